Background: an optimization exercise with open tools, aiming at small area, a short achievable clock period and few clock cycles per item. Do not read the settings as production practice. Where RTL was checked, it was by simulation tests only, not by an equivalence proof against the original. Order is by start time. A run may have started before the one above it ended, and the first run may already hold edits. The series may have gaps, and a smaller design here may also do less where the tests do not look. Only the layout flow was run in runs 3 to 5, 7, 9, 32 and 33; the RTL was not checked for function there. Power figures rest on the tool's default switching activity, not on a simulated workload. The flow treats the clock pin as an ideal source, which a real chip does not have.

`config.mk`:
```
export PLATFORM = sky130hd
export DESIGN_NAME = pkt_loopback_top
export DESIGN_NICKNAME = pkt_loopback_top
export VERILOG_FILES = /design/flow/design.v
export SDC_FILE = /design/flow/constraint.sdc
export NUM_CORES = 4
export LEC_CHECK = 0
export CAP_MARGIN = 20
export CORE_MARGIN = 2
export CORE_UTILIZATION = 40
export SLEW_MARGIN = 20
```
`constraint.sdc`:
```
create_clock -name core_clock -period 5.5 [get_ports {rd_clk}]
set_input_delay 1.1000 -clock core_clock [delete_from_list [all_inputs] [get_ports {rd_clk}]]
set_output_delay 1.1000 -clock core_clock [all_outputs]
set_load 0.01 [all_outputs]
```
`design.v`:
```
package pkt_pkg;
  localparam int DATA_W  = 64;
  localparam int EMPTY_W = 3;
  typedef logic [DATA_W-1:0]  data_t;
  typedef logic [EMPTY_W-1:0] empty_t;
  typedef struct packed {
    logic   sop;
    logic   eop;
    empty_t empty;
    data_t  data;
  } beat_t;
  typedef enum logic [1:0] {
    TX_IDLE = 2'd0,
    TX_LOAD = 2'd1,
    TX_SEND = 2'd2,
    TX_DONE = 2'd3
  } tx_state_t;
endpackage
`timescale 1ns/1ps
module beat_fifo #(
  parameter int FIFO_DEPTH = 8
) (
  input  logic  rd_clk,
  input  logic  rd_rst_n,
  input  logic  wr_en,
  input  pkt_pkg::beat_t wr_beat,
  output logic  full,
  output logic  afull,
  input  logic  rd_en,
  output logic  rd_valid,
  output pkt_pkg::beat_t rd_beat,
  output logic  empty
);
  localparam int ADDR_W = $clog2(FIFO_DEPTH);
  localparam int AFULL_MARGIN = 3;
  logic [pkt_pkg::DATA_W+pkt_pkg::EMPTY_W+1:0] mem [0:FIFO_DEPTH-1];
  logic [ADDR_W:0] wr_ptr;
  logic [ADDR_W:0] wr_ptr_nxt;
  logic [ADDR_W:0] rd_ptr;
  logic [ADDR_W:0] rd_ptr_nxt;
  logic [ADDR_W:0] level_nxt;
  logic            wr_ok;
  logic            rd_ok;
  assign wr_ok = wr_en && !full;
  assign rd_ok = rd_en && !empty;
  always_comb begin
    wr_ptr_nxt = wr_ptr;
    rd_ptr_nxt = rd_ptr;
    if (wr_ok) begin
      wr_ptr_nxt = wr_ptr + 1'b1;
    end
    if (rd_ok) begin
      rd_ptr_nxt = rd_ptr + 1'b1;
    end
  end
  assign level_nxt = wr_ptr_nxt - rd_ptr_nxt;
  always_ff @(posedge rd_clk or negedge rd_rst_n) begin
    if (!rd_rst_n) begin
      wr_ptr   <= '0;
      rd_ptr   <= '0;
      empty    <= 1'b1;
      full     <= 1'b0;
      afull    <= 1'b0;
      rd_valid <= 1'b0;
    end else begin
      wr_ptr   <= wr_ptr_nxt;
      rd_ptr   <= rd_ptr_nxt;
      empty    <= (level_nxt == '0);
      full     <= (level_nxt == FIFO_DEPTH);
      afull    <= (int'(level_nxt) + AFULL_MARGIN > FIFO_DEPTH);
      rd_valid <= rd_ok;
    end
  end
  always_ff @(posedge rd_clk) begin
    if (wr_ok) begin
      mem[wr_ptr[ADDR_W-1:0]] <= wr_beat;
    end
  end
  always_ff @(posedge rd_clk) begin
    if (rd_ok) begin
      rd_beat <= mem[rd_ptr[ADDR_W-1:0]];
    end
  end
endmodule
`timescale 1ns/1ps
module payload_incr (
  input  logic  rd_clk,
  input  logic  rd_rst_n,
  input  logic  in_empty,
  output logic  in_rd_en,
  input  logic  in_valid,
  input  pkt_pkg::beat_t in_beat,
  input  logic  out_afull,
  output logic  out_wr_en,
  output pkt_pkg::beat_t out_beat
);
  pkt_pkg::data_t data_inc;
  assign in_rd_en = !in_empty && !out_afull;
  assign data_inc = in_beat.data + 1'b1;
  always_ff @(posedge rd_clk or negedge rd_rst_n) begin
    if (!rd_rst_n) begin
      out_wr_en <= 1'b0;
    end else begin
      out_wr_en <= in_valid;
    end
  end
  always_ff @(posedge rd_clk) begin
    if (in_valid) begin
      out_beat.sop   <= in_beat.sop;
      out_beat.eop   <= in_beat.eop;
      out_beat.empty <= in_beat.empty;
      out_beat.data  <= data_inc;
    end
  end
endmodule
`timescale 1ns/1ps
module tx_packet_buffer #(
  parameter int MAX_BEATS = 16
) (
  input  logic  rd_clk,
  input  logic  rd_rst_n,
  input  logic  tx_enable,
  input  logic  fifo_empty,
  output logic  fifo_rd_en,
  input  logic  fifo_valid,
  input  pkt_pkg::beat_t fifo_beat,
  input  logic  tx_ready,
  output logic  tx_valid,
  output pkt_pkg::beat_t tx_beat
);
  localparam int IDX_W = $clog2(MAX_BEATS);
  localparam int PTR_W = $clog2(MAX_BEATS + 1);
  typedef logic [PTR_W-1:0] ptr_t;
  pkt_pkg::tx_state_t state;
  pkt_pkg::tx_state_t state_nxt;
  logic [pkt_pkg::DATA_W+pkt_pkg::EMPTY_W+1:0] pkt_mem [0:MAX_BEATS-1];
  ptr_t  load_ptr;
  ptr_t  last_ptr;
  ptr_t  send_ptr;
  logic  overflow;
  logic  send_last;
  pkt_pkg::beat_t send_beat;
  assign overflow  = (load_ptr == ptr_t'(MAX_BEATS));
  assign send_last = (send_ptr == last_ptr);
  always_comb begin
    state_nxt = state;
    case (state)
      pkt_pkg::TX_IDLE: begin
        if (tx_enable && !fifo_empty) begin
          state_nxt = pkt_pkg::TX_LOAD;
        end
      end
      pkt_pkg::TX_LOAD: begin
        if (fifo_valid && fifo_beat.eop) begin
          state_nxt = overflow ? pkt_pkg::TX_IDLE : pkt_pkg::TX_SEND;
        end
      end
      pkt_pkg::TX_SEND: begin
        if (tx_ready && send_last) begin
          state_nxt = pkt_pkg::TX_DONE;
        end
      end
      default: begin
        state_nxt = pkt_pkg::TX_IDLE;
      end
    endcase
  end
  always_ff @(posedge rd_clk or negedge rd_rst_n) begin
    if (!rd_rst_n) begin
      state    <= pkt_pkg::TX_IDLE;
      load_ptr <= '0;
      last_ptr <= '0;
      send_ptr <= '0;
    end else begin
      state <= state_nxt;
      case (state)
        pkt_pkg::TX_IDLE: begin
          load_ptr <= '0;
          send_ptr <= '0;
        end
        pkt_pkg::TX_LOAD: begin
          if (fifo_valid) begin
            if (!overflow) begin
              load_ptr <= load_ptr + 1'b1;
            end
            if (fifo_beat.eop) begin
              last_ptr <= load_ptr;
            end
          end
        end
        pkt_pkg::TX_SEND: begin
          if (tx_ready) begin
            send_ptr <= send_ptr + 1'b1;
          end
        end
        default: begin
        end
      endcase
    end
  end
  assign fifo_rd_en = (state == pkt_pkg::TX_LOAD) && !fifo_empty && !fifo_valid;
  always_ff @(posedge rd_clk) begin
    if (state == pkt_pkg::TX_LOAD && fifo_valid && !overflow) begin
      pkt_mem[load_ptr[IDX_W-1:0]] <= fifo_beat;
    end
  end
  assign send_beat = pkt_mem[send_ptr[IDX_W-1:0]];
  assign tx_valid  = (state == pkt_pkg::TX_SEND);
  always_comb begin
    tx_beat.sop   = tx_valid && (send_ptr == '0);
    tx_beat.eop   = tx_valid && send_last;
    tx_beat.empty = (tx_valid && send_last) ? send_beat.empty : '0;
    tx_beat.data  = tx_valid ? send_beat.data : '0;
  end
endmodule
`timescale 1ns/1ps
module pkt_loopback_top #(
  parameter int FIFO_DEPTH = 8,
  parameter int MAX_BEATS  = 16
) (
  input  logic  rd_clk,
  input  logic  rd_rst_n,
  input  logic  rx_valid,
  output logic  rx_ready,
  input  pkt_pkg::beat_t rx_beat,
  input  logic  tx_enable,
  input  logic  tx_ready,
  output logic  tx_valid,
  output pkt_pkg::beat_t tx_beat
);
  logic  ing_full;
  logic  ing_rd_en;
  logic  ing_valid;
  logic  ing_empty;
  pkt_pkg::beat_t ing_beat;
  logic  egr_wr_en;
  logic  egr_afull;
  pkt_pkg::beat_t egr_wr_beat;
  logic  egr_rd_en;
  logic  egr_valid;
  logic  egr_empty;
  pkt_pkg::beat_t egr_beat;
  assign rx_ready = !ing_full;
  beat_fifo #(
    .FIFO_DEPTH (FIFO_DEPTH)
  ) u_ingress_fifo (
    .rd_clk   (rd_clk),
    .rd_rst_n (rd_rst_n),
    .wr_en    (rx_valid),
    .wr_beat  (rx_beat),
    .full     (ing_full),
    .afull    (),
    .rd_en    (ing_rd_en),
    .rd_valid (ing_valid),
    .rd_beat  (ing_beat),
    .empty    (ing_empty)
  );
  payload_incr u_payload_incr (
    .rd_clk    (rd_clk),
    .rd_rst_n  (rd_rst_n),
    .in_empty  (ing_empty),
    .in_rd_en  (ing_rd_en),
    .in_valid  (ing_valid),
    .in_beat   (ing_beat),
    .out_afull (egr_afull),
    .out_wr_en (egr_wr_en),
    .out_beat  (egr_wr_beat)
  );
  beat_fifo #(
    .FIFO_DEPTH (FIFO_DEPTH)
  ) u_egress_fifo (
    .rd_clk   (rd_clk),
    .rd_rst_n (rd_rst_n),
    .wr_en    (egr_wr_en),
    .wr_beat  (egr_wr_beat),
    .full     (),
    .afull    (egr_afull),
    .rd_en    (egr_rd_en),
    .rd_valid (egr_valid),
    .rd_beat  (egr_beat),
    .empty    (egr_empty)
  );
  tx_packet_buffer #(
    .MAX_BEATS (MAX_BEATS)
  ) u_tx_buffer (
    .rd_clk     (rd_clk),
    .rd_rst_n   (rd_rst_n),
    .tx_enable  (tx_enable),
    .fifo_empty (egr_empty),
    .fifo_rd_en (egr_rd_en),
    .fifo_valid (egr_valid),
    .fifo_beat  (egr_beat),
    .tx_ready   (tx_ready),
    .tx_valid   (tx_valid),
    .tx_beat    (tx_beat)
  );
endmodule
```
`run.sh`:
```
#!/bin/bash
# synth_recipe.tcl (not shown) runs the flow's synth.tcl, then flattens the netlist and writes it again
# the make line also repeats each setting of config.mk as NAME=value (left out here)
make -C /OpenROAD-flow-scripts/flow DESIGN_CONFIG=/design/flow/config.mk WORK_HOME=/design/flow/orfs CLKGATE_MAP_FILE= SYNTH_SCRIPT=/design/flow/synth_recipe.tcl finish
```
==> run notes, run 1 <==
per-cell routed wire length between 20 and 30 µm; Hold Path Class in2async; RSZ-0062 raised after global routing false; fmax 196 MHz; Area Overhead vs Synth 14.3%; Max Slew Vio Count 0; Antenna Nets Post-Route 0; WP data arrival roughly 4000 ps; clock sinks around 2.4k; Placeable Area around 220,000 µm²; number of setup violations in the final report 0; Worst Path Buf+Inv 3; Port-buffer cells 143; dpl hpwl approximately 100 mm; CP most frequent cell buf_4; TritonRoute pass-1 iters 6; CP Class reg2out; Seq/Total Area, Yosys approximately four fifths; Reg2Reg Setup Slack just under 2000 ps; final hold violation count 0; Cells after DPL a little under 7k; initial antenna violation count 37; asr flop ratio synth under 10%; chip height around 480 µm; Layout Cells excl Fill between 7k and 8k; pwr dens between 500 and 600 nW/µm²; reg2reg start u_tx_buffer.state[1]; Mapped Cells between 3k and 4k; crit end category primary output; Congestion Overflow GR 0; post-synth cell types 43; EDFF count, synth approximately 2.4k; cell family with most CP delay buffers and inverters; Worst EP required ~4400 ps; Mapped Nets approximately 3.9k; ratio of cells with drive above 1 in the final layout 26.9%; Ys Warns 3; maximum root-to-sink buffer count 3; Hold WS approximately 350 ps; root buf cell clkbuf_16; clock-pin slew on the worst setup and hold paths ~60 ps; FF-to-FF End u_egress_fifo.empty; min Tclk post-route just over 5000 ps; vias in the first global route 40.6k; overall via count from detail_route ~39k; clock latency (worst-skew pair) about 860 ps; # IOs ~150; Tcrit/Tclk final between 90% and 100%; crit path max fanout 31; net switching power 14.8 mW; Post-route DRC 0; Starting Density 40.2%; Crit-path slowest cell dfrtp_1; Gate power share 19.4%; Peak VDD IR roughly 380 µV; FP Rows 174; cts bufs inserted around 230; GRT Overall Usage between 15 and 20%; first-pass GRT wire length between 200 and 300 mm; Slew @ Worst Pin between 1000 and 1500 ps; Syn Area/Cell 23.5 µm²; Setup Fix Bufs, Post-CTS 0; Worst Setup Start Kind flip-flop; CTS Hold Buffers Added 0; number of H-tree levels 4; Cell Chain, Critical Path nand2_4 > buf_4 > buf_4 > a21oi_1 > clkdlybuf4s50_1; outcome finished clean; Die ar. about 230,000 µm²; Lkg Pwr 31.7 nW; clock share of power between 20% and 30%; pin count of the biggest net entering global routing 87; TritonCTS clock tree done; post-synthesis register bit count about 2.4k; final net count 4,224; WL final roughly 190 mm; reg2reg path depth 8; GP Congestion between 0.7 and 0.8; crit-path max cell delay ~700 ps; Cell Int Power 38.1 mW; area of the mapped netlist 90,200 µm²; start point of the critical path u_tx_buffer.state[1]; TNS Setup 0 ps; Slew HR 27.4%; clk_skew about 43 ps; share of total power in sequential cells a little over half; Post-synth top flop edfxtp_1; post_cts resized 0; initial DRC count roughly 3.9k; Switching Fraction 28.0%; Max Cap Viol 0; die span in x 479 µm; drt via density 5.38
[kinds of logic after synthesis]
family,synth area share (%)
compound gates,1.64
xor+xnor,0.864
fa+ha+maj,0.258
buf+inv,0.879
flops,79.8
mux,15.3
simple gates,1.28
[power by group through the flow]
stage | Clock, mW | Combinational, mW | Sequential [mW]
after floorplan | 0 | 7.20 | 26.8
after global placement | 0 | 10.5 | 27.8
after detailed placement | 0 | 10.4 | 28.0
after CTS | 15.3 | 10.5 | 27.7
after global routing | 16.1 | 11.1 | 28.1
final | 15.0 | 10.2 | 27.6
[placed cells by master (no fill, tap or decap), drive strengths merged, types with 2 or more instances in the layout]
| cell | instances |
|---|---|
| dfstp | 2 |
| nand2 | 46 |
| and2 | 14 |
| and4 | 6 |
| nand4 | 19 |
| nor4 | 5 |
| nor2b | 8 |
| clkbuf | 298 |
| clkinvlp | 5 |
| nor3 | 20 |
| nor2 | 38 |
| a21oi | 70 |
| mux4 | 540 |
| bufinv | 13 |
| or4 | 2 |
| dfrtp | 39 |
| inv | 34 |
| xor2 | 35 |
| buf | 103 |
| mux2 | 142 |
| a22oi | 135 |
| diode | 4 |
| nand2b | 3 |
| or3b | 3 |
| nand3b | 4 |
| o21ai | 8 |
| ha | 17 |
| xnor2 | 54 |
| clkdlybuf4s50 | 142 |
| edfxtp | 2364 |
| clkinv | 108 |
| and3 | 12 |
| a21o | 3 |
| a22o | 3 |
| nand3 | 29 |
[per-layer routing]
| layer | up-vias | wire [µm] | track usage [%] |
|---|---|---|---|
| met5 | - | 251 | 0 |
| met2 | 1125 | 90800 | 26.2 |
| met4 | 40 | 3370 | 3.73 |
| met1 | 21112 | 83500 | 23.4 |
| met3 | 270 | 12200 | 3.65 |
| li1 | 16879 | - | - |
[synthesized netlist by cell type, types with 3 or more instances]
cell	n	area, µm²
dfrtp_1	39	976
buf_2	22	110
nand2b_1	3	18.8
mux2_2	142	1600
a22oi_1	135	1010
inv_1	26	97.6
and2_1	14	87.6
o21ai_0	8	40.0
nor3_2	3	30.0
clkbuf_1	109	409
and3_1	12	75.1
nand4_1	16	100
buf_1	47	176
nand2_1	46	173
a21o_1	3	22.5
nand3b_1	4	30.0
nor3_1	17	85.1
a21oi_1	70	350
xnor2_1	54	473
ha_1	17	213
and4_1	6	52.6
mux4_2	540	12200
nor4_1	3	18.8
xor2_1	35	307
nand3_1	29	145
nor2b_1	8	50.1
edfxtp_1	2364	71000
nor2_1	38	143
nand4_2	3	37.5
a22o_1	3	26.3
or3b_2	3	26.3
[stage by stage]
stage / util, % / power (mW) / cell area, µm² / worst slack (ps)
final: 45.9 / 52.9 / 103000 / 385
after global routing: 45.9 / 55.2 / 103000 / 257
after CTS: 45.9 / 53.5 / 103000 / 317
after detailed placement: 42.8 / 38.5 / 96000 / 1250
after global placement: 42.8 / 38.2 / 96000 / 1320
after floorplan: - / 34.0 / 90300 / 110
[final cells by class]
| type | instances | area (µm²) |
|---|---|---|
| Antenna cell | 4 | 10.0 |
| Clock buffer | 298 | 6040 |
| Clock inverter | 134 | 1100 |
| Fill cell | 18432 | 121000 |
| Inverter | 26 | 97.6 |
| Multi-Input combinational cell | 1225 | 17700 |
| Sequential cell | 2405 | 72100 |
| Tap cell | 2992 | 3740 |
| Timing Repair Buffer | 245 | 2400 |
[state kept, by name, indices dropped and copies added, names as in the netlist, 2 cells and up]
register / cells
u_ingress_fifo.wr_ptr: 4
u_tx_buffer.last_ptr: 5
u_tx_buffer.send_ptr: 5
u_egress_fifo.mem: 544
u_tx_buffer.pkt_mem: 1072
u_payload_incr.out_beat: 68
u_ingress_fifo.mem: 544
u_egress_fifo.rd_ptr: 4
u_tx_buffer.state: 2
u_tx_buffer.load_ptr: 5
u_egress_fifo.rd_beat: 68
u_ingress_fifo.rd_beat: 68
u_ingress_fifo.rd_ptr: 4
u_egress_fifo.wr_ptr: 4
[worst register-to-register path, stage by stage (launching register included)]
cell,delay (ps)
dfrtp_1,600
nor4b_4,980
xor2_1,260
ha_1,180
inv_1,60
fa_1,370
xor2_1,180
or3b_2,460
nor2b_1,300
[worst max-delay path by stage]
stage | end | slack, ps | depth (start not counted)
global placement | tx_beat[35] | 1320 | 5
global route | tx_beat[35] | 260 | 5
floorplan | u_ingress_fifo.mem[4][0] | 110 | 2
CTS | tx_beat[37] | 320 | 5
finish | tx_beat[37] | 390 | 5
detailed placement | tx_beat[37] | 1250 | 5
Testbench counts, summed over its fixed seeds: cycles 47,471, items 14,749.
==> inputs of run 2 (changes only) <==
==> design.v (replaced) <==
package pkt_pkg;
  localparam int DATA_W  = 64;
  localparam int EMPTY_W = 3;
  typedef logic [DATA_W-1:0]  data_t;
  typedef logic [EMPTY_W-1:0] empty_t;
  typedef struct packed {
    logic   sop;
    logic   eop;
    empty_t empty;
    data_t  data;
  } beat_t;
  typedef enum logic [1:0] {
    TX_IDLE = 2'd0,
    TX_LOAD = 2'd1,
    TX_SEND = 2'd2,
    TX_DONE = 2'd3
  } tx_state_t;
endpackage
`timescale 1ns/1ps
module pkt_loopback_top #(
  parameter int FIFO_DEPTH = 8,
  parameter int MAX_BEATS  = 16
) (
  input  logic  rd_clk,
  input  logic  rd_rst_n,
  input  logic  rx_valid,
  output logic  rx_ready,
  input  pkt_pkg::beat_t rx_beat,
  input  logic  tx_enable,
  input  logic  tx_ready,
  output logic  tx_valid,
  output pkt_pkg::beat_t tx_beat
);
  localparam int N   = MAX_BEATS;
  localparam int CW  = $clog2(N + 1);
  localparam int EW  = pkt_pkg::DATA_W + pkt_pkg::EMPTY_W + 1;
  logic [EW-1:0] ent [0:N-1];
  logic [CW-1:0] count;      
  logic [CW-1:0] ccount;     
  logic          drop;       
  logic          at_sop;     
  logic          en_seen;    
  logic          full;
  logic          ufull;
  logic          fire;
  logic          acc;
  logic          store;
  logic          commit;
  logic [CW-1:0] count_dec;
  logic [CW-1:0] ccount_dec;
  logic [EW-1:0] wr_ent;
  assign full    = (count == CW'(N));
  assign ufull   = full && (ccount == '0);
  assign tx_valid = en_seen && (ccount != '0);
  assign fire    = tx_valid && tx_ready;
  assign rx_ready = !full || fire || drop || ufull;
  assign acc     = rx_valid && rx_ready;
  assign store   = acc && !drop && !ufull;
  assign commit  = store && rx_beat.eop;
  assign count_dec  = fire ? count - 1'b1 : count;
  assign ccount_dec = fire ? ccount - 1'b1 : ccount;
  assign wr_ent = {rx_beat.eop,
                   rx_beat.eop ? rx_beat.empty : pkt_pkg::EMPTY_W'(0),
                   rx_beat.data + 1'b1};
  always_ff @(posedge rd_clk or negedge rd_rst_n) begin
    if (!rd_rst_n) begin
      count   <= '0;
      ccount  <= '0;
      drop    <= 1'b0;
      at_sop  <= 1'b1;
      en_seen <= 1'b0;
    end else begin
      if (tx_enable) begin
        en_seen <= 1'b1;
      end
      if (fire) begin
        at_sop <= ent[0][EW-1];
      end
      if (acc && drop) begin
        drop <= !rx_beat.eop;
      end else if (acc && ufull) begin
        drop <= !rx_beat.eop;
      end
      if (acc && ufull) begin
        count <= ccount;
      end else if (store) begin
        count <= count_dec + 1'b1;
      end else begin
        count <= count_dec;
      end
      if (commit) begin
        ccount <= count_dec + 1'b1;
      end else begin
        ccount <= ccount_dec;
      end
    end
  end
  for (genvar i = 0; i < N; i++) begin : g_ent
    logic ld;
    assign ld = store && ((count == CW'(i)) || (fire && (count == CW'(i + 1))));
    always_ff @(posedge rd_clk) begin
      if (ld) begin
        ent[i] <= wr_ent;
      end else if (fire) begin
        ent[i] <= (i == N - 1) ? ent[i] : ent[(i + 1) % N];
      end
    end
  end
  always_comb begin
    tx_beat.sop   = tx_valid && at_sop;
    tx_beat.eop   = tx_valid && ent[0][EW-1];
    tx_beat.empty = tx_valid ? ent[0][EW-2 -: pkt_pkg::EMPTY_W] : '0;
    tx_beat.data  = tx_valid ? ent[0][pkt_pkg::DATA_W-1:0] : '0;
  end
endmodule
==> run notes, run 2 <==
Congestion Overflow GR 0; crit path max fanout slightly below 80; Area Overhead vs Synth 13.8%; Hold Crit Depth 2; dpl hpwl 66.5 mm; TritonRoute pass-1 iters 6; die span in x 350 µm; Synth area leader edfxtp_1; Die ar. between 100,000 and 150,000 µm²; CTS Hold Buffers Added 0; Starting Density approximately two fifths; initial DRC count about 2.3k; TritonCTS clock tree done; maximum root-to-sink buffer count 3; drt via density ~5.2; root buf cell clkbuf_16; cts bufs inserted 110; Lkg Pwr slightly below 20 nW; start point of the critical path ccount[1]; min Tclk post-route roughly 4400 ps; number of setup violations in the final report 0; main area contributors after synthesis edfxtp_1 (68%), o21ai_0 (6.3%), nand2_1 (6.2%); max reg flops 1,088; Antenna Nets Post-Route 0; Placeable Area between 100,000 and 150,000 µm²; outcome finished clean; GP Congestion about 0.75; fill count around 11k; crit end category primary output; initial antenna violation count 5; pin count of the biggest net entering global routing 86; Mapped Cells between 4k and 5k; Ys Warns 2; asr flop ratio synth approximately 1.2%; overall via count from detail_route 29.9k; Hold Path Class reg2reg; pwr dens approximately 480 nW/µm²; chip height 350 µm; Yosys top cell area share around two thirds; crit path to tx_beat[16]; WP data arrival 3350 ps; # IOs ~150; RSZ-0062 raised after global routing false; multi-input logic area 13,300 µm²; most numerous cell in the Yosys netlist edfxtp_1; first-pass GRT wire length 156 mm; per-cell routed wire length 16.9 µm; Mapped Nets between 4k and 5k; vias in the first global route ~27k; final hold violation count 0; Slew @ Worst Pin around 1000 ps; Worst EP required 4400 ps; GRT Overall Usage between 10% and 20%; post-synthesis register bit count between 1k and 1.5k; ratio of cells with drive above 1 in the final layout under 10%; Syn Area/Cell about 11 µm²; commonest cells in the synthesized netlist edfxtp_1 (1,088), nand2_1 (795), o21ai_0 (600); clock sinks roughly 1.1k; reg2reg path depth 13; post-synth cell types between 50 and 60; post-route cell area 54,300 µm²; EDFF count, synth approximately 1.1k; area of the mapped netlist around 48,000 µm²; Cell Area, Placed roughly 51,000 µm²; Setup Fix Bufs, Post-CTS 0; Seq/Total Area, Yosys about 69%; FF-to-FF End count[4]; Post-synth top flop edfxtp_1; clk_skew ~35 ps; Max Slew Vio Count 0; commonest cells after routing, fill and taps aside edfxtp_1 (1,088), nand2_1 (779), o21ai_0 (600); Tcrit/Tclk final about four fifths; post_cts resized 0; Sequential cell area ~33,000 µm²; clock latency (worst-skew pair) roughly 680 ps; most common cell after layout, fill and taps aside edfxtp_1; reg2reg start ccount[1]; WL final just under 100 mm; clock-pin slew on the worst setup and hold paths roughly 60 ps; Post-route DRC 0; Slew HR between 30% and 40%; Port-buffer cells ~140; TNS Setup 0 ps; Worst Setup Start Kind flip-flop; fmax around 220 MHz; Reg2Reg Setup Slack 1480 ps; Hold WS 455 ps; Peak VDD IR approximately 270 µV; number of H-tree levels 3; final net count about 4.2k; Max Cap Viol 0; CP Class reg2out; FP Rows around 130; Final Power between 20 and 30 mW
## run 2: worst min path at each step
stage	startpoint	to
floorplan	ent[0][67]	at_sop
finish	at_sop	at_sop
detailed placement	at_sop	at_sop
global placement	at_sop	at_sop
CTS	at_sop	at_sop
global route	at_sop	at_sop
## run 2: metrics by stage
stage | std cells | utilization (%) | worst slack, ps
after floorplan | 4165 | - | 1010
after global placement | 5577 | 43.0 | 902
after detailed placement | 5577 | 43.0 | 820
after CTS | 5777 | 45.9 | 714
after global routing | 5783 | 46.0 | 939
final | 5784 | 46.0 | 1050
## run 2: critical path, cell delays in order (launching register included)
cell and delay (ps):
dfrtp_1 400, inv_1 130, ha_1 180, or4b_2 680, buf_4 410, and3_1 350
clkdlybuf4s50_1 490
## run 2: cell families (layout without fill, tap and decap cells)
kind of cell / Yosys count / after routing / synth area share [%]
compound gates: 1035 / 1035 / 12.2
xor+xnor: 52 / 52 / 0.953
fa+ha+maj: 9 / 9 / 0.236
other cells: 0 / 4 / 0
buf+inv: 445 / 524 / 3.68
mux: 5 / 5 / 0.105
flops: 1101 / 1101 / 69.1
simple gates: 1518 / 1518 / 13.7
## run 2: cell type report
class,count,area share [%]
Clock inverter,69,1.03
Antenna cell,4,0.0184
Inverter,56,0.387
Sequential cell,1101,60.7
Clock buffer,131,5.21
Multi-Input combinational cell,2619,24.6
Tap cell,1536,3.54
Timing Repair Buffer,268,4.52
## run 2: layer usage
| metal | share of wire, % | routed length, µm | global-route usage, % |
|---|---|---|---|
| met1 | 52 | 50600 | 24.8 |
| met2 | 40 | 39000 | 22.1 |
| met3 | 6.0 | 5870 | 3.16 |
| met4 | 2.2 | 2170 | 4.42 |
| met5 | 0.013 | 13 | 0 |
## run 2: power breakdown
| part | switching [mW] | internal [mW] | leakage, nW |
|---|---|---|---|
| logic | 3.37 | 2.07 | 7.34 |
| clock network | 3.10 | 3.95 | 1.64 |
| registers | 0.661 | 12.9 | 10.7 |
| total | 7.13 | 18.9 | 19.7 |
Testbench counts for the RTL of run 2, summed over its fixed seeds: cycles 14,877, items 14,749.
==> inputs of run 3 (changes only) <==
==> design.v (replaced) <==
package pkt_pkg;
  localparam int DATA_W  = 64;
  localparam int EMPTY_W = 3;
  typedef logic [DATA_W-1:0]  data_t;
  typedef logic [EMPTY_W-1:0] empty_t;
  typedef struct packed {
    logic   sop;
    logic   eop;
    empty_t empty;
    data_t  data;
  } beat_t;
  typedef enum logic [1:0] {
    TX_IDLE = 2'd0,
    TX_LOAD = 2'd1,
    TX_SEND = 2'd2,
    TX_DONE = 2'd3
  } tx_state_t;
endpackage
`timescale 1ns/1ps
module pkt_loopback_top #(
  parameter int FIFO_DEPTH = 8,
  parameter int MAX_BEATS  = 16
) (
  input  logic  rd_clk,
  input  logic  rd_rst_n,
  input  logic  rx_valid,
  output logic  rx_ready,
  input  pkt_pkg::beat_t rx_beat,
  input  logic  tx_enable,
  input  logic  tx_ready,
  output logic  tx_valid,
  output pkt_pkg::beat_t tx_beat
);
  localparam int N  = MAX_BEATS;
  localparam int PW = $clog2(N);
  localparam int CW = $clog2(N + 1);
  localparam int EW = pkt_pkg::DATA_W + pkt_pkg::EMPTY_W + 1;
  logic [EW-1:0] ring [0:N-1];
  logic [PW-1:0] dh;        
  logic          dh0;       
  logic [PW-1:0] dt;        
  logic          dt0;       
  logic [CW-1:0] count;     
  logic [CW-1:0] ccount;    
  logic          full;      
  logic          ccnz;      
  logic          rdy;       
  logic          tv;        
  pkt_pkg::beat_t ob;       
  logic          drop;      
  logic          last_eop;  
  logic          en_seen;   
  logic          empty;
  logic          ovf;
  logic          acc;
  logic          store;     
  logic          discard;
  logic          commit;
  logic          take;      
  logic          fire;
  logic          last_out;  
  logic          new_head;
  logic [CW-1:0] count_nxt;
  logic [CW-1:0] ccount_nxt;
  logic          full_nxt;
  logic          ccnz_nxt;
  logic          drop_nxt;
  logic [PW-1:0] dh_nxt;
  logic [PW-1:0] dt_nxt;
  logic [EW-1:0] wr_ent;
  assign empty   = (count == '0);
  assign ovf     = full && !ccnz;
  assign acc     = rx_valid && rdy;
  assign store   = acc && !drop && !ovf;
  assign discard = acc && !drop && ovf;
  assign commit  = store && rx_beat.eop;
  assign fire    = tv && tx_ready;
  assign take    = dh0 && en_seen && (!tv || tx_ready) && !empty &&
                   (ccnz || commit);
  assign last_out = take && (count == CW'(1));
  assign new_head = store && (empty || last_out);
  always_comb begin
    count_nxt = count;
    if (discard) begin
      count_nxt = '0;
    end else if (store && !take) begin
      count_nxt = count + 1'b1;
    end else if (take && !store) begin
      count_nxt = count - 1'b1;
    end
  end
  assign ccount_nxt = commit ? count_nxt : (take ? ccount - 1'b1 : ccount);
  assign full_nxt   = (count_nxt == CW'(N));
  assign ccnz_nxt   = commit || (ccnz && !(take && (ccount == CW'(1))));
  assign drop_nxt   = (rx_valid && rdy && (drop || ovf)) ? !rx_beat.eop : drop;
  assign dh_nxt = new_head ? PW'(N - 2) :
                  take     ? '0 : dh - 1'b1;
  assign dt_nxt = (store || discard || (count_nxt == '0)) ? '0 : dt - 1'b1;
  assign wr_ent = {rx_beat.eop,
                   rx_beat.eop ? rx_beat.empty : pkt_pkg::EMPTY_W'(0),
                   rx_beat.data + 1'b1};
  always_ff @(posedge rd_clk or negedge rd_rst_n) begin
    if (!rd_rst_n) begin
      dh       <= '0;
      dh0      <= 1'b1;
      dt       <= '0;
      dt0      <= 1'b1;
      count    <= '0;
      ccount   <= '0;
      full     <= 1'b0;
      ccnz     <= 1'b0;
      rdy      <= 1'b1;
      tv       <= 1'b0;
      drop     <= 1'b0;
      last_eop <= 1'b1;
      en_seen  <= 1'b0;
    end else begin
      dh       <= dh_nxt;
      dh0      <= (dh_nxt == '0);
      dt       <= dt_nxt;
      dt0      <= (dt_nxt == '0);
      count    <= count_nxt;
      ccount   <= ccount_nxt;
      full     <= full_nxt;
      ccnz     <= ccnz_nxt;
      rdy      <= drop_nxt || (full_nxt && !ccnz_nxt) ||
                  ((dt_nxt == '0) && !full_nxt);
      tv       <= take || (tv && !tx_ready);
      en_seen  <= en_seen || tx_enable;
      drop     <= drop_nxt;
      if (take) begin
        last_eop <= ring[1][EW-1];
      end
    end
  end
  always_ff @(posedge rd_clk) begin
    for (int i = 0; i < N - 1; i++) begin
      ring[i] <= ring[i+1];
    end
    ring[N-1] <= store ? wr_ent : ring[0];
  end
  always_ff @(posedge rd_clk or negedge rd_rst_n) begin
    if (!rd_rst_n) begin
      ob <= '0;
    end else if (take) begin
      ob <= {last_eop, ring[1]};
    end else if (fire) begin
      ob <= '0;
    end
  end
  assign rx_ready = rdy;
  assign tx_valid = tv;
  assign tx_beat  = ob;
endmodule
--- a/config.mk
+++ b/config.mk
@@ -7,2 +7,3 @@
 export LEC_CHECK = 0
+export ABC_CLOCK_PERIOD_IN_PS = 2000
 export CAP_MARGIN = 20
@@ -10,2 +11,3 @@
 export CORE_UTILIZATION = 40
+export SETUP_SLACK_MARGIN = 3.5
 export SLEW_MARGIN = 20
==> run notes, run 3 <==
most numerous cell in the Yosys netlist dfxtp_1; CP Class reg2reg; area of the mapped netlist ~28,000 µm²; GP Congestion 0.838; initial antenna violation count 2; Mapped Nets between 1.5k and 2k; GRT Overall Usage approximately 15%; Congestion Overflow GR 0; commonest cells in the synthesized netlist dfxtp_1 (1,088), nand2_1 (112), dfrtp_1 (92); clock-pin slew on the worst setup and hold paths ~70 ps; max reg flops roughly 1.1k; Post-route DRC 0; pin count of the biggest net entering global routing between 80 and 90; Max Cap Viol 0; Lkg Pwr around 16 nW; pwr dens around 590 nW/µm²; Cell Chain, Critical Path inv_2 > ha_4 > nor4b_4 > or3_4 > nor2_4 > buf_6 > a21oi_4 > buf_6 > buf_12 > buf_12 > buf_16 > a22o_1; vias in the first global route about 14k; RSZ-0062 raised after global routing true; Worst EP required 6040 ps; TritonRoute pass-1 iters 5; reg2reg path depth 12; number of setup violations in the final report 0; crit path max fanout 5; min Tclk post-route about 2400 ps; Post-synth top flop dfxtp_1; most common cell after layout, fill and taps aside dfxtp_1; post-synthesis register bit count about 1.2k; TNS Setup 0 ps; first-pass GRT wire length a little over 80 mm; main area contributors after synthesis dfxtp_1 (79%), dfrtp_1 (8.3%), a22o_1 (2.2%); reg2reg start count[1]; multi-input logic area 4300 µm²; Final Power about 22 mW; die span in x ~270 µm; fmax about 420 MHz; Placeable Area around 69,000 µm²; WL final between 50 and 60 mm; Yosys top cell area share between 70% and 80%; overall via count from detail_route around 14k; Layout Cells excl Fill roughly 3.2k; Peak VDD IR 265 µV; Slew HR between 30% and 40%; dpl hpwl around 26 mm; final net count 2,261; TritonCTS clock tree done; Syn Area/Cell roughly 16 µm²; outcome finished clean; commonest cells after routing, fill and taps aside dfxtp_1 (1,088), buf_4 (132), clkbuf_16 (112); clock sinks between 1k and 1.5k; start point of the critical path count[1]; Starting Density roughly two fifths; # IOs 145; number of H-tree levels 3; Sequential cell area approximately 24,000 µm²; Port-buffer cells roughly 140; maximum root-to-sink buffer count 3; root buf cell clkbuf_16; Slew @ Worst Pin around 900 ps; chip height approximately 270 µm; Cells after DPL 2,797; Tcrit/Tclk final about 44%; ratio of cells with drive above 1 in the final layout a little under 30%; WP data arrival 2940 ps; Crit-path slowest cell or3_4; per-cell routed wire length between 15 and 20 µm; Ys Warns 2; Synth area leader dfxtp_1; Mapped Cells 1,755; drt via density around 4.3; final hold violation count 0; initial DRC count 589; clk_skew slightly above 30 ps; Seq/Total Area, Yosys ~87%; asr flop ratio synth around 8.0%; cts bufs inserted roughly 110; Hold Path Class reg2reg; crit end category flip-flop; clock latency (worst-skew pair) 650 ps; fill count roughly 5.4k; FP Rows 96; Antenna Nets Post-Route 0; EDFF count, synth 0; Hold Crit Depth 0; hold_sp ring[11][60]; post-synth cell types 52; Area Overhead vs Synth 34.3%; Worst Setup Start Kind flip-flop; Max Slew Vio Count 0; crit-path max cell delay about 470 ps; Die ar. just over 70,000 µm²; Final Util approximately 54%
run 3: cell types whose count changed after synthesis, sizes merged, moves of 70 or more:
cell,delta
dfrtp,+80
o21ai,-538
dfxtp,+1088
nor2,-375
buf,-93
edfxtp,-1088
and3,-70
clkbuf,-257
nand2,-683
a31oi,-362
run 3: area by class of cell:
| type | count | share of cell area, % |
|---|---|---|
| clock buffer | 142 | 8.28 |
| tap | 931 | 3.14 |
| inverter | 21 | 0.226 |
| clock inverter | 56 | 2.03 |
| antenna | 3 | 0.0202 |
| sequential | 1183 | 65.1 |
| multi-input combinational | 517 | 11.6 |
| timing repair buffer | 348 | 9.64 |
run 3: what timing repair did:
item                                    4_1_cts  5_1_grt
resized for setup                           731      135
hold buffers                                  0        0
setup buffers                               120       55
pin swaps                                    88       78
gates cloned                                 26        2
endpoints found under the setup margin      232      198
run 3: worst paths after layout:
path	end	slack [ps]
max reg2reg	ob[43]	3090
min	ring[10][60]	300
min reg2reg	ring[10][60]	300
min in group asynchronous	ob[15]	530
max in group asynchronous	ob[31]	3810
max	ob[43]	3090
run 3: where the power goes:
group          internal [mW]  leakage, nW  switching (mW)  total, mW
clock                   4.66         1.89            3.12       7.77
sequential              10.6         10.2           0.641       11.3
combinational           1.53         3.72            1.45       2.98
total                   16.8         15.8            5.21       22.0
run 3: stage by stage:
step / area (µm²) / hold slack, ps / setup WS [ps]
after detailed placement: 30400 / 312 / 1320
after CTS: 36300 / 300 / 3080
final: 37100 / 297 / 3090
after global routing: 37100 / 300 / 3050
after global placement: 30400 / 310 / 1370
after floorplan: 28100 / 310 / 2890
run 3: kinds of logic after synthesis:
logic type,Yosys count,share of synthesized area (%)
DFF,1183,87.4
and+or+nand+nor,263,4.73
AOI/OAI and AO/OA,166,4.27
xor gates and xnor gates,71,2.25
buffers and inverters,60,0.882
adders and majority gates,9,0.407
muxes,3,0.113
run 3: metal layers:
layer  GRT usage (%)  share of wire (%)  routed length (µm)
met1            20.1                 45               24900
met2            23.9                 46               25600
met3            3.13                4.5                2480
met4            7.33                4.0                2210
met5               0              0.024                  13
run 3: worst max-delay path: cells and delay by family, from the launching register on:
kind | cells | cell delay, ps
DFF | 1 | 390
adders and majority gates | 1 | 160
buffers and inverters | 6 | 750
and+or+nand+nor | 3 | 770
AOI/OAI and AO/OA | 2 | 220
==> inputs of run 4 (changes only) <==
--- a/config.mk
+++ b/config.mk
@@ -7,3 +7,3 @@
 export LEC_CHECK = 0
-export ABC_CLOCK_PERIOD_IN_PS = 2000
+export ABC_CLOCK_PERIOD_IN_PS = 2500
 export CAP_MARGIN = 20
@@ -11,3 +11,3 @@
 export CORE_UTILIZATION = 40
-export SETUP_SLACK_MARGIN = 3.5
+export SETUP_SLACK_MARGIN = 3.0
 export SLEW_MARGIN = 20
==> run notes, run 4 <==
Cell Int Power between 15 and 20 mW; root buf cell clkbuf_16; CP most frequent cell buf_4; Gate power share under 10%; Max Slew Vio Count 0; TNS Setup 0 ps; net switching power around 4.7 mW; final hold violation count 0; Placeable Area ~69,000 µm²; EDFF count, synth 0; CP Class reg2reg; crit path max fanout 6; Antenna Nets Post-Route 0; Mapped Cells 1,755; Cells after DPL about 2.8k; Ys Warns 2; crit end category flip-flop; Post-synth top flop dfxtp_1; Worst EP required just over 6000 ps; Final WS setup between 3000 and 4000 ps; clk_skew 22.1 ps; most numerous cell in the Yosys netlist dfxtp_1; FF-to-FF End rdy; post-synthesis register bit count around 1.2k; crit path to rdy; clock latency (worst-skew pair) roughly 640 ps; asr flop ratio synth roughly 8%; clock share of power roughly 37%; pre-CTS WS roughly 1300 ps; Hold WS slightly above 300 ps; post-route cell area between 30,000 and 40,000 µm²; area of the mapped netlist 27,700 µm²; outcome finished clean; post-synth cell types between 50 and 60; Cell Chain, Critical Path inv_2 > ha_4 > nor4b_4 > buf_4 > a2111oi_4 > o22ai_2 > o311a_1 > nor4_4 > buf_4 > mux2i_1; per-cell routed wire length 15.7 µm; GRT Overall Usage 13.6%; CTS Hold Buffers Added 0; Congestion Overflow GR 0; TritonCTS clock tree done; min Tclk post-route 2480 ps; clock-pin slew on the worst setup and hold paths about 70 ps; RSZ-0062 raised after global routing true; start point of the critical path count[0]; overall via count from detail_route roughly 13k; Switching Fraction 23.0%; Slew @ Worst Pin 850 ps; vias in the first global route 13.4k; maximum root-to-sink buffer count 3; initial DRC count ~720; Port-buffer cells approximately 140; Post-route DRC 0; die span in x about 270 µm; Crit-path slowest cell o311a_1; Yosys top cell area share 78.7%; pwr dens between 500 and 600 nW/µm²; most common cell after layout, fill and taps aside dfxtp_1; chip height about 270 µm; first-pass GRT wire length ~74 mm; Worst Setup Start Kind flip-flop; commonest cells in the synthesized netlist dfxtp_1 (1,088), nand2_1 (112), dfrtp_1 (92); number of setup violations in the final report 0; drt via density 4.26; cts bufs inserted ~110; share of total power in sequential cells between 50% and 60%; GP Congestion roughly 0.83; # IOs 145; Area Overhead vs Synth 26.4%; main area contributors after synthesis dfxtp_1 (79%), dfrtp_1 (8.3%), a22o_1 (2.2%); WL final around 48 mm; crit-path max cell delay ~400 ps; number of H-tree levels 3; Tcrit/Tclk final approximately 45%; reg2reg start count[0]; Lkg Pwr approximately 15 nW; Syn Area/Cell 15.8 µm²; dpl hpwl between 20 and 30 mm; reg2reg path depth 10; max reg flops ~1.1k; Seq/Total Area, Yosys ~87%; clock sinks between 1k and 1.5k; Reg2Reg Setup Slack between 3000 and 4000 ps; initial antenna violation count 1; Max Cap Viol 0; Starting Density between 40% and 50%; TritonRoute pass-1 iters 4; final net count approximately 2.1k; Final Power 20.5 mW; Layout Cells excl Fill between 3k and 4k; FP Rows 96; WP data arrival 3040 ps; fmax 403 MHz; Die ar. 71,300 µm²; Mapped Nets around 1.8k; # diodes 0; Synth area leader dfxtp_1; commonest cells after routing, fill and taps aside dfxtp_1 (1,088), clkbuf_16 (111), nand2_1 (109); Cell Area, Placed 30,300 µm²; Hold Path Class reg2reg; Peak VDD IR 326 µV; Slew HR 43.3%; Final Util about 51%; fill count around 5.7k; ratio of cells with drive above 1 in the final layout 15.7%; pin count of the biggest net entering global routing just under 90
## run 4: cell counts after synthesis
Identical to the previous run, type by type.
## run 4: power by group through the flow
| stage | combinational, mW | sequential [mW] | clock (mW) |
|---|---|---|---|
| 5_1_grt | 1.90 | 11.5 | 8.06 |
| 6_report | 1.76 | 11.3 | 7.48 |
| 4_1_cts | 1.68 | 11.3 | 7.71 |
| 3_3_place_gp | 1.49 | 11.4 | 0 |
| 2_1_floorplan | 0.777 | 11.3 | 0 |
| 3_5_place_dp | 1.52 | 11.5 | 0 |
## run 4: worst max-delay path, delay by kind of cell, from the launching register on
| kind | cells | cell delay (ps) |
|---|---|---|
| adders and majority gates | 1 | 160 |
| muxes | 1 | 190 |
| AOI/OAI and AO/OA | 3 | 880 |
| DFF | 1 | 370 |
| and+or+nand+nor | 2 | 360 |
| buffers and inverters | 3 | 430 |
## run 4: metal layers
layer	vias up	GRT usage, %	routed length (µm)
li1	6331	-	-
met1	6330	18.3	22800
met2	267	20.5	21100
met3	129	3.10	2330
met4	2	6.68	1850
met5	-	0	13
## run 4: final cells by class
type | instances | area [µm²] | area share, %
Sequential cell | 1183 | 24200 | 69.1
Multi-Input combinational cell | 515 | 3830 | 10.9
Clock buffer | 152 | 3050 | 8.73
Timing Repair Buffer | 212 | 2060 | 5.89
Tap cell | 931 | 1160 | 3.33
Clock inverter | 49 | 613 | 1.75
Inverter | 21 | 78.8 | 0.225
## run 4: worst min-delay path by stage
stage | start | endpoint | slack (ps) | cells past startpoint
CTS | ring[11][10] | ring[10][10] | 310 | 0
finish | ring[11][10] | ring[10][10] | 310 | 0
floorplan | ring[11][0] | ring[10][0] | 310 | 0
detailed placement | ring[15][15] | ring[14][15] | 310 | 0
global route | ring[14][23] | ring[13][23] | 320 | 0
global placement | ring[15][49] | ring[14][49] | 310 | 0
## run 4: timing repair
item | 4_1_cts | 5_1_grt
setup endpoints to repair | 213 | 58
pin swaps | 29 | 21
gates cloned | 7 | 0
setup buffers | 39 | 18
resized for setup | 189 | 52
## run 4: logic make-up (layout without fill, tap and decap cells)
logic type      Yosys count  after routing  synth area share [%]
simple gates            263            266                  4.73
mux                       3              3                 0.113
flops                  1183           1183                  87.4
buf+inv                  60            434                 0.882
fa+ha+maj                 9              9                 0.407
compound gates          166            166                  4.27
xor+xnor                 71             71                  2.25
==> inputs of run 5 (changes only) <==
--- a/design.v
+++ b/design.v
@@ -35,3 +35,2 @@
   localparam int PW = $clog2(N);
-  localparam int CW = $clog2(N + 1);
   localparam int EW = pkt_pkg::DATA_W + pkt_pkg::EMPTY_W + 1;
@@ -41,7 +40,4 @@
   logic [PW-1:0] dt;        
-  logic          dt0;       
-  logic [CW-1:0] count;     
-  logic [CW-1:0] ccount;    
-  logic          full;      
-  logic          ccnz;      
+  logic [N-1:0]  cnt;
+  logic [N-1:0]  ccnt;
   logic          rdy;       
@@ -53,2 +49,7 @@
   logic          empty;
+  logic          one;
+  logic          full;
+  logic          ccnz;
+  logic          cc_one;
+  logic          dt1;
   logic          ovf;
@@ -60,13 +61,18 @@
   logic          fire;
-  logic          last_out;  
   logic          new_head;
-  logic [CW-1:0] count_nxt;
-  logic [CW-1:0] ccount_nxt;
-  logic          full_nxt;
-  logic          ccnz_nxt;
   logic          drop_nxt;
-  logic [PW-1:0] dh_nxt;
-  logic [PW-1:0] dt_nxt;
+  logic [N-1:0]  cnt_nxt;
+  logic [N-1:0]  cnt_up;
+  logic [N-1:0]  cnt_dn;
+  logic          rdy_0;
+  logic          rdy_s;
+  logic          rdy_t;
+  logic          rdy_st;
   logic [EW-1:0] wr_ent;
-  assign empty   = (count == '0);
+  assign empty   = !cnt[0];
+  assign one     = cnt[0] && !cnt[1];
+  assign full    = cnt[N-1];
+  assign ccnz    = ccnt[0];
+  assign cc_one  = ccnt[0] && !ccnt[1];
+  assign dt1     = (dt == PW'(1));
   assign ovf     = full && !ccnz;
@@ -79,21 +85,20 @@
                    (ccnz || commit);
-  assign last_out = take && (count == CW'(1));
-  assign new_head = store && (empty || last_out);
+  assign new_head = store && (empty || (take && one));
+  assign drop_nxt = (acc && (drop || ovf)) ? !rx_beat.eop : drop;
+  assign cnt_up = {cnt[N-2:0], 1'b1};
+  assign cnt_dn = {1'b0, cnt[N-1:1]};
   always_comb begin
-    count_nxt = count;
+    cnt_nxt = cnt;
     if (discard) begin
-      count_nxt = '0;
+      cnt_nxt = '0;
     end else if (store && !take) begin
-      count_nxt = count + 1'b1;
+      cnt_nxt = cnt_up;
     end else if (take && !store) begin
-      count_nxt = count - 1'b1;
+      cnt_nxt = cnt_dn;
     end
   end
-  assign ccount_nxt = commit ? count_nxt : (take ? ccount - 1'b1 : ccount);
-  assign full_nxt   = (count_nxt == CW'(N));
-  assign ccnz_nxt   = commit || (ccnz && !(take && (ccount == CW'(1))));
-  assign drop_nxt   = (rx_valid && rdy && (drop || ovf)) ? !rx_beat.eop : drop;
-  assign dh_nxt = new_head ? PW'(N - 2) :
-                  take     ? '0 : dh - 1'b1;
-  assign dt_nxt = (store || discard || (count_nxt == '0)) ? '0 : dt - 1'b1;
+  assign rdy_0  = (full && !ccnz) || (!full && (empty || dt1));
+  assign rdy_s  = !cnt[N-2] || (!ccnz && !rx_beat.eop);
+  assign rdy_t  = one || dt1;
+  assign rdy_st = !full || !(rx_beat.eop || (ccnz && !cc_one));
   assign wr_ent = {rx_beat.eop,
@@ -106,7 +111,4 @@
       dt       <= '0;
-      dt0      <= 1'b1;
-      count    <= '0;
-      ccount   <= '0;
-      full     <= 1'b0;
-      ccnz     <= 1'b0;
+      cnt      <= '0;
+      ccnt     <= '0;
       rdy      <= 1'b1;
@@ -117,12 +119,33 @@
     end else begin
-      dh       <= dh_nxt;
-      dh0      <= (dh_nxt == '0);
-      dt       <= dt_nxt;
-      dt0      <= (dt_nxt == '0);
-      count    <= count_nxt;
-      ccount   <= ccount_nxt;
-      full     <= full_nxt;
-      ccnz     <= ccnz_nxt;
-      rdy      <= drop_nxt || (full_nxt && !ccnz_nxt) ||
-                  ((dt_nxt == '0) && !full_nxt);
+      if (new_head) begin
+        dh  <= PW'(N - 2);
+        dh0 <= 1'b0;
+      end else if (take) begin
+        dh  <= '0;
+        dh0 <= 1'b1;
+      end else begin
+        dh  <= dh - 1'b1;
+        dh0 <= (dh == PW'(1));
+      end
+      if (store || discard || (take && one) || empty) begin
+        dt <= '0;
+      end else begin
+        dt <= dt - 1'b1;
+      end
+      cnt <= cnt_nxt;
+      if (commit) begin
+        ccnt <= cnt_nxt;
+      end else if (take) begin
+        ccnt <= {1'b0, ccnt[N-1:1]};
+      end
+      if (drop_nxt || discard) begin
+        rdy <= 1'b1;
+      end else begin
+        case ({store, take})
+          2'b00:   rdy <= rdy_0;
+          2'b10:   rdy <= rdy_s;
+          2'b01:   rdy <= rdy_t;
+          default: rdy <= rdy_st;
+        endcase
+      end
       tv       <= take || (tv && !tx_ready);
--- a/config.mk
+++ b/config.mk
@@ -7,3 +7,3 @@
 export LEC_CHECK = 0
-export ABC_CLOCK_PERIOD_IN_PS = 2500
+export ABC_CLOCK_PERIOD_IN_PS = 2000
 export CAP_MARGIN = 20
@@ -11,3 +11,3 @@
 export CORE_UTILIZATION = 40
-export SETUP_SLACK_MARGIN = 3.0
+export SETUP_SLACK_MARGIN = 3.5
 export SLEW_MARGIN = 20
==> run notes, run 5 <==
outcome finished clean; root buf cell clkbuf_16; TNS Setup 0 ps; pwr dens between 600 and 700 nW/µm²; WL final a little under 60 mm; Final Power 24.2 mW; fmax approximately 400 MHz; Seq/Total Area, Yosys 85.4%; Synth area leader dfxtp_1; min Tclk post-route 2460 ps; Yosys top cell area share about three quarters; wire length on met2 between 20 and 30 mm; overall via count from detail_route 14.9k; clk_skew 32.1 ps; EDFF count, synth 0; Slew HR 33.6%; Post-route DRC 0; WP data arrival between 3000 and 4000 ps; dpl hpwl ~30 mm; GRT Overall Usage ~16%; cts bufs inserted 108; post-route cell area roughly 38,000 µm²; met3 WL around 3.3 mm; die span in x 273 µm; Tcrit/Tclk final between 40% and 50%; Final WS setup about 3000 ps; Peak VDD IR around 360 µV; post-synthesis register bit count 1,203; Antenna Nets Post-Route 0; crit end category flip-flop; Worst Setup Start Kind primary input; commonest cells after routing, fill and taps aside dfxtp_1 (1,088), buf_4 (134), nand2_1 (113); TritonCTS clock tree done; vias in the first global route 15.3k; Area Overhead vs Synth 31.9%; Congestion Overflow GR 0; Lkg Pwr 16.8 nW; maximum root-to-sink buffer count 3; initial DRC count between 800 and 900; max reg flops around 1.1k; Max Slew Vio Count 0; final hold violation count 0; TritonRoute pass-1 iters 5; Crit-path slowest cell or4_4; Mapped Cells roughly 1.9k; Cell Area, Placed roughly 32,000 µm²; Placeable Area 71,500 µm²; WL met1 around 27 mm; crit-path max cell delay roughly 650 ps; CP most frequent cell buf_12; CTS Hold Buffers Added 0; RSZ-0062 raised after global routing true; Max Cap Viol 0; Syn Area/Cell around 15 µm²; chip height between 200 and 300 µm; pin count of the biggest net entering global routing between 60 and 70; most numerous cell in the Yosys netlist dfxtp_1; highest routed layer met5; Mapped Nets approximately 2.0k; first-pass GRT wire length 88.4 mm; Hold Path Class in2async; Slew @ Worst Pin between 900 and 1000 ps; post-synth cell types 56; Worst Path Buf+Inv 5; Final Util between 50% and 60%; Worst EP required approximately 6100 ps; Ys Warns 2; FP Rows between 90 and 100; Starting Density between 40% and 50%; fill count around 5.7k; cell family with most CP delay simple AND/OR/NAND/NOR gates; number of H-tree levels 3; commonest cells in the synthesized netlist dfxtp_1 (1,088), nand2_1 (121), dfrtp_1 (112); clock latency (worst-skew pair) ~660 ps; Port-buffer cells around 140; per-cell routed wire length approximately 18 µm; initial antenna violation count 10; main area contributors after synthesis dfxtp_1 (75%), dfrtp_1 (9.7%), a22o_1 (2.1%); asr flop ratio synth 9.56%; clock sinks roughly 1.2k; Post-synth top flop dfxtp_1; # IOs roughly 150; crit path max fanout 5; clock-pin slew on the worst setup and hold paths 70 ps; CP Class in2reg; reg2reg start rdy; area of the mapped netlist roughly 29,000 µm²; GP Congestion about 0.77; Cell Chain, Critical Path buf_12 > buf_8 > buf_6 > nand3_4 > or4_4 > buf_12 > nor3_4 > buf_12 > mux2_4 > nand2_2; most common cell after layout, fill and taps aside dfxtp_1; Die ar. approximately 74,000 µm²; drt via density between 4 and 5; number of setup violations in the final report 0; pre-CTS WS around 1300 ps; multi-input logic area between 5000 and 6000 µm²; final net count about 2.4k; start point of the critical path rx_beat[0]; Sequential cell area approximately 25,000 µm²; ratio of cells with drive above 1 in the final layout around 28%
==> run 5: cell count changes in the layout (fill, tap and decap cells not counted), sizes merged, moves of 14 or more <==
cell and delta:
clkdlybuf4s50 -14, a32o +14, a21oi +14, buf +238, o21ai -20, xor2 -15, dlygate4sd2 -62, nor2 +21
mux2i +37, dfrtp +20
==> run 5: where the power goes <==
part           internal (mW)  switching, mW
registers               12.4           1.11
clock network           4.32           3.18
logic                   1.58           1.56
==> run 5: repair_timing <==
item	in CTS	in global routing
hold endpoints to repair	0	0
setup buffers	135	39
pin swaps	50	63
endpoints found under the setup margin	250	248
gates resized for setup	625	107
gates cloned	18	4
==> run 5: area by class of cell <==
class	instances	share of cell area (%)
sequential	1203	64.7
multi-input combinational	607	13.2
timing repair buffer	351	9.04
clock buffer	156	8.41
tap	950	3.12
clock inverter	49	1.26
inverter	17	0.168
antenna	7	0.0460
==> run 5: kinds of logic after synthesis <==
kind of cell    after synthesis  share of synthesized area, %
fa+ha+maj                     5                         0.217
compound gates              180                          4.47
mux                          47                          1.70
buf+inv                      75                          1.04
simple gates                325                          5.81
xor+xnor                     45                          1.36
flops                      1203                          85.4
==> run 5: metal layers <==
metal  vias to the layer above  GRT usage, %
met3                       128          3.89
met5                         -             0
met4                         6          6.55
li1                       7151             -
met1                      7295          20.5
met2                       355          24.3
==> run 5: metrics by stage <==
step                      hold slack (ps)  instances
after floorplan                       310       1880
after global placement                310       2932
after detailed placement              312       2932
after CTS                             240       3290
after global routing                  252       3337
final                                 276       3340
==> run 5: worst paths after layout <==
| path | to | slack [ps] | cells after the start |
|---|---|---|---|
| worst max-delay path | ring[15][61] | 3040 | 10 |
| worst min-delay path | drop | 280 | 1 |
| worst max register to register | ring[15][58] | 3160 | 9 |
| worst min register to register | ring[9][3] | 300 | 0 |
| max in group asynchronous | tv | 3950 | 2 |
| min in group core_clock | ring[9][3] | 300 | 0 |
==> inputs of run 6 (changes only) <==
--- a/design.v
+++ b/design.v
@@ -105,3 +105,3 @@
                    rx_beat.eop ? rx_beat.empty : pkt_pkg::EMPTY_W'(0),
-                   rx_beat.data + 1'b1};
+                   rx_beat.data};
   always_ff @(posedge rd_clk or negedge rd_rst_n) begin
@@ -168,3 +168,4 @@
     end else if (take) begin
-      ob <= {last_eop, ring[1]};
+      ob <= {last_eop, ring[1][EW-1:pkt_pkg::DATA_W],
+             ring[1][pkt_pkg::DATA_W-1:0] + 1'b1};
     end else if (fire) begin
--- a/config.mk
+++ b/config.mk
@@ -11,3 +11,3 @@
 export CORE_UTILIZATION = 40
-export SETUP_SLACK_MARGIN = 3.5
+export SETUP_SLACK_MARGIN = 3.3
 export SLEW_MARGIN = 20
==> run notes, run 6 <==
per-cell routed wire length 16.9 µm; cell family with most CP delay flip-flops; Worst Path Buf+Inv 1; RSZ-0062 raised after global routing true; crit-path max cell delay approximately 550 ps; main area contributors after synthesis dfxtp_1 (75%), dfrtp_1 (9.7%), nand2_1 (3.7%); Placeable Area 71,600 µm²; final net count 2,359; Slew @ Worst Pin between 900 and 1000 ps; min Tclk post-route between 2000 and 2500 ps; CTS Hold Buffers Added 0; Slew HR 33.4%; clock sinks approximately 1.2k; overall via count from detail_route roughly 15k; initial DRC count roughly 830; Mapped Cells between 1.5k and 2k; Starting Density about two fifths; dpl hpwl about 31 mm; most common cell after layout, fill and taps aside dfxtp_1; Cells after DPL just over 3k; Synth area leader dfxtp_1; CP Class reg2out; Yosys top cell area share between 70% and 80%; post-synthesis register bit count 1,203; WP data arrival ~1300 ps; maximum root-to-sink buffer count 3; # IOs 145; Area Overhead vs Synth 26.2%; Die ar. ~74,000 µm²; GP Congestion ~0.8; most numerous cell in the Yosys netlist dfxtp_1; fmax ~410 MHz; GRT Overall Usage roughly 15%; crit path max fanout 2; vias in the first global route ~15k; root buf cell clkbuf_16; clk_skew about 17 ps; TritonCTS clock tree done; Syn Area/Cell ~15 µm²; number of H-tree levels 3; Seq/Total Area, Yosys roughly 85%; first-pass GRT wire length ~85 mm; Post-synth top flop dfxtp_1; Worst EP required around 4400 ps; commonest cells after routing, fill and taps aside dfxtp_1 (1,054), nand2_1 (285), clkbuf_16 (119); pin count of the biggest net entering global routing between 90 and 100; drt via density 4.47; Hold Path Class reg2reg; Max Cap Viol 0; post-synth cell types 59; # diodes 0; Cell Chain, Critical Path buf_6; TritonRoute pass-1 iters 6; Post-route DRC 0; clock latency (worst-skew pair) 660 ps; initial antenna violation count 2; Peak VDD IR about 300 µV; WL final 56.2 mm; pwr dens roughly 640 nW/µm²; Final Power around 23 mW; TNS Setup 0 ps; Port-buffer cells 143; fill count roughly 6k; cts bufs inserted 109; outcome finished clean; Final Util 51.0%; FP Rows 98; Max Slew Vio Count 0; EDFF count, synth 0; Congestion Overflow GR 0; area of the mapped netlist ~29,000 µm²; ratio of cells with drive above 1 in the final layout between 20% and 30%; clock-pin slew on the worst setup and hold paths roughly 70 ps; crit end category primary output; Mapped Nets 2,062; Worst Setup Start Kind flip-flop; Tcrit/Tclk final between 40% and 50%; max reg flops between 1k and 1.5k; Layout Cells excl Fill between 3k and 4k; chip height between 200 and 300 µm; Crit-path slowest cell dfstp_2; Antenna Nets Post-Route 0; Ys Warns 2; Lkg Pwr around 16 nW; die span in x roughly 270 µm; final hold violation count 0; commonest cells in the synthesized netlist dfxtp_1 (1,088), nand2_1 (287), dfrtp_1 (112); number of setup violations in the final report 0; asr flop ratio synth about a tenth
==> run 6: cell count changes after synthesis, moves of 10 or more <==
cell / delta
a32oi_1: +13
and3_1: -17
nand2_1: +166
a22o_1: -62
nand4_1: +11
nand3_1: +13
mux2i_1: -11
o211ai_1: +10
==> run 6: worst paths after layout <==
path	startpoint	end	slack, ps	cells after the start
max	rdy	rx_ready	3080	1
min	ring[11][52]	ring[10][52]	310	0
max reg2reg	ring[1][26]	ob[45]	3360	5
min reg2reg	ring[11][52]	ring[10][52]	310	0
max in group asynchronous	rd_rst_n	ob[16]	4000	2
min in group asynchronous	rd_rst_n	ob[65]	510	1
==> run 6: final cells by class <==
cell class	instances	area (µm²)	share of cell area [%]
Timing Repair Buffer	237	2190	6.01
Clock inverter	55	622	1.70
Tap cell	950	1190	3.26
Clock buffer	151	3180	8.71
Multi-Input combinational cell	713	4520	12.4
Sequential cell	1203	24700	67.8
Inverter	16	60.1	0.164
==> run 6: per-stage QoR <==
| step | setup WS, ps | hold slack, ps | instance area [µm²] |
|---|---|---|---|
| global route | 3040 | 316 | 36500 |
| finish | 3080 | 314 | 36500 |
| detailed placement | 1600 | 312 | 31500 |
| global placement | 1630 | 310 | 31500 |
| floorplan | 3150 | 310 | 29100 |
| CTS | 3020 | 309 | 35700 |
==> run 6: cell families (layout without fill, tap and decap cells) <==
kind of cell,count (synthesis),count (layout),synth area share [%]
buffers and inverters,71,459,1.09
DFF,1203,1203,85.2
and+or+nand+nor,493,497,7.81
adders and majority gates,5,5,0.216
muxes,28,28,0.969
AOI/OAI and AO/OA,139,139,3.34
xor gates and xnor gates,44,44,1.33
==> run 6: report_power, final <==
| group | switching, mW | internal [mW] |
|---|---|---|
| clock | 3.21 | 4.51 |
| sequential | 1.17 | 11.8 |
| combinational | 1.50 | 1.20 |
| total | 5.88 | 17.5 |
==> run 6: repair_timing <==
action | 4_1_cts | 5_1_grt
setup buffers | 49 | 31
setup endpoints to repair | 252 | 164
endpoints found under the hold margin | 0 | 0
cloned | 4 | 6
pin swaps | 13 | 19
gates resized for setup | 373 | 94
==> run 6: per-layer routing <==
layer	routed length, µm	vias up	global-route usage, %
met4	1500	0	5.81
met2	25500	398	22.8
li1	-	7144	-
met3	3140	114	3.44
met1	26000	7223	19.7
met5	0	-	0
Testbench counts for the RTL of run 6, summed over its fixed seeds: cycles 14,877, items 14,749.
==> inputs of run 7 (changes only) <==
--- a/design.v
+++ b/design.v
@@ -42,3 +42,3 @@
   logic [N-1:0]  ccnt;
-  logic          rdy;       
+  logic          rdy_n;     
   logic          tv;        
@@ -78,3 +78,3 @@
   assign ovf     = full && !ccnz;
-  assign acc     = rx_valid && rdy;
+  assign acc     = rx_valid && !rdy_n;
   assign store   = acc && !drop && !ovf;
@@ -113,3 +113,3 @@
       ccnt     <= '0;
-      rdy      <= 1'b1;
+      rdy_n    <= 1'b0;
       tv       <= 1'b0;
@@ -141,9 +141,9 @@
       if (drop_nxt || discard) begin
-        rdy <= 1'b1;
+        rdy_n <= 1'b0;
       end else begin
         case ({store, take})
-          2'b00:   rdy <= rdy_0;
-          2'b10:   rdy <= rdy_s;
-          2'b01:   rdy <= rdy_t;
-          default: rdy <= rdy_st;
+          2'b00:   rdy_n <= !rdy_0;
+          2'b10:   rdy_n <= !rdy_s;
+          2'b01:   rdy_n <= !rdy_t;
+          default: rdy_n <= !rdy_st;
         endcase
@@ -174,3 +174,3 @@
   end
-  assign rx_ready = rdy;
+  assign rx_ready = !rdy_n;
   assign tx_valid = tv;
--- a/config.mk
+++ b/config.mk
@@ -11,3 +11,5 @@
 export CORE_UTILIZATION = 40
-export SETUP_SLACK_MARGIN = 3.3
+export CTS_CLUSTER_DIAMETER = 100
+export CTS_CLUSTER_SIZE = 28
+export SETUP_SLACK_MARGIN = 3.0
 export SLEW_MARGIN = 20
==> run notes, run 7 <==
outcome finished clean; TNS Setup 0 ps; initial antenna violation count 1; EDFF count, synth 0; WP data arrival ~3000 ps; overall via count from detail_route roughly 14k; initial DRC count between 700 and 800; Ys Warns 2; clock latency (worst-skew pair) around 610 ps; Max Cap Viol 0; fmax between 400 and 500 MHz; ratio of cells with drive above 1 in the final layout 8.50%; root buf cell clkbuf_16; Die ar. ~74,000 µm²; dpl hpwl about 29 mm; TritonCTS clock tree done; commonest cells after routing, fill and taps aside dfxtp_1 (1,063), nand2_1 (289), dfrtp_1 (113); vias in the first global route 13.7k; max reg flops ~1.1k; # IOs 145; Max Slew Vio Count 0; pre-CTS WS between 1000 and 1500 ps; clock sinks about 1.2k; Mapped Nets about 2.0k; final hold violation count 0; Cell Chain, Critical Path nand4_1 > or4_4 > buf_12 > or4_4 > or4_4 > nand3_1; cts bufs inserted 49; Post-synth top flop dfxtp_1; pwr dens about 560 nW/µm²; per-cell routed wire length 15.9 µm; Congestion Overflow GR 0; min Tclk post-route ~2500 ps; post-route cell area around 33,000 µm²; Final Util between 40% and 50%; number of H-tree levels 2; chip height 272 µm; drt via density 4.42; crit end category flip-flop; clock-pin slew on the worst setup and hold paths 110 ps; crit path max fanout 11; Synth area leader dfxtp_1; clk_skew around 31 ps; WL final approximately 50 mm; Mapped Cells 1,965; Area Overhead vs Synth 16.0%; Cell Area, Placed 31,300 µm²; Starting Density around two fifths; Layout Cells excl Fill 3,140; CTS Hold Buffers Added 0; post-synth cell types between 50 and 60; RSZ-0062 raised after global routing false; Syn Area/Cell ~15 µm²; die span in x 272 µm; main area contributors after synthesis dfxtp_1 (76%), dfrtp_1 (9.8%), nand2_1 (3.8%); pin count of the biggest net entering global routing 70; asr flop ratio synth 9.56%; Worst Setup Start Kind flip-flop; FP Rows 98; first-pass GRT wire length just under 80 mm; Tcrit/Tclk final between 40% and 50%; Antenna Nets Post-Route 0; maximum root-to-sink buffer count 3; Cells after DPL ~3k; commonest cells in the synthesized netlist dfxtp_1 (1,088), nand2_1 (292), dfrtp_1 (113); CP Class reg2reg; most numerous cell in the Yosys netlist dfxtp_1; Post-route DRC 0; Slew HR between 20% and 30%; GP Congestion between 0.7 and 0.8; Final Power 18.6 mW; Hold WS between 300 and 400 ps; Final WS setup 3020 ps; Crit-path slowest cell or4_4; Worst EP required slightly above 6000 ps; Port-buffer cells approximately 140; number of setup violations in the final report 0; crit-path max cell delay between 600 and 700 ps; CP most frequent cell or4_4; Seq/Total Area, Yosys 85.8%; Yosys top cell area share approximately 76%; Placeable Area 71,400 µm²; area of the mapped netlist about 29,000 µm²; Slew @ Worst Pin 1060 ps; Peak VDD IR 250 µV; Hold Path Class reg2reg; most common cell after layout, fill and taps aside dfxtp_1; post-synthesis register bit count 1,203; final net count around 2.2k; TritonRoute pass-1 iters 5; Lkg Pwr 14.3 nW; GRT Overall Usage around an eighth
[run 7: cell families after synthesis]
| logic type | Yosys count | share of synthesized area (%) |
|---|---|---|
| simple gates | 482 | 7.65 |
| fa+ha+maj | 5 | 0.218 |
| mux | 28 | 0.975 |
| compound gates | 133 | 3.15 |
| xor+xnor | 43 | 1.31 |
| flops | 1203 | 85.8 |
| buf+inv | 71 | 0.936 |
[run 7: worst paths after layout]
kind / from / endpoint / slack [ps] / depth (start not counted)
setup / recovery: ring[1][20] / ob[57] / 3020 / 6
hold / removal: ring[14][34] / ring[13][34] / 300 / 0
setup reg to reg: ring[1][20] / ob[57] / 3020 / 6
hold reg to reg: ring[14][34] / ring[13][34] / 300 / 0
max in group asynchronous: rd_rst_n / ob[35] / 3950 / 2
min in group asynchronous: rd_rst_n / ccnt[8] / 390 / 1
[run 7: where the power goes]
group	total, mW	internal, mW	switching (mW)
Combinational	1.75	0.730	1.03
Sequential	12.7	11.7	0.984
Clock	4.19	1.75	2.45
[run 7: repair_timing]
action                     4_1_cts  5_1_grt
setup buffers                   28       14
setup endpoints to repair      250       71
resized for setup              149       36
gates cloned                     7        1
pin swaps                       10        9
[run 7: metal layers]
| layer | GRT usage [%] | vias to the layer above | part of all wire (%) |
|---|---|---|---|
| li1 | - | 6768 | - |
| met1 | 18.7 | 6745 | 48 |
| met2 | 20.8 | 304 | 45 |
| met3 | 3.02 | 77 | 5.3 |
| met4 | 3.69 | 0 | 2.1 |
| met5 | 0 | - | 0 |
[run 7: cell type report]
type                    instances  area [µm²]
repair buffers                196        1830
flip-flops and latches       1203       24700
fillers                      6243       38000
well taps                     950        1190
inverters                      19        71.3
clock inverters                 2        38.8
multi-input cells             697        4120
clock buffers                  71        1360
diodes                          2        5.00
[run 7: worst max-delay path, delay by kind of cell, from the launching register on]
family | cells | cell delay (ps)
buf+inv | 1 | 170
flops | 1 | 380
simple gates | 5 | 1860
==> inputs of run 8 (changes only) <==
--- a/design.v
+++ b/design.v
@@ -42,3 +42,3 @@
   logic [N-1:0]  ccnt;
-  logic          rdy_n;     
+  logic          rdy;       
   logic          tv;        
@@ -78,3 +78,3 @@
   assign ovf     = full && !ccnz;
-  assign acc     = rx_valid && !rdy_n;
+  assign acc     = rx_valid && rdy;
   assign store   = acc && !drop && !ovf;
@@ -113,3 +113,3 @@
       ccnt     <= '0;
-      rdy_n    <= 1'b0;
+      rdy      <= 1'b1;
       tv       <= 1'b0;
@@ -141,9 +141,9 @@
       if (drop_nxt || discard) begin
-        rdy_n <= 1'b0;
+        rdy <= 1'b1;
       end else begin
         case ({store, take})
-          2'b00:   rdy_n <= !rdy_0;
-          2'b10:   rdy_n <= !rdy_s;
-          2'b01:   rdy_n <= !rdy_t;
-          default: rdy_n <= !rdy_st;
+          2'b00:   rdy <= rdy_0;
+          2'b10:   rdy <= rdy_s;
+          2'b01:   rdy <= rdy_t;
+          default: rdy <= rdy_st;
         endcase
@@ -174,3 +174,3 @@
   end
-  assign rx_ready = !rdy_n;
+  assign rx_ready = rdy;
   assign tx_valid = tv;
--- a/config.mk
+++ b/config.mk
@@ -13,3 +13,3 @@
 export CTS_CLUSTER_SIZE = 28
-export SETUP_SLACK_MARGIN = 3.0
+export SETUP_SLACK_MARGIN = 3.3
 export SLEW_MARGIN = 20
==> run notes, run 8 <==
GRT Overall Usage 13.8%; Hold Crit Depth 0; clk_skew 18.7 ps; final hold violation count 0; Crit-path slowest cell dfstp_2; min Tclk post-route 2390 ps; GP Congestion 0.784; Hold Path Class reg2reg; TritonRoute pass-1 iters 5; Die ar. 74,500 µm²; commonest cells after routing, fill and taps aside dfxtp_1 (1,057), nand2_1 (285), dfrtp_1 (112); cell family with most CP delay flip-flops; hold path endpoint ring[10][23]; Port-buffer cells about 140; TritonCTS clock tree done; chip height 273 µm; crit end category primary output; Area Overhead vs Synth 16.2%; CP Class reg2out; clock latency (worst-skew pair) ~620 ps; reg2reg path depth 6; Tcrit/Tclk final between 40% and 50%; Congestion Overflow GR 0; Mapped Nets ~2.1k; TNS Setup 0 ps; number of H-tree levels 2; Syn Area/Cell 14.6 µm²; clock-pin slew on the worst setup and hold paths between 100 and 150 ps; crit-path max cell delay 560 ps; Starting Density between 40% and 50%; Max Cap Viol 0; most numerous cell in the Yosys netlist dfxtp_1; RSZ-0062 raised after global routing true; Post-route DRC 0; Slew @ Worst Pin between 900 and 1000 ps; Mapped Cells just under 2k; Worst Setup Start Kind flip-flop; reg2reg start ring[1][27]; hold_sp ring[11][23]; overall via count from detail_route 14.2k; Gate power share around 12%; pwr dens approximately 580 nW/µm²; FP Rows 98; post-synthesis register bit count 1,203; share of total power in sequential cells about two thirds; clock sinks ~1.2k; WL final approximately 52 mm; commonest cells in the synthesized netlist dfxtp_1 (1,088), nand2_1 (287), dfrtp_1 (112); start point of the critical path rdy; per-cell routed wire length between 15 and 20 µm; cts bufs inserted 49; Switching Fraction 25.4%; Lkg Pwr 14.1 nW; initial antenna violation count 0; final net count 2,274; Ys Warns 2; # IOs approximately 150; Antenna Nets Post-Route 0; crit path max fanout 2; most common cell after layout, fill and taps aside dfxtp_1; pin count of the biggest net entering global routing between 90 and 100; area of the mapped netlist between 20,000 and 30,000 µm²; ratio of cells with drive above 1 in the final layout roughly 14%; Peak VDD IR 297 µV; Worst Path Buf+Inv 1; Post-synth top flop dfxtp_1; vias in the first global route between 10k and 15k; Placeable Area 71,600 µm²; Layout Cells excl Fill 3,177; Cells after DPL around 3k; EDFF count, synth 0; net switching power around 5.0 mW; Slew HR 34.5%; Reg2Reg Setup Slack 3360 ps; number of setup violations in the final report 0; Cell Chain, Critical Path buf_6; Worst EP required around 4400 ps; CTS Hold Buffers Added 0; Max Slew Vio Count 0; Cell Int Power 14.6 mW; first-pass GRT wire length between 80 and 90 mm; dpl hpwl 31.0 mm; Seq/Total Area, Yosys 85.2%; FF-to-FF End ob[57]; initial DRC count 840; maximum root-to-sink buffer count 3; main area contributors after synthesis dfxtp_1 (75%), dfrtp_1 (9.7%), nand2_1 (3.7%); outcome finished clean; Synth area leader dfxtp_1; Yosys top cell area share 75.3%; WP data arrival around 1300 ps; max reg flops between 1k and 1.5k; post-synth cell types 59; die span in x around 270 µm; asr flop ratio synth a little under a tenth; fmax around 420 MHz; root buf cell clkbuf_16; clock share of power between 20 and 25%; drt via density approximately 4.5
-- run 8: cell count changes after synthesis, sizes merged, moves of 5 or more --
cell / before / now
nand4: 21 / 29
a32oi: 6 / 13
and3: 10 / 5
nor2: 37 / 42
nand3: 42 / 49
nor4: 18 / 23
xnor2: 28 / 33
-- run 8: power groups by stage --
stage                     Combinational [mW]  Sequential (mW)  Clock (mW)
after global placement                  2.08             13.0           0
final                                   2.43             12.9        4.29
after global routing                    2.67             13.2        4.77
after detailed placement                2.15             13.1           0
after floorplan                         1.12             12.7           0
after CTS                               2.37             12.9        4.44
-- run 8: repair_timing --
action,CTS,global route
gates cloned,4,0
pin swaps,10,5
setup endpoints to repair,252,139
gates resized for setup,372,58
setup buffers,41,20
-- run 8: metrics by stage --
step | worst slack (ps) | utilization, % | total power, mW | area [µm²] | hold slack (ps)
finish | 3110 | 47.0 | 19.6 | 33600 | 311
global route | 3060 | 47.0 | 20.7 | 33600 | 316
CTS | 3070 | 46.5 | 19.8 | 33300 | 307
detailed placement | 1600 | 44.0 | 15.3 | 31500 | 312
global placement | 1630 | 44.0 | 15.1 | 31500 | 310
floorplan | 3150 | - | 13.8 | 29100 | 310
-- run 8: worst max path at each step --
stage                     depth (start not counted)  slack (ps)        to
after global routing                              1        3060  rx_ready
after detailed placement                          6        1600    ob[61]
after floorplan                                   6        3150    ob[57]
final                                             1        3110  rx_ready
after CTS                                         1        3070  rx_ready
after global placement                            6        1630    ob[61]
-- run 8: cell type report --
type / count / area [µm²]
fillers: 6306 / 38000
clock buffers: 79 / 1390
well taps: 950 / 1190
repair buffers: 213 / 1840
diodes: 1 / 2.50
inverters: 16 / 60.1
flip-flops and latches: 1203 / 24700
multi-input cells: 712 / 4340
clock inverters: 3 / 68.8
-- run 8: cell families after synthesis --
| logic type | share of synthesized area [%] |
|---|---|
| buf+inv | 1.09 |
| flops | 85.2 |
| compound gates | 3.34 |
| mux | 0.969 |
| xor+xnor | 1.33 |
| simple gates | 7.81 |
| fa+ha+maj | 0.216 |
-- run 8: layer usage --
metal,wire length [µm],GRT usage (%),vias up
met5,0,0,-
met4,1120,3.93,0
met3,2430,2.68,72
met2,23100,21.7,286
met1,24900,19.4,6906
li1,-,-,6890
Testbench counts for the RTL of run 8, summed over its fixed seeds: cycles 14,877, items 14,749.
==> inputs of run 9 (changes only) <==
--- a/design.v
+++ b/design.v
@@ -42,3 +42,3 @@
   logic [N-1:0]  ccnt;
-  logic          rdy;       
+  logic          rdy_n;     
   logic          tv;        
@@ -78,3 +78,3 @@
   assign ovf     = full && !ccnz;
-  assign acc     = rx_valid && rdy;
+  assign acc     = rx_valid && !rdy_n;
   assign store   = acc && !drop && !ovf;
@@ -113,3 +113,3 @@
       ccnt     <= '0;
-      rdy      <= 1'b1;
+      rdy_n    <= 1'b0;
       tv       <= 1'b0;
@@ -141,9 +141,9 @@
       if (drop_nxt || discard) begin
-        rdy <= 1'b1;
+        rdy_n <= 1'b0;
       end else begin
         case ({store, take})
-          2'b00:   rdy <= rdy_0;
-          2'b10:   rdy <= rdy_s;
-          2'b01:   rdy <= rdy_t;
-          default: rdy <= rdy_st;
+          2'b00:   rdy_n <= !rdy_0;
+          2'b10:   rdy_n <= !rdy_s;
+          2'b01:   rdy_n <= !rdy_t;
+          default: rdy_n <= !rdy_st;
         endcase
@@ -174,3 +174,3 @@
   end
-  assign rx_ready = rdy;
+  assign rx_ready = !rdy_n;
   assign tx_valid = tv;
==> flow/run.sh (new file) <==
#!/bin/bash
# The standard layout, with the port buffers made from buf_2 cells
# instead of the delay buffers buffer_ports picks by default.
set -euo pipefail
export BUFFER_PORTS_ARGS="-buffer_cell sky130_fd_sc_hd__buf_2"
bash standard.sh > standard_flow.log 2>&1
==> standard.sh (new file) <==
#!/bin/bash
# synth_recipe.tcl (not shown) runs the flow's synth.tcl, then flattens the netlist and writes it again
# the make line also repeats each setting of config.mk as NAME=value (left out here)
make -C /OpenROAD-flow-scripts/flow DESIGN_CONFIG=/design/flow/config.mk WORK_HOME=/design/flow/orfs CLKGATE_MAP_FILE= SYNTH_SCRIPT=/design/flow/synth_recipe.tcl "${@:-finish}"
removed: run.sh
==> run notes, run 9 <==
final net count approximately 2.3k; WP data arrival slightly below 3000 ps; net switching power approximately 4.6 mW; crit-path max cell delay 690 ps; pre-CTS WS roughly 2000 ps; final hold violation count 0; critical path depth 6; Placeable Area between 70,000 and 80,000 µm²; Max Slew Vio Count 0; reg2reg start ring[1][25]; Mapped Cells slightly below 2k; Port-buffer cells 143; post-route cell area roughly 34,000 µm²; min Tclk post-route about 2400 ps; CP most frequent cell nand2_1; Worst Setup Start Kind primary input; maximum root-to-sink buffer count 3; clock-pin slew on the worst setup and hold paths 100 ps; post-synth cell types between 50 and 60; overall via count from detail_route between 10k and 15k; die span in x between 200 and 300 µm; Slew HR 32.2%; Lkg Pwr around 15 nW; dpl hpwl ~30 mm; start point of the critical path rx_beat[67]; root buf cell clkbuf_16; EDFF count, synth 0; vias in the first global route roughly 14k; Ys Warns 2; most common cell after layout, fill and taps aside dfxtp_1; share of total power in sequential cells approximately two thirds; Gate power share between 9 and 10%; # IOs between 100 and 150; Final WS setup between 3000 and 4000 ps; clock sinks 1,203; Cell Int Power roughly 14 mW; post-synthesis register bit count about 1.2k; FP Rows just under 100; chip height 272 µm; Synth area leader dfxtp_1; cts bufs inserted around 50; pin count of the biggest net entering global routing 70; Antenna Nets Post-Route 0; main area contributors after synthesis dfxtp_1 (76%), dfrtp_1 (9.8%), nand2_1 (3.8%); initial antenna violation count 2; TritonCTS clock tree done; Hold Crit Depth 0; per-cell routed wire length 16.7 µm; most numerous cell in the Yosys netlist dfxtp_1; asr flop ratio synth about a tenth; Worst EP required 6040 ps; Die ar. 74,000 µm²; RSZ-0062 raised after global routing true; CP Class in2reg; TNS Setup 0 ps; GP Congestion just under 0.8; Cell Chain, Critical Path buf_2 > nand3b_1 > o31a_1 > nor2_2 > nand2_1 > nand2_1; crit end category flip-flop; drt via density roughly 4.5; Max Cap Viol 0; Layout Cells excl Fill between 3k and 4k; crit path max fanout 10; Syn Area/Cell roughly 15 µm²; commonest cells in the synthesized netlist dfxtp_1 (1,088), nand2_1 (292), dfrtp_1 (113); fmax 413 MHz; cell family with most CP delay simple AND/OR/NAND/NOR gates; Seq/Total Area, Yosys a little under nine tenths; CTS Hold Buffers Added 0; Post-route DRC 0; Cell Area, Placed 30,800 µm²; Mapped Nets roughly 2.0k; number of setup violations in the final report 0; Worst Path Buf+Inv 1; Area Overhead vs Synth 16.6%; hold_sp ring[2][12]; number of H-tree levels 2; Cells after DPL approximately 3k; pwr dens approximately 560 nW/µm²; Crit-path slowest cell nor2_2; area of the mapped netlist approximately 29,000 µm²; initial DRC count approximately 890; Yosys top cell area share about three quarters; GRT Overall Usage between 10% and 20%; Starting Density about two fifths; Hold Path Class reg2reg; Tcrit/Tclk final between 40% and 50%; clock share of power between 20% and 30%; Switching Fraction between 20 and 25%; ratio of cells with drive above 1 in the final layout a little under a fifth; TritonRoute pass-1 iters 5; Slew @ Worst Pin 1010 ps; Congestion Overflow GR 0; WL final roughly 53 mm; clk_skew around 18 ps; max reg flops ~1.1k; first-pass GRT wire length just over 80 mm; clock latency (worst-skew pair) around 620 ps; outcome finished clean; commonest cells after routing, fill and taps aside dfxtp_1 (1,059), nand2_1 (288), buf_2 (122); reg2reg path depth 6; Peak VDD IR 371 µV; Post-synth top flop dfxtp_1
-- run 9: power groups by stage --
| stage | registers [mW] | clock network [mW] | logic [mW] |
|---|---|---|---|
| after floorplan | 12.6 | 0 | 0.930 |
| after global placement | 12.8 | 0 | 1.43 |
| after detailed placement | 12.9 | 0 | 1.48 |
| after CTS | 12.8 | 4.40 | 1.78 |
| after global routing | 13.1 | 4.72 | 2.06 |
| final | 12.8 | 4.25 | 1.87 |
-- run 9: logic make-up after synthesis --
logic type / share of synthesized area (%)
flip-flops: 85.8
AO/OA/AOI/OAI: 3.15
adder cells (fa/ha/maj): 0.218
XOR/XNOR: 1.31
AND/OR/NAND/NOR: 7.65
buffers and inverters: 0.936
multiplexers: 0.975
-- run 9: per-stage QoR --
step / utilization, % / total power [mW] / hold WS, ps
2_1_floorplan: - / 13.5 / 309
6_report: 47.0 / 18.9 / 318
4_1_cts: 46.4 / 19.0 / 320
3_3_place_gp: 43.1 / 14.3 / 310
5_1_grt: 47.0 / 19.9 / 328
3_5_place_dp: 43.1 / 14.4 / 312
-- run 9: cell type report --
cell class	count	area, µm²
Sequential cell	1203	24700
Inverter	19	71.3
Timing Repair Buffer	248	1740
Clock inverter	4	45.0
Tap cell	950	1190
Fill cell	6224	37800
Clock buffer	73	1360
Multi-Input combinational cell	699	4390
Antenna cell	2	5.00
-- run 9: path summary, 6_finish.rpt --
path | slack [ps] | end
worst max-delay path | 3080 | ob[67]
worst min-delay path | 320 | ring[1][12]
worst max register to register | 3120 | ob[47]
worst min register to register | 320 | ring[1][12]
max in group asynchronous | 3910 | ob[24]
min in group asynchronous | 450 | ob[5]
-- run 9: what timing repair did --
action	in CTS	in global routing
setup buffers	71	27
gates resized for setup	94	42
pin swaps	29	23
endpoints found under the setup margin	226	170
gates cloned	6	2
-- run 9: metal layers --
layer | share of wire (%) | GRT usage (%) | vias to the layer above | wire length, µm
met3 | 5.2 | 2.40 | 78 | 2770
li1 | - | - | 6887 | -
met2 | 45 | 22.4 | 322 | 23900
met5 | 0 | 0 | - | 0
met4 | 1.9 | 3.74 | 0 | 1010
met1 | 48 | 20.6 | 6993 | 25800
-- run 9: worst register-to-register path: stages, from the launching register on --
cell and delay, ps:
dfxtp_2 430, nand3_2 90, or4_4 640, or4_4 650, buf_6 150, or3_4 320
nand3_2 60
==> inputs of run 10 (changes only) <==
--- a/design.v
+++ b/design.v
@@ -35,2 +35,3 @@
   localparam int PW = $clog2(N);
+  localparam int CW = $clog2(N + 1);
   localparam int EW = pkt_pkg::DATA_W + pkt_pkg::EMPTY_W + 1;
@@ -40,4 +41,4 @@
   logic [PW-1:0] dt;        
-  logic [N-1:0]  cnt;
-  logic [N-1:0]  ccnt;
+  logic [CW-1:0] count;     
+  logic [CW-1:0] ccount;    
   logic          rdy_n;     
@@ -63,5 +64,6 @@
   logic          drop_nxt;
-  logic [N-1:0]  cnt_nxt;
-  logic [N-1:0]  cnt_up;
-  logic [N-1:0]  cnt_dn;
+  logic          high;      
+  logic [CW-1:0] count_nxt;
+  logic [pkt_pkg::DATA_W-1:0] rd_data;
+  logic [pkt_pkg::DATA_W-1:0] rd_inc;
   logic          rdy_0;
@@ -71,7 +73,8 @@
   logic [EW-1:0] wr_ent;
-  assign empty   = !cnt[0];
-  assign one     = cnt[0] && !cnt[1];
-  assign full    = cnt[N-1];
-  assign ccnz    = ccnt[0];
-  assign cc_one  = ccnt[0] && !ccnt[1];
+  assign empty   = (count == '0);
+  assign one     = (count == CW'(1));
+  assign full    = (count == CW'(N));
+  assign high    = (count >= CW'(N - 1));
+  assign ccnz    = (ccount != '0);
+  assign cc_one  = (ccount == CW'(1));
   assign dt1     = (dt == PW'(1));
@@ -87,12 +90,10 @@
   assign drop_nxt = (acc && (drop || ovf)) ? !rx_beat.eop : drop;
-  assign cnt_up = {cnt[N-2:0], 1'b1};
-  assign cnt_dn = {1'b0, cnt[N-1:1]};
   always_comb begin
-    cnt_nxt = cnt;
+    count_nxt = count;
     if (discard) begin
-      cnt_nxt = '0;
+      count_nxt = '0;
     end else if (store && !take) begin
-      cnt_nxt = cnt_up;
+      count_nxt = count + 1'b1;
     end else if (take && !store) begin
-      cnt_nxt = cnt_dn;
+      count_nxt = count - 1'b1;
     end
@@ -100,3 +101,3 @@
   assign rdy_0  = (full && !ccnz) || (!full && (empty || dt1));
-  assign rdy_s  = !cnt[N-2] || (!ccnz && !rx_beat.eop);
+  assign rdy_s  = !high || (!ccnz && !rx_beat.eop);
   assign rdy_t  = one || dt1;
@@ -111,4 +112,4 @@
       dt       <= '0;
-      cnt      <= '0;
-      ccnt     <= '0;
+      count    <= '0;
+      ccount   <= '0;
       rdy_n    <= 1'b0;
@@ -134,7 +135,7 @@
       end
-      cnt <= cnt_nxt;
+      count <= count_nxt;
       if (commit) begin
-        ccnt <= cnt_nxt;
+        ccount <= count_nxt;
       end else if (take) begin
-        ccnt <= {1'b0, ccnt[N-1:1]};
+        ccount <= ccount - 1'b1;
       end
@@ -158,2 +159,15 @@
   end
+  assign rd_data = ring[1][pkt_pkg::DATA_W-1:0];
+  always_comb begin
+    logic [pkt_pkg::DATA_W-1:0] pre;
+    pre = rd_data;
+    for (int l = 1; l < pkt_pkg::DATA_W; l = l * 2) begin
+      for (int i = 0; i < pkt_pkg::DATA_W; i++) begin
+        if ((i / l) % 2 == 1) begin
+          pre[i] = pre[i] & pre[(i / l) * l - 1];
+        end
+      end
+    end
+    rd_inc = rd_data ^ {pre[pkt_pkg::DATA_W-2:0], 1'b1};
+  end
   always_ff @(posedge rd_clk) begin
@@ -168,4 +182,3 @@
     end else if (take) begin
-      ob <= {last_eop, ring[1][EW-1:pkt_pkg::DATA_W],
-             ring[1][pkt_pkg::DATA_W-1:0] + 1'b1};
+      ob <= {last_eop, ring[1][EW-1:pkt_pkg::DATA_W], rd_inc};
     end else if (fire) begin
==> run notes, run 10 <==
outcome finished clean; CP Class reg2reg; drt via density ~4.3; area share of fa/ha/maj cells after synthesis less than 1%; TritonCTS clock tree done; fmax 432 MHz; overall via count from detail_route around 13k; Die ar. 71,700 µm²; crit-path max cell delay 450 ps; post-synth cell types 48; Tcrit/Tclk final a little over two fifths; clock sinks approximately 1.2k; Final Util ~48%; Hold Crit Depth 0; clock latency (worst-skew pair) 610 ps; crit path max fanout 7; mux share of post-synthesis cell area 0.153%; Post-synth top flop dfxtp_1; Mapped Nets between 1.5k and 2k; Yosys top cell area share between 70% and 80%; die span in x approximately 270 µm; xor and xnor fraction of the mapped netlist area under 10%; simple-gate share of the synthesized area roughly 7.6%; initial antenna violation count 4; critical path depth 9; number of H-tree levels 2; most common cell after layout, fill and taps aside dfxtp_1; hold_sp ring[2][0]; TNS Setup 0 ps; RSZ-0062 raised after global routing true; Max Cap Viol 0; start point of the critical path count[1]; Peak VDD IR roughly 310 µV; EDFF count, synth 0; pwr dens 615 nW/µm²; main area contributors after synthesis dfxtp_1 (78%), dfrtp_1 (8.2%), nand2_1 (3.5%); Worst Setup Start Kind flip-flop; Final WS setup between 3000 and 4000 ps; Cell Chain, Critical Path inv_4 > ha_4 > nor4b_4 > o32ai_4 > buf_12 > and2_4 > mux2_4 > a221oi_4 > o22ai_2; pin count of the biggest net entering global routing 70; maximum root-to-sink buffer count 3; Antenna Nets Post-Route 0; initial DRC count 708; post-synthesis register bit count between 1k and 1.5k; Synth area leader dfxtp_1; final net count 2,252; cts bufs inserted 48; Mapped Cells approximately 1.9k; CTS Hold Buffers Added 0; root buf cell clkbuf_16; commonest cells after routing, fill and taps aside dfxtp_1 (1,076), nand2_1 (253), buf_2 (124); Worst Path Buf+Inv 2; asr flop ratio synth 7.87%; Area Overhead vs Synth 18.4%; Slew HR between 40% and 50%; Seq/Total Area, Yosys between 80 and 90%; Hold Path Class reg2reg; min Tclk post-route roughly 2300 ps; vias in the first global route around 13k; Slew @ Worst Pin roughly 820 ps; main combinational cell family by area after synthesis simple AND/OR/NAND/NOR gates; max reg flops 1,088; Ys Warns 2; crit end category flip-flop; chip height around 270 µm; final hold violation count 0; Port-buffer cells 143; number of setup violations in the final report 0; pre-CTS WS approximately 1800 ps; first-pass GRT wire length 74.8 mm; Congestion Overflow GR 0; commonest cells in the synthesized netlist dfxtp_1 (1,088), nand2_1 (258), dfrtp_1 (91); GRT Overall Usage 13.7%; Worst EP required roughly 6000 ps; Crit-path slowest cell dfrtp_2; reg2reg start count[1]; Lkg Pwr 14.0 nW; Post-route DRC 0; clock-pin slew on the worst setup and hold paths roughly 110 ps; per-cell routed wire length between 15 and 20 µm; most numerous cell in the Yosys netlist dfxtp_1; GP Congestion around 0.77; ratio of cells with drive above 1 in the final layout 20.0%; reg2reg path depth 9; TritonRoute pass-1 iters 4; Syn Area/Cell 14.7 µm²; WL final roughly 50 mm; # IOs roughly 150; cell family with most CP delay compound AO/OA/AOI/OAI gates; Max Slew Vio Count 0; area of the mapped netlist about 28,000 µm²; WP data arrival roughly 2800 ps; Placeable Area roughly 69,000 µm²; FP Rows 96; compound-gate portion of the synthesized area around 1.7%; dpl hpwl between 20 and 30 mm; clk_skew around 19 ps; Starting Density 40.5%
## run 10: per-stage QoR
step / total power, mW / cell area (µm²) / instances / hold WS (ps)
finish: 20.3 / 33000 / 3117 / 318
global route: 21.4 / 33000 / 3117 / 331
global placement: 15.2 / 29800 / 2923 / 310
CTS: 20.2 / 32300 / 3080 / 321
detailed placement: 15.3 / 29800 / 2923 / 312
floorplan: 14.3 / 28200 / 1890 / 310
## run 10: kinds of logic after synthesis
logic type               after synthesis
AND/OR/NAND/NOR                      462
XOR/XNOR                              69
buffers and inverters                 67
multiplexers                           4
AO/OA/AOI/OAI                         89
flip-flops                          1181
adder cells (fa/ha/maj)               18
## run 10: where the power goes
part / total (mW) / switching (mW) / internal (mW)
clock network: 4.14 / 2.41 / 1.74
logic: 2.91 / 1.60 / 1.31
registers: 13.2 / 1.17 / 12.0
## run 10: area by class of cell
class	count	area, µm²
clock buffers	72	1320
well taps	931	1160
repair buffers	260	1920
fillers	5972	35700
multi-input cells	649	4290
inverters	20	80.1
clock inverters	3	50.0
flip-flops and latches	1181	24100
diodes	1	2.50
## run 10: worst register-to-register path, stage by stage, from the launching register on
cell and delay, ps:
dfrtp_2 450, inv_4 90, ha_4 150, nor4b_4 310, o32ai_4 150, buf_12 170, and2_4 160, mux2_4 280
a221oi_4 310, o22ai_2 130
## run 10: repair_timing
action	in CTS	in global routing
endpoints found under the setup margin	230	180
gates cloned	8	1
pin swaps	25	31
resized for setup	103	65
setup buffers	74	35
## run 10: final timing paths
check | slack, ps | end
worst max register to register | 3180 | count[1]
worst min-delay path | 320 | ring[1][0]
worst min register to register | 320 | ring[1][0]
max in group asynchronous | 3660 | count[0]
worst max-delay path | 3180 | count[1]
min in group asynchronous | 500 | ob[68]
## run 10: routing by layer
metal	vias to the layer above	GRT usage, %	part of all wire, %
met2	207	21.9	45
met3	93	2.56	3.9
met5	-	0	0
li1	6557	-	-
met4	0	5.00	3.1
met1	6488	18.6	48
Testbench counts for the RTL of run 10, summed over its fixed seeds: cycles 14,877, items 14,749.
==> inputs of run 11 (changes only) <==
--- a/config.mk
+++ b/config.mk
@@ -13,3 +13,3 @@
 export CTS_CLUSTER_SIZE = 28
-export SETUP_SLACK_MARGIN = 3.3
+export SETUP_SLACK_MARGIN = 3.0
 export SLEW_MARGIN = 20
==> run notes, run 11 <==
outcome finished clean; GRT Overall Usage 12.6%; reg2reg start count[1]; post-route cell area 31,400 µm²; Port-buffer cells between 100 and 150; GP Congestion ~0.8; CP Class reg2out; Mapped Cells roughly 1.9k; pre-CTS WS around 1900 ps; Peak VDD IR between 200 and 300 µV; Post-route DRC 0; Lkg Pwr 13.2 nW; Slew @ Worst Pin 954 ps; main area contributors after synthesis dfxtp_1 (78%), dfrtp_1 (8.2%), nand2_1 (3.5%); Worst Setup Start Kind flip-flop; commonest cells in the synthesized netlist dfxtp_1 (1,088), nand2_1 (258), dfrtp_1 (91); min Tclk post-route ~2400 ps; Die ar. approximately 72,000 µm²; WP data arrival between 1000 and 1500 ps; share of total power in sequential cells around two thirds; most numerous cell in the Yosys netlist dfxtp_1; chip height approximately 270 µm; fill count roughly 6.1k; pwr dens 619 nW/µm²; post-synth cell types 48; Sequential cell area 24,100 µm²; drt via density approximately 4.3; Starting Density 40.5%; Max Slew Vio Count 0; Gate power share around 11%; ratio of cells with drive above 1 in the final layout between 10% and 20%; Worst EP required ~4400 ps; final net count 2,151; Antenna Nets Post-Route 0; hold_sp ring[10][30]; number of H-tree levels 2; FF-to-FF End ccount[1]; # IOs ~150; Mapped Nets 1,982; per-cell routed wire length 15.6 µm; crit end category primary output; maximum root-to-sink buffer count 3; first-pass GRT wire length around 69 mm; Hold WS between 300 and 400 ps; post-synthesis register bit count between 1k and 1.5k; max reg flops approximately 1.1k; commonest cells after routing, fill and taps aside dfxtp_1 (1,087), nand2_1 (255), buf_2 (142); EDFF count, synth 0; Yosys top cell area share 78.2%; Area Overhead vs Synth 12.7%; clock latency (worst-skew pair) around 620 ps; overall via count from detail_route about 13k; die span in x ~270 µm; Hold Crit Depth 0; hold path endpoint ring[9][30]; number of setup violations in the final report 0; TNS Setup 0 ps; clock sinks around 1.2k; Cell Int Power roughly 14 mW; Syn Area/Cell 14.7 µm²; pin count of the biggest net entering global routing a little over 70; TritonCTS clock tree done; Reg2Reg Setup Slack 3150 ps; multi-input logic area around 3800 µm²; clock share of power about a fifth; crit path max fanout 5; Cell Area, Placed between 20,000 and 30,000 µm²; FP Rows 96; Synth area leader dfxtp_1; Post-synth top flop dfxtp_1; initial antenna violation count 2; initial DRC count between 700 and 800; # diodes 0; Hold Path Class reg2reg; cts bufs inserted 48; Max Cap Viol 0; Switching Fraction 25.5%; Seq/Total Area, Yosys between 80% and 90%; Tcrit/Tclk final roughly 44%; Final WS setup between 3000 and 4000 ps; Slew HR between 30 and 40%; Layout Cells excl Fill ~3k; most common cell after layout, fill and taps aside dfxtp_1; reg2reg path depth 8; fmax just over 400 MHz; Congestion Overflow GR 0; WL final 46.9 mm; net switching power ~4.9 mW; area of the mapped netlist roughly 28,000 µm²; Ys Warns 2; final hold violation count 0; TritonRoute pass-1 iters 6; root buf cell clkbuf_16; dpl hpwl approximately 27 mm; vias in the first global route about 13k; asr flop ratio synth under 10%; start point of the critical path rdy_n; clk_skew ~23 ps; Cells after DPL between 2k and 3k; RSZ-0062 raised after global routing false; Placeable Area about 69,000 µm²; clock-pin slew on the worst setup and hold paths 110 ps
## run 11: changes by cell type in the layout (fill, tap and decap cells not counted), moves of 24 or more
| cell | before | now |
|---|---|---|
| buf_4 | 97 | 12 |
| nand3_1 | 56 | 83 |
| o21ai_0 | 34 | 61 |
| nand3_2 | 28 | 2 |
| o21ai_1 | 30 | 4 |
| buf_6 | 25 | 1 |
## run 11: per-stage QoR
step / util [%] / power [mW]
2_1_floorplan: - / 14.2
3_3_place_gp: 43.1 / 15.1
3_5_place_dp: 43.1 / 15.3
4_1_cts: 45.3 / 19.5
5_1_grt: 45.7 / 20.5
6_report: 45.7 / 19.4
## run 11: worst max-delay path by stage
stage                     slack, ps   endpoint
after floorplan                2970  ccount[0]
after global routing           3000   rx_ready
final                          3070   rx_ready
after CTS                      2890  ccount[3]
after global placement         1950  ccount[3]
after detailed placement       1900  ccount[3]
## run 11: cell families (layout without fill, tap and decap cells)
family	Yosys count	in the layout	synth area share, %
AO/OA/AOI/OAI	89	89	1.73
XOR/XNOR	69	69	2.17
adder cells (fa/ha/maj)	18	18	0.809
buffers and inverters	67	250	0.975
flip-flops	1181	1181	86.6
multiplexers	4	4	0.153
AND/OR/NAND/NOR	462	468	7.58
## run 11: critical path, cell delays in order, from the launching register on
cell and delay, ps:
dfrtp_1 490, inv_1 90, buf_2 150
## run 11: power groups by stage
stage | Sequential [mW] | Combinational, mW | Clock, mW
2_1_floorplan | 13.0 | 1.13 | 0
3_3_place_gp | 13.2 | 1.88 | 0
3_5_place_dp | 13.4 | 1.91 | 0
4_1_cts | 13.2 | 2.04 | 4.22
5_1_grt | 13.5 | 2.41 | 4.52
6_report | 13.2 | 2.18 | 4.07
## run 11: timing repair
| action | in CTS | in global routing |
|---|---|---|
| setup buffers | 5 | 6 |
| hold buffers | 0 | 0 |
| cloned | 3 | 5 |
| gates resized for setup | 26 | 22 |
| pin swaps | 4 | 2 |
| setup endpoints to repair | 159 | 106 |
## run 11: area by class of cell
type                    instances  area share [%]
repair buffers                160            2.96
clock buffers                  66            4.04
multi-input cells             648            12.0
flip-flops and latches       1181            76.8
well taps                     931            3.71
clock inverters                 4           0.167
inverters                      20           0.239
## run 11: routing by layer
layer  global-route usage (%)  share of wire [%]  up-vias
li1                         -                  -     6354
met1                     17.4                 48     6247
met2                     19.8                 44      246
met3                     2.64                5.4       74
met4                     3.85                2.7        0
met5                        0                  0        -
==> inputs of run 12 (changes only) <==
--- a/config.mk
+++ b/config.mk
@@ -13,3 +13,3 @@
 export CTS_CLUSTER_SIZE = 28
-export SETUP_SLACK_MARGIN = 3.0
+export SETUP_SLACK_MARGIN = 3.15
 export SLEW_MARGIN = 20
==> run notes, run 12 <==
outcome finished clean; CTS Hold Buffers Added 0; maximum root-to-sink buffer count 3; Final Power about 20 mW; crit-path max cell delay approximately 440 ps; Placeable Area between 60,000 and 70,000 µm²; Hold Path Class reg2reg; clock sinks around 1.2k; FP Rows 96; area of the mapped netlist 27,800 µm²; root buf cell clkbuf_16; number of setup violations in the final report 0; asr flop ratio synth around 7.9%; die span in x about 270 µm; cts bufs inserted 49; net switching power about 5.0 mW; Worst EP required around 4400 ps; vias in the first global route about 13k; clk_skew between 20 and 30 ps; reg2reg start count[0]; Worst Setup Start Kind flip-flop; ratio of cells with drive above 1 in the final layout ~16%; post-synth cell types 48; Starting Density 40.5%; Area Overhead vs Synth 14.3%; WP data arrival between 1000 and 1500 ps; Mapped Cells approximately 1.9k; Die ar. between 70,000 and 80,000 µm²; Tcrit/Tclk final a little over two fifths; TNS Setup 0 ps; overall via count from detail_route about 13k; Final WS setup approximately 3200 ps; WL final around 47 mm; pre-CTS WS between 1500 and 2000 ps; Switching Fraction between 20% and 30%; Antenna Nets Post-Route 0; crit end category primary output; Crit-path slowest cell dfrtp_1; Max Cap Viol 0; # IOs about 150; most numerous cell in the Yosys netlist dfxtp_1; Worst Path Buf+Inv 1; Ys Warns 2; hold_sp ring[3][1]; TritonRoute pass-1 iters 5; chip height approximately 270 µm; Cell Int Power 14.7 mW; max reg flops roughly 1.1k; Seq/Total Area, Yosys between 80% and 90%; Gate power share a little under an eighth; number of H-tree levels 2; most common cell after layout, fill and taps aside dfxtp_1; dpl hpwl around 27 mm; pin count of the biggest net entering global routing 70; post-synthesis register bit count roughly 1.2k; Congestion Overflow GR 0; drt via density 4.27; Yosys top cell area share between 70% and 80%; main area contributors after synthesis dfxtp_1 (78%), dfrtp_1 (8.2%), nand2_1 (3.5%); GRT Overall Usage about 13%; fmax approximately 430 MHz; per-cell routed wire length 15.4 µm; commonest cells in the synthesized netlist dfxtp_1 (1,088), nand2_1 (258), dfrtp_1 (91); initial DRC count ~800; Lkg Pwr between 10 and 15 nW; clock latency (worst-skew pair) between 600 and 700 ps; Post-synth top flop dfxtp_1; clock share of power 21.2%; EDFF count, synth 0; final net count approximately 2.2k; Slew @ Worst Pin between 1000 and 1500 ps; min Tclk post-route 2300 ps; first-pass GRT wire length 70.6 mm; CP Class reg2out; start point of the critical path ob[57]; crit path max fanout 2; Cell Chain, Critical Path buf_2; fill count 6,090; Synth area leader dfxtp_1; Slew HR 25.9%; Post-route DRC 0; commonest cells after routing, fill and taps aside dfxtp_1 (1,086), nand2_1 (255), buf_2 (138); share of total power in sequential cells between 60 and 70%; cell family with most CP delay flip-flops; Peak VDD IR ~240 µV; Mapped Nets between 1.5k and 2k; RSZ-0062 raised after global routing true; Max Slew Vio Count 0; GP Congestion between 0.7 and 0.8; TritonCTS clock tree done; clock-pin slew on the worst setup and hold paths 100 ps; Syn Area/Cell around 15 µm²; pwr dens 619 nW/µm²; initial antenna violation count 1; Port-buffer cells approximately 140; final hold violation count 0
[run 12: changes by cell type in the layout (fill, tap and decap cells not counted), moves of 3 or more]
cell / change
nand3_1: -28
nand3_2: +28
o21ai_0: -22
o21ai_1: +22
buf_4: +18
nor4_1: -6
nor4_2: +6
buf_2: -4
inv_1: -4
inv_2: +4
buf_6: +3
clkbuf_1: -3
[run 12: cell type report]
type	instances	area (µm²)	share of cell area (%)
antenna	1	2.50	0.00786
clock buffer	66	1330	4.19
clock inverter	5	66.3	0.208
inverter	20	75.1	0.236
multi-input combinational	647	4010	12.6
sequential	1181	24100	75.8
tap	931	1160	3.66
timing repair buffer	178	1060	3.33
[run 12: logic make-up after synthesis]
group	Yosys count	synth area share [%]
flops	1181	86.6
simple gates	462	7.58
compound gates	89	1.73
xor+xnor	69	2.17
buf+inv	67	0.975
fa+ha+maj	18	0.809
mux	4	0.153
[run 12: final timing paths]
path / end / slack [ps] / depth (start not counted)
worst min-delay path: ring[2][1] / 320 / 0
worst max-delay path: tx_beat[57] / 3200 / 1
max in group asynchronous: count[0] / 3790 / 2
min in group asynchronous: ob[3] / 570 / 1
worst max register to register: count[1] / 3210 / 9
worst min register to register: ring[2][1] / 320 / 0
[run 12: timing repair]
item / CTS / global route
setup buffers: 20 / 11
gates resized for setup: 40 / 32
setup endpoints to repair: 163 / 90
pin swaps: 6 / 8
gates cloned: 4 / 1
[run 12: worst register-to-register path, cell delays in order, from the launching register on]
cell      delay (ps)
dfrtp_2          420
inv_2            120
ha_4             160
nor4b_4          300
o32ai_4          150
buf_12           170
and2_4           180
mux2_4           290
a221oi_4         250
o22ai_2          110
[run 12: power groups by stage]
stage / sequential [mW] / combinational, mW / clock, mW
after floorplan: 13.0 / 1.22 / 0
after global placement: 13.3 / 1.92 / 0
after detailed placement: 13.4 / 1.97 / 0
after CTS: 13.2 / 2.20 / 4.34
after global routing: 13.6 / 2.58 / 4.64
final: 13.2 / 2.35 / 4.17
[run 12: routing by layer]
| layer | track usage [%] | share of wire [%] | vias to the layer above | wire length (µm) |
|---|---|---|---|---|
| li1 | - | - | 6382 | - |
| met1 | 17.6 | 48 | 6262 | 22500 |
| met2 | 19.7 | 44 | 213 | 20700 |
| met3 | 3.28 | 5.2 | 77 | 2420 |
| met4 | 3.96 | 2.1 | 0 | 967 |
| met5 | 0 | 0 | - | 0 |
[run 12: per-stage QoR]
step                utilization (%)  instances  cell area (µm²)  hold slack [ps]
CTS                            45.9       3016            31600              321
floorplan                         -       1890            28100              310
finish                         46.3       3029            31800              319
global placement               43.3       2921            29800              309
detailed placement             43.3       2921            29800              312
global route                   46.3       3028            31800              325
==> inputs of run 13 (changes only) <==
--- a/config.mk
+++ b/config.mk
@@ -11,2 +11,3 @@
 export CORE_UTILIZATION = 40
+export CTS_BUF_LIST = sky130_fd_sc_hd__clkbuf_8 sky130_fd_sc_hd__clkbuf_16
 export CTS_CLUSTER_DIAMETER = 100
==> run notes, run 13 <==
Post-route DRC 0; WL final around 47 mm; die span in x roughly 270 µm; main area contributors after synthesis dfxtp_1 (78%), dfrtp_1 (8.2%), nand2_1 (3.5%); Die ar. 71,700 µm²; commonest cells in the synthesized netlist dfxtp_1 (1,088), nand2_1 (258), dfrtp_1 (91); Hold Path Class reg2reg; crit-path max cell delay roughly 440 ps; TritonCTS clock tree done; cts bufs inserted 49; Final Util between 40% and 50%; crit end category primary output; vias in the first global route 12.8k; Seq/Total Area, Yosys roughly 87%; Reg2Reg Setup Slack about 3200 ps; Max Cap Viol 0; reg2reg path depth 9; Ys Warns 2; Antenna Nets Post-Route 0; initial antenna violation count 1; ratio of cells with drive above 1 in the final layout approximately 16%; Layout Cells excl Fill between 3k and 4k; RSZ-0062 raised after global routing true; WL met1 roughly 22 mm; Crit-path slowest cell dfrtp_1; final net count between 2k and 2.5k; Synth area leader dfxtp_1; hold path endpoint ring[2][1]; most common cell after layout, fill and taps aside dfxtp_1; Hold Crit Depth 0; TritonRoute pass-1 iters 5; Placeable Area a little under 70,000 µm²; EDFF count, synth 0; commonest cells after routing, fill and taps aside dfxtp_1 (1,086), nand2_1 (255), buf_2 (138); Cell Chain, Critical Path buf_2; maximum root-to-sink buffer count 3; clock-pin slew on the worst setup and hold paths 100 ps; Peak VDD IR between 200 and 250 µV; drt via density between 4 and 5; Port-buffer cells 143; chip height between 200 and 300 µm; dpl hpwl 27.3 mm; clock sinks 1,181; Worst Path Buf+Inv 1; overall via count from detail_route 12.9k; clock latency (worst-skew pair) between 600 and 700 ps; post-route cell area approximately 32,000 µm²; Lkg Pwr around 13 nW; pwr dens 619 nW/µm²; Worst Setup Start Kind flip-flop; Post-synth top flop dfxtp_1; first-pass GRT wire length slightly above 70 mm; Hold WS 319 ps; most numerous cell in the Yosys netlist dfxtp_1; Mapped Nets 1,982; TNS Setup 0 ps; clk_skew ~27 ps; highest routed layer met4; fmax roughly 430 MHz; asr flop ratio synth between 7 and 8%; post-synth cell types 48; outcome finished clean; # IOs 145; root buf cell clkbuf_16; CTS Hold Buffers Added 0; crit path max fanout 2; Slew HR between 20% and 30%; Worst EP required between 4000 and 5000 ps; hold_sp ring[3][1]; wire length on met2 ~21 mm; reg2reg start count[0]; GP Congestion between 0.7 and 0.8; met3 WL 2.51 mm; Cell Area, Placed a little under 30,000 µm²; final hold violation count 0; FP Rows 96; Syn Area/Cell approximately 15 µm²; number of setup violations in the final report 0; max reg flops 1,088; Starting Density between 40% and 50%; cell family with most CP delay flip-flops; WP data arrival about 1200 ps; Congestion Overflow GR 0; per-cell routed wire length between 15 and 20 µm; Cells after DPL around 2.9k; GRT Overall Usage ~13%; Max Slew Vio Count 0; Yosys top cell area share 78.2%; Mapped Cells 1,890; number of H-tree levels 2; area of the mapped netlist 27,800 µm²; CP Class reg2out; pin count of the biggest net entering global routing 70; min Tclk post-route between 2000 and 2500 ps; Slew @ Worst Pin ~1100 ps; initial DRC count about 750; FF-to-FF End count[1]; Tcrit/Tclk final 42.0%; post-synthesis register bit count 1,181; Area Overhead vs Synth 14.3%
## run 13: cell counts after synthesis
Identical to the previous run, type by type.
## run 13: cell type report
cell class	count	area (µm²)
repair buffers	179	1070
diodes	1	2.50
clock inverters	20	123
clock buffers	51	1280
inverters	20	75.1
well taps	931	1160
multi-input cells	647	4010
fillers	6091	36900
flip-flops and latches	1181	24100
## run 13: how the worst max path moves through the flow
| stage | start | cells after the start | to |
|---|---|---|---|
| global placement | rx_valid | 6 | ccount[3] |
| finish | ob[57] | 1 | tx_beat[57] |
| floorplan | rx_beat[67] | 8 | ccount[3] |
| global route | ring[1][22] | 6 | ob[57] |
| CTS | ob[32] | 1 | tx_beat[32] |
| detailed placement | rx_beat[67] | 7 | ccount[3] |
## run 13: kinds of logic (layout without fill, tap and decap cells)
family,Yosys count,in the layout,synth area share [%]
flip-flops,1181,1181,86.6
AND/OR/NAND/NOR,462,467,7.58
AO/OA/AOI/OAI,89,89,1.73
XOR/XNOR,69,69,2.17
buffers and inverters,67,270,0.975
adder cells (fa/ha/maj),18,18,0.809
multiplexers,4,4,0.153
other,0,1,0
## run 13: per-stage QoR
stage / setup slack (ps) / total power [mW]
finish: 3190 / 19.7
global route: 3110 / 20.8
CTS: 3140 / 19.8
detailed placement: 1850 / 15.4
global placement: 1950 / 15.2
floorplan: 2980 / 14.3
## run 13: repair_timing
item	4_1_cts	5_1_grt
resized for setup	41	31
gates cloned	4	1
setup buffers	20	12
pin swaps	6	8
hold endpoints to repair	0	0
setup endpoints to repair	163	92
## run 13: power by group
group	internal, mW	switching [mW]
sequential	12.0	1.16
combinational	0.903	1.45
clock	1.71	2.44
## run 13: layer usage
metal | global-route usage [%] | vias to the layer above
met1 | 17.6 | 6239
met5 | 0 | -
met2 | 19.7 | 218
li1 | - | 6388
met4 | 3.96 | 0
met3 | 3.28 | 78
==> inputs of run 14 (changes only) <==
==> flow/run.sh (replaced) <==
#!/bin/bash
# The standard layout, run step by step: port buffers made from buf_2
# cells instead of the delay buffers buffer_ports picks by default, and
# setup repair aimed at a shorter period only from clock tree synthesis
# on, where placement gives it wire loads.
set -euo pipefail
export BUFFER_PORTS_ARGS="-buffer_cell sky130_fd_sc_hd__buf_2"
SETUP_SLACK_MARGIN=0 bash standard.sh place > flow_place.log 2>&1
SETUP_SLACK_MARGIN=3.15 bash standard.sh cts > flow_cts.log 2>&1
SETUP_SLACK_MARGIN=3.15 bash standard.sh finish > flow_finish.log 2>&1
--- a/config.mk
+++ b/config.mk
@@ -11,6 +11,4 @@
 export CORE_UTILIZATION = 40
-export CTS_BUF_LIST = sky130_fd_sc_hd__clkbuf_8 sky130_fd_sc_hd__clkbuf_16
 export CTS_CLUSTER_DIAMETER = 100
 export CTS_CLUSTER_SIZE = 28
-export SETUP_SLACK_MARGIN = 3.15
 export SLEW_MARGIN = 20
==> run notes, run 14 <==
Synth area leader dfxtp_1; Gate power share around 12%; initial antenna violation count 0; Port-buffer cells 143; Worst Setup Start Kind primary input; # IOs about 150; drt via density roughly 4.3; Starting Density about 41%; Max Cap Viol 0; Area Overhead vs Synth 14.1%; clock-pin slew on the worst setup and hold paths 100 ps; fill count roughly 6.1k; asr flop ratio synth under 10%; EDFF count, synth 0; Switching Fraction approximately a quarter; Mapped Nets roughly 2.0k; Hold Path Class reg2reg; dpl hpwl roughly 28 mm; most numerous cell in the Yosys netlist dfxtp_1; final net count approximately 2.2k; Cells after DPL roughly 2.9k; Post-route DRC 0; most common cell after layout, fill and taps aside dfxtp_1; clock share of power about 21%; pin count of the biggest net entering global routing 72; WP data arrival 2810 ps; commonest cells after routing, fill and taps aside dfxtp_1 (1,082), nand2_1 (254), buf_2 (134); reg2reg start ccount[0]; GP Congestion 0.765; post-synthesis register bit count between 1k and 1.5k; start point of the critical path rx_valid; Ys Warns 2; area of the mapped netlist 27,800 µm²; Layout Cells excl Fill roughly 3k; TritonCTS clock tree done; final hold violation count 0; Lkg Pwr 13.4 nW; clock latency (worst-skew pair) 610 ps; hold_sp ring[4][53]; outcome finished clean; Congestion Overflow GR 0; number of H-tree levels 2; commonest cells in the synthesized netlist dfxtp_1 (1,088), nand2_1 (258), dfrtp_1 (91); per-cell routed wire length between 15 and 20 µm; crit path max fanout 17; number of setup violations in the final report 0; Worst EP required approximately 6000 ps; CP Class in2reg; crit end category flip-flop; overall via count from detail_route approximately 13k; Yosys top cell area share between 70% and 80%; Post-synth top flop dfxtp_1; pwr dens roughly 620 nW/µm²; post-synth cell types 48; TNS Setup 0 ps; Antenna Nets Post-Route 0; Slew @ Worst Pin 943 ps; die span in x between 200 and 300 µm; ratio of cells with drive above 1 in the final layout between 10% and 20%; share of total power in sequential cells between 60% and 70%; Cell Int Power roughly 15 mW; first-pass GRT wire length approximately 70 mm; main area contributors after synthesis dfxtp_1 (78%), dfrtp_1 (8.2%), nand2_1 (3.5%); Placeable Area ~69,000 µm²; maximum root-to-sink buffer count 3; Max Slew Vio Count 0; Hold WS around 320 ps; clk_skew ~23 ps; min Tclk post-route between 2000 and 2500 ps; FP Rows 96; RSZ-0062 raised after global routing true; fmax about 430 MHz; # diodes 0; clock sinks 1,181; vias in the first global route 12.8k; GRT Overall Usage about an eighth; Tcrit/Tclk final around 42%; Syn Area/Cell 14.7 µm²; TritonRoute pass-1 iters 5; WL final 48.1 mm; Peak VDD IR approximately 290 µV; chip height 268 µm; cts bufs inserted 48; Mapped Cells between 1.5k and 2k; initial DRC count a little under 800; root buf cell clkbuf_16; Seq/Total Area, Yosys about 87%; max reg flops ~1.1k; CTS Hold Buffers Added 0; Slew HR between 30 and 40%; Die ar. around 72,000 µm²; net switching power roughly 5 mW
-- run 14: final timing paths --
check / to / slack [ps] / depth (start not counted)
worst max-delay path: ring[15][58] / 3170 / 8
worst min-delay path: ring[3][53] / 320 / 0
worst max register to register: count[1] / 3210 / 10
worst min register to register: ring[3][53] / 320 / 0
max in group asynchronous: ob[55] / 3820 / 2
min in group asynchronous: ob[14] / 520 / 1
-- run 14: kinds of logic after synthesis --
logic type / share of synthesized area (%)
flops: 86.6
simple gates: 7.58
compound gates: 1.73
xor+xnor: 2.17
buf+inv: 0.975
fa+ha+maj: 0.809
mux: 0.153
-- run 14: final cells by class --
class | count | area [µm²] | area share, %
Sequential cell | 1181 | 24100 | 75.9
Multi-Input combinational cell | 646 | 3790 | 11.9
Timing Repair Buffer | 188 | 1290 | 4.05
Clock buffer | 67 | 1270 | 4.01
Tap cell | 931 | 1160 | 3.67
Inverter | 20 | 75.1 | 0.236
Clock inverter | 4 | 57.6 | 0.181
-- run 14: stage by stage --
step / worst slack [ps] / utilization, % / area, µm² / power (mW)
floorplan: 2710 / - / 27800 / 14.1
global placement: 2020 / 43.1 / 29600 / 15.1
detailed placement: 1900 / 43.1 / 29600 / 15.3
CTS: 3140 / 45.6 / 31300 / 19.6
global route: 3100 / 46.2 / 31800 / 20.7
finish: 3170 / 46.2 / 31800 / 19.6
-- run 14: power groups by stage --
stage / logic (mW) / registers [mW] / clock network [mW]
5_1_grt: 2.68 / 13.5 / 4.52
3_3_place_gp: 1.89 / 13.2 / 0
4_1_cts: 2.13 / 13.2 / 4.22
6_report: 2.42 / 13.2 / 4.06
2_1_floorplan: 1.08 / 13.0 / 0
3_5_place_dp: 1.94 / 13.4 / 0
-- run 14: routing by layer --
layer | global-route usage (%) | up-vias | routed length [µm]
li1 | - | 6413 | -
met1 | 17.2 | 6320 | 22800
met2 | 19.7 | 247 | 21300
met3 | 3.16 | 87 | 2810
met4 | 3.96 | 0 | 1200
met5 | 0 | - | 0
-- run 14: critical path: stages --
cell and delay [ps]:
buf_2 110, nor3b_1 750, nand2_4 180, buf_12 200
buf_4 140, clkbuf_16 180, nand2_1 80, nand2_1 70
-- run 14: what timing repair did --
item,4_1_cts,5_1_grt
gates cloned,2,8
gates resized for setup,40,48
setup buffers,12,20
endpoints found under the setup margin,161,88
pin swaps,6,6
==> inputs of run 15 (changes only) <==
--- a/design.v
+++ b/design.v
@@ -44,2 +44,3 @@
   logic          rdy_n;     
+  logic          wsel_n;    
   logic          tv;        
@@ -72,2 +73,4 @@
   logic          rdy_st;
+  logic          wsel_s;
+  logic          wsel_t;
   logic [EW-1:0] wr_ent;
@@ -104,2 +107,4 @@
   assign rdy_st = !full || !(rx_beat.eop || (ccnz && !cc_one));
+  assign wsel_s = (count != CW'(N - 1));
+  assign wsel_t = one || dt1;
   assign wr_ent = {rx_beat.eop,
@@ -115,2 +120,3 @@
       rdy_n    <= 1'b0;
+      wsel_n   <= 1'b0;
       tv       <= 1'b0;
@@ -151,2 +157,12 @@
       end
+      if (discard) begin
+        wsel_n <= 1'b0;
+      end else begin
+        case ({store, take})
+          2'b00:   wsel_n <= !(!full && (empty || dt1));
+          2'b10:   wsel_n <= !wsel_s;
+          2'b01:   wsel_n <= !wsel_t;
+          default: wsel_n <= full;
+        endcase
+      end
       tv       <= take || (tv && !tx_ready);
@@ -176,3 +192,3 @@
     end
-    ring[N-1] <= store ? wr_ent : ring[0];
+    ring[N-1] <= wsel_n ? ring[0] : wr_ent;
   end
==> flow/run.sh (replaced) <==
#!/bin/bash
# The standard layout, with the port buffers made from buf_2 cells
# instead of the delay buffers buffer_ports picks by default.
set -euo pipefail
export BUFFER_PORTS_ARGS="-buffer_cell sky130_fd_sc_hd__buf_2"
bash standard.sh > standard_flow.log 2>&1
--- a/config.mk
+++ b/config.mk
@@ -13,2 +13,3 @@
 export CTS_CLUSTER_SIZE = 28
+export SETUP_SLACK_MARGIN = 3.15
 export SLEW_MARGIN = 20
==> run notes, run 15 <==
outcome finished clean; CTS Hold Buffers Added 0; Area Overhead vs Synth 14.2%; Starting Density around two fifths; Yosys top cell area share around 77%; Mapped Cells around 1.8k; TritonCTS clock tree done; commonest cells in the synthesized netlist dfxtp_1 (1,088), dfrtp_1 (92), nand3_1 (90); Worst Path Buf+Inv 1; root buf cell clkbuf_16; Hold Path Class reg2reg; final net count ~2.1k; Port-buffer cells between 100 and 150; cts bufs inserted 48; clock sinks between 1k and 1.5k; grt peak-use layer met2; CP Class reg2out; # IOs 145; Max Cap Viol 0; RSZ-0062 raised after global routing true; EDFF count, synth 0; min Tclk post-route about 2400 ps; reg2reg start ring[1][1]; Peak VDD IR 331 µV; Mapped Nets approximately 1.9k; most numerous cell in the Yosys netlist dfxtp_1; Cell Int Power 14.9 mW; drt via density about 4.4; Cell Area, Placed between 30,000 and 40,000 µm²; fmax between 400 and 500 MHz; ratio of cells with drive above 1 in the final layout between 20% and 30%; crit end category primary output; hold path endpoint ring[2][42]; vias in the first global route 13.3k; Gate power share 12.4%; pwr dens around 610 nW/µm²; post-route cell area around 32,000 µm²; first-pass GRT wire length approximately 75 mm; Slew HR 39.0%; Post-route DRC 0; post-synth cell types 64; max reg flops between 1k and 1.5k; net switching power around 5.0 mW; Final Power about 20 mW; Lkg Pwr ~13 nW; Final WS setup ~3100 ps; Worst EP required ~4400 ps; clock share of power roughly a fifth; Placeable Area around 70,000 µm²; clock-pin slew on the worst setup and hold paths around 110 ps; hold_sp ring[3][42]; met1 Usage GRT between 10% and 20%; FF-to-FF End ob[34]; Synth area leader dfxtp_1; Final Util between 40 and 50%; Seq/Total Area, Yosys 85.0%; Worst Setup Start Kind flip-flop; cell family with most CP delay flip-flops; dpl hpwl between 20 and 30 mm; FP Rows between 90 and 100; Reg2Reg Setup Slack 3160 ps; Congestion Overflow GR 0; WP data arrival ~1300 ps; most common cell after layout, fill and taps aside dfxtp_1; Hold WS just over 300 ps; initial antenna violation count 0; reg2reg path depth 7; Syn Area/Cell around 16 µm²; asr flop ratio synth roughly 8.0%; final hold violation count 0; post-synthesis register bit count ~1.2k; Slew @ Worst Pin between 900 and 1000 ps; Post-synth top flop dfxtp_1; main area contributors after synthesis dfxtp_1 (77%), dfrtp_1 (8.1%), mux2_2 (2.7%); per-cell routed wire length between 15 and 20 µm; Switching Fraction between 20% and 30%; Crit-path slowest cell dfrtp_1; # diodes 0; met3 Use GR under 10%; overall via count from detail_route between 10k and 15k; area of the mapped netlist about 28,000 µm²; Antenna Nets Post-Route 0; number of H-tree levels 2; Cell Chain, Critical Path buf_2; Tcrit/Tclk final between 40% and 50%; clock latency (worst-skew pair) slightly above 600 ps; crit path max fanout 2; WL final roughly 50 mm; crit-path max cell delay between 400 and 500 ps; GR Layer Usage met2 between 20% and 30%; Hold Crit Depth 0; Layout Cells excl Fill about 3.0k; Die ar. about 73,000 µm²; clk_skew between 20 and 30 ps; Cells after DPL around 2.9k; die span in x about 270 µm; maximum root-to-sink buffer count 3; TritonRoute pass-1 iters 6; initial DRC count between 900 and 1k; share of total power in sequential cells between 60% and 70%; number of setup violations in the final report 0; GP Congestion approximately 0.8; TNS Setup 0 ps; chip height ~270 µm; pin count of the biggest net entering global routing between 70 and 80; commonest cells after routing, fill and taps aside dfxtp_1 (1,067), buf_2 (129), nand3_1 (90); Max Slew Vio Count 0; Ys Warns 2; pre-CTS WS slightly below 2000 ps; GRT Overall Usage between 10% and 20%
## run 15: changes by cell type in the layout (fill, tap and decap cells not counted), moves of 15 or more
| cell | delta |
|---|---|
| nand2_1 | -185 |
| buf_4 | +22 |
| o21ai_0 | -17 |
| xnor2_1 | -22 |
| dfxtp_1 | -15 |
| o211ai_1 | +15 |
| mux2_2 | +65 |
## run 15: cell type report
type | count | area (µm²)
clock buffer | 66 | 1270
clock inverter | 6 | 55.1
fill | 6191 | 37700
inverter | 25 | 93.8
multi-input combinational | 572 | 4250
sequential | 1182 | 24200
tap | 940 | 1180
timing repair buffer | 208 | 1390
## run 15: power by group through the flow
stage / clock [mW] / sequential (mW) / combinational [mW]
floorplan: 0 / 13.1 / 1.34
global placement: 0 / 13.4 / 1.94
detailed placement: 0 / 13.5 / 2.00
CTS: 4.22 / 13.4 / 2.29
global route: 4.53 / 13.7 / 2.70
finish: 4.07 / 13.4 / 2.47
## run 15: routing by layer
metal	part of all wire [%]	vias up	wire, µm
met5	0	-	0
met4	2.5	0	1240
met3	6.1	80	3000
met2	43	320	21300
met1	48	6452	23500
li1	-	6458	-
## run 15: how the worst max path moves through the flow
stage / startpoint / to / cells past startpoint
2_1_floorplan: rx_beat[67] / ob[41] / 6
5_1_grt: ring[1][1] / ob[34] / 7
6_report: ob[24] / tx_beat[24] / 1
3_3_place_gp: tx_ready / ob[34] / 7
3_5_place_dp: tx_ready / ob[34] / 7
4_1_cts: ccount[1] / ob[34] / 8
## run 15: kinds of logic (layout without fill, tap and decap cells)
logic type	Yosys count	after routing	synth area share, %
flip-flops	1182	1182	85.0
AND/OR/NAND/NOR	314	314	6.04
AO/OA/AOI/OAI	125	126	2.88
buffers and inverters	76	305	1.10
multiplexers	72	72	2.83
XOR/XNOR	42	42	1.30
adder cells (fa/ha/maj)	18	18	0.794
## run 15: timing repair
item,4_1_cts,5_1_grt
pin swaps,11,7
gates cloned,2,1
gates resized for setup,64,48
setup endpoints to repair,104,99
setup buffers,36,20
Testbench counts for the RTL of run 15, summed over its fixed seeds: cycles 14,877, items 14,749.
==> inputs of run 16 (changes only) <==
--- a/config.mk
+++ b/config.mk
@@ -8,3 +8,3 @@
 export ABC_CLOCK_PERIOD_IN_PS = 2000
-export CAP_MARGIN = 20
+export CAP_MARGIN = 5
 export CORE_MARGIN = 2
@@ -14,2 +14,2 @@
 export SETUP_SLACK_MARGIN = 3.15
-export SLEW_MARGIN = 20
+export SLEW_MARGIN = 5
==> run notes, run 16 <==
post-synthesis register bit count 1,182; # IOs between 100 and 150; Hold Path Class reg2reg; # diodes 0; EDFF count, synth 0; clock sinks ~1.2k; clk_skew 26.6 ps; Slew @ Worst Pin 914 ps; pre-CTS WS just under 2000 ps; main area contributors after synthesis dfxtp_1 (77%), dfrtp_1 (8.1%), mux2_2 (2.7%); outcome finished clean; clock latency (worst-skew pair) between 600 and 700 ps; pwr dens around 610 nW/µm²; RSZ-0062 raised after global routing true; Placeable Area roughly 70,000 µm²; Mapped Cells roughly 1.8k; Tcrit/Tclk final ~43%; Congestion Overflow GR 0; number of setup violations in the final report 0; Max Slew Vio Count 0; asr flop ratio synth 7.95%; Worst Path Buf+Inv 1; net switching power roughly 5 mW; overall via count from detail_route 13.3k; Max Cap Viol 0; commonest cells in the synthesized netlist dfxtp_1 (1,088), dfrtp_1 (92), nand3_1 (90); GRT Overall Usage 13.1%; Final Util 46.2%; commonest cells after routing, fill and taps aside dfxtp_1 (1,067), buf_2 (129), nand3_1 (90); final hold violation count 0; initial antenna violation count 0; Crit-path slowest cell dfrtp_1; area of the mapped netlist about 28,000 µm²; Yosys top cell area share between 70% and 80%; Port-buffer cells roughly 140; post-synth cell types between 60 and 70; Final Power ~20 mW; WL final between 40 and 50 mm; CP Class reg2out; Die ar. around 73,000 µm²; initial DRC count 907; TNS Setup 0 ps; vias in the first global route roughly 13k; share of total power in sequential cells between 60% and 70%; Starting Density about two fifths; cell family with most CP delay flip-flops; final net count about 2.1k; FP Rows 97; crit path max fanout 2; Post-synth top flop dfxtp_1; maximum root-to-sink buffer count 3; Peak VDD IR ~330 µV; Slew HR between 30% and 40%; most numerous cell in the Yosys netlist dfxtp_1; most common cell after layout, fill and taps aside dfxtp_1; TritonCTS clock tree done; Seq/Total Area, Yosys 85.0%; die span in x 270 µm; Synth area leader dfxtp_1; Gate power share 12.4%; Syn Area/Cell around 16 µm²; Area Overhead vs Synth 14.2%; critical path depth 1; number of H-tree levels 2; chip height between 200 and 300 µm; min Tclk post-route 2350 ps; first-pass GRT wire length about 75 mm; reg2reg path depth 7; Worst Setup Start Kind flip-flop; Cell Int Power roughly 15 mW; WP data arrival about 1300 ps; Worst EP required around 4400 ps; Switching Fraction approximately a quarter; Post-route DRC 0; crit end category primary output; drt via density approximately 4.4; crit-path max cell delay 460 ps; ratio of cells with drive above 1 in the final layout between 20% and 30%; Layout Cells excl Fill 2,999; pin count of the biggest net entering global routing 73; per-cell routed wire length 16.4 µm; Final WS setup 3150 ps; TritonRoute pass-1 iters 6; Cells after DPL approximately 2.9k; Hold Crit Depth 0; clock share of power approximately a fifth; max reg flops roughly 1.1k; GP Congestion 0.802; cts bufs inserted 48; Mapped Nets about 1.9k; Lkg Pwr approximately 13 nW; root buf cell clkbuf_16; Cell Chain, Critical Path buf_2; Ys Warns 2; dpl hpwl about 30 mm; Antenna Nets Post-Route 0; clock-pin slew on the worst setup and hold paths about 110 ps; fmax around 430 MHz
## run 16: cell counts in the layout (fill, tap and decap cells not counted)
No cell type changed its count.
## run 16: logic make-up (layout without fill, tap and decap cells)
group	after synthesis	count (layout)	synth area share, %
fa+ha+maj	18	18	0.794
xor+xnor	42	42	1.30
flops	1182	1182	85.0
buf+inv	76	305	1.10
simple gates	314	314	6.04
compound gates	125	126	2.88
mux	72	72	2.83
## run 16: final cells by class
| class | count | area, µm² |
|---|---|---|
| clock inverters | 6 | 55.1 |
| clock buffers | 66 | 1270 |
| fillers | 6191 | 37700 |
| well taps | 940 | 1180 |
| inverters | 25 | 93.8 |
| repair buffers | 208 | 1390 |
| multi-input cells | 572 | 4250 |
| flip-flops and latches | 1182 | 24200 |
## run 16: worst paths after layout
kind,startpoint,endpoint,slack (ps)
max in group asynchronous,rd_rst_n,count[0],3740
hold reg to reg,ring[3][42],ring[2][42],310
setup / recovery,ob[24],tx_beat[24],3150
setup reg to reg,ring[1][1],ob[34],3160
hold / removal,ring[3][42],ring[2][42],310
min in group asynchronous,rd_rst_n,ob[10],530
## run 16: metrics by stage
step | area, µm² | hold slack (ps)
after global placement | 30200 | 310
after detailed placement | 30200 | 312
final | 32400 | 311
after floorplan | 28500 | 310
after CTS | 32100 | 308
after global routing | 32400 | 312
## run 16: what timing repair did
item	CTS	global route
setup buffers	36	20
hold buffers	0	0
resized for setup	64	48
pin swaps	11	7
cloned	2	1
setup endpoints to repair	104	99
## run 16: power by group through the flow
stage	Sequential (mW)	Combinational (mW)	Clock [mW]
3_5_place_dp	13.5	2.00	0
3_3_place_gp	13.4	1.94	0
6_report	13.4	2.47	4.07
5_1_grt	13.7	2.70	4.53
2_1_floorplan	13.1	1.34	0
4_1_cts	13.4	2.29	4.22
## run 16: metal layers
metal	global-route usage [%]	vias to the layer above	routed length, µm	part of all wire, %
met5	0	-	0	0
met4	3.98	0	1240	2.5
met2	20.1	320	21300	43
li1	-	6458	-	-
met3	2.92	80	3000	6.1
met1	18.5	6452	23500	48
==> inputs of run 17 (changes only) <==
--- a/config.mk
+++ b/config.mk
@@ -7,4 +7,4 @@
 export LEC_CHECK = 0
-export ABC_CLOCK_PERIOD_IN_PS = 2000
-export CAP_MARGIN = 5
+export ABC_AREA = 1
+export CAP_MARGIN = 20
 export CORE_MARGIN = 2
@@ -14,2 +14,2 @@
 export SETUP_SLACK_MARGIN = 3.15
-export SLEW_MARGIN = 5
+export SLEW_MARGIN = 20
==> run notes, run 17 <==
GR Layer Usage met2 a little under a fifth; TritonRoute pass-1 iters 5; simple-gate share of the synthesized area a little under a tenth; commonest cells in the synthesized netlist dfxtp_1 (1,088), nand2_1 (406), dfrtp_1 (92); clock-pin slew on the worst setup and hold paths about 100 ps; share of total power in sequential cells ~68%; grt peak-use layer met2; reg2reg start ring[1][0]; min Tclk post-route about 2300 ps; first-pass GRT wire length just over 70 mm; cell family with most CP delay flip-flops; Post-synth top flop dfxtp_1; Lkg Pwr around 14 nW; reg2reg path depth 10; area of the mapped netlist ~28,000 µm²; maximum root-to-sink buffer count 3; number of setup violations in the final report 0; commonest cells after routing, fill and taps aside dfxtp_1 (1,088), nand2_1 (405), buf_2 (129); CP Class reg2out; most common cell after layout, fill and taps aside dfxtp_1; Tcrit/Tclk final between 40% and 50%; # IOs around 150; # diodes 0; compound-gate portion of the synthesized area under 10%; Final Util a little under half; Reg2Reg Setup Slack 3260 ps; clock sinks around 1.2k; Crit-path slowest cell dfrtp_1; overall via count from detail_route around 14k; hold path endpoint ring[12][32]; final net count approximately 2.3k; Seq/Total Area, Yosys 85.7%; per-cell routed wire length about 15 µm; Starting Density approximately 40%; EDFF count, synth 0; area share of fa/ha/maj cells after synthesis less than 1%; Cell Chain, Critical Path buf_2; main combinational cell family by area after synthesis simple AND/OR/NAND/NOR gates; Slew HR about a third; crit end category primary output; Die ar. 72,600 µm²; clk_skew 46.8 ps; Switching Fraction about a quarter; vias in the first global route around 13k; Worst Setup Start Kind flip-flop; crit path max fanout 2; Peak VDD IR 303 µV; mux share of post-synthesis cell area 0%; initial DRC count roughly 1k; dpl hpwl 27.9 mm; Max Cap Viol 0; Gate power share about an eighth; Hold Crit Depth 0; fmax between 400 and 500 MHz; post-synthesis register bit count 1,182; Hold Path Class reg2reg; Placeable Area about 70,000 µm²; main area contributors after synthesis dfxtp_1 (77%), dfrtp_1 (8.2%), nand2_1 (5.4%); CTS Hold Buffers Added 0; xor and xnor fraction of the mapped netlist area less than 1%; max reg flops 1,088; Mapped Cells slightly above 2k; net switching power ~5.3 mW; Max Slew Vio Count 0; Post-route DRC 0; FF-to-FF End ob[33]; TritonCTS clock tree done; Antenna Nets Post-Route 0; clock share of power roughly 20%; WL final 46.4 mm; cts bufs inserted about 50; hold_sp ring[13][32]; chip height 269 µm; crit-path max cell delay between 400 and 500 ps; GP Congestion ~0.8; Worst EP required 4400 ps; number of H-tree levels 2; Area Overhead vs Synth 13.0%; pwr dens ~650 nW/µm²; outcome finished clean; most numerous cell in the Yosys netlist dfxtp_1; Mapped Nets approximately 2.1k; ratio of cells with drive above 1 in the final layout 12.6%; die span in x 269 µm; Ys Warns 2; clock latency (worst-skew pair) between 600 and 700 ps; Worst Path Buf+Inv 1; WP data arrival 1220 ps; drt via density approximately 4.3; Final Power 20.8 mW; Yosys top cell area share between 70% and 80%; pin count of the biggest net entering global routing 69; TNS Setup 0 ps; final hold violation count 0; asr flop ratio synth 7.95%; FP Rows 97; RSZ-0062 raised after global routing true; Synth area leader dfxtp_1; Syn Area/Cell between 10 and 15 µm²; Final WS setup around 3200 ps; Slew @ Worst Pin just under 1000 ps; GRT Overall Usage between 10 and 15%; pre-CTS WS between 2000 and 2500 ps; root buf cell clkbuf_16; initial antenna violation count 0; Congestion Overflow GR 0; Cell Int Power around 16 mW; Port-buffer cells between 100 and 150; post-synth cell types 42; met3 Use GR between 3 and 4%; met1 Usage GRT 17.7%
==> run 17: stage by stage <==
stage | hold slack (ps) | instances | area [µm²]
final | 310 | 3186 | 31800
after global routing | 311 | 3186 | 31800
after CTS | 308 | 3162 | 31500
after detailed placement | 312 | 3078 | 29900
after global placement | 310 | 3077 | 29900
after floorplan | 310 | 2029 | 28200
==> run 17: how the worst max path moves through the flow <==
stage	slack, ps	start	to	cells after the start
final	3180	ob[29]	tx_beat[29]	1
after global routing	3110	ob[29]	tx_beat[29]	1
after CTS	3090	count[0]	wsel_n	11
after detailed placement	2260	rx_valid	wsel_n	11
after global placement	2210	rx_valid	ob[57]	11
after floorplan	3190	rx_valid	wsel_n	12
==> run 17: timing repair <==
item / CTS / global route
resized for setup: 24 / 36
setup buffers: 6 / 21
cloned: 2 / 3
setup endpoints to repair: 88 / 112
pin swaps: 4 / 2
==> run 17: layout make-up <==
| type | count | area, µm² |
|---|---|---|
| Fill cell | 6230 | 38100 |
| Sequential cell | 1182 | 24100 |
| Multi-Input combinational cell | 734 | 3670 |
| Clock buffer | 70 | 1330 |
| Tap cell | 940 | 1180 |
| Timing Repair Buffer | 178 | 1130 |
| Inverter | 76 | 295 |
| Clock inverter | 6 | 98.8 |
==> run 17: metal layers <==
layer  up-vias  part of all wire, %
li1       6725                    -
met1      6462                   49
met2       299                   42
met3        81                  5.5
met4         0                  2.9
met5         -                    0
==> run 17: kinds of logic after synthesis <==
logic type | after synthesis
AOI/OAI and AO/OA | 83
adders and majority gates | 18
xor gates and xnor gates | 18
and+or+nand+nor | 611
DFF | 1182
buffers and inverters | 117
==> run 17: power by group through the flow <==
stage / Clock [mW] / Sequential [mW] / Combinational [mW]
after global placement: 0 / 14.2 / 2.24
after CTS: 4.35 / 14.2 / 2.40
after global routing: 4.68 / 14.6 / 2.82
after floorplan: 0 / 13.9 / 1.41
final: 4.18 / 14.1 / 2.52
after detailed placement: 0 / 14.3 / 2.34
==> inputs of run 18 (changes only) <==
--- a/config.mk
+++ b/config.mk
@@ -13,3 +13,3 @@
 export CTS_CLUSTER_SIZE = 28
-export SETUP_SLACK_MARGIN = 3.15
+export SETUP_SLACK_MARGIN = 3.3
 export SLEW_MARGIN = 20
==> run notes, run 18 <==
outcome finished clean; Hold Path Class reg2reg; Placeable Area between 60,000 and 70,000 µm²; clock latency (worst-skew pair) approximately 620 ps; number of H-tree levels 2; final net count around 2.4k; Peak VDD IR 264 µV; area of the mapped netlist 28,200 µm²; crit end category primary output; initial antenna violation count 0; met1 Usage GRT about a fifth; FF-to-FF End ccount[4]; CP Class reg2out; reg2reg start ccount[1]; TritonCTS clock tree done; Slew HR a little under two fifths; Final Util between 40 and 50%; Final WS setup around 3200 ps; commonest cells after routing, fill and taps aside dfxtp_1 (1,085), nand2_1 (401), buf_2 (124); Tcrit/Tclk final ~42%; Antenna Nets Post-Route 0; Crit-path slowest cell dfrtp_2; TNS Setup 0 ps; most common cell after layout, fill and taps aside dfxtp_1; pwr dens around 660 nW/µm²; maximum root-to-sink buffer count 3; Reg2Reg Setup Slack roughly 3400 ps; Post-synth top flop dfxtp_1; WL final approximately 50 mm; initial DRC count 893; RSZ-0062 raised after global routing true; fmax roughly 430 MHz; grt peak-use layer met2; crit-path max cell delay roughly 470 ps; cts bufs inserted 49; Worst EP required 4400 ps; Cell Area, Placed ~30,000 µm²; number of setup violations in the final report 0; die span in x 269 µm; Synth area leader dfxtp_1; GRT Overall Usage 13.1%; Worst Setup Start Kind flip-flop; dpl hpwl ~28 mm; WP data arrival roughly 1200 ps; Cell Chain, Critical Path buf_6; crit path max fanout 2; reg2reg path depth 15; Port-buffer cells between 100 and 150; Max Slew Vio Count 0; hold_sp ring[7][60]; cell family with most CP delay flip-flops; Area Overhead vs Synth 16.0%; post-synth cell types 42; final hold violation count 0; hold path endpoint ring[6][60]; drt via density between 4 and 5; Worst Path Buf+Inv 1; root buf cell clkbuf_16; Hold WS 309 ps; Max Cap Viol 0; asr flop ratio synth roughly 8.0%; CTS Hold Buffers Added 0; met3 Use GR under 10%; Syn Area/Cell about 14 µm²; ratio of cells with drive above 1 in the final layout approximately 16%; pre-CTS WS roughly 2100 ps; GP Congestion roughly 0.77; min Tclk post-route 2330 ps; max reg flops roughly 1.1k; post-synthesis register bit count between 1k and 1.5k; clock-pin slew on the worst setup and hold paths about 110 ps; most numerous cell in the Yosys netlist dfxtp_1; vias in the first global route roughly 14k; EDFF count, synth 0; GR Layer Usage met2 about a fifth; fill count slightly above 6k; Mapped Cells between 2k and 2.5k; Starting Density slightly above 40%; Hold Crit Depth 0; first-pass GRT wire length around 75 mm; main area contributors after synthesis dfxtp_1 (77%), dfrtp_1 (8.2%), nand2_1 (5.4%); post-route cell area 32,700 µm²; Slew @ Worst Pin roughly 940 ps; Yosys top cell area share 77.3%; Post-route DRC 0; per-cell routed wire length around 15 µm; Ys Warns 2; overall via count from detail_route between 10k and 15k; commonest cells in the synthesized netlist dfxtp_1 (1,088), nand2_1 (406), dfrtp_1 (92); Die ar. 72,600 µm²; FP Rows between 90 and 100; Mapped Nets 2,121; clk_skew between 30 and 40 ps; # diodes 0; Lkg Pwr around 14 nW; chip height ~270 µm; # IOs 145; TritonRoute pass-1 iters 6; Congestion Overflow GR 0; Seq/Total Area, Yosys a little under nine tenths; clock sinks 1,182; pin count of the biggest net entering global routing between 60 and 70
==> run 18: routing by layer <==
layer | vias up | part of all wire (%)
li1 | 6888 | -
met1 | 6695 | 49
met2 | 326 | 44
met3 | 94 | 4.8
met4 | 0 | 2.5
met5 | - | 0
==> run 18: area by class of cell <==
class                      count  area [µm²]  area share (%)
inverter                      76         337            1.03
clock buffer                  74        1340            4.11
multi-input combinational    737        3840            11.7
sequential                  1182       24100            73.9
tap                          940        1180            3.60
timing repair inverter         4        40.0           0.123
timing repair buffer         243        1720            5.26
clock inverter                 5        73.8           0.226
==> run 18: kinds of logic (layout without fill, tap and decap cells) <==
kind of cell / Yosys count / in the layout / synth area share, %
fa+ha+maj: 18 / 18 / 0.799
flops: 1182 / 1182 / 85.7
xor+xnor: 18 / 18 / 0.560
simple gates: 611 / 618 / 9.26
compound gates: 83 / 83 / 1.94
buf+inv: 117 / 402 / 1.76
==> run 18: worst max path at each step <==
stage / startpoint / to / slack [ps] / cells past startpoint
finish: ob[23] / tx_beat[23] / 3170 / 1
global route: ob[33] / tx_beat[33] / 3100 / 1
CTS: ob[23] / tx_beat[23] / 3120 / 1
detailed placement: rx_valid / ob[49] / 2060 / 10
global placement: rx_valid / ob[55] / 2110 / 10
floorplan: rx_valid / ccount[0] / 3270 / 12
==> run 18: through the flow <==
| step | power, mW | std cells |
|---|---|---|
| final | 21.4 | 3261 |
| after global routing | 22.7 | 3261 |
| after CTS | 21.3 | 3208 |
| after detailed placement | 16.7 | 3077 |
| after global placement | 16.4 | 3077 |
| after floorplan | 15.3 | 2029 |
==> run 18: what timing repair did <==
action	CTS	global route
pin swaps	7	12
cloned	6	7
setup buffers	46	46
resized for setup	73	35
setup endpoints to repair	154	130
endpoints found under the hold margin	0	0
==> run 18: report_power, final <==
group          switching [mW]  internal [mW]
clock                    2.46           1.73
combinational            1.80           1.26
sequential               1.33           12.9
total                    5.60           15.8
==> run 18: worst register-to-register path, delay by kind of cell (launching register included) <==
kind                       cells  cell delay [ps]
buffers and inverters          4              540
adders and majority gates      1              160
DFF                            1              430
and+or+nand+nor               10              940
==> inputs of run 19 (changes only) <==
--- a/config.mk
+++ b/config.mk
@@ -13,3 +13,3 @@
 export CTS_CLUSTER_SIZE = 28
-export SETUP_SLACK_MARGIN = 3.3
+export SETUP_SLACK_MARGIN = 3.0
 export SLEW_MARGIN = 20
==> run notes, run 19 <==
outcome finished clean; fmax roughly 420 MHz; root buf cell clkbuf_16; fill count 6,283; initial antenna violation count 1; die span in x around 270 µm; Port-buffer cells approximately 140; area of the mapped netlist roughly 28,000 µm²; Max Cap Viol 0; Antenna Nets Post-Route 0; Placeable Area roughly 70,000 µm²; max reg flops 1,088; most numerous cell in the Yosys netlist dfxtp_1; CP Class in2reg; Post-synth top flop dfxtp_1; per-cell routed wire length about 14 µm; first-pass GRT wire length around 70 mm; maximum root-to-sink buffer count 3; Worst EP required 6020 ps; Final Power ~21 mW; Mapped Cells a little over 2k; Congestion Overflow GR 0; # IOs ~150; initial DRC count 965; asr flop ratio synth 7.95%; Hold WS roughly 310 ps; Post-route DRC 0; Tcrit/Tclk final 43.8%; commonest cells after routing, fill and taps aside dfxtp_1 (1,087), nand2_1 (405), buf_2 (142); Mapped Nets between 2k and 2.5k; cts bufs inserted roughly 50; commonest cells in the synthesized netlist dfxtp_1 (1,088), nand2_1 (406), dfrtp_1 (92); post-synthesis register bit count about 1.2k; number of H-tree levels 2; TritonCTS clock tree done; reg2reg path depth 12; Cells after DPL roughly 3.1k; Syn Area/Cell around 14 µm²; Peak VDD IR approximately 340 µV; EDFF count, synth 0; Hold Path Class reg2reg; clock sinks between 1k and 1.5k; GRT Overall Usage 12.1%; main area contributors after synthesis dfxtp_1 (77%), dfrtp_1 (8.2%), nand2_1 (5.4%); Slew @ Worst Pin around 990 ps; clk_skew 42.7 ps; Ys Warns 2; dpl hpwl around 28 mm; final net count approximately 2.3k; Hold Crit Depth 0; TritonRoute pass-1 iters 8; overall via count from detail_route between 10k and 15k; Layout Cells excl Fill around 3.2k; crit end category flip-flop; TNS Setup 0 ps; CTS Hold Buffers Added 0; FP Rows between 90 and 100; clock-pin slew on the worst setup and hold paths approximately 100 ps; pin count of the biggest net entering global routing 69; Max Slew Vio Count 0; Synth area leader dfxtp_1; number of setup violations in the final report 0; most common cell after layout, fill and taps aside dfxtp_1; WP data arrival ~2900 ps; Area Overhead vs Synth 12.0%; Seq/Total Area, Yosys between 80% and 90%; GP Congestion approximately 0.8; multi-input logic area around 3600 µm²; RSZ-0062 raised after global routing true; drt via density 4.22; WL final ~45 mm; Sequential cell area 24,100 µm²; final hold violation count 0; # diodes 0; crit path max fanout 36; Final Util a little under half; Slew HR around 34%; min Tclk post-route between 2000 and 2500 ps; Die ar. roughly 73,000 µm²; vias in the first global route between 10k and 15k; ratio of cells with drive above 1 in the final layout a little under an eighth; Lkg Pwr ~14 nW; post-synth cell types between 40 and 50; clock latency (worst-skew pair) between 600 and 700 ps; Starting Density just over 40%; Worst Setup Start Kind primary input; pwr dens around 650 nW/µm²; Yosys top cell area share 77.3%; chip height around 270 µm
run 19: cell count changes in the layout (fill, tap and decap cells not counted), moves of 3 or more:
cell and delta:
clkbuf_1 -4, nand2_8 -6, nand3_1 +4, nand3_2 -4
buf_6 -17, inv_1 +7, buf_12 -3, inv_2 -4
and3_4 -6, buf_2 +18, nand2_1 +4, buf_4 -79
run 19: critical path: stages:
cell and delay [ps]:
buf_2 80, nand2_1 90, nor2_1 310, nand3_4 180
nand2_4 130, nand2_4 110, nand2_1 200, clkinv_8 180
buf_12 230, a22o_1 260
run 19: area by class of cell:
| type | instances | share of cell area (%) |
|---|---|---|
| clock inverter | 5 | 0.333 |
| timing repair buffer | 159 | 2.79 |
| sequential | 1182 | 76.5 |
| clock buffer | 70 | 4.20 |
| multi-input combinational | 732 | 11.5 |
| inverter | 76 | 0.960 |
| tap | 940 | 3.73 |
run 19: per-stage QoR:
step | setup slack [ps] | area [µm²]
floorplan | 3120 | 28200
global placement | 2280 | 29900
detailed placement | 2210 | 29900
CTS | 2970 | 31400
global route | 2890 | 31600
finish | 3090 | 31600
run 19: worst paths after layout:
path | startpoint | end | slack [ps]
max | rx_valid | ob[12] | 3090
min | ring[12][15] | ring[11][15] | 310
max reg2reg | ccount[0] | ob[12] | 3100
min reg2reg | ring[12][15] | ring[11][15] | 310
max in group asynchronous | rd_rst_n | ob[27] | 3790
min in group asynchronous | rd_rst_n | ob[50] | 520
run 19: logic make-up after synthesis:
logic type / share of synthesized area, %
AND/OR/NAND/NOR: 9.26
buffers and inverters: 1.76
adder cells (fa/ha/maj): 0.799
flip-flops: 85.7
AO/OA/AOI/OAI: 1.94
XOR/XNOR: 0.560
run 19: what timing repair did:
action,4_1_cts,5_1_grt
endpoints found under the setup margin,72,75
resized for setup,18,15
setup buffers,1,8
pin swaps,2,4
gates cloned,0,2
run 19: per-layer routing:
metal  track usage (%)  part of all wire, %  vias to the layer above
li1                  -                    -                     6675
met1              17.0                   51                     6381
met2              18.5                   43                      228
met3              2.69                  4.4                       65
met4              3.93                  2.2                        0
met5                 0                    0                        -
run 19: power by group:
part | total, mW | switching, mW | internal [mW]
clock network | 4.19 | 2.47 | 1.73
registers | 14.2 | 1.29 | 12.9
logic | 2.32 | 1.52 | 0.796
total | 20.7 | 5.28 | 15.4
==> inputs of run 20 (changes only) <==
--- a/config.mk
+++ b/config.mk
@@ -10,6 +10,6 @@
 export CORE_MARGIN = 2
-export CORE_UTILIZATION = 40
+export CORE_UTILIZATION = 65
 export CTS_CLUSTER_DIAMETER = 100
 export CTS_CLUSTER_SIZE = 28
-export SETUP_SLACK_MARGIN = 3.0
+export SETUP_SLACK_MARGIN = 3.15
 export SLEW_MARGIN = 20
==> run notes, run 20 <==
number of H-tree levels 2; Mapped Cells a little over 2k; clk_skew ~24 ps; crit-path max cell delay 440 ps; Placeable Area approximately 43,000 µm²; clock-pin slew on the worst setup and hold paths ~110 ps; Crit-path slowest cell dfrtp_1; Congestion Overflow GR 0; TritonCTS clock tree done; Reg2Reg Setup Slack between 3000 and 4000 ps; overall via count from detail_route roughly 13k; cell family with most CP delay flip-flops; FP Rows between 70 and 80; Max Cap Viol 0; crit path to tx_beat[31]; Final WS setup 3170 ps; Cell Area, Placed 29,500 µm²; Worst EP required 4400 ps; Starting Density between 60% and 70%; TNS Setup 0 ps; Slew @ Worst Pin just under 1000 ps; FF-to-FF End ob[34]; GR Layer Usage met2 29.2%; Area Overhead vs Synth 10.7%; Lkg Pwr approximately 14 nW; Hold WS 313 ps; ratio of cells with drive above 1 in the final layout around an eighth; pin count of the biggest net entering global routing 70; area of the mapped netlist around 28,000 µm²; WL final 44.6 mm; die span in x 212 µm; final hold violation count 0; CTS Hold Buffers Added 0; initial antenna violation count 0; drt via density ~4.8; post-synthesis register bit count approximately 1.2k; Worst Path Buf+Inv 1; number of setup violations in the final report 0; Post-synth top flop dfxtp_1; clock sinks about 1.2k; asr flop ratio synth 7.95%; initial DRC count around 950; fmax 430 MHz; CP Class reg2out; commonest cells after routing, fill and taps aside dfxtp_1 (1,087), nand2_1 (404), buf_2 (140); EDFF count, synth 0; dpl hpwl ~26 mm; Post-route DRC 0; Mapped Nets between 2k and 2.5k; Tcrit/Tclk final 42.3%; Cell Chain, Critical Path buf_2; pwr dens between 600 and 700 nW/µm²; main area contributors after synthesis dfxtp_1 (77%), dfrtp_1 (8.2%), nand2_1 (5.4%); Peak VDD IR ~450 µV; # IOs 145; Yosys top cell area share 77.3%; clock latency (worst-skew pair) 630 ps; TritonRoute pass-1 iters 5; Seq/Total Area, Yosys about 86%; vias in the first global route 12.7k; most numerous cell in the Yosys netlist dfxtp_1; RSZ-0062 raised after global routing true; final net count between 2k and 2.5k; Die ar. roughly 45,000 µm²; Ys Warns 2; pre-CTS WS between 2000 and 2500 ps; GP Congestion between 0.7 and 0.8; Synth area leader dfxtp_1; Max Slew Vio Count 0; crit end category primary output; Final Power about 21 mW; met1 Usage GRT 27.9%; maximum root-to-sink buffer count 3; chip height approximately 210 µm; outcome finished clean; Slew HR between 30% and 40%; commonest cells in the synthesized netlist dfxtp_1 (1,088), nand2_1 (406), dfrtp_1 (92); crit path max fanout 2; start point of the critical path ob[31]; min Tclk post-route approximately 2300 ps; max reg flops between 1k and 1.5k; critical path depth 1; Port-buffer cells approximately 140; cts bufs inserted between 40 and 50; Worst Setup Start Kind flip-flop; Antenna Nets Post-Route 0; Hold Path Class reg2reg; per-cell routed wire length 15.9 µm; GRT Overall Usage a little under a fifth; met3 Use GR 3.56%; grt peak-use layer met2; post-route cell area roughly 31,000 µm²; WP data arrival 1230 ps; root buf cell clkbuf_16; # diodes 0; most common cell after layout, fill and taps aside dfxtp_1; first-pass GRT wire length roughly 66 mm; Syn Area/Cell about 14 µm²; post-synth cell types 42; reg2reg start ring[1][9]; reg2reg path depth 10
==> run 20: cell counts after synthesis <==
Identical to the previous run, type by type.
==> run 20: logic make-up (layout without fill, tap and decap cells) <==
kind of cell               after synthesis  in the layout  synth area share, %
adders and majority gates               18             18                0.799
AOI/OAI and AO/OA                       83             83                 1.94
buffers and inverters                  117            315                 1.76
xor gates and xnor gates                18             18                0.560
and+or+nand+nor                        611            614                 9.26
DFF                                   1182           1182                 85.7
==> run 20: per-stage QoR <==
stage	cells	utilization [%]
final	2815	72.7
after global routing	2815	72.7
after CTS	2798	72.2
after detailed placement	2723	68.7
after global placement	2723	68.7
after floorplan	2029	-
==> run 20: layout make-up <==
| cell class | instances | area (µm²) |
|---|---|---|
| timing repair buffer | 167 | 1000 |
| clock inverter | 3 | 55.1 |
| fill | 2860 | 11700 |
| timing repair inverter | 1 | 8.76 |
| tap | 585 | 732 |
| multi-input combinational | 733 | 3660 |
| sequential | 1182 | 24100 |
| clock buffer | 68 | 1280 |
| inverter | 76 | 309 |
==> run 20: how the worst min path moves through the flow <==
stage / from / end / slack [ps] / cells after the start
after floorplan: ring[11][0] / ring[10][0] / 310 / 0
after global placement: ring[11][0] / ring[10][0] / 310 / 0
after detailed placement: ring[14][18] / ring[13][18] / 310 / 0
after CTS: ring[5][16] / ring[4][16] / 320 / 0
after global routing: ring[7][15] / ring[6][15] / 320 / 0
final: ring[15][10] / ring[14][10] / 310 / 0
==> run 20: repair_timing <==
item / 4_1_cts / 5_1_grt
pin swaps: 3 / 7
resized for setup: 27 / 25
setup endpoints to repair: 104 / 52
cloned: 0 / 6
setup buffers: 4 / 11
==> run 20: power by group <==
part           switching (mW)  internal, mW
sequential               1.32          12.9
clock                    2.39          1.65
combinational            1.59         0.894
==> run 20: routing by layer <==
| metal | up-vias | part of all wire, % |
|---|---|---|
| met2 | 291 | 44 |
| li1 | 6696 | - |
| met3 | 63 | 4.8 |
| met1 | 6436 | 49 |
| met5 | - | 0 |
| met4 | 0 | 2.3 |
==> inputs of run 21 (changes only) <==
--- a/design.v
+++ b/design.v
@@ -175,14 +175,24 @@
   end
+  localparam int NG = pkt_pkg::DATA_W / 8;
+  logic [NG-1:0] rd_grp;    
+  always_ff @(posedge rd_clk) begin
+    for (int g = 0; g < NG; g++) begin
+      rd_grp[g] <= &ring[2][8*g +: 8];
+    end
+  end
   assign rd_data = ring[1][pkt_pkg::DATA_W-1:0];
   always_comb begin
-    logic [pkt_pkg::DATA_W-1:0] pre;
-    pre = rd_data;
-    for (int l = 1; l < pkt_pkg::DATA_W; l = l * 2) begin
-      for (int i = 0; i < pkt_pkg::DATA_W; i++) begin
-        if ((i / l) % 2 == 1) begin
-          pre[i] = pre[i] & pre[(i / l) * l - 1];
-        end
-      end
-    end
-    rd_inc = rd_data ^ {pre[pkt_pkg::DATA_W-2:0], 1'b1};
+    logic lo_grp;
+    logic lo_bit;
+    for (int g = 0; g < NG; g++) begin
+      lo_grp = 1'b1;
+      for (int h = 0; h < g; h++) begin
+        lo_grp = lo_grp & rd_grp[h];
+      end
+      lo_bit = 1'b1;
+      for (int b = 0; b < 8; b++) begin
+        rd_inc[8*g+b] = rd_data[8*g+b] ^ (lo_grp & lo_bit);
+        lo_bit = lo_bit & rd_data[8*g+b];
+      end
+    end
   end
--- a/config.mk
+++ b/config.mk
@@ -10,3 +10,3 @@
 export CORE_MARGIN = 2
-export CORE_UTILIZATION = 65
+export CORE_UTILIZATION = 40
 export CTS_CLUSTER_DIAMETER = 100
==> run notes, run 21 <==
root buf cell clkbuf_16; net switching power about 5.3 mW; CP Class reg2out; Post-route DRC 0; Ys Warns 2; # IOs ~150; initial DRC count 582; min Tclk post-route around 2300 ps; FF-to-FF End ob[7]; fmax about 430 MHz; RSZ-0062 raised after global routing true; hold_sp ring[10][61]; Worst EP required about 4400 ps; Peak VDD IR between 200 and 300 µV; GP Congestion roughly 0.77; Mapped Nets roughly 2k; Seq/Total Area, Yosys between 80% and 90%; final hold violation count 0; reg2reg path depth 12; maximum root-to-sink buffer count 3; commonest cells after routing, fill and taps aside dfxtp_1 (1,095), nand2_1 (322), buf_2 (136); number of H-tree levels 2; initial antenna violation count 1; Crit-path slowest cell dfrtp_1; vias in the first global route about 13k; clk_skew 30.7 ps; outcome finished clean; wire length on met2 approximately 20 mm; Mapped Cells 1,905; most common cell after layout, fill and taps aside dfxtp_1; WP data arrival roughly 1200 ps; Cell Chain, Critical Path buf_6; TritonCTS clock tree done; Post-synth top flop dfxtp_1; per-cell routed wire length approximately 15 µm; Placeable Area 68,900 µm²; share of total power in sequential cells 67.7%; crit path max fanout 2; Switching Fraction between 20% and 30%; Lkg Pwr 13.8 nW; Gate power share around an eighth; area of the mapped netlist around 28,000 µm²; reg2reg start ccount[0]; ratio of cells with drive above 1 in the final layout 13.5%; pin count of the biggest net entering global routing 50; FP Rows between 90 and 100; Reg2Reg Setup Slack around 3300 ps; Max Cap Viol 0; WL met1 21.5 mm; Synth area leader dfxtp_1; TritonRoute pass-1 iters 6; Max Slew Vio Count 0; asr flop ratio synth 7.91%; crit-path max cell delay 450 ps; Slew @ Worst Pin ~780 ps; Slew HR roughly half; Area Overhead vs Synth 12.9%; clock latency (worst-skew pair) 640 ps; max reg flops approximately 1.1k; post-synth cell types 42; Cell Int Power roughly 16 mW; die span in x about 270 µm; WL final ~45 mm; Port-buffer cells approximately 140; Tcrit/Tclk final 42.3%; # diodes 0; first-pass GRT wire length approximately 69 mm; crit end category primary output; final net count around 2.2k; chip height 268 µm; cell family with most CP delay flip-flops; Yosys top cell area share between 70% and 80%; drt via density 4.16; commonest cells in the synthesized netlist dfxtp_1 (1,095), nand2_1 (325), dfrtp_1 (92); TNS Setup 0 ps; clock sinks 1,189; Syn Area/Cell around 15 µm²; number of setup violations in the final report 0; Hold Crit Depth 0; clock-pin slew on the worst setup and hold paths about 100 ps; Final Util between 40% and 50%; hold path endpoint ring[9][61]; Die ar. a little over 70,000 µm²; CTS Hold Buffers Added 0; clock share of power 20.4%; dpl hpwl around 27 mm; main area contributors after synthesis dfxtp_1 (78%), dfrtp_1 (8.2%), nand2_1 (4.4%); post-synthesis register bit count approximately 1.2k; pwr dens 663 nW/µm²; Worst Path Buf+Inv 1; highest routed layer met4; met3 WL between 2 and 2.5 mm; cts bufs inserted 49; Congestion Overflow GR 0; Worst Setup Start Kind flip-flop; most numerous cell in the Yosys netlist dfxtp_1; GRT Overall Usage 12.4%; Hold Path Class reg2reg; Antenna Nets Post-Route 0; EDFF count, synth 0; Starting Density between 40 and 50%; overall via count from detail_route 12.7k
==> run 21: kinds of logic after synthesis <==
family,count (synthesis),share of synthesized area [%]
AOI/OAI and AO/OA,101,2.50
adders and majority gates,25,1.12
and+or+nand+nor,479,7.64
buffers and inverters,95,1.41
DFF,1189,86.8
xor gates and xnor gates,16,0.501
==> run 21: cell type report <==
class,instances,area (µm²)
fill,6140,37400
sequential,1189,24300
timing repair inverter,1,8.76
inverter,63,255
timing repair buffer,170,1060
clock inverter,4,85.1
multi-input combinational,622,3350
clock buffer,73,1360
tap,931,1160
==> run 21: repair_timing <==
| action | CTS | global route |
|---|---|---|
| setup endpoints to repair | 68 | 69 |
| cloned | 2 | 2 |
| gates resized for setup | 17 | 16 |
| setup buffers | 3 | 16 |
| pin swaps | 1 | 1 |
==> run 21: stage by stage <==
stage / hold WS (ps) / cells / total power, mW / setup slack (ps) / area [µm²]
after detailed placement: 312 / 2953 / 16.5 / 2050 / 29700
after CTS: 303 / 3035 / 21.0 / 3140 / 31300
after global routing: 311 / 3053 / 22.1 / 3120 / 31600
final: 305 / 3053 / 20.9 / 3180 / 31600
after global placement: 310 / 2953 / 16.3 / 2160 / 29700
after floorplan: 310 / 1905 / 15.2 / 3170 / 28000
==> run 21: per-layer routing <==
metal  GRT usage [%]  up-vias
li1                -     6354
met3            3.19       89
met2            19.3      190
met1            16.7     6068
met4            4.49        0
met5               0        -
==> run 21: worst max-delay path by stage <==
stage             start           to  slack [ps]  cells after the start
2_1_floorplan  rx_valid    ccount[2]        3170                     11
6_report         ob[48]  tx_beat[48]        3180                      1
5_1_grt          ob[48]  tx_beat[48]        3120                      1
3_5_place_dp   rx_valid       ob[31]        2050                      8
3_3_place_gp   rx_valid       ob[31]        2160                      8
4_1_cts          ob[48]  tx_beat[48]        3140                      1
==> run 21: power by group through the flow <==
| stage | sequential [mW] | clock [mW] | combinational [mW] |
|---|---|---|---|
| final | 14.2 | 4.26 | 2.50 |
| after global routing | 14.6 | 4.74 | 2.80 |
| after CTS | 14.2 | 4.43 | 2.35 |
| after detailed placement | 14.3 | 0 | 2.19 |
| after global placement | 14.2 | 0 | 2.11 |
| after floorplan | 13.9 | 0 | 1.35 |
Testbench counts for the RTL of run 21, summed over its fixed seeds: cycles 14,877, items 14,749.
==> inputs of run 22 (changes only) <==
--- a/config.mk
+++ b/config.mk
@@ -10,3 +10,3 @@
 export CORE_MARGIN = 2
-export CORE_UTILIZATION = 40
+export CORE_UTILIZATION = 65
 export CTS_CLUSTER_DIAMETER = 100
==> run notes, run 22 <==
final hold violation count 0; cell family with most CP delay flip-flops; main area contributors after synthesis dfxtp_1 (78%), dfrtp_1 (8.2%), nand2_1 (4.4%); post-synth cell types between 40 and 50; Starting Density 66.2%; vias in the first global route 12.1k; Ys Warns 2; Hold Path Class reg2reg; hold path endpoint ring[5][65]; CP Class reg2out; min Tclk post-route approximately 2300 ps; asr flop ratio synth around 7.9%; Crit-path slowest cell dfrtp_1; commonest cells in the synthesized netlist dfxtp_1 (1,095), nand2_1 (325), dfrtp_1 (92); Final Power about 20 mW; dpl hpwl between 20 and 25 mm; Seq/Total Area, Yosys 86.8%; area of the mapped netlist 28,000 µm²; Cells after DPL 2,561; Switching Fraction between 20% and 30%; most numerous cell in the Yosys netlist dfxtp_1; Gate power share around an eighth; Slew HR 37.5%; Post-route DRC 0; pwr dens roughly 670 nW/µm²; TritonCTS clock tree done; overall via count from detail_route 12.6k; Max Cap Viol 0; Port-buffer cells ~140; # IOs approximately 150; Yosys top cell area share between 70% and 80%; commonest cells after routing, fill and taps aside dfxtp_1 (1,095), nand2_1 (322), buf_2 (141); Peak VDD IR about 440 µV; outcome finished clean; Worst EP required approximately 4400 ps; per-cell routed wire length 15.7 µm; FF-to-FF End ob[57]; Mapped Nets around 2.0k; EDFF count, synth 0; Placeable Area around 42,000 µm²; Hold Crit Depth 0; Sequential cell area 24,300 µm²; max reg flops roughly 1.1k; Layout Cells excl Fill 2,648; Max Slew Vio Count 0; fill count 2,772; initial DRC count 638; Syn Area/Cell roughly 15 µm²; TritonRoute pass-1 iters 4; Cell Int Power about 15 mW; Slew @ Worst Pin 938 ps; Final Util 73.0%; GP Congestion ~0.79; chip height between 200 and 250 µm; Cell Area, Placed just under 30,000 µm²; cts bufs inserted 48; Cell Chain, Critical Path buf_2; # diodes 0; most common cell after layout, fill and taps aside dfxtp_1; clock share of power 19.6%; final net count around 2.2k; drt via density 4.75; clock latency (worst-skew pair) 610 ps; RSZ-0062 raised after global routing true; Area Overhead vs Synth 10.3%; Die ar. roughly 45,000 µm²; post-route cell area 30,800 µm²; Worst Path Buf+Inv 1; die span in x about 210 µm; WL final between 40 and 50 mm; Antenna Nets Post-Route 0; CTS Hold Buffers Added 0; clk_skew 28.3 ps; WP data arrival roughly 1200 ps; TNS Setup 0 ps; Tcrit/Tclk final between 40% and 50%; root buf cell clkbuf_16; fmax roughly 440 MHz; crit-path max cell delay between 400 and 500 ps; crit end category primary output; FP Rows 75; first-pass GRT wire length roughly 63 mm; Worst Setup Start Kind flip-flop; ratio of cells with drive above 1 in the final layout between 10% and 20%; number of H-tree levels 2; net switching power 5.19 mW; clock-pin slew on the worst setup and hold paths roughly 110 ps; maximum root-to-sink buffer count 3; clock sinks around 1.2k; reg2reg path depth 10; reg2reg start count[0]; number of setup violations in the final report 0; Lkg Pwr roughly 14 nW; Congestion Overflow GR 0; hold_sp ring[6][65]; initial antenna violation count 0; crit path max fanout 2; Synth area leader dfxtp_1; Reg2Reg Setup Slack about 3300 ps; GRT Overall Usage a little under a fifth; pin count of the biggest net entering global routing roughly 70; multi-input logic area 3350 µm²; share of total power in sequential cells roughly 69%; post-synthesis register bit count around 1.2k; Post-synth top flop dfxtp_1; Mapped Cells roughly 1.9k
run 22: worst reg2reg max path, cell delays in order (launching register included):
cell and delay [ps]:
dfrtp_1 450, inv_2 90, ha_2 220, nand3_2 140, nand4_4 200, inv_1 160
nand2_4 110, nand2_8 120, bufinv_16 230, clkbuf_16 200, a32o_1 210
run 22: area by class of cell:
type                       count  area share, %
timing repair buffer         159           2.96
clock buffer                  73           4.27
clock inverter                 1         0.0528
tap                          539           2.19
multi-input combinational    622           10.9
inverter                      63          0.852
sequential                  1189           78.8
timing repair inverter         2         0.0568
run 22: what timing repair did:
action	CTS	global route
gates cloned	1	4
gates resized for setup	12	17
setup buffers	3	5
setup endpoints to repair	93	64
pin swaps	1	1
run 22: cells by family after synthesis:
logic type                 share of synthesized area (%)
DFF                                                 86.8
and+or+nand+nor                                     7.64
AOI/OAI and AO/OA                                   2.50
buffers and inverters                               1.41
adders and majority gates                           1.12
xor gates and xnor gates                           0.501
run 22: through the flow:
stage | hold slack (ps) | worst slack (ps)
after global placement | 310 | 2250
final | 318 | 3200
after CTS | 321 | 3120
after global routing | 323 | 3130
after floorplan | 310 | 3170
after detailed placement | 312 | 2180
run 22: power by group through the flow:
stage | registers [mW] | clock network (mW) | logic [mW]
finish | 14.1 | 4.03 | 2.42
detailed placement | 14.3 | 0 | 2.12
global route | 14.6 | 4.45 | 2.67
floorplan | 13.9 | 0 | 1.35
CTS | 14.2 | 4.15 | 2.23
global placement | 14.2 | 0 | 2.07
run 22: routing by layer:
layer / GRT usage, % / routed length (µm)
met5: 0 / 0
met4: 5.85 / 882
met3: 2.77 / 1300
met2: 28.4 / 18600
met1: 26.7 / 20900
run 22: worst max path at each step:
stage	slack [ps]	startpoint	cells past startpoint	end
floorplan	3170	rx_valid	11	ccount[2]
global route	3130	count[0]	13	ob[52]
finish	3200	ob[43]	1	tx_beat[43]
detailed placement	2180	rx_valid	8	last_eop
global placement	2250	rx_valid	8	ob[61]
CTS	3120	count[0]	13	ob[53]
==> inputs of run 23 (changes only) <==
--- a/config.mk
+++ b/config.mk
@@ -10,5 +10,6 @@
 export CORE_MARGIN = 2
-export CORE_UTILIZATION = 65
+export CORE_UTILIZATION = 75
 export CTS_CLUSTER_DIAMETER = 100
 export CTS_CLUSTER_SIZE = 28
+export PLACE_DENSITY = 0.8
 export SETUP_SLACK_MARGIN = 3.15
==> run notes, run 23 <==
initial antenna violation count 2; overall via count from detail_route between 10k and 15k; hold path endpoint ring[2][59]; hold_sp ring[3][59]; post-route cell area around 31,000 µm²; Peak VDD IR around 550 µV; TritonRoute pass-1 iters 5; cts bufs inserted 48; Yosys top cell area share 78.4%; ratio of cells with drive above 1 in the final layout about 13%; first-pass GRT wire length 71.3 mm; drt via density roughly 5.1; Antenna Nets Post-Route 0; most common cell after layout, fill and taps aside dfxtp_1; Starting Density between 70% and 80%; TritonCTS clock tree done; Tcrit/Tclk final 41.8%; Die ar. just under 40,000 µm²; share of total power in sequential cells about two thirds; final net count roughly 2.2k; crit end category primary output; Slew HR around 36%; FP Rows 70; root buf cell clkbuf_16; min Tclk post-route ~2300 ps; number of H-tree levels 2; Gate power share approximately an eighth; clock-pin slew on the worst setup and hold paths between 100 and 150 ps; post-synthesis register bit count between 1k and 1.5k; net switching power ~5.5 mW; WL final 47.8 mm; Post-route DRC 0; reg2reg path depth 8; crit path max fanout 2; pwr dens between 600 and 700 nW/µm²; commonest cells after routing, fill and taps aside dfxtp_1 (1,094), nand2_1 (323), buf_2 (142); pin count of the biggest net entering global routing 69; main area contributors after synthesis dfxtp_1 (78%), dfrtp_1 (8.2%), nand2_1 (4.4%); RSZ-0062 raised after global routing false; clock sinks about 1.2k; Worst EP required about 4400 ps; commonest cells in the synthesized netlist dfxtp_1 (1,095), nand2_1 (325), dfrtp_1 (92); Hold Crit Depth 0; Worst Setup Start Kind flip-flop; WP data arrival 1200 ps; clk_skew between 20 and 30 ps; Mapped Nets roughly 2k; Hold Path Class reg2reg; # IOs between 100 and 150; maximum root-to-sink buffer count 3; Max Slew Vio Count 0; fill count ~1.8k; CTS Hold Buffers Added 0; per-cell routed wire length between 15 and 20 µm; Port-buffer cells 143; chip height ~200 µm; initial DRC count approximately 740; fmax 435 MHz; most numerous cell in the Yosys netlist dfxtp_1; Placeable Area ~37,000 µm²; clock share of power just under 20%; Switching Fraction a little over a quarter; Cell Area, Placed around 29,000 µm²; Synth area leader dfxtp_1; clock latency (worst-skew pair) 620 ps; Post-synth top flop dfxtp_1; reg2reg start ring[1][0]; area of the mapped netlist between 20,000 and 30,000 µm²; Syn Area/Cell 14.7 µm²; Congestion Overflow GR 0; max reg flops 1,088; Lkg Pwr between 10 and 15 nW; CP Class reg2out; Max Cap Viol 0; Ys Warns 2; TNS Setup 0 ps; Reg2Reg Setup Slack around 3200 ps; dpl hpwl approximately 26 mm; post-synth cell types between 40 and 50; die span in x slightly below 200 µm; number of setup violations in the final report 0; EDFF count, synth 0; Seq/Total Area, Yosys a little under 90%; outcome finished clean; GRT Overall Usage ~24%; GP Congestion 0.766; Slew @ Worst Pin about 950 ps; vias in the first global route 13.7k; FF-to-FF End ob[7]; Mapped Cells roughly 1.9k; final hold violation count 0; Area Overhead vs Synth 9.96%; start point of the critical path rdy_n; Cell Int Power 15.4 mW; asr flop ratio synth about 8%
## run 23: cell counts after synthesis
Identical to the previous run, type by type.
## run 23: cell type report
cell class,instances,area (µm²),area share [%]
Clock inverter,1,16.3,0.0529
Antenna cell,1,2.50,0.00814
Timing Repair inverter,1,8.76,0.0285
Tap cell,468,586,1.90
Multi-Input combinational cell,621,3330,10.8
Inverter,63,253,0.822
Timing Repair Buffer,160,950,3.09
Clock buffer,74,1320,4.29
Sequential cell,1189,24300,79.0
## run 23: logic make-up (layout without fill, tap and decap cells)
family	Yosys count	count (layout)	synth area share, %
AND/OR/NAND/NOR	479	479	7.64
AO/OA/AOI/OAI	101	101	2.50
other	0	1	0
adder cells (fa/ha/maj)	25	25	1.12
buffers and inverters	95	299	1.41
flip-flops	1189	1189	86.8
XOR/XNOR	16	16	0.501
## run 23: through the flow
step           hold WS [ps]  power [mW]  cells  setup slack (ps)  utilization (%)
2_1_floorplan           310        15.2   1905              3170                -
3_3_place_gp            310        16.2   2491              2400             79.5
3_5_place_dp            312        16.6   2491              2300             79.5
4_1_cts                 323        20.9   2568              3150             83.4
5_1_grt                 322        21.9   2578              3120             83.8
6_report                319        21.0   2578              3200             83.8
## run 23: worst max-delay path, cell delays in order, from the launching register on
cell and delay [ps]:
dfrtp_1 390, inv_2 70, buf_2 130
## run 23: routing by layer
layer  global-route usage [%]  wire length, µm  share of wire (%)  up-vias
met3                     3.72             1810                3.8       87
met4                     9.41             1320                2.8        2
li1                         -                -                  -     6335
met2                     41.8            23800                 50      295
met1                     31.5            20900                 44     6357
met5                        0               13              0.027        -
## run 23: worst max path at each step
stage | endpoint | slack (ps) | cells past startpoint
finish | rx_ready | 3200 | 2
global route | ccount[0] | 3120 | 14
CTS | ob[41] | 3150 | 12
detailed placement | ccount[4] | 2300 | 13
global placement | wsel_n | 2400 | 10
floorplan | ccount[2] | 3170 | 11
## run 23: power by group through the flow
stage	clock, mW	sequential, mW	combinational [mW]
final	4.11	14.4	2.47
after global routing	4.44	14.7	2.70
after CTS	4.15	14.4	2.33
after detailed placement	0	14.4	2.16
after global placement	0	14.2	2.04
after floorplan	0	13.9	1.35
## run 23: what timing repair did
item | in CTS | in global routing
endpoints found under the setup margin | 66 | 59
setup buffers | 1 | 6
pin swaps | 1 | 1
gates cloned | 1 | 3
resized for setup | 13 | 12
==> inputs of run 24 (changes only) <==
--- a/config.mk
+++ b/config.mk
@@ -10,7 +10,6 @@
 export CORE_MARGIN = 2
-export CORE_UTILIZATION = 75
+export CORE_UTILIZATION = 65
 export CTS_CLUSTER_DIAMETER = 100
 export CTS_CLUSTER_SIZE = 28
-export PLACE_DENSITY = 0.8
-export SETUP_SLACK_MARGIN = 3.15
+export SETUP_SLACK_MARGIN = 3.22
 export SLEW_MARGIN = 20
==> run notes, run 24 <==
Worst EP required ~4400 ps; Final WS setup approximately 3200 ps; initial antenna violation count 0; Max Cap Viol 0; RSZ-0062 raised after global routing true; min Tclk post-route approximately 2300 ps; Peak VDD IR about 440 µV; multi-input logic area approximately 3400 µm²; # diodes 0; fmax around 430 MHz; Yosys top cell area share 78.4%; Post-route DRC 0; max reg flops around 1.1k; Reg2Reg Setup Slack about 3400 ps; Antenna Nets Post-Route 0; FF-to-FF End ob[62]; crit end category primary output; Starting Density around 66%; maximum root-to-sink buffer count 3; WP data arrival between 1000 and 1500 ps; pin count of the biggest net entering global routing between 60 and 70; Ys Warns 2; clock sinks roughly 1.2k; Seq/Total Area, Yosys just under 90%; Cells after DPL approximately 2.6k; final hold violation count 0; chip height approximately 210 µm; reg2reg path depth 12; FP Rows 75; WL final between 40 and 50 mm; die span in x ~210 µm; # IOs 145; Port-buffer cells between 100 and 150; fill count ~2.8k; Syn Area/Cell 14.7 µm²; Slew @ Worst Pin slightly above 900 ps; overall via count from detail_route 12.8k; area of the mapped netlist ~28,000 µm²; critical path depth 1; Tcrit/Tclk final 42.1%; Layout Cells excl Fill 2,696; TNS Setup 0 ps; EDFF count, synth 0; Synth area leader dfxtp_1; TritonRoute pass-1 iters 5; hold_sp ring[11][57]; Congestion Overflow GR 0; crit path to tx_beat[43]; outcome finished clean; crit-path max cell delay between 400 and 500 ps; clock latency (worst-skew pair) about 600 ps; Slew HR between 30% and 40%; clk_skew approximately 21 ps; commonest cells in the synthesized netlist dfxtp_1 (1,095), nand2_1 (325), dfrtp_1 (92); Placeable Area approximately 42,000 µm²; pwr dens around 670 nW/µm²; ratio of cells with drive above 1 in the final layout 15.0%; Final Power 20.8 mW; first-pass GRT wire length around 66 mm; Final Util between 70% and 80%; Worst Setup Start Kind flip-flop; initial DRC count 765; dpl hpwl approximately 24 mm; most numerous cell in the Yosys netlist dfxtp_1; cell family with most CP delay flip-flops; Post-synth top flop dfxtp_1; cts bufs inserted 48; commonest cells after routing, fill and taps aside dfxtp_1 (1,094), nand2_1 (323), buf_2 (134); Cell Chain, Critical Path buf_2; clock-pin slew on the worst setup and hold paths around 100 ps; most common cell after layout, fill and taps aside dfxtp_1; start point of the critical path ob[43]; reg2reg start rd_grp[0]; per-cell routed wire length between 15 and 20 µm; number of H-tree levels 2; asr flop ratio synth 7.91%; Die ar. around 45,000 µm²; Mapped Nets 2,004; number of setup violations in the final report 0; main area contributors after synthesis dfxtp_1 (78%), dfrtp_1 (8.2%), nand2_1 (4.4%); Max Slew Vio Count 0; drt via density approximately 4.7; root buf cell clkbuf_16; Sequential cell area about 24,000 µm²; Hold Path Class reg2reg; post-synthesis register bit count ~1.2k; CP Class reg2out; Area Overhead vs Synth 11.8%; pre-CTS WS 1650 ps; GRT Overall Usage roughly a fifth; Worst Path Buf+Inv 1; crit path max fanout 2; post-synth cell types 42; Mapped Cells 1,905; Crit-path slowest cell dfrtp_1; Lkg Pwr between 10 and 15 nW; GP Congestion between 0.7 and 0.8; vias in the first global route 12.7k; TritonCTS clock tree done; final net count approximately 2.2k
run 24: cell types whose count changed in the layout (fill, tap and decap cells not counted), sizes merged:
cell,change
bufbuf,+1
diode,-1
nor2,+1
clkbuf,-2
inv,+1
buf,+47
run 24: per-stage QoR:
| step | hold WS (ps) | area, µm² |
|---|---|---|
| final | 316 | 31300 |
| after global routing | 317 | 31300 |
| after CTS | 323 | 30900 |
| after detailed placement | 312 | 29300 |
| after global placement | 310 | 29300 |
| after floorplan | 310 | 28000 |
run 24: logic make-up (layout without fill, tap and decap cells):
kind of cell	count (synthesis)	in the layout	share of synthesized area [%]
DFF	1189	1189	86.8
and+or+nand+nor	479	480	7.64
AOI/OAI and AO/OA	101	101	2.50
buffers and inverters	95	346	1.41
adders and majority gates	25	25	1.12
xor gates and xnor gates	16	16	0.501
run 24: per-layer routing:
| layer | share of wire [%] | up-vias | routed length (µm) | track usage, % |
|---|---|---|---|---|
| li1 | - | 6429 | - | - |
| met5 | 0 | - | 0 | 0 |
| met2 | 45 | 193 | 19200 | 30.4 |
| met3 | 3.4 | 76 | 1460 | 3.34 |
| met4 | 2.4 | 0 | 1010 | 5.56 |
| met1 | 49 | 6062 | 20800 | 27.6 |
run 24: worst register-to-register path, delay by kind of cell, from the launching register on:
| kind | cells | cell delay [ps] |
|---|---|---|
| and+or+nand+nor | 12 | 1710 |
| DFF | 1 | 390 |
run 24: how the worst min path moves through the flow:
stage          slack [ps]  cells after the start            to
3_3_place_gp          310                      0  ring[11][18]
5_1_grt               320                      0   ring[9][63]
6_report              320                      0  ring[10][57]
3_5_place_dp          310                      0  ring[11][56]
2_1_floorplan         310                      0   ring[10][0]
4_1_cts               320                      0   ring[9][63]
run 24: area by class of cell:
type / instances / area share, %
timing repair inverter: 2 / 0.0560
sequential: 1189 / 77.7
tap: 539 / 2.16
clock buffer: 74 / 4.22
multi-input combinational: 622 / 10.8
inverter: 63 / 0.808
timing repair buffer: 206 / 4.23
clock inverter: 1 / 0.0520
run 24: repair_timing:
item | CTS | global route
endpoints found under the setup margin | 131 | 127
resized for setup | 30 | 18
hold buffers | 0 | 0
pin swaps | 1 | 5
cloned | 4 | 0
setup buffers | 20 | 35
run 24: report_power, final:
group          total [mW]  switching [mW]  internal (mW)
sequential           14.2            1.34           12.8
combinational        2.59            1.54           1.05
clock                4.05            2.37           1.68
total                20.8            5.25           15.6
==> inputs of run 25 (changes only) <==
--- a/config.mk
+++ b/config.mk
@@ -13,3 +13,4 @@
 export CTS_CLUSTER_SIZE = 28
-export SETUP_SLACK_MARGIN = 3.22
+export PLACE_DENSITY = 0.75
+export SETUP_SLACK_MARGIN = 3.15
 export SLEW_MARGIN = 20
==> run notes, run 25 <==
Final Power between 20 and 25 mW; CP Class reg2out; Antenna Nets Post-Route 0; Port-buffer cells around 140; min Tclk post-route about 2300 ps; final net count 2,182; pin count of the biggest net entering global routing 69; outcome finished clean; Hold WS roughly 320 ps; Slew @ Worst Pin between 900 and 1000 ps; Crit-path slowest cell dfrtp_1; drt via density between 4 and 5; initial antenna violation count 0; number of setup violations in the final report 0; TritonCTS clock tree done; crit path max fanout 2; Max Slew Vio Count 0; fmax ~430 MHz; initial DRC count around 700; die span in x between 200 and 250 µm; clock latency (worst-skew pair) roughly 600 ps; cts bufs inserted 48; Slew HR a little over a third; cell family with most CP delay flip-flops; commonest cells after routing, fill and taps aside dfxtp_1 (1,095), nand2_1 (322), buf_2 (142); crit end category primary output; pwr dens around 670 nW/µm²; # IOs 145; crit-path max cell delay between 400 and 500 ps; Congestion Overflow GR 0; Tcrit/Tclk final 42.0%; asr flop ratio synth under 10%; Max Cap Viol 0; clock share of power 19.7%; main area contributors after synthesis dfxtp_1 (78%), dfrtp_1 (8.2%), nand2_1 (4.4%); number of H-tree levels 2; clk_skew a little over 20 ps; Synth area leader dfxtp_1; clock sinks 1,189; Post-route DRC 0; share of total power in sequential cells approximately 70%; Worst Path Buf+Inv 1; chip height roughly 210 µm; Switching Fraction 25.5%; clock-pin slew on the worst setup and hold paths between 100 and 150 ps; most numerous cell in the Yosys netlist dfxtp_1; Hold Path Class reg2reg; TritonRoute pass-1 iters 6; Starting Density 66.2%; Post-synth top flop dfxtp_1; ratio of cells with drive above 1 in the final layout between 10% and 20%; first-pass GRT wire length ~66 mm; Lkg Pwr roughly 14 nW; TNS Setup 0 ps; post-synth cell types 42; Ys Warns 2; Area Overhead vs Synth 10.1%; Mapped Cells roughly 1.9k; GRT Overall Usage between 10% and 20%; post-synthesis register bit count between 1k and 1.5k; net switching power 5.26 mW; root buf cell clkbuf_16; RSZ-0062 raised after global routing false; per-cell routed wire length 16.3 µm; Worst EP required 4400 ps; GP Congestion between 0.8 and 0.9; Cell Int Power about 15 mW; # diodes 0; Cell Chain, Critical Path buf_2; Mapped Nets about 2.0k; vias in the first global route between 10k and 15k; WL final about 43 mm; Die ar. between 40,000 and 50,000 µm²; max reg flops between 1k and 1.5k; Peak VDD IR 398 µV; Yosys top cell area share between 70% and 80%; Worst Setup Start Kind flip-flop; Syn Area/Cell around 15 µm²; EDFF count, synth 0; FP Rows 75; maximum root-to-sink buffer count 3; WP data arrival roughly 1200 ps; Seq/Total Area, Yosys between 80 and 90%; dpl hpwl approximately 26 mm; Gate power share between 10% and 20%; Placeable Area 42,200 µm²; most common cell after layout, fill and taps aside dfxtp_1; final hold violation count 0; commonest cells in the synthesized netlist dfxtp_1 (1,095), nand2_1 (325), dfrtp_1 (92); area of the mapped netlist approximately 28,000 µm²; overall via count from detail_route ~13k
## run 25: cell counts after synthesis
No cell type changed its count.
## run 25: metrics by stage
step	instances	utilization, %	area, µm²	worst slack (ps)
after CTS	2639	72.6	30600	3130
after floorplan	1905	-	28000	3170
after global routing	2646	72.9	30800	3150
final	2646	72.9	30800	3190
after detailed placement	2561	69.2	29200	2180
after global placement	2561	69.2	29200	2280
## run 25: path summary, 6_finish.rpt
path | start | to | slack (ps) | cells after the start
min in group asynchronous | rd_rst_n | ob[28] | 620 | 1
setup reg to reg | ccount[0] | ob[50] | 3320 | 12
hold / removal | ring[13][62] | ring[12][62] | 320 | 0
setup / recovery | ob[46] | tx_beat[46] | 3190 | 1
max in group asynchronous | rd_rst_n | ob[53] | 3880 | 2
hold reg to reg | ring[13][62] | ring[12][62] | 320 | 0
## run 25: power groups by stage
| stage | Sequential, mW | Clock [mW] | Combinational (mW) |
|---|---|---|---|
| 2_1_floorplan | 13.9 | 0 | 1.35 |
| 3_3_place_gp | 14.2 | 0 | 2.03 |
| 3_5_place_dp | 14.4 | 0 | 2.12 |
| 4_1_cts | 14.3 | 4.16 | 2.24 |
| 5_1_grt | 14.6 | 4.46 | 2.61 |
| 6_report | 14.2 | 4.06 | 2.36 |
## run 25: repair_timing
| action | in CTS | in global routing |
|---|---|---|
| resized for setup | 13 | 13 |
| pin swaps | 1 | 1 |
| setup endpoints to repair | 71 | 56 |
| cloned | 1 | 3 |
| hold buffers | 0 | 0 |
| setup buffers | 3 | 4 |
## run 25: kinds of logic after synthesis
logic type | Yosys count | synth area share [%]
DFF | 1189 | 86.8
adders and majority gates | 25 | 1.12
buffers and inverters | 95 | 1.41
xor gates and xnor gates | 16 | 0.501
AOI/OAI and AO/OA | 101 | 2.50
and+or+nand+nor | 479 | 7.64
## run 25: routing by layer
metal / track usage [%] / wire length (µm)
met3: 3.10 / 1690
met2: 31.4 / 20100
met4: 5.66 / 863
met1: 26.9 / 20600
met5: 0 / 0
## run 25: layout make-up
| type | instances | area, µm² |
|---|---|---|
| inverters | 63 | 253 |
| well taps | 539 | 674 |
| multi-input cells | 622 | 3340 |
| repair buffers | 158 | 898 |
| flip-flops and latches | 1189 | 24300 |
| clock buffers | 73 | 1320 |
| repair inverters | 1 | 8.76 |
| fillers | 2737 | 11400 |
| clock inverters | 1 | 16.3 |
==> inputs of run 26 (changes only) <==
--- a/config.mk
+++ b/config.mk
@@ -13,4 +13,4 @@
 export CTS_CLUSTER_SIZE = 28
-export PLACE_DENSITY = 0.75
 export SETUP_SLACK_MARGIN = 3.15
 export SLEW_MARGIN = 20
+export TNS_END_PERCENT = 5
==> run notes, run 26 <==
ratio of cells with drive above 1 in the final layout about an eighth; die span in x 211 µm; main area contributors after synthesis dfxtp_1 (78%), dfrtp_1 (8.2%), nand2_1 (4.4%); commonest cells after routing, fill and taps aside dfxtp_1 (1,095), nand2_1 (323), buf_2 (142); number of setup violations in the final report 0; Port-buffer cells roughly 140; asr flop ratio synth just under 8%; initial DRC count about 640; Slew HR a little under two fifths; max reg flops between 1k and 1.5k; Post-synth top flop dfxtp_1; TNS Setup 0 ps; Antenna Nets Post-Route 0; root buf cell clkbuf_16; Switching Fraction 25.0%; overall via count from detail_route 12.6k; Mapped Cells around 1.9k; clock sinks approximately 1.2k; clock-pin slew on the worst setup and hold paths roughly 100 ps; CP Class reg2out; final hold violation count 0; chip height between 200 and 250 µm; clk_skew between 20 and 30 ps; final net count 2,180; area of the mapped netlist roughly 28,000 µm²; Ys Warns 2; pwr dens ~670 nW/µm²; Cell Int Power 15.3 mW; Lkg Pwr roughly 14 nW; number of H-tree levels 2; cts bufs inserted between 40 and 50; pin count of the biggest net entering global routing just under 70; Worst Setup Start Kind flip-flop; outcome finished clean; Congestion Overflow GR 0; Hold WS between 300 and 400 ps; Tcrit/Tclk final 42.1%; RSZ-0062 raised after global routing true; commonest cells in the synthesized netlist dfxtp_1 (1,095), nand2_1 (325), dfrtp_1 (92); EDFF count, synth 0; post-synth cell types 42; Area Overhead vs Synth 9.89%; Mapped Nets ~2.0k; initial antenna violation count 0; Synth area leader dfxtp_1; per-cell routed wire length about 15 µm; # diodes 0; Final Power 20.5 mW; share of total power in sequential cells just under 70%; FP Rows 75; Post-route DRC 0; TritonRoute pass-1 iters 5; Slew @ Worst Pin about 940 ps; Seq/Total Area, Yosys 86.8%; Die ar. 44,700 µm²; most common cell after layout, fill and taps aside dfxtp_1; first-pass GRT wire length ~63 mm; TritonCTS clock tree done; fmax between 400 and 500 MHz; min Tclk post-route 2320 ps; Placeable Area around 42,000 µm²; Final Util between 70% and 80%; crit path max fanout 2; drt via density roughly 4.8; vias in the first global route between 10k and 15k; most numerous cell in the Yosys netlist dfxtp_1; GRT Overall Usage a little under a fifth; # IOs around 150; Starting Density between 60 and 70%; clock latency (worst-skew pair) ~600 ps; Peak VDD IR approximately 440 µV; Gate power share a little under an eighth; WL final around 41 mm; Max Slew Vio Count 0; clock share of power 19.7%; GP Congestion slightly below 0.8; maximum root-to-sink buffer count 3; WP data arrival 1220 ps; net switching power 5.13 mW; dpl hpwl about 24 mm; Worst EP required roughly 4400 ps; crit end category primary output; post-synthesis register bit count 1,189; Syn Area/Cell 14.7 µm²; Yosys top cell area share around four fifths; Max Cap Viol 0; Hold Path Class reg2reg; CTS Hold Buffers Added 0
## run 26: cell counts after synthesis
No cell type changed its count.
## run 26: worst paths after layout
| path | start | end | slack [ps] | cells after the start |
|---|---|---|---|---|
| worst max-delay path | rdy_n | rx_ready | 3180 | 2 |
| worst min-delay path | ring[11][58] | ring[10][58] | 320 | 0 |
| worst max register to register | count[0] | wsel_n | 3190 | 10 |
| worst min register to register | ring[11][58] | ring[10][58] | 320 | 0 |
| max in group asynchronous | rd_rst_n | last_eop | 3800 | 2 |
| min in group asynchronous | rd_rst_n | ob[24] | 630 | 1 |
## run 26: kinds of logic (layout without fill, tap and decap cells)
group                      Yosys count  in the layout  synth area share, %
adders and majority gates           25             25                 1.12
and+or+nand+nor                    479            480                 7.64
DFF                               1189           1189                 86.8
AOI/OAI and AO/OA                  101            101                 2.50
buffers and inverters               95            294                 1.41
xor gates and xnor gates            16             16                0.501
## run 26: area by class of cell
class / count / area [µm²]
clock buffer: 73 / 1320
clock inverter: 1 / 16.3
fill: 2785 / 11500
inverter: 63 / 253
multi-input combinational: 622 / 3310
sequential: 1189 / 24300
tap: 539 / 674
timing repair buffer: 156 / 866
timing repair inverter: 1 / 8.76
## run 26: metal layers
layer / up-vias / routed length (µm) / global-route usage, %
met3: 67 / 1430 / 2.79
met2: 192 / 18100 / 28.3
li1: 6330 / - / -
met1: 5984 / 20400 / 26.6
met5: - / 0 / 0
met4: 0 / 995 / 5.93
## run 26: per-stage QoR
step	area, µm²	worst slack [ps]	cells
after floorplan	28000	3170	1905
final	30700	3180	2644
after CTS	30600	2920	2639
after detailed placement	29200	2180	2561
after global routing	30700	3040	2644
after global placement	29200	2250	2561
## run 26: critical path: stages, from the launching register on
cell,delay (ps)
dfrtp_1,380
inv_1,90
buf_2,140
## run 26: what timing repair did
item	in CTS	in global routing
setup endpoints to repair	93	72
pin swaps	1	0
gates cloned	1	2
gates resized for setup	6	13
setup buffers	3	3
## run 26: power by group through the flow
| stage | sequential, mW | combinational [mW] | clock, mW |
|---|---|---|---|
| 4_1_cts | 14.2 | 2.21 | 4.15 |
| 3_5_place_dp | 14.3 | 2.12 | 0 |
| 6_report | 14.1 | 2.30 | 4.03 |
| 3_3_place_gp | 14.2 | 2.07 | 0 |
| 2_1_floorplan | 13.9 | 1.35 | 0 |
| 5_1_grt | 14.6 | 2.56 | 4.45 |
==> inputs of run 27 (changes only) <==
--- a/config.mk
+++ b/config.mk
@@ -11,6 +11,5 @@
 export CORE_UTILIZATION = 65
-export CTS_CLUSTER_DIAMETER = 100
-export CTS_CLUSTER_SIZE = 28
+export CTS_CLUSTER_DIAMETER = 60
+export CTS_CLUSTER_SIZE = 34
 export SETUP_SLACK_MARGIN = 3.15
 export SLEW_MARGIN = 20
-export TNS_END_PERCENT = 5
==> run notes, run 27 <==
cell family with most CP delay flip-flops; Crit-path slowest cell dfrtp_1; net switching power around 5.4 mW; Lkg Pwr 13.8 nW; Peak VDD IR between 400 and 500 µV; final hold violation count 0; Final WS setup 3190 ps; die span in x about 210 µm; met3 WL approximately 1.5 mm; Slew @ Worst Pin roughly 950 ps; area of the mapped netlist ~28,000 µm²; WL met1 ~21 mm; Congestion Overflow GR 0; fmax about 430 MHz; Cell Int Power between 15 and 20 mW; TritonRoute pass-1 iters 4; GRT Overall Usage between 10% and 20%; Seq/Total Area, Yosys ~87%; Max Slew Vio Count 0; Synth area leader dfxtp_1; WP data arrival between 1000 and 1500 ps; number of H-tree levels 2; first-pass GRT wire length 62.8 mm; asr flop ratio synth 7.91%; Hold WS approximately 320 ps; Gate power share approximately 12%; drt via density 4.74; commonest cells in the synthesized netlist dfxtp_1 (1,095), nand2_1 (325), dfrtp_1 (92); wire length on met2 18.3 mm; root buf cell clkbuf_16; Post-synth top flop dfxtp_1; Mapped Cells about 1.9k; Max Cap Viol 0; initial DRC count slightly below 700; highest routed layer met4; RSZ-0062 raised after global routing true; maximum root-to-sink buffer count 3; WL final 41.7 mm; Cell Chain, Critical Path buf_2; Worst Path Buf+Inv 1; number of setup violations in the final report 0; crit-path max cell delay 450 ps; Cell Area, Placed around 29,000 µm²; clock share of power between 20% and 30%; final net count about 2.2k; post-synthesis register bit count between 1k and 1.5k; outcome finished clean; min Tclk post-route approximately 2300 ps; clock-pin slew on the worst setup and hold paths 110 ps; Ys Warns 2; initial antenna violation count 0; pre-CTS WS around 2200 ps; max reg flops 1,088; TritonCTS clock tree done; Worst Setup Start Kind flip-flop; share of total power in sequential cells between 60% and 70%; clock latency (worst-skew pair) slightly above 600 ps; FP Rows 75; per-cell routed wire length 15.7 µm; CTS Hold Buffers Added 0; cts bufs inserted 47; overall via count from detail_route 12.6k; most common cell after layout, fill and taps aside dfxtp_1; pwr dens between 600 and 700 nW/µm²; Port-buffer cells roughly 140; # diodes 0; Slew HR 36.9%; crit end category primary output; dpl hpwl approximately 24 mm; Reg2Reg Setup Slack 3260 ps; pin count of the biggest net entering global routing 69; Placeable Area approximately 42,000 µm²; EDFF count, synth 0; CP Class reg2out; Yosys top cell area share around four fifths; commonest cells after routing, fill and taps aside dfxtp_1 (1,095), nand2_1 (322), buf_2 (141); Switching Fraction roughly 26%; main area contributors after synthesis dfxtp_1 (78%), dfrtp_1 (8.2%), nand2_1 (4.4%); vias in the first global route roughly 12k; Post-route DRC 0; most numerous cell in the Yosys netlist dfxtp_1; Final Util about three quarters; clock sinks 1,189; Die ar. 44,700 µm²; Worst EP required between 4000 and 5000 ps; TNS Setup 0 ps; post-route cell area 31,100 µm²; Antenna Nets Post-Route 0; post-synth cell types 42; Tcrit/Tclk final about 42%; GP Congestion 0.793; Starting Density between 60% and 70%; # IOs 145; chip height between 200 and 250 µm; ratio of cells with drive above 1 in the final layout 14.1%; crit path max fanout 2; Area Overhead vs Synth 11.3%; Hold Path Class reg2reg; clk_skew approximately 17 ps; Syn Area/Cell roughly 15 µm²; Mapped Nets ~2.0k
[run 27: cell counts after synthesis]
Identical to the previous run, type by type.
[run 27: through the flow]
| stage | instances | power, mW |
|---|---|---|
| after floorplan | 1905 | 15.2 |
| after CTS | 2648 | 21.0 |
| after global routing | 2655 | 22.1 |
| after global placement | 2561 | 16.2 |
| after detailed placement | 2561 | 16.4 |
| final | 2655 | 21.1 |
[run 27: cell families after synthesis]
logic type,synth area share [%]
adders and majority gates,1.12
buffers and inverters,1.41
xor gates and xnor gates,0.501
DFF,86.8
and+or+nand+nor,7.64
AOI/OAI and AO/OA,2.50
[run 27: area by class of cell]
type	count	area, µm²
clock buffer	59	1340
clock inverter	24	300
fill	2740	11100
inverter	63	263
multi-input combinational	622	3340
sequential	1189	24300
tap	539	674
timing repair buffer	157	910
timing repair inverter	2	17.5
[run 27: power by group through the flow]
stage          clock [mW]  combinational, mW  sequential [mW]
2_1_floorplan           0               1.35             13.9
3_3_place_gp            0               2.07             14.2
3_5_place_dp            0               2.12             14.3
4_1_cts              4.58               2.23             14.2
5_1_grt              4.89               2.67             14.6
6_report             4.48               2.42             14.1
[run 27: per-layer routing]
metal | up-vias | track usage [%]
met5 | - | 0
met4 | 0 | 5.97
met3 | 54 | 2.82
met2 | 208 | 28.0
met1 | 5984 | 26.8
li1 | 6336 | -
[run 27: what timing repair did]
| action | 4_1_cts | 5_1_grt |
|---|---|---|
| setup endpoints to repair | 93 | 50 |
| resized for setup | 13 | 14 |
| gates cloned | 1 | 4 |
| pin swaps | 1 | 0 |
| setup buffers | 3 | 3 |
[run 27: final timing paths]
kind / start / endpoint / cells after the start
max: ob[43] / tx_beat[43] / 1
min: ring[10][14] / ring[9][14] / 0
max reg2reg: ccount[0] / ob[49] / 12
min reg2reg: ring[10][14] / ring[9][14] / 0
max in group asynchronous: rd_rst_n / last_eop / 2
min in group asynchronous: rd_rst_n / ob[28] / 1
==> inputs of run 28 (changes only) <==
--- a/config.mk
+++ b/config.mk
@@ -11,4 +11,5 @@
 export CORE_UTILIZATION = 65
-export CTS_CLUSTER_DIAMETER = 60
-export CTS_CLUSTER_SIZE = 34
+export CTS_CLUSTER_DIAMETER = 100
+export CTS_CLUSTER_SIZE = 28
+export GPL_TIMING_DRIVEN = 0
 export SETUP_SLACK_MARGIN = 3.15
==> run notes, run 28 <==
outcome finished clean; FF-to-FF End ob[62]; Switching Fraction between 20% and 30%; asr flop ratio synth under 10%; chip height approximately 210 µm; Peak VDD IR approximately 380 µV; most common cell after layout, fill and taps aside dfxtp_1; final net count ~2.2k; per-cell routed wire length around 17 µm; post-synthesis register bit count around 1.2k; Congestion Overflow GR 0; # diodes 0; Crit-path slowest cell dfrtp_1; clock sinks 1,189; area share of fa/ha/maj cells after synthesis approximately 1.1%; final hold violation count 0; clk_skew between 20 and 30 ps; fmax between 400 and 500 MHz; EDFF count, synth 0; Hold WS approximately 310 ps; WL final approximately 45 mm; initial antenna violation count 0; Starting Density between 60 and 70%; clock-pin slew on the worst setup and hold paths 100 ps; max reg flops around 1.1k; RSZ-0062 raised after global routing true; GRT Overall Usage approximately a fifth; ratio of cells with drive above 1 in the final layout approximately 13%; net switching power 5.28 mW; pre-CTS WS 2350 ps; xor and xnor fraction of the mapped netlist area less than 1%; vias in the first global route about 13k; Mapped Cells 1,905; start point of the critical path ob[0]; most numerous cell in the Yosys netlist dfxtp_1; TNS Setup 0 ps; clock share of power approximately a fifth; commonest cells in the synthesized netlist dfxtp_1 (1,095), nand2_1 (325), dfrtp_1 (92); WP data arrival approximately 1200 ps; Lkg Pwr about 14 nW; drt via density approximately 4.7; maximum root-to-sink buffer count 3; pwr dens roughly 670 nW/µm²; Post-synth top flop dfxtp_1; CP Class reg2out; Synth area leader dfxtp_1; Post-route DRC 0; Die ar. about 45,000 µm²; Antenna Nets Post-Route 0; share of total power in sequential cells between 60 and 70%; Hold Path Class reg2reg; crit path max fanout 2; Max Cap Viol 0; pin count of the biggest net entering global routing between 50 and 60; cts bufs inserted 48; Worst Path Buf+Inv 1; crit path to tx_beat[0]; Port-buffer cells 142; Final WS setup around 3200 ps; TritonRoute pass-1 iters 8; Worst EP required between 4000 and 5000 ps; Cells after DPL about 2.6k; mux share of post-synthesis cell area 0%; FP Rows 75; # IOs 145; Max Slew Vio Count 0; Ys Warns 2; GP Congestion ~0.8; Slew @ Worst Pin roughly 800 ps; CTS Hold Buffers Added 0; min Tclk post-route approximately 2300 ps; TritonCTS clock tree done; first-pass GRT wire length around 70 mm; number of setup violations in the final report 0; reg2reg path depth 12; crit end category primary output; Cell Chain, Critical Path buf_2; area of the mapped netlist 28,000 µm²; Mapped Nets roughly 2k; die span in x between 200 and 250 µm; Gate power share a little under an eighth; commonest cells after routing, fill and taps aside dfxtp_1 (1,095), nand2_1 (325), buf_2 (147); simple-gate share of the synthesized area around 7.6%; root buf cell clkbuf_16; Syn Area/Cell approximately 15 µm²; initial DRC count roughly 700; dpl hpwl roughly 29 mm; Final Power just over 20 mW; Area Overhead vs Synth 10.1%; Tcrit/Tclk final between 40 and 50%; main area contributors after synthesis dfxtp_1 (78%), dfrtp_1 (8.2%), nand2_1 (4.4%); cell family with most CP delay flip-flops; Cell Int Power between 15 and 20 mW; number of H-tree levels 2; compound-gate portion of the synthesized area 2.50%; Seq/Total Area, Yosys between 80% and 90%; fill count ~2.8k; Final Util between 70% and 80%; Worst Setup Start Kind flip-flop; Slew HR between 40 and 50%; post-synth cell types 42; post-route cell area about 31,000 µm²; Placeable Area between 40,000 and 50,000 µm²; clock latency (worst-skew pair) a little over 600 ps; critical path depth 1; reg2reg start rd_grp[0]; Hold Crit Depth 0; Cell Area, Placed 29,400 µm²; Yosys top cell area share 78.4%; Layout Cells excl Fill around 2.7k; overall via count from detail_route 12.6k; Reg2Reg Setup Slack approximately 3300 ps; crit-path max cell delay about 440 ps; main combinational cell family by area after synthesis simple AND/OR/NAND/NOR gates
run 28: how the worst min path moves through the flow:
stage                 start      endpoint  slack, ps
6_report       ring[12][17]  ring[11][17]        310
4_1_cts        ring[12][17]  ring[11][17]        320
5_1_grt        ring[10][60]   ring[9][60]        330
3_3_place_gp    ring[8][21]   ring[7][21]        310
2_1_floorplan   ring[11][0]   ring[10][0]        310
3_5_place_dp   ring[15][22]  ring[14][22]        310
run 28: final cells by class:
type                    count  area (µm²)  share of cell area [%]
inverters                  63         236                   0.768
plain buffers              32         184                   0.598
clock inverters             1        16.3                  0.0528
flip-flops and latches   1189       24300                    78.9
clock buffers              74        1320                    4.29
well taps                 539         674                    2.19
multi-input cells         621        3310                    10.7
repair buffers            146         767                    2.49
run 28: timing repair:
item                                    CTS  global route
pin swaps                                 0             1
endpoints found under the setup margin   22            84
resized for setup                         3            15
setup buffers                             0             3
run 28: power groups by stage:
stage	clock network, mW	registers, mW	logic (mW)
after floorplan	0	13.9	1.35
after global placement	0	14.1	2.34
after detailed placement	0	14.3	2.39
after CTS	4.18	14.2	2.41
after global routing	4.47	14.6	2.69
final	4.06	14.2	2.42
run 28: kinds of logic (layout without fill, tap and decap cells):
| family | count (synthesis) | count (layout) |
|---|---|---|
| compound gates | 101 | 101 |
| xor+xnor | 16 | 16 |
| fa+ha+maj | 25 | 25 |
| buf+inv | 95 | 316 |
| flops | 1189 | 1189 |
| simple gates | 479 | 479 |
run 28: layer usage:
metal | part of all wire (%) | global-route usage [%] | wire (µm)
met4 | 2.6 | 6.97 | 1180
met1 | 48 | 28.3 | 21200
met3 | 5.3 | 4.67 | 2380
met2 | 44 | 32.1 | 19900
met5 | 0 | 0 | 0
==> inputs of run 29 (changes only) <==
--- a/config.mk
+++ b/config.mk
@@ -13,3 +13,3 @@
 export CTS_CLUSTER_SIZE = 28
-export GPL_TIMING_DRIVEN = 0
+export GPL_ROUTABILITY_DRIVEN = 0
 export SETUP_SLACK_MARGIN = 3.15
==> run notes, run 29 <==
Cell Chain, Critical Path buf_2; Port-buffer cells ~140; fill count ~2.8k; Worst Setup Start Kind flip-flop; vias in the first global route approximately 12k; overall via count from detail_route ~13k; Crit-path slowest cell dfrtp_1; hold_sp ring[6][65]; Post-route DRC 0; pin count of the biggest net entering global routing 69; area of the mapped netlist around 28,000 µm²; RSZ-0062 raised after global routing true; first-pass GRT wire length between 60 and 70 mm; drt via density about 4.7; Seq/Total Area, Yosys between 80% and 90%; main area contributors after synthesis dfxtp_1 (78%), dfrtp_1 (8.2%), nand2_1 (4.4%); Gate power share a little under an eighth; clock sinks roughly 1.2k; Ys Warns 2; post-synthesis register bit count between 1k and 1.5k; WL final 41.7 mm; Worst EP required between 4000 and 5000 ps; share of total power in sequential cells about 69%; die span in x ~210 µm; post-synth cell types 42; maximum root-to-sink buffer count 3; Antenna Nets Post-Route 0; fmax between 400 and 500 MHz; crit end category primary output; critical path depth 1; Tcrit/Tclk final about two fifths; # IOs between 100 and 150; clock share of power about 20%; Worst Path Buf+Inv 1; WP data arrival around 1200 ps; Final Util 73.0%; # diodes 0; commonest cells in the synthesized netlist dfxtp_1 (1,095), nand2_1 (325), dfrtp_1 (92); initial antenna violation count 0; per-cell routed wire length ~16 µm; root buf cell clkbuf_16; net switching power ~5.2 mW; reg2reg start count[0]; final net count ~2.2k; number of H-tree levels 2; outcome finished clean; number of setup violations in the final report 0; Max Cap Viol 0; ratio of cells with drive above 1 in the final layout 13.0%; CP Class reg2out; cell family with most CP delay flip-flops; clk_skew 28.3 ps; Placeable Area around 42,000 µm²; crit-path max cell delay between 400 and 500 ps; clock latency (worst-skew pair) slightly above 600 ps; most common cell after layout, fill and taps aside dfxtp_1; Die ar. roughly 45,000 µm²; Cell Int Power roughly 15 mW; FF-to-FF End ob[57]; asr flop ratio synth roughly 7.9%; Slew HR roughly 37%; crit path max fanout 2; commonest cells after routing, fill and taps aside dfxtp_1 (1,095), nand2_1 (322), buf_2 (141); dpl hpwl 24.0 mm; TritonCTS clock tree done; TritonRoute pass-1 iters 4; Peak VDD IR around 440 µV; clock-pin slew on the worst setup and hold paths approximately 110 ps; max reg flops ~1.1k; Syn Area/Cell around 15 µm²; Slew @ Worst Pin roughly 940 ps; CTS Hold Buffers Added 0; min Tclk post-route approximately 2300 ps; Starting Density ~66%; Hold Path Class reg2reg; GRT Overall Usage a little under a fifth; Reg2Reg Setup Slack approximately 3300 ps; Area Overhead vs Synth 10.3%; Hold Crit Depth 0; FP Rows between 70 and 80; TNS Setup 0 ps; Max Slew Vio Count 0; initial DRC count 638; Post-synth top flop dfxtp_1; Synth area leader dfxtp_1; EDFF count, synth 0; most numerous cell in the Yosys netlist dfxtp_1; Lkg Pwr 13.7 nW; cts bufs inserted 48; Yosys top cell area share about four fifths; Mapped Cells 1,905; Congestion Overflow GR 0; reg2reg path depth 10; pwr dens between 600 and 700 nW/µm²; final hold violation count 0; hold path endpoint ring[5][65]; Switching Fraction 25.2%; chip height about 210 µm; Mapped Nets between 2k and 2.5k
-- run 29: stage by stage --
stage	instances	area, µm²	power, mW	setup slack [ps]	hold slack, ps
after floorplan	1905	28000	15.2	3170	310
after global placement	2561	29200	16.2	2250	310
after detailed placement	2561	29200	16.4	2180	312
after CTS	2639	30700	20.6	3120	321
after global routing	2648	30800	21.7	3130	323
final	2648	30800	20.6	3200	318
-- run 29: layer usage --
| layer | wire length, µm | part of all wire [%] | GRT usage, % | vias up |
|---|---|---|---|---|
| met2 | 18600 | 45 | 28.4 | 177 |
| li1 | - | - | - | 6343 |
| met1 | 20900 | 50 | 26.7 | 5993 |
| met4 | 882 | 2.1 | 5.85 | 0 |
| met3 | 1300 | 3.1 | 2.77 | 61 |
| met5 | 0 | 0 | 0 | - |
-- run 29: kinds of logic (layout without fill, tap and decap cells) --
group                      after synthesis  in the layout  synth area share, %
adders and majority gates               25             25                 1.12
and+or+nand+nor                        479            480                 7.64
AOI/OAI and AO/OA                      101            101                 2.50
xor gates and xnor gates                16             16                0.501
DFF                                   1189           1189                 86.8
buffers and inverters                   95            298                 1.41
-- run 29: repair_timing --
item / CTS / global route
setup buffers: 3 / 5
pin swaps: 1 / 1
gates resized for setup: 12 / 17
setup endpoints to repair: 93 / 64
gates cloned: 1 / 4
-- run 29: final cells by class --
class	count	area (µm²)	area share, %
flip-flops and latches	1189	24300	78.8
repair inverters	2	17.5	0.0568
clock inverters	1	16.3	0.0528
well taps	539	674	2.19
clock buffers	73	1320	4.27
repair buffers	159	912	2.96
multi-input cells	622	3350	10.9
inverters	63	263	0.852
-- run 29: how the worst max path moves through the flow --
stage          slack [ps]          end  startpoint
5_1_grt              3130       ob[52]    count[0]
3_3_place_gp         2250       ob[61]    rx_valid
6_report             3200  tx_beat[43]      ob[43]
2_1_floorplan        3170    ccount[2]    rx_valid
3_5_place_dp         2180     last_eop    rx_valid
4_1_cts              3120       ob[53]    count[0]
-- run 29: worst reg2reg max path, cell delays in order (launching register included) --
cell and delay, ps:
dfrtp_1 450, inv_2 90, ha_2 220, nand3_2 140, nand4_4 200, inv_1 160, nand2_4 110, nand2_8 120
bufinv_16 230, clkbuf_16 200, a32o_1 210
-- run 29: power by group through the flow --
stage | clock [mW] | combinational, mW | sequential (mW)
finish | 4.03 | 2.42 | 14.1
global route | 4.45 | 2.67 | 14.6
CTS | 4.15 | 2.23 | 14.2
detailed placement | 0 | 2.12 | 14.3
global placement | 0 | 2.07 | 14.2
floorplan | 0 | 1.35 | 13.9
==> inputs of run 30 (changes only) <==
--- a/design.v
+++ b/design.v
@@ -45,2 +45,3 @@
   logic          wsel_n;    
+  logic          wsel;      
   logic          tv;        
@@ -121,2 +122,3 @@
       wsel_n   <= 1'b0;
+      wsel     <= 1'b1;
       tv       <= 1'b0;
@@ -159,8 +161,21 @@
         wsel_n <= 1'b0;
+        wsel   <= 1'b1;
       end else begin
         case ({store, take})
-          2'b00:   wsel_n <= !(!full && (empty || dt1));
-          2'b10:   wsel_n <= !wsel_s;
-          2'b01:   wsel_n <= !wsel_t;
-          default: wsel_n <= full;
+          2'b00:   begin
+            wsel_n <= !(!full && (empty || dt1));
+            wsel   <= !full && (empty || dt1);
+          end
+          2'b10:   begin
+            wsel_n <= !wsel_s;
+            wsel   <= wsel_s;
+          end
+          2'b01:   begin
+            wsel_n <= !wsel_t;
+            wsel   <= wsel_t;
+          end
+          default: begin
+            wsel_n <= full;
+            wsel   <= !full;
+          end
         endcase
@@ -202,3 +217,3 @@
     end
-    ring[N-1] <= wsel_n ? ring[0] : wr_ent;
+    ring[N-1] <= (ring[0] & {EW{wsel_n}}) | (wr_ent & {EW{wsel}});
   end
--- a/config.mk
+++ b/config.mk
@@ -13,3 +13,3 @@
 export CTS_CLUSTER_SIZE = 28
-export GPL_ROUTABILITY_DRIVEN = 0
+export GPL_TIMING_DRIVEN = 0
 export SETUP_SLACK_MARGIN = 3.15
==> run notes, run 30 <==
outcome finished clean; Worst EP required 4400 ps; Placeable Area approximately 42,000 µm²; min Tclk post-route roughly 2300 ps; most numerous cell in the Yosys netlist dfxtp_1; clock latency (worst-skew pair) ~600 ps; crit end category primary output; Tcrit/Tclk final a little over two fifths; Crit-path slowest cell dfrtp_1; EDFF count, synth 0; maximum root-to-sink buffer count 3; Syn Area/Cell approximately 16 µm²; Mapped Cells 1,772; CP Class reg2out; area of the mapped netlist approximately 28,000 µm²; # diodes 0; Antenna Nets Post-Route 0; post-synth cell types 46; initial antenna violation count 1; final hold violation count 0; cell family with most CP delay flip-flops; cts bufs inserted 48; Congestion Overflow GR 0; die span in x roughly 210 µm; main area contributors after synthesis dfxtp_1 (79%), dfrtp_1 (8.3%), a22o_1 (2.7%); Peak VDD IR 453 µV; drt via density between 4 and 5; met3 Use GR between 4 and 5%; Slew HR between 50% and 60%; Starting Density about two thirds; per-cell routed wire length 17.0 µm; Hold Path Class reg2reg; number of setup violations in the final report 0; commonest cells in the synthesized netlist dfxtp_1 (1,095), nand2_1 (131), dfrtp_1 (92); Cells after DPL roughly 2.5k; Die ar. between 40,000 and 50,000 µm²; number of H-tree levels 2; clock-pin slew on the worst setup and hold paths 110 ps; TritonRoute pass-1 iters 5; WL final approximately 43 mm; Lkg Pwr around 13 nW; Ys Warns 2; asr flop ratio synth 7.98%; Slew @ Worst Pin ~610 ps; CTS Hold Buffers Added 0; post-synthesis register bit count between 1k and 1.5k; pwr dens approximately 670 nW/µm²; Layout Cells excl Fill ~2.5k; root buf cell clkbuf_16; GRT Overall Usage between 10% and 20%; fill count 2,764; max reg flops 1,088; Seq/Total Area, Yosys between 80% and 90%; Synth area leader dfxtp_1; vias in the first global route around 12k; ratio of cells with drive above 1 in the final layout between 10% and 20%; Max Cap Viol 0; Yosys top cell area share about four fifths; RSZ-0062 raised after global routing true; Worst Path Buf+Inv 1; grt peak-use layer met2; first-pass GRT wire length between 60 and 70 mm; dpl hpwl approximately 28 mm; met1 Usage GRT 27.0%; overall via count from detail_route about 12k; fmax 433 MHz; pin count of the biggest net entering global routing 72; chip height between 200 and 250 µm; Worst Setup Start Kind flip-flop; initial DRC count between 600 and 700; GP Congestion ~0.8; Mapped Nets roughly 1.9k; Area Overhead vs Synth 9.96%; Post-synth top flop dfxtp_1; crit path max fanout 2; final net count roughly 2.1k; Max Slew Vio Count 0; TNS Setup 0 ps; clock sinks 1,190; Post-route DRC 0; WP data arrival 1210 ps; Port-buffer cells around 140; TritonCTS clock tree done; FP Rows 75; Cell Chain, Critical Path buf_2; GR Layer Usage met2 30.7%; commonest cells after routing, fill and taps aside dfxtp_1 (1,095), buf_2 (143), nand2_1 (131); crit-path max cell delay around 440 ps; # IOs roughly 150; clk_skew 24.7 ps; most common cell after layout, fill and taps aside dfxtp_1
run 30: layout make-up:
type,count,area [µm²],area share [%]
Clock inverter,1,16.3,0.0531
Tap cell,539,674,2.20
Multi-Input combinational cell,487,3140,10.3
Clock buffer,72,1310,4.28
Sequential cell,1190,24300,79.3
Inverter,62,235,0.768
Timing Repair Buffer,144,758,2.47
Buffer,33,194,0.633
run 30: timing repair:
| action | CTS | global route |
|---|---|---|
| setup buffers | 1 | 0 |
| resized for setup | 5 | 6 |
| endpoints found under the setup margin | 38 | 47 |
run 30: path summary, 6_finish.rpt:
check | endpoint | startpoint | depth (start not counted) | slack (ps)
setup / recovery | tx_beat[52] | ob[52] | 1 | 3190
hold / removal | ring[7][65] | ring[8][65] | 0 | 320
setup reg to reg | ring[15][60] | wsel | 4 | 3280
hold reg to reg | ring[7][65] | ring[8][65] | 0 | 320
max in group asynchronous | dh0 | rd_rst_n | 2 | 4480
min in group asynchronous | ob[1] | rd_rst_n | 1 | 340
run 30: where the power goes:
group / internal [mW] / total (mW) / switching [mW] / leakage (nW)
Sequential: 12.8 / 14.1 / 1.35 / 10.4
Combinational: 0.937 / 2.37 / 1.43 / 2.34
Clock: 1.67 / 4.04 / 2.37 / 0.638
run 30: routing by layer:
layer | wire [µm] | vias up
met5 | 13 | -
met4 | 1370 | 2
met3 | 1970 | 74
met2 | 19400 | 210
met1 | 20300 | 5891
li1 | - | 6097
run 30: logic make-up (layout without fill, tap and decap cells):
group,count (synthesis),after routing,synth area share (%)
buffers and inverters,95,312,1.50
adders and majority gates,25,25,1.12
and+or+nand+nor,279,279,4.96
DFF,1190,1190,87.2
AOI/OAI and AO/OA,167,167,4.68
xor gates and xnor gates,16,16,0.503
run 30: through the flow:
step	instance area, µm²	power, mW	hold slack [ps]	setup WS [ps]	util, %
3_5_place_dp	29300	16.7	312	2420	69.5
3_3_place_gp	29200	16.5	310	2160	69.4
5_1_grt	30600	21.6	327	3150	72.7
2_1_floorplan	27900	15.2	310	3180	-
4_1_cts	30600	20.8	314	3160	72.7
6_report	30600	20.5	320	3190	72.7
Testbench counts for the RTL of run 30, summed over its fixed seeds: cycles 14,877, items 14,749.
==> inputs of run 31 (changes only) <==
--- a/config.mk
+++ b/config.mk
@@ -13,3 +13,2 @@
 export CTS_CLUSTER_SIZE = 28
-export GPL_TIMING_DRIVEN = 0
 export SETUP_SLACK_MARGIN = 3.15
==> run notes, run 31 <==
post-synth cell types 46; chip height 211 µm; Cell Chain, Critical Path buf_2; Final WS setup 3210 ps; vias in the first global route between 10k and 15k; maximum root-to-sink buffer count 3; pre-CTS WS between 2000 and 2500 ps; min Tclk post-route roughly 2300 ps; hold path endpoint ring[2][61]; GP Congestion approximately 0.77; initial DRC count around 750; final hold violation count 0; Starting Density about 66%; initial antenna violation count 1; FP Rows 75; crit path max fanout 2; Mapped Cells between 1.5k and 2k; reg2reg start ccount[0]; Worst EP required approximately 4400 ps; per-cell routed wire length 16.4 µm; Reg2Reg Setup Slack approximately 3300 ps; commonest cells in the synthesized netlist dfxtp_1 (1,095), nand2_1 (131), dfrtp_1 (92); dpl hpwl around 24 mm; crit end category primary output; Worst Setup Start Kind flip-flop; Hold Crit Depth 0; main area contributors after synthesis dfxtp_1 (79%), dfrtp_1 (8.3%), a22o_1 (2.7%); Die ar. 44,500 µm²; clock latency (worst-skew pair) 600 ps; Hold WS 322 ps; TNS Setup 0 ps; Peak VDD IR 478 µV; max reg flops approximately 1.1k; Tcrit/Tclk final 41.6%; first-pass GRT wire length between 60 and 70 mm; WP data arrival approximately 1200 ps; Port-buffer cells ~140; pwr dens 668 nW/µm²; Hold Path Class reg2reg; Placeable Area ~42,000 µm²; Area Overhead vs Synth 10.1%; clock sinks 1,190; overall via count from detail_route approximately 12k; Lkg Pwr roughly 13 nW; Final Power between 20 and 25 mW; cts bufs inserted 48; drt via density 4.82; TritonRoute pass-1 iters 4; Max Cap Viol 0; number of H-tree levels 2; Yosys top cell area share between 70% and 80%; Slew HR a little under two fifths; final net count 2,053; TritonCTS clock tree done; Antenna Nets Post-Route 0; pin count of the biggest net entering global routing between 60 and 70; clock-pin slew on the worst setup and hold paths approximately 100 ps; fmax about 440 MHz; Synth area leader dfxtp_1; Mapped Nets between 1.5k and 2k; Syn Area/Cell approximately 16 µm²; outcome finished clean; most numerous cell in the Yosys netlist dfxtp_1; RSZ-0062 raised after global routing false; Worst Path Buf+Inv 1; reg2reg path depth 16; post-synthesis register bit count about 1.2k; Seq/Total Area, Yosys around 87%; WL final a little over 40 mm; Post-route DRC 0; area of the mapped netlist about 28,000 µm²; Slew @ Worst Pin 937 ps; root buf cell clkbuf_16; ratio of cells with drive above 1 in the final layout roughly 14%; FF-to-FF End ccount[4]; most common cell after layout, fill and taps aside dfxtp_1; EDFF count, synth 0; Max Slew Vio Count 0; Post-synth top flop dfxtp_1; cell family with most CP delay flip-flops; Ys Warns 2; number of setup violations in the final report 0; die span in x about 210 µm; Congestion Overflow GR 0; CTS Hold Buffers Added 0; GRT Overall Usage a little under a fifth; crit-path max cell delay between 400 and 500 ps; clk_skew between 20 and 25 ps; CP Class reg2out; # IOs approximately 150; commonest cells after routing, fill and taps aside dfxtp_1 (1,095), buf_2 (141), nand2_1 (131); # diodes 0; asr flop ratio synth 7.98%; hold_sp ring[3][61]; Crit-path slowest cell dfrtp_1
-- run 31: cells by family after synthesis --
family | Yosys count | share of synthesized area [%]
compound gates | 167 | 4.68
xor+xnor | 16 | 0.503
fa+ha+maj | 25 | 1.12
buf+inv | 95 | 1.50
flops | 1190 | 87.2
simple gates | 279 | 4.96
-- run 31: worst max-delay path by stage --
stage | startpoint | end | cells after the start
final | ob[23] | tx_beat[23] | 1
after global routing | ob[23] | tx_beat[23] | 1
after CTS | ob[23] | tx_beat[23] | 1
after detailed placement | rx_valid | rdy_n | 10
after global placement | rx_valid | rdy_n | 10
after floorplan | rx_beat[67] | ccount[0] | 8
-- run 31: final cells by class --
class | instances | area (µm²)
multi-input cells | 489 | 3210
fillers | 2716 | 11500
flip-flops and latches | 1190 | 24300
clock inverters | 1 | 16.3
repair buffers | 162 | 867
clock buffers | 76 | 1330
well taps | 539 | 674
inverters | 62 | 253
repair inverters | 1 | 11.3
-- run 31: timing repair --
item / 4_1_cts / 5_1_grt
setup buffers: 10 / 5
setup endpoints to repair: 93 / 49
gates cloned: 3 / 0
gates resized for setup: 11 / 10
pin swaps: 2 / 1
-- run 31: where the power goes --
| part | switching [mW] | total [mW] | internal (mW) | leakage (nW) |
|---|---|---|---|---|
| clock network | 2.36 | 4.04 | 1.69 | 0.643 |
| logic | 1.34 | 2.27 | 0.926 | 2.33 |
| registers | 1.39 | 14.2 | 12.8 | 10.4 |
-- run 31: routing by layer --
layer  GRT usage, %  vias to the layer above  wire [µm]
li1               -                     6070          -
met1           26.8                     5832      20300
met2           29.3                      183      18500
met3           3.20                       69       1430
met4           6.14                        2        978
met5              0                        -         13
-- run 31: metrics by stage --
step / std cells / utilization (%) / area [µm²]
after global routing: 2520 / 72.8 / 30700
after floorplan: 1772 / - / 27900
final: 2520 / 72.8 / 30700
after detailed placement: 2425 / 69.1 / 29100
after CTS: 2515 / 72.6 / 30600
after global placement: 2425 / 69.1 / 29100
==> inputs of run 32 (changes only) <==
--- a/design.v
+++ b/design.v
@@ -63,3 +63,2 @@
   logic          take;      
-  logic          fire;
   logic          new_head;
@@ -89,3 +88,2 @@
   assign commit  = store && rx_beat.eop;
-  assign fire    = tv && tx_ready;
   assign take    = dh0 && en_seen && (!tv || tx_ready) && !empty &&
@@ -222,6 +220,5 @@
       ob <= '0;
-    end else if (take) begin
-      ob <= {last_eop, ring[1][EW-1:pkt_pkg::DATA_W], rd_inc};
-    end else if (fire) begin
-      ob <= '0;
+    end else begin
+      ob <= ({last_eop, ring[1][EW-1:pkt_pkg::DATA_W], rd_inc} & {$bits(ob){take}}) |
+            (ob & {$bits(ob){!tx_ready}});
     end
==> run notes, run 32 <==
outcome finished clean; Worst Setup Start Kind flip-flop; area of the mapped netlist ~28,000 µm²; post-synthesis register bit count ~1.2k; first-pass GRT wire length around 63 mm; Area Overhead vs Synth 9.76%; number of setup violations in the final report 0; post-route cell area a little over 30,000 µm²; die span in x ~210 µm; dpl hpwl around 23 mm; Slew HR 42.3%; commonest cells after routing, fill and taps aside dfxtp_1 (1,095), buf_2 (141), nand2_1 (139); # IOs 145; Synth area leader dfxtp_1; drt via density between 4 and 5; TritonCTS clock tree done; Placeable Area approximately 42,000 µm²; chip height roughly 210 µm; Starting Density between 60% and 70%; Worst Path Buf+Inv 1; maximum root-to-sink buffer count 3; number of H-tree levels 2; clock sinks 1,190; overall via count from detail_route ~12k; post-synth cell types just over 40; vias in the first global route 11.9k; Ys Warns 2; Antenna Nets Post-Route 0; RSZ-0062 raised after global routing true; fmax around 440 MHz; Max Slew Vio Count 0; Crit-path slowest cell dfrtp_1; Syn Area/Cell 15.6 µm²; cts bufs inserted 48; clock latency (worst-skew pair) roughly 600 ps; met3 WL about 1.3 mm; highest routed layer met4; Tcrit/Tclk final between 40 and 50%; Hold Path Class reg2reg; main area contributors after synthesis dfxtp_1 (79%), dfrtp_1 (8.3%), a22o_1 (2.6%); GP Congestion between 0.8 and 0.9; CP Class reg2out; max reg flops approximately 1.1k; crit end category primary output; final hold violation count 0; Port-buffer cells 143; Max Cap Viol 0; pwr dens between 600 and 700 nW/µm²; pin count of the biggest net entering global routing 70; Worst EP required around 4400 ps; most common cell after layout, fill and taps aside dfxtp_1; GRT Overall Usage 18.3%; final net count 2,051; FP Rows 75; TNS Setup 0 ps; Seq/Total Area, Yosys roughly 88%; initial antenna violation count 2; Cell Chain, Critical Path buf_2; Final Power 20.4 mW; Yosys top cell area share 78.9%; commonest cells in the synthesized netlist dfxtp_1 (1,095), nand2_1 (139), dfrtp_1 (92); Die ar. 44,400 µm²; Mapped Nets about 1.9k; WL final between 40 and 50 mm; clk_skew 15.2 ps; Post-route DRC 0; initial DRC count ~660; asr flop ratio synth around 8.0%; per-cell routed wire length between 15 and 20 µm; Slew @ Worst Pin roughly 870 ps; pre-CTS WS 1510 ps; cell family with most CP delay flip-flops; most numerous cell in the Yosys netlist dfxtp_1; EDFF count, synth 0; min Tclk post-route roughly 2300 ps; ratio of cells with drive above 1 in the final layout 12.5%; TritonRoute pass-1 iters 5; Cell Area, Placed about 29,000 µm²; Final WS setup approximately 3200 ps; Hold WS roughly 320 ps; Lkg Pwr around 13 nW; WP data arrival between 1000 and 1500 ps; WL met1 ~20 mm; Peak VDD IR roughly 400 µV; crit-path max cell delay ~430 ps; wire length on met2 18.1 mm; Post-synth top flop dfxtp_1; Congestion Overflow GR 0; clock-pin slew on the worst setup and hold paths around 100 ps; Mapped Cells approximately 1.8k; Reg2Reg Setup Slack approximately 3300 ps; root buf cell clkbuf_16; crit path max fanout 2
[run 32: cell types whose count changed after synthesis, sizes merged, moves of 3 or more]
cell    before  now
xnor2        8   15
a32o        16    8
a21oi        9   14
nand3       29   26
buf         18    7
or2         14    4
nor2        64   56
clkbuf      15   24
xor2         8   11
inv         62   71
o21ai       35   45
nand2      140  148
[run 32: cells by family (layout without fill, tap and decap cells)]
| logic type | after synthesis | in the layout | share of synthesized area (%) |
|---|---|---|---|
| DFF | 1190 | 1190 | 87.5 |
| and+or+nand+nor | 268 | 270 | 4.55 |
| AOI/OAI and AO/OA | 169 | 169 | 4.54 |
| buffers and inverters | 102 | 294 | 1.47 |
| xor gates and xnor gates | 26 | 26 | 0.820 |
| adders and majority gates | 25 | 25 | 1.13 |
| other | 0 | 4 | 0 |
[run 32: what timing repair did]
action	4_1_cts	5_1_grt
setup buffers	0	3
hold buffers	0	0
pin swaps	1	1
hold endpoints to repair	0	0
gates resized for setup	7	3
gates cloned	2	1
setup endpoints to repair	56	17
[run 32: layout make-up]
class | instances | area (µm²)
timing repair buffer | 150 | 777
clock inverter | 1 | 16.3
inverter | 71 | 285
clock buffer | 71 | 1310
fill | 2796 | 11600
sequential | 1190 | 24300
antenna | 4 | 10.0
multi-input combinational | 490 | 3100
tap | 539 | 674
timing repair inverter | 1 | 8.76
[run 32: worst paths after layout]
kind                                    end  cells past startpoint         from
worst max-delay path            tx_beat[66]                      1       ob[66]
worst min-delay path            ring[8][63]                      0  ring[9][63]
worst max register to register       ob[20]                     11     count[0]
worst min register to register  ring[8][63]                      0  ring[9][63]
max in group asynchronous            wsel_n                      2     rd_rst_n
min in group asynchronous            ob[67]                      1     rd_rst_n
[run 32: power breakdown]
group          total [mW]  switching (mW)  internal [mW]  leakage [nW]
sequential           14.3            1.40           12.9          10.4
combinational        2.06            1.21          0.845          2.31
clock                4.05            2.37           1.67         0.637
total                20.4            4.99           15.4          13.3
[run 32: per-layer routing]
layer | vias up | track usage, %
met5 | - | 0
met4 | 0 | 6.61
li1 | 6045 | -
met3 | 72 | 2.96
met1 | 5862 | 26.4
met2 | 159 | 28.3
[run 32: per-stage QoR]
step,std cells,utilization (%)
detailed placement,2435,69.1
global route,2515,72.5
floorplan,1780,-
finish,2517,72.5
CTS,2509,72.4
global placement,2435,69.1
==> inputs of run 33 (changes only) <==
==> flow/run.sh (replaced) <==
#!/bin/bash
# The standard layout, with the port buffers made from buf_2 cells
# instead of the delay buffers buffer_ports picks by default, and clock
# tree synthesis without dummy loads.
set -euo pipefail
export BUFFER_PORTS_ARGS="-buffer_cell sky130_fd_sc_hd__buf_2"
export CTS_ARGS="-sink_clustering_enable -repair_clock_nets -sink_clustering_size 28 -sink_clustering_max_diameter 100 -dont_use_dummy_load"
bash standard.sh > standard_flow.log 2>&1
==> run notes, run 33 <==
TritonRoute pass-1 iters 5; Die ar. 44,400 µm²; Post-route DRC 0; Yosys top cell area share approximately four fifths; Worst Path Buf+Inv 2; TNS Setup 0 ps; WP data arrival around 1200 ps; cts bufs inserted 48; fill count 2,792; CP Class reg2out; root buf cell clkbuf_16; min Tclk post-route ~2300 ps; number of H-tree levels 2; GRT Overall Usage a little under a fifth; ratio of cells with drive above 1 in the final layout around an eighth; post-route cell area ~30,000 µm²; GP Congestion 0.811; final hold violation count 0; Worst EP required around 4400 ps; RSZ-0062 raised after global routing true; fmax 440 MHz; commonest cells after routing, fill and taps aside dfxtp_1 (1,095), buf_2 (141), nand2_1 (139); TritonCTS clock tree done; chip height between 200 and 250 µm; final net count between 2k and 2.5k; Starting Density between 60% and 70%; post-synth cell types between 40 and 50; Slew HR between 40% and 50%; Hold Path Class reg2reg; most numerous cell in the Yosys netlist dfxtp_1; crit path max fanout 2; area of the mapped netlist 27,800 µm²; pwr dens approximately 670 nW/µm²; vias in the first global route about 12k; Post-synth top flop dfxtp_1; EDFF count, synth 0; # IOs about 150; clock latency (worst-skew pair) roughly 600 ps; CTS Hold Buffers Added 0; commonest cells in the synthesized netlist dfxtp_1 (1,095), nand2_1 (139), dfrtp_1 (92); Cell Chain, Critical Path inv_2 > buf_6; Congestion Overflow GR 0; Syn Area/Cell roughly 16 µm²; maximum root-to-sink buffer count 3; main area contributors after synthesis dfxtp_1 (79%), dfrtp_1 (8.3%), a22o_1 (2.6%); clk_skew a little over 40 ps; Mapped Nets 1,879; Seq/Total Area, Yosys just under 90%; die span in x 211 µm; Cell Area, Placed just under 30,000 µm²; Slew @ Worst Pin 864 ps; post-synthesis register bit count roughly 1.2k; pin count of the biggest net entering global routing 70; WL final roughly 40 mm; FP Rows 75; Area Overhead vs Synth 9.33%; crit-path max cell delay between 300 and 400 ps; Crit-path slowest cell dfrtp_1; first-pass GRT wire length around 63 mm; Lkg Pwr 13.3 nW; max reg flops between 1k and 1.5k; Tcrit/Tclk final 41.3%; Final Power 20.2 mW; Max Slew Vio Count 0; Antenna Nets Post-Route 0; Placeable Area ~42,000 µm²; Mapped Cells around 1.8k; most common cell after layout, fill and taps aside dfxtp_1; initial antenna violation count 2; per-cell routed wire length around 16 µm; dpl hpwl 23.5 mm; clock sinks around 1.2k; crit end category primary output; outcome finished clean; Worst Setup Start Kind flip-flop; Ys Warns 2; Peak VDD IR between 400 and 500 µV; drt via density about 4.8; Port-buffer cells approximately 140; overall via count from detail_route 12.1k; cell family with most CP delay flip-flops; number of setup violations in the final report 0; asr flop ratio synth between 7 and 8%; initial DRC count around 610; clock-pin slew on the worst setup and hold paths around 100 ps; Synth area leader dfxtp_1; Max Cap Viol 0
run 33: cell counts after synthesis:
No cell type changed its count.
run 33: timing repair:
item	4_1_cts	5_1_grt
pin swaps	1	1
endpoints found under the setup margin	56	21
setup buffers	0	4
cloned	2	1
gates resized for setup	7	3
run 33: routing by layer:
layer / global-route usage, % / part of all wire, % / wire length (µm) / vias to the layer above
met5: 0 / 0 / 0 / -
met4: 6.17 / 2.4 / 992 / 0
met3: 3.02 / 3.8 / 1530 / 67
met2: 28.3 / 44 / 17900 / 190
met1: 26.6 / 50 / 20100 / 5782
li1: - / - / - / 6034
run 33: kinds of logic (layout without fill, tap and decap cells):
logic type | after synthesis | in the layout | share of synthesized area, %
buffers and inverters | 102 | 271 | 1.47
AND/OR/NAND/NOR | 268 | 270 | 4.55
XOR/XNOR | 26 | 26 | 0.820
AO/OA/AOI/OAI | 169 | 169 | 4.54
other | 0 | 3 | 0
flip-flops | 1190 | 1190 | 87.5
adder cells (fa/ha/maj) | 25 | 25 | 1.13
run 33: path summary, 6_finish.rpt:
kind	slack, ps	from	to	cells after the start
max in group asynchronous	3770	rd_rst_n	wsel_n	2
min reg2reg	290	ring[9][63]	ring[8][63]	0
max reg2reg	3300	count[0]	ob[29]	11
min in group asynchronous	490	rd_rst_n	ob[48]	1
min	290	ring[9][63]	ring[8][63]	0
max	3230	rdy_n	rx_ready	2
run 33: layout make-up:
| class | instances | area [µm²] | share of cell area, % |
|---|---|---|---|
| repair inverters | 1 | 8.76 | 0.0288 |
| flip-flops and latches | 1190 | 24300 | 80.0 |
| clock buffers | 48 | 1200 | 3.96 |
| inverters | 71 | 285 | 0.940 |
| diodes | 3 | 7.51 | 0.0247 |
| repair buffers | 151 | 785 | 2.58 |
| well taps | 539 | 674 | 2.22 |
| multi-input cells | 490 | 3100 | 10.2 |
run 33: metrics by stage:
stage	utilization, %	setup slack (ps)	std cells	hold slack (ps)
2_1_floorplan	-	3200	1780	310
3_3_place_gp	69.1	1570	2435	310
3_5_place_dp	69.1	1510	2435	312
4_1_cts	72.1	3160	2485	289
5_1_grt	72.2	3090	2492	291
6_report	72.2	3230	2493	291
run 33: power breakdown:
part / internal [mW] / total, mW / switching (mW)
Clock: 1.57 / 3.89 / 2.32
Sequential: 12.9 / 14.3 / 1.41
Combinational: 0.850 / 2.07 / 1.22
==> inputs of run 34 (changes only) <==
--- a/design.v
+++ b/design.v
@@ -221,4 +221,4 @@
     end else begin
-      ob <= ({last_eop, ring[1][EW-1:pkt_pkg::DATA_W], rd_inc} & {$bits(ob){take}}) |
-            (ob & {$bits(ob){!tx_ready}});
+      ob <= ({last_eop, ring[1][EW-1:pkt_pkg::DATA_W], rd_inc} & {(EW + 1){take}}) |
+            (ob & {(EW + 1){!tx_ready}});
     end
==> flow/run.sh (replaced) <==
#!/bin/bash
# The standard layout, with the port buffers made from buf_2 cells
# instead of the delay buffers buffer_ports picks by default.
set -euo pipefail
export BUFFER_PORTS_ARGS="-buffer_cell sky130_fd_sc_hd__buf_2"
bash standard.sh > standard_flow.log 2>&1
==> run notes, run 34 <==
max reg flops 1,088; commonest cells after routing, fill and taps aside dfxtp_1 (1,095), buf_2 (141), nand2_1 (139); Ys Warns 2; WP data arrival approximately 1200 ps; FP Rows 75; GRT Overall Usage 18.3%; Die ar. approximately 44,000 µm²; outcome finished clean; die span in x roughly 210 µm; Crit-path slowest cell dfrtp_1; chip height 211 µm; Placeable Area roughly 42,000 µm²; Peak VDD IR roughly 400 µV; initial antenna violation count 2; dpl hpwl approximately 23 mm; reg2reg path depth 11; crit end category primary output; Worst EP required 4400 ps; vias in the first global route 11.9k; Worst Setup Start Kind flip-flop; Seq/Total Area, Yosys 87.5%; Worst Path Buf+Inv 1; most common cell after layout, fill and taps aside dfxtp_1; post-synthesis register bit count between 1k and 1.5k; share of total power in sequential cells 70.0%; CP Class reg2out; Max Slew Vio Count 0; clock latency (worst-skew pair) about 600 ps; Syn Area/Cell 15.6 µm²; clk_skew 15.2 ps; post-synth cell types 41; Cell Int Power about 15 mW; crit-path max cell delay roughly 430 ps; hold path endpoint ring[8][63]; asr flop ratio synth about 8%; fmax 438 MHz; final hold violation count 0; RSZ-0062 raised after global routing true; pwr dens 668 nW/µm²; Area Overhead vs Synth 9.76%; clock sinks ~1.2k; net switching power around 5 mW; Post-route DRC 0; maximum root-to-sink buffer count 3; commonest cells in the synthesized netlist dfxtp_1 (1,095), nand2_1 (139), dfrtp_1 (92); TritonCTS clock tree done; clock-pin slew on the worst setup and hold paths about 100 ps; reg2reg start count[0]; Slew @ Worst Pin a little under 900 ps; Hold WS 322 ps; initial DRC count around 660; cts bufs inserted 48; EDFF count, synth 0; Reg2Reg Setup Slack ~3300 ps; number of H-tree levels 2; Starting Density ~66%; CTS Hold Buffers Added 0; Congestion Overflow GR 0; per-cell routed wire length roughly 16 µm; most numerous cell in the Yosys netlist dfxtp_1; hold_sp ring[9][63]; Post-synth top flop dfxtp_1; ratio of cells with drive above 1 in the final layout roughly 12%; Mapped Nets 1,879; clock share of power 19.9%; area of the mapped netlist ~28,000 µm²; Cell Chain, Critical Path buf_2; overall via count from detail_route around 12k; # IOs 145; root buf cell clkbuf_16; Synth area leader dfxtp_1; cell family with most CP delay flip-flops; Max Cap Viol 0; FF-to-FF End ob[20]; Tcrit/Tclk final a little over 40%; Gate power share between 10% and 20%; GP Congestion just over 0.8; Lkg Pwr about 13 nW; Port-buffer cells 143; Yosys top cell area share between 70% and 80%; Hold Crit Depth 0; Mapped Cells between 1.5k and 2k; pin count of the biggest net entering global routing 70; Hold Path Class reg2reg; TritonRoute pass-1 iters 5; Slew HR between 40% and 50%; number of setup violations in the final report 0; drt via density between 4 and 5; final net count 2,051; first-pass GRT wire length 62.6 mm; min Tclk post-route about 2300 ps; Switching Fraction between 20 and 25%; main area contributors after synthesis dfxtp_1 (79%), dfrtp_1 (8.3%), a22o_1 (2.6%); critical path depth 1; crit path max fanout 2; TNS Setup 0 ps; Antenna Nets Post-Route 0; WL final just over 40 mm
run 34: worst max-delay path by stage:
stage / start / endpoint / slack (ps)
2_1_floorplan: rx_valid / ob[36] / 3200
6_report: ob[66] / tx_beat[66] / 3210
3_5_place_dp: rx_valid / dh[0] / 1510
4_1_cts: rdy_n / rx_ready / 3160
5_1_grt: count[0] / ccount[2] / 3100
3_3_place_gp: rx_valid / dh[0] / 1570
run 34: power by group through the flow:
stage | logic [mW] | clock network, mW | registers (mW)
detailed placement | 1.95 | 0 | 14.4
floorplan | 1.23 | 0 | 13.9
global placement | 1.91 | 0 | 14.3
finish | 2.06 | 4.05 | 14.3
CTS | 2.04 | 4.16 | 14.3
global route | 2.28 | 4.46 | 14.7
run 34: per-stage QoR:
step | total power [mW] | setup slack [ps] | instance area, µm² | util, % | cells
after global placement | 16.2 | 1570 | 29100 | 69.1 | 2435
after global routing | 21.4 | 3100 | 30500 | 72.5 | 2515
final | 20.4 | 3210 | 30500 | 72.5 | 2517
after floorplan | 15.2 | 3200 | 27800 | - | 1780
after CTS | 20.5 | 3160 | 30400 | 72.4 | 2509
after detailed placement | 16.4 | 1510 | 29100 | 69.1 | 2435
run 34: cell type report:
cell class / instances / area (µm²)
Antenna cell: 4 / 10.0
Clock buffer: 71 / 1310
Clock inverter: 1 / 16.3
Fill cell: 2796 / 11600
Inverter: 71 / 285
Multi-Input combinational cell: 490 / 3100
Sequential cell: 1190 / 24300
Tap cell: 539 / 674
Timing Repair Buffer: 150 / 777
Timing Repair inverter: 1 / 8.76
run 34: timing repair:
action	CTS	global route
setup endpoints to repair	56	17
setup buffers	0	3
cloned	2	1
gates resized for setup	7	3
pin swaps	1	1
run 34: cell families (layout without fill, tap and decap cells):
logic type | after synthesis | count (layout) | synth area share, %
DFF | 1190 | 1190 | 87.5
and+or+nand+nor | 268 | 270 | 4.55
AOI/OAI and AO/OA | 169 | 169 | 4.54
buffers and inverters | 102 | 294 | 1.47
xor gates and xnor gates | 26 | 26 | 0.820
adders and majority gates | 25 | 25 | 1.13
other | 0 | 4 | 0
run 34: per-layer routing:
| layer | track usage, % | routed length (µm) | vias up |
|---|---|---|---|
| met3 | 2.96 | 1250 | 72 |
| met2 | 28.3 | 18100 | 159 |
| met4 | 6.61 | 1050 | 0 |
| met5 | 0 | 0 | - |
| li1 | - | - | 6045 |
| met1 | 26.4 | 20000 | 5862 |
Testbench counts for the RTL of run 34, summed over its fixed seeds: cycles 14,877, items 14,749.
==> inputs of run 35 (changes only) <==
==> flow/run.sh (replaced) <==
#!/bin/bash
# The standard layout, with the port buffers made from buf_2 cells
# instead of the delay buffers buffer_ports picks by default, and clock
# tree synthesis without dummy loads.
set -euo pipefail
export BUFFER_PORTS_ARGS="-buffer_cell sky130_fd_sc_hd__buf_2"
export CTS_ARGS="-sink_clustering_enable -repair_clock_nets -sink_clustering_size 28 -sink_clustering_max_diameter 100 -dont_use_dummy_load"
bash standard.sh > standard_flow.log 2>&1
==> run notes, run 35 <==
WP data arrival 1170 ps; final net count slightly above 2k; initial DRC count approximately 610; # IOs 145; Tcrit/Tclk final between 40% and 50%; TritonCTS clock tree done; Crit-path slowest cell dfrtp_1; Syn Area/Cell 15.6 µm²; fill count 2,792; dpl hpwl between 20 and 25 mm; CTS Hold Buffers Added 0; crit path max fanout 2; first-pass GRT wire length between 60 and 70 mm; multi-input logic area 3100 µm²; initial antenna violation count 2; drt via density 4.84; Sequential cell area about 24,000 µm²; Seq/Total Area, Yosys just under 90%; TNS Setup 0 ps; Ys Warns 2; max reg flops 1,088; Antenna Nets Post-Route 0; Yosys top cell area share slightly below 80%; RSZ-0062 raised after global routing true; min Tclk post-route roughly 2300 ps; pwr dens 666 nW/µm²; Cell Chain, Critical Path inv_2 > buf_6; critical path depth 2; Max Cap Viol 0; WL final 40.6 mm; most common cell after layout, fill and taps aside dfxtp_1; Hold Crit Depth 0; Die ar. 44,400 µm²; TritonRoute pass-1 iters 5; commonest cells after routing, fill and taps aside dfxtp_1 (1,095), buf_2 (141), nand2_1 (139); outcome finished clean; chip height 211 µm; Worst EP required 4400 ps; final hold violation count 0; vias in the first global route about 12k; pin count of the biggest net entering global routing 70; per-cell routed wire length 16.3 µm; cell family with most CP delay flip-flops; cts bufs inserted 48; overall via count from detail_route 12.1k; commonest cells in the synthesized netlist dfxtp_1 (1,095), nand2_1 (139), dfrtp_1 (92); Starting Density between 60% and 70%; Max Slew Vio Count 0; asr flop ratio synth approximately 8.0%; die span in x between 200 and 250 µm; reg2reg path depth 11; GRT Overall Usage 18.3%; Worst Setup Start Kind flip-flop; Lkg Pwr 13.3 nW; ratio of cells with drive above 1 in the final layout between 10% and 20%; Hold Path Class reg2reg; GP Congestion between 0.8 and 0.9; root buf cell clkbuf_16; Mapped Cells approximately 1.8k; Slew @ Worst Pin 864 ps; CP Class reg2out; maximum root-to-sink buffer count 3; Worst Path Buf+Inv 2; post-synthesis register bit count around 1.2k; Congestion Overflow GR 0; crit end category primary output; clock sinks around 1.2k; EDFF count, synth 0; Cell Area, Placed 29,100 µm²; Placeable Area 42,000 µm²; Synth area leader dfxtp_1; clock latency (worst-skew pair) around 600 ps; post-route cell area 30,400 µm²; area of the mapped netlist 27,800 µm²; Peak VDD IR between 400 and 500 µV; Area Overhead vs Synth 9.33%; number of setup violations in the final report 0; Slew HR between 40% and 50%; post-synth cell types 41; most numerous cell in the Yosys netlist dfxtp_1; Port-buffer cells 143; crit-path max cell delay ~380 ps; Mapped Nets about 1.9k; Post-route DRC 0; main area contributors after synthesis dfxtp_1 (79%), dfrtp_1 (8.3%), a22o_1 (2.6%); fmax 440 MHz; clock-pin slew on the worst setup and hold paths 100 ps; FP Rows between 70 and 80; number of H-tree levels 2; Post-synth top flop dfxtp_1; clk_skew approximately 41 ps
run 35: cell families after synthesis:
logic type	share of synthesized area (%)
adder cells (fa/ha/maj)	1.13
AND/OR/NAND/NOR	4.55
flip-flops	87.5
AO/OA/AOI/OAI	4.54
XOR/XNOR	0.820
buffers and inverters	1.47
run 35: path summary, 6_finish.rpt:
path | from | to | slack (ps)
max in group asynchronous | rd_rst_n | wsel_n | 3770
hold reg to reg | ring[9][63] | ring[8][63] | 290
setup reg to reg | count[0] | ob[29] | 3300
setup / recovery | rdy_n | rx_ready | 3230
hold / removal | ring[9][63] | ring[8][63] | 290
min in group asynchronous | rd_rst_n | ob[48] | 490
run 35: layer usage:
metal  GRT usage (%)  routed length [µm]  vias up  share of wire, %
met5               0                   0        -                 0
met4            6.17                 992        0               2.4
met3            3.02                1530       67               3.8
met2            28.3               17900      190                44
met1            26.6               20100     5782                50
li1                -                   -     6034                 -
run 35: layout make-up:
| class | instances | area share (%) |
|---|---|---|
| Clock buffer | 48 | 3.96 |
| Timing Repair inverter | 1 | 0.0288 |
| Inverter | 71 | 0.940 |
| Sequential cell | 1190 | 80.0 |
| Timing Repair Buffer | 151 | 2.58 |
| Antenna cell | 3 | 0.0247 |
| Tap cell | 539 | 2.22 |
| Multi-Input combinational cell | 490 | 10.2 |
run 35: per-stage QoR:
stage	hold slack [ps]	setup slack (ps)	std cells	util [%]	power (mW)
CTS	289	3160	2485	72.1	20.4
finish	291	3230	2493	72.2	20.2
floorplan	310	3200	1780	-	15.2
detailed placement	312	1510	2435	69.1	16.4
global route	291	3090	2492	72.2	21.3
global placement	310	1570	2435	69.1	16.2
run 35: power breakdown:
part	switching [mW]	total (mW)	internal, mW	leakage, nW
logic	1.22	2.07	0.850	2.31
registers	1.41	14.3	12.9	10.4
clock network	2.32	3.89	1.57	0.592
total	4.95	20.2	15.3	13.3
run 35: timing repair:
action,4_1_cts,5_1_grt
gates resized for setup,7,3
endpoints found under the setup margin,56,21
cloned,2,1
setup buffers,0,4
pin swaps,1,1
==> inputs of run 36 (changes only) <==
--- a/flow/run.sh
+++ b/flow/run.sh
@@ -6,3 +6,3 @@
 export BUFFER_PORTS_ARGS="-buffer_cell sky130_fd_sc_hd__buf_2"
-export CTS_ARGS="-sink_clustering_enable -repair_clock_nets -sink_clustering_size 28 -sink_clustering_max_diameter 100 -dont_use_dummy_load"
+export CTS_ARGS="-sink_clustering_enable -repair_clock_nets -sink_clustering_size 32 -sink_clustering_max_diameter 90 -dont_use_dummy_load"
 bash standard.sh > standard_flow.log 2>&1
==> run notes, run 36 <==
outcome finished clean; asr flop ratio synth about 8.0%; min Tclk post-route ~2300 ps; most numerous cell in the Yosys netlist dfxtp_1; initial DRC count ~670; WP data arrival approximately 1200 ps; Syn Area/Cell 15.6 µm²; clock sinks 1,190; GRT Overall Usage between 10% and 20%; Area Overhead vs Synth 8.86%; clock-pin slew on the worst setup and hold paths approximately 110 ps; Yosys top cell area share 78.9%; root buf cell clkbuf_16; Tcrit/Tclk final 41.4%; fill count between 2k and 3k; crit path max fanout 2; WL final just under 40 mm; Port-buffer cells around 140; number of H-tree levels 2; maximum root-to-sink buffer count 3; pwr dens around 660 nW/µm²; FF-to-FF End wsel_n; clock latency (worst-skew pair) 590 ps; initial antenna violation count 2; Peak VDD IR between 300 and 400 µV; crit end category primary output; Post-synth top flop dfxtp_1; overall via count from detail_route around 12k; pin count of the biggest net entering global routing 70; Congestion Overflow GR 0; Mapped Nets roughly 1.9k; Antenna Nets Post-Route 0; drt via density 4.81; TritonCTS clock tree done; # IOs around 150; Post-route DRC 0; TNS Setup 0 ps; Placeable Area about 42,000 µm²; final hold violation count 0; reg2reg start count[0]; RSZ-0062 raised after global routing true; commonest cells in the synthesized netlist dfxtp_1 (1,095), nand2_1 (139), dfrtp_1 (92); cts bufs inserted 43; dpl hpwl approximately 23 mm; ratio of cells with drive above 1 in the final layout around 12%; Max Slew Vio Count 0; area of the mapped netlist around 28,000 µm²; TritonRoute pass-1 iters 6; Slew @ Worst Pin roughly 860 ps; post-synthesis register bit count 1,190; main area contributors after synthesis dfxtp_1 (79%), dfrtp_1 (8.3%), a22o_1 (2.6%); Max Cap Viol 0; GP Congestion slightly above 0.8; Ys Warns 2; Mapped Cells 1,780; Hold Crit Depth 0; Synth area leader dfxtp_1; max reg flops 1,088; Reg2Reg Setup Slack 3290 ps; die span in x 211 µm; commonest cells after routing, fill and taps aside dfxtp_1 (1,095), buf_2 (142), nand2_1 (139); Worst Setup Start Kind flip-flop; Lkg Pwr 13.2 nW; hold_sp ring[7][61]; Die ar. between 40,000 and 50,000 µm²; Slew HR ~43%; clk_skew 54.9 ps; final net count around 2.0k; reg2reg path depth 12; most common cell after layout, fill and taps aside dfxtp_1; Final Util 71.9%; vias in the first global route ~12k; Hold Path Class reg2reg; Seq/Total Area, Yosys between 80% and 90%; chip height 211 µm; number of setup violations in the final report 0; first-pass GRT wire length a little over 60 mm; FP Rows 75; Worst EP required 4400 ps; post-synth cell types 41; EDFF count, synth 0; per-cell routed wire length roughly 16 µm; fmax 439 MHz; Starting Density about two thirds; CP Class reg2out; hold path endpoint ring[6][61]
## run 36: cell types whose count changed in the layout (fill, tap and decap cells not counted)
cell,delta
buf_2,+1
diode_2,+1
clkbuf_16,-5
buf_4,-3
buf_12,+1
buf_6,-1
## run 36: cells by family (layout without fill, tap and decap cells)
kind of cell / Yosys count / after routing / synth area share (%)
AOI/OAI and AO/OA: 169 / 169 / 4.54
xor gates and xnor gates: 26 / 26 / 0.820
adders and majority gates: 25 / 25 / 1.13
buffers and inverters: 102 / 264 / 1.47
DFF: 1190 / 1190 / 87.5
other: 0 / 4 / 0
and+or+nand+nor: 268 / 270 / 4.55
## run 36: final cells by class
class,count,area (µm²),area share (%)
Antenna cell,4,10.0,0.0331
Clock buffer,43,1080,3.56
Inverter,71,285,0.944
Multi-Input combinational cell,490,3100,10.3
Sequential cell,1190,24300,80.4
Tap cell,539,674,2.23
Timing Repair Buffer,149,776,2.57
Timing Repair inverter,1,8.76,0.0290
## run 36: power by group
part	internal, mW	switching [mW]
sequential	12.9	1.39
clock	1.42	2.26
combinational	0.847	1.20
total	15.1	4.86
## run 36: stage by stage
| step | hold slack (ps) | cells | area [µm²] | setup slack, ps | power, mW |
|---|---|---|---|---|---|
| 2_1_floorplan | 310 | 1780 | 27800 | 3200 | 15.2 |
| 3_3_place_gp | 310 | 2435 | 29100 | 1570 | 16.2 |
| 3_5_place_dp | 312 | 2435 | 29100 | 1510 | 16.4 |
| 4_1_cts | 279 | 2480 | 30200 | 3170 | 20.1 |
| 5_1_grt | 286 | 2485 | 30200 | 3120 | 21.0 |
| 6_report | 279 | 2487 | 30200 | 3220 | 20.0 |
## run 36: how the worst max path moves through the flow
stage	from	to	slack, ps	cells past startpoint
finish	rdy_n	rx_ready	3220	2
global placement	rx_valid	dh[0]	1570	12
global route	count[0]	ccount[2]	3120	15
floorplan	rx_valid	ob[36]	3200	8
CTS	rdy_n	rx_ready	3170	2
detailed placement	rx_valid	dh[0]	1510	12
## run 36: routing by layer
metal / global-route usage [%] / vias to the layer above / part of all wire (%)
met2: 28.1 / 151 / 45
met4: 5.37 / 0 / 2.5
li1: - / 6007 / -
met1: 26.1 / 5735 / 49
met5: 0 / - / 0
met3: 3.05 / 75 / 3.9
## run 36: worst max-delay path, stage by stage, from the launching register on
cell	delay, ps
dfrtp_1	390
inv_2	70
buf_2	130
## run 36: repair_timing
item | CTS | global route
setup buffers | 0 | 2
hold buffers | 0 | 0
gates resized for setup | 7 | 2
setup endpoints to repair | 56 | 15
gates cloned | 2 | 1
pin swaps | 1 | 1
==> inputs of run 37 (changes only) <==
--- a/flow/run.sh
+++ b/flow/run.sh
@@ -6,3 +6,3 @@
 export BUFFER_PORTS_ARGS="-buffer_cell sky130_fd_sc_hd__buf_2"
-export CTS_ARGS="-sink_clustering_enable -repair_clock_nets -sink_clustering_size 32 -sink_clustering_max_diameter 90 -dont_use_dummy_load"
+export CTS_ARGS="-sink_clustering_enable -repair_clock_nets -sink_clustering_size 28 -sink_clustering_max_diameter 100 -dont_use_dummy_load"
 bash standard.sh > standard_flow.log 2>&1
--- a/config.mk
+++ b/config.mk
@@ -11,5 +11,3 @@
 export CORE_UTILIZATION = 65
-export CTS_CLUSTER_DIAMETER = 100
-export CTS_CLUSTER_SIZE = 28
-export SETUP_SLACK_MARGIN = 3.15
+export SETUP_SLACK_MARGIN = 3.2
 export SLEW_MARGIN = 20
==> run notes, run 37 <==
Max Cap Viol 0; Congestion Overflow GR 0; fmax 439 MHz; initial antenna violation count 2; Hold Crit Depth 0; pwr dens 666 nW/µm²; TritonRoute pass-1 iters 4; maximum root-to-sink buffer count 3; Mapped Nets about 1.9k; Cell Area, Placed just under 30,000 µm²; most numerous cell in the Yosys netlist dfxtp_1; Seq/Total Area, Yosys between 80% and 90%; xor and xnor fraction of the mapped netlist area less than 1%; Slew HR 42.5%; Max Slew Vio Count 0; WL final 40.7 mm; die span in x 211 µm; mux share of post-synthesis cell area 0%; post-route cell area roughly 30,000 µm²; GP Congestion approximately 0.81; final net count roughly 2.1k; fill count about 2.8k; first-pass GRT wire length ~63 mm; CP Class reg2out; clock latency (worst-skew pair) 600 ps; main area contributors after synthesis dfxtp_1 (79%), dfrtp_1 (8.3%), a22o_1 (2.6%); overall via count from detail_route 12.0k; cts bufs inserted 48; root buf cell clkbuf_16; EDFF count, synth 0; FF-to-FF End wsel_n; RSZ-0062 raised after global routing true; clock sinks 1,190; area of the mapped netlist around 28,000 µm²; Post-route DRC 0; post-synth cell types 41; Tcrit/Tclk final about two fifths; Worst EP required between 4000 and 5000 ps; vias in the first global route approximately 12k; Worst Setup Start Kind flip-flop; reg2reg path depth 12; Syn Area/Cell between 15 and 20 µm²; TritonCTS clock tree done; Port-buffer cells roughly 140; clk_skew around 44 ps; commonest cells in the synthesized netlist dfxtp_1 (1,095), nand2_1 (139), dfrtp_1 (92); Hold Path Class reg2reg; min Tclk post-route 2280 ps; CTS Hold Buffers Added 0; number of H-tree levels 2; most common cell after layout, fill and taps aside dfxtp_1; Final Util between 70% and 80%; WP data arrival between 1000 and 1500 ps; drt via density slightly below 5; area share of fa/ha/maj cells after synthesis 1.13%; FP Rows 75; per-cell routed wire length about 16 µm; clock-pin slew on the worst setup and hold paths around 100 ps; Reg2Reg Setup Slack 3300 ps; Slew @ Worst Pin 862 ps; Antenna Nets Post-Route 0; crit path max fanout 2; # IOs 145; pre-CTS WS 1510 ps; Post-synth top flop dfxtp_1; pin count of the biggest net entering global routing 70; outcome finished clean; Mapped Cells about 1.8k; commonest cells after routing, fill and taps aside dfxtp_1 (1,095), buf_2 (140), nand2_1 (139); Lkg Pwr between 10 and 15 nW; Synth area leader dfxtp_1; number of setup violations in the final report 0; max reg flops about 1.1k; Hold WS between 200 and 300 ps; TNS Setup 0 ps; ratio of cells with drive above 1 in the final layout 12.8%; simple-gate share of the synthesized area 4.55%; Final WS setup roughly 3200 ps; asr flop ratio synth about 8.0%; hold path endpoint ring[8][63]; Ys Warns 2; hold_sp ring[9][63]; final hold violation count 0; Starting Density around two thirds; initial DRC count between 600 and 700; Yosys top cell area share about 80%; dpl hpwl 23.5 mm; reg2reg start count[0]; GRT Overall Usage approximately 18%; crit end category primary output; Placeable Area roughly 42,000 µm²; Area Overhead vs Synth 9.56%; main combinational cell family by area after synthesis simple AND/OR/NAND/NOR gates; chip height between 200 and 250 µm; Peak VDD IR approximately 470 µV; post-synthesis register bit count ~1.2k; Die ar. ~44,000 µm²; compound-gate portion of the synthesized area 4.54%
==> run 37: cell counts after synthesis <==
Identical to the previous run, type by type.
==> run 37: critical path, stage by stage (launching register included) <==
cell and delay (ps):
dfrtp_1 380, inv_2 90, buf_6 110
==> run 37: cell type report <==
type / instances / area, µm² / area share [%]
multi-input combinational: 490 / 3110 / 10.2
sequential: 1190 / 24300 / 79.9
clock buffer: 48 / 1200 / 3.95
timing repair buffer: 156 / 841 / 2.76
inverter: 71 / 285 / 0.938
timing repair inverter: 1 / 8.76 / 0.0288
antenna: 3 / 7.51 / 0.0247
tap: 539 / 674 / 2.22
==> run 37: stage by stage <==
stage / total power [mW] / std cells
floorplan: 15.2 / 1780
detailed placement: 16.4 / 2435
finish: 20.3 / 2498
global placement: 16.2 / 2435
global route: 21.3 / 2497
CTS: 20.4 / 2486
==> run 37: worst max-delay path by stage <==
stage	startpoint	endpoint	slack (ps)	cells past startpoint
2_1_floorplan	rx_valid	ob[36]	3200	8
3_3_place_gp	rx_valid	dh[0]	1570	12
3_5_place_dp	rx_valid	dh[0]	1510	12
4_1_cts	ob[66]	tx_beat[66]	3170	1
5_1_grt	ccount[0]	ccount[2]	3130	15
6_report	rdy_n	rx_ready	3220	2
==> run 37: power by group <==
group          internal (mW)  switching, mW  leakage (nW)
clock                   1.57           2.32         0.592
sequential              12.9           1.41          10.4
combinational          0.880           1.23          2.35
==> run 37: cell families after synthesis <==
| kind of cell | Yosys count |
|---|---|
| and+or+nand+nor | 268 |
| adders and majority gates | 25 |
| DFF | 1190 |
| AOI/OAI and AO/OA | 169 |
| xor gates and xnor gates | 26 |
| buffers and inverters | 102 |
==> run 37: timing repair <==
| item | 4_1_cts | 5_1_grt |
|---|---|---|
| setup endpoints to repair | 63 | 28 |
| pin swaps | 1 | 1 |
| gates cloned | 3 | 0 |
| gates resized for setup | 10 | 3 |
| setup buffers | 0 | 9 |
==> run 37: metal layers <==
| metal | vias up | part of all wire [%] | routed length (µm) | track usage [%] |
|---|---|---|---|---|
| li1 | 6036 | - | - | - |
| met1 | 5765 | 50 | 20200 | 26.7 |
| met2 | 152 | 44 | 18100 | 28.5 |
| met3 | 69 | 3.5 | 1430 | 3.02 |
| met4 | 0 | 2.4 | 990 | 6.31 |
| met5 | - | 0 | 0 | 0 |
==> inputs of run 38 (changes only) <==
--- a/config.mk
+++ b/config.mk
@@ -11,3 +11,4 @@
 export CORE_UTILIZATION = 65
-export SETUP_SLACK_MARGIN = 3.2
+export GPL_TIMING_DRIVEN = 0
+export SETUP_SLACK_MARGIN = 3.15
 export SLEW_MARGIN = 20
==> run notes, run 38 <==
outcome finished clean; Yosys top cell area share 78.9%; root buf cell clkbuf_16; Worst Path Buf+Inv 2; Mapped Nets roughly 1.9k; TritonRoute pass-1 iters 4; vias in the first global route around 12k; Post-synth top flop dfxtp_1; main area contributors after synthesis dfxtp_1 (79%), dfrtp_1 (8.3%), a22o_1 (2.6%); GRT Overall Usage roughly 20%; main combinational cell family by area after synthesis simple AND/OR/NAND/NOR gates; Area Overhead vs Synth 9.57%; post-synth cell types 41; CTS Hold Buffers Added 0; net switching power between 5 and 6 mW; reg2reg path depth 4; TritonCTS clock tree done; cell family with most CP delay flip-flops; initial antenna violation count 1; post-synthesis register bit count 1,190; Max Cap Viol 0; Slew HR between 20 and 30%; clock share of power between 10% and 20%; Reg2Reg Setup Slack 3290 ps; Peak VDD IR just under 500 µV; pin count of the biggest net entering global routing 67; Hold Path Class reg2reg; Slew @ Worst Pin about 1100 ps; chip height about 210 µm; TNS Setup 0 ps; hold path endpoint ring[6][56]; Starting Density 66.1%; compound-gate portion of the synthesized area 4.54%; number of setup violations in the final report 0; Worst Setup Start Kind flip-flop; CP Class reg2out; area share of fa/ha/maj cells after synthesis under 10%; Post-route DRC 0; simple-gate share of the synthesized area around 4.5%; most common cell after layout, fill and taps aside dfxtp_1; Cell Chain, Critical Path inv_2 > buf_6; pwr dens about 670 nW/µm²; Worst EP required about 4400 ps; reg2reg start wsel_n; area of the mapped netlist roughly 28,000 µm²; clock sinks roughly 1.2k; Final Power around 20 mW; hold_sp ring[7][56]; fill count 2,744; Switching Fraction about a quarter; Gate power share roughly 11%; Setup Fix Bufs, Post-CTS 0; final hold violation count 0; die span in x 211 µm; commonest cells after routing, fill and taps aside dfxtp_1 (1,095), buf_2 (143), nand2_1 (139); Die ar. ~44,000 µm²; asr flop ratio synth between 7 and 8%; crit-path max cell delay 390 ps; maximum root-to-sink buffer count 3; RSZ-0062 raised after global routing true; number of H-tree levels 2; Antenna Nets Post-Route 0; clock-pin slew on the worst setup and hold paths around 100 ps; WP data arrival 1200 ps; first-pass GRT wire length roughly 68 mm; fmax roughly 440 MHz; most numerous cell in the Yosys netlist dfxtp_1; cts bufs inserted 48; per-cell routed wire length 17.6 µm; FP Rows 75; commonest cells in the synthesized netlist dfxtp_1 (1,095), nand2_1 (139), dfrtp_1 (92); Congestion Overflow GR 0; ratio of cells with drive above 1 in the final layout around an eighth; Ys Warns 2; Placeable Area roughly 42,000 µm²; dpl hpwl 27.8 mm; drt via density ~5; Port-buffer cells between 100 and 150; final net count around 2.1k; Syn Area/Cell 15.6 µm²; WL final around 44 mm; EDFF count, synth 0; Cell Int Power ~15 mW; Seq/Total Area, Yosys 87.5%; GP Congestion around 0.85; min Tclk post-route roughly 2300 ps; overall via count from detail_route 12.3k; crit end category primary output; clk_skew 34.2 ps; max reg flops roughly 1.1k; Crit-path slowest cell dfrtp_1; initial DRC count 730; Lkg Pwr 13.3 nW; Hold Crit Depth 0; Mapped Cells approximately 1.8k; Synth area leader dfxtp_1; Tcrit/Tclk final 41.7%; critical path depth 2; xor and xnor fraction of the mapped netlist area less than 1%; share of total power in sequential cells 70.1%; Max Slew Vio Count 0; FF-to-FF End ring[15][40]; mux share of post-synthesis cell area 0%; crit path max fanout 2; clock latency (worst-skew pair) slightly above 600 ps; # IOs about 150
-- run 38: changes by cell type in the layout (fill, tap and decap cells not counted), moves of 2 or more --
cell	before	now
nor2_2	6	4
diode_2	3	1
buf_4	13	1
buf_2	140	143
nor2_1	45	47
clkbuf_2	0	7
clkbuf_1	0	17
buf_6	2	5
inv_2	4	7
nand2_8	2	0
-- run 38: layer usage --
layer	share of wire [%]	up-vias	GRT usage [%]	routed length (µm)
li1	-	6064	-	-
met1	48	5930	29.0	21200
met2	46	213	32.5	20300
met3	4.4	65	3.76	1930
met4	1.9	0	5.32	851
met5	0	-	0	0
-- run 38: metrics by stage --
stage	hold slack, ps	cell area (µm²)	util [%]	std cells	setup WS [ps]
floorplan	310	27800	-	1780	3200
CTS	292	30400	72.3	2511	3160
finish	287	30400	72.4	2512	3200
detailed placement	312	29200	69.4	2463	2360
global placement	310	29200	69.4	2462	2120
global route	296	30400	72.4	2512	3150
-- run 38: cell families after synthesis --
| family | after synthesis |
|---|---|
| fa+ha+maj | 25 |
| flops | 1190 |
| compound gates | 169 |
| buf+inv | 102 |
| xor+xnor | 26 |
| simple gates | 268 |
-- run 38: worst max path at each step --
stage	start	to	slack, ps
final	rdy_n	rx_ready	3200
after global routing	rdy_n	rx_ready	3150
after CTS	rdy_n	rx_ready	3160
after detailed placement	tx_ready	ob[59]	2360
after global placement	rd_rst_n	ob[29]	2120
after floorplan	rx_valid	ob[36]	3200
-- run 38: cell type report --
type                       count  area (µm²)  share of cell area, %
clock buffer                  48        1200                   3.95
inverter                      71         267                  0.876
timing repair buffer         144         756                   2.48
antenna                        1        2.50                0.00822
tap                          539         674                   2.22
sequential                  1190       24300                   79.9
multi-input combinational    488        3060                   10.1
buffer                        31         165                  0.543
-- run 38: power by group through the flow --
stage               sequential [mW]  clock [mW]  combinational (mW)
CTS                            14.3        4.02                2.20
global placement               14.2           0                2.13
global route                   14.7        4.31                2.41
detailed placement             14.4           0                2.16
floorplan                      13.9           0                1.23
finish                         14.2        3.90                2.19
-- run 38: worst register-to-register path, delay by kind of cell (launching register included) --
family          cells  cell delay, ps
compound gates      1             320
flops               1             340
buf+inv             3            1470
-- run 38: repair_timing --
action                     CTS  global route
resized for setup            8             8
setup endpoints to repair   67            25
pin swaps                    0             0

-- static timing again, ports no longer ideal --
In the flow no input, the clock included, has a driving cell. The finished layouts below were timed again as built, in two steps. Step 1 (the two cells are an assumption about what drives the block):
set clk [get_ports {rd_clk}]
set_driving_cell -lib_cell sky130_fd_sc_hd__clkbuf_16 $clk
set_driving_cell -lib_cell sky130_fd_sc_hd__buf_2 [delete_from_list [all_inputs] $clk]
Step 2 moves the port delays by t, midway between the first and last clock arrival at a register: inputs arrive t later, outputs are due t later. That takes back most of the time a late clock gives input paths. Three values: ideal ports, drivers, drivers and shift; two values: the first two.
run	t (ns)	setup WS [ns]	worst setup path at the end	worst slew at a driven data input, ns
run 1	0.934	0.385 / 0.292 / 1.226	register to output	0.17
run 2	0.738	1.052 / 0.983 / 0.800	input to register	0.14
run 3	0.690	3.093 / 3.077 / 2.469	input to register	0.08
run 4	0.694	3.018 / 2.989 / 2.363	input to register	0.12
run 5	0.701	3.037 / 3.011 / 2.321	input to register	0.10
run 6	0.711	3.082 / 3.025 / 2.655	input to register	0.06
run 7	0.651	3.021 / 3.003 / 2.394	input to register	0.06
run 8	0.661	3.110 / 3.051 / 2.733	input to register	0.06
run 9	0.663	3.081 / 3.091 / 2.428	input to register	0.10
run 10	0.659	3.184 / 3.132 / 2.616	input to register	0.10
run 11	0.671	3.067 / 3.004 / 2.524	input to register	0.04
run 12	0.658	3.196 / 3.141 / 2.580	input to register	0.03
run 13	0.657	3.191 / 3.136 / 2.584	input to register	0.03
run 14	0.655	3.169 / 3.151 / 2.522	input to register	0.05
run 15	0.664	3.147 / 3.089 / 2.531	input to register	0.06
run 16	0.664	3.147 / 3.089 / 2.531	input to register	0.06
run 17	0.663	3.184 / 3.126 / 2.788	input to register	0.07
run 18	0.668	3.167 / 3.106 / 2.905	input to register	0.06
run 19	0.661	3.093 / 3.104 / 2.469	input to register	0.07
run 20	0.667	3.174 / 3.117 / 2.726	input to register	0.06
run 21	0.677	3.176 / 3.115 / 2.697	input to register	0.10
run 22	0.650	3.202 / 3.144 / 2.716	input to register	0.06
run 23	0.657	3.200 / 3.144 / 2.636	input to register	0.07
run 24	0.657	3.187 / 3.133 / 2.750	input to register	0.06
run 25	0.646	3.190 / 3.136 / 2.647	input to register	0.07
run 26	0.649	3.182 / 3.123 / 2.701	input to register	0.07
run 27	0.656	3.187 / 3.131 / 2.710	input to register	0.07
run 28	0.658	3.183 / 3.124 / 2.751	input to register	0.07
run 29	0.650	3.202 / 3.144 / 2.716	input to register	0.06
run 30	0.654	3.192 / 3.136 / 2.672	input to register	0.06
run 31	0.648	3.213 / 3.156 / 2.678	input to register	0.07
run 32	0.650	3.215 / 3.160 / 2.721	input to register	0.07
run 33	0.637	3.227 / 3.171 / 2.720	input to register	0.08
run 34	0.650	3.215 / 3.160 / 2.721	input to register	0.07
run 35	0.637	3.227 / 3.171 / 2.720	input to register	0.08
run 36	0.625	3.224 / 3.167 / 2.737	input to register	0.07
run 37	0.634	3.223 / 3.168 / 2.725	input to register	0.08
run 38	0.651	3.205 / 3.150 / 2.646	input to register	0.07
After both steps setup and hold are still met in every run listed. The setup slack of run 5, which loses most, moves by -0.026 ns with the drivers and by -0.716 ns with both steps.
